Context: an optimization exercise on an open-source flow, tuned for small area, a short achievable clock period and few clock cycles. The choices shown serve that exercise and are no tape-out recipe.
At most, simulation tests tie the RTL to the original design; equivalence was not proved.
Runs are listed by start time; runs that overlapped did not see each other's results, and the first one shown may already differ from the original design.
Some runs may be left out. An edit can pass the tests and still lose a function that they never use.
Function not checked in runs 1, 9 to 11 and 14: the RTL went through the layout flow alone.

## design.v

```verilog
`default_nettype none
package ellipse_pkg;
  localparam int COORD_BITS = 12;               
  localparam int RAD_BITS   = COORD_BITS - 1;   
  typedef logic signed [COORD_BITS-1:0] coord_t;
  typedef logic [RAD_BITS-1:0] rad_t;
  typedef logic [2*RAD_BITS-1:0] sq_t;
  typedef logic [3*RAD_BITS-1:0] prod_t;
  typedef logic signed [3*RAD_BITS+1:0] err_t;
  typedef enum logic [2:0] {
    idle,    
    point,   
    setup,   
    arc,     
    flat,    
    done     
  } ctrl_state_t;
endpackage
`default_nettype wire
`default_nettype none
module ellipse_generator (
  input  logic        clk,
  input  logic        reset,
  input  logic        enable,
  input  logic        run,
  input  logic        ena_pause,
  input  logic [1:0]  quadrant,
  input  logic [11:0] xc,
  input  logic [11:0] yc,
  input  logic [11:0] xr,
  input  logic [11:0] yr,
  output logic        busy,
  output logic        pixel_data_rdy,
  output logic        ellipse_complete,
  output logic [11:0] x_coord,
  output logic [11:0] y_coord
);
  localparam logic [2:0] ST_IDLE  = 3'd0;
  localparam logic [2:0] ST_POINT = 3'd1;
  localparam logic [2:0] ST_PASS  = 3'd2;
  localparam logic [2:0] ST_INIT  = 3'd3;
  localparam logic [2:0] ST_ARC   = 3'd4;
  localparam logic [2:0] ST_FLAT  = 3'd5;
  localparam logic [2:0] ST_DONE  = 3'd6;
  logic [2:0]         state;
  logic               half;       
  logic signed [11:0] rm, rn;     
  logic [11:0]        cxr, cyr;   
  logic [1:0]         quad;
  logic [3:0]         cnt;        
  logic signed [11:0] lx, ly;     
  logic signed [34:0] P;          
  logic signed [34:0] A;          
  logic signed [34:0] B;          
  logic [22:0]        S;          
  logic [21:0]        R;          
  logic [23:0]        G;          
  logic valid, step, accept;
  assign valid  = (state == ST_POINT) || (state == ST_ARC) || (state == ST_FLAT);
  assign step   = enable && !(ena_pause && valid);
  assign accept = run && enable && ((state == ST_IDLE) || (state == ST_DONE));
  assign pixel_data_rdy   = valid && !ena_pause;
  assign ellipse_complete = (state == ST_DONE);
  assign busy             = run || !((state == ST_IDLE) || (state == ST_DONE));
  logic [11:0] u, v;
  assign u = half ? ly : lx;
  assign v = half ? lx : ly;
  assign x_coord = quad[0] ? cxr - u : cxr + u;
  assign y_coord = quad[1] ? cyr - v : cyr + v;
  function automatic logic [1:0] half_kind(input logic signed [11:0] m, input logic signed [11:0] n);
    if (m >= 12'sd2) half_kind = 2'd2;
    else if ((n < 12'sd2) && (m >= 12'sd0)) half_kind = 2'd1;
    else half_kind = 2'd0;
  endfunction
  function automatic logic [3:0] top_bit(input logic [10:0] x);
    top_bit = 4'd0;
    for (int i = 0; i < 11; i++) if (x[i]) top_bit = i[3:0];
  endfunction
  logic        neg;
  logic        en_next;
  logic signed [11:0] ly_step, lx_step;
  logic        flat_next;
  assign neg       = P[34];
  assign en_next   = neg ? (B <= $signed({11'd0, G})) : (B <= $signed({13'd0, R}));
  assign ly_step   = neg ? ly : ly - 12'sd1;
  assign lx_step   = lx + 12'sd1;
  assign flat_next = (ly_step < 12'sd2) && (lx_step <= rm);
  logic alpha, beta;
  assign alpha = rm[cnt];
  assign beta  = rn[cnt];
  logic [1:0] k_acc, k_acc2, k_sw;
  assign k_acc  = half_kind(xr, yr);
  assign k_acc2 = half_kind(yr, xr);
  assign k_sw   = half_kind(rn, rm);
  always_ff @(posedge clk or posedge reset) begin
    if (reset) begin
      state <= ST_IDLE;
      half  <= 1'b0;
    end else if (step) begin
      case (state)
        ST_IDLE, ST_DONE: begin
          if (run) begin
            half <= 1'b0;
            if (xr == 12'd0 && yr == 12'd0) state <= ST_POINT;
            else if (k_acc == 2'd2) state <= ST_PASS;
            else if (k_acc == 2'd1) state <= ST_FLAT;
            else begin
              half <= 1'b1;
              state <= (k_acc2 == 2'd2) ? ST_PASS : (k_acc2 == 2'd1) ? ST_FLAT : ST_DONE;
            end
          end else begin
            state <= ST_IDLE;
          end
        end
        ST_POINT: state <= ST_DONE;
        ST_PASS:  if (cnt == 4'd0) state <= ST_INIT;
        ST_INIT:  state <= ST_ARC;
        ST_ARC, ST_FLAT: begin
          if ((state == ST_ARC) ? (!en_next && !flat_next) : (lx == rm)) begin
            if (!half) begin
              half  <= 1'b1;
              state <= (k_sw == 2'd2) ? ST_PASS : (k_sw == 2'd1) ? ST_FLAT : ST_DONE;
            end else begin
              state <= ST_DONE;
            end
          end else if (state == ST_ARC && !en_next) begin
            state <= ST_FLAT;
          end
        end
        default: state <= ST_IDLE;
      endcase
    end
  end
  always_ff @(posedge clk) begin
    if (step) begin
      case (state)
        ST_IDLE, ST_DONE: begin
          if (run) begin
            cxr  <= xc;
            cyr  <= yc;
            quad <= quadrant;
            lx   <= '0;
            ly   <= '0;
            S    <= '0;
            R    <= '0;
            A    <= '0;
            B    <= '0;
            if (xr == 12'd0 && yr == 12'd0 || k_acc != 2'd0) begin
              rm  <= xr;
              rn  <= yr;
            end else begin
              rm  <= yr;
              rn  <= xr;
            end
            cnt <= top_bit(xr[10:0] | yr[10:0]);
          end
        end
        ST_PASS: begin
          S   <= {S[20:0], 2'b00} + (alpha ? {10'd0, lx[10:0], 2'b01} : 23'd0);
          R   <= {R[19:0], 2'b00} + (beta  ? {9'd0,  ly[10:0], 2'b01} : 22'd0);
          A   <= (A <<< 1) + (alpha ? $signed({24'd0, rn[10:0]}) : 35'sd0);
          B   <= (B <<< 2) + (alpha ? (A <<< 2) + $signed({24'd0, rn[10:0]}) : 35'sd0);
          lx  <= {lx[10:0], alpha};
          ly  <= {ly[10:0], beta};
          cnt <= cnt - 4'd1;
        end
        ST_INIT: begin
          P  <= $signed({14'd0, S[22:2]}) + $signed({34'd0, S[1]}) + $signed({13'd0, R}) - B - 35'sd1;
          A  <= $signed({13'd0, R}) * 35'sd3;
          B  <= $signed({12'd0, S[21:0], 1'b0}) + $signed({13'd0, R}) * 35'sd3 - (B <<< 1);
          G  <= {1'b0, S[21:0], 1'b0} + {2'b0, R};
          S  <= S + {1'b0, R};
          lx <= '0;
          ly <= rn;
        end
        ST_ARC: begin
          lx <= lx_step;
          A  <= A + $signed({12'd0, R, 1'b0});
          if (neg) begin
            P <= P + A;
            B <= B + $signed({12'd0, R, 1'b0});
          end else begin
            P <= P + B;
            B <= B + $signed({11'd0, S, 1'b0});
            ly <= ly - 12'sd1;
          end
          if (!en_next) begin
            if (flat_next) ly <= '0;
            else if (!half) begin
              rm <= rn; rn <= rm;
              lx <= '0; ly <= '0; S <= '0; R <= '0; A <= '0; B <= '0;
              cnt <= top_bit(rm[10:0] | rn[10:0]);
            end
          end
        end
        ST_FLAT: begin
          lx <= lx_step;
          if (lx == rm && !half) begin
            rm <= rn; rn <= rm;
            lx <= '0; ly <= '0; S <= '0; R <= '0; A <= '0; B <= '0;
            cnt <= top_bit(rm[10:0] | rn[10:0]);
          end
        end
        default: ;
      endcase
    end
  end
endmodule
`default_nettype wire
```

## run.sh

```bash
#!/bin/bash
# synth_recipe.tcl (not shown) runs the flow's synth.tcl, then flattens the netlist and writes it again
# the make line also repeats each setting of config.mk as NAME=value (left out here)
make -C /OpenROAD-flow-scripts/flow DESIGN_CONFIG=/design/flow/config.mk WORK_HOME=/design/flow/orfs CLKGATE_MAP_FILE= SYNTH_SCRIPT=/design/flow/synth_recipe.tcl finish
```

## config.mk

```make
export PLATFORM = sky130hd
export DESIGN_NAME = ellipse_generator
export DESIGN_NICKNAME = ellipse_generator
export VERILOG_FILES = /design/flow/design.v
export SDC_FILE = /design/flow/constraint.sdc
export NUM_CORES = 4
export LEC_CHECK = 0
export ABC_CLOCK_PERIOD_IN_PS = 4000
export CAP_MARGIN = 20
export CORE_MARGIN = 2
export CORE_UTILIZATION = 55
export SETUP_SLACK_MARGIN = 4.0
export SLEW_MARGIN = 20
```

## constraint.sdc

```tcl
create_clock -name core_clock -period 8.5 [get_ports {clk}]
set_input_delay 1.7000 -clock core_clock [delete_from_list [all_inputs] [get_ports {clk}]]
set_output_delay 1.7000 -clock core_clock [all_outputs]
set_load 0.01 [all_outputs]
```

==> run notes, run 1 <==
Leading area contributor after synthesis -> edfxtp_1
Met2 GRT Util -> 62.2%
Net Count, Synth -> 4121
RSZ-0062 raised after global routing -> yes
Grt ovf -> 0
Worst Setup End Kind -> flip-flop
Via/cell ratio -> 6.43
Post-Synthesis Cells -> 3667
Clock buffer depth -> 3
CP startpoint kind -> flip-flop
M3 GR Usage -> 5.55%
HP Class -> flip-flop to flip-flop
Slew headroom -> 20.7%
Final-report hold violation count -> 0
# DRC -> 0
Crit Path Max Fanout -> 5
Die Height -> 241 um
Number of global-route vias before repair -> 29344
Initial DRC count -> 2635
Hold-fix buffers, CTS -> 0
Layout Nets -> 4405
Fill count -> 4461
Core area -> 0.0561 mm2
Slowest Stage Delay on Critical Path -> 0.46 ns
# rows -> 87
Worst Setup SP -> R[4]$_SDFFCE_PN0P_
Routed WL -> 115 mm
RD Place Congestion -> 0.990
R2R Path End -> B[33]$_DFFE_PP_
Critical path class -> flip-flop to flip-flop
CTS tree -> done
Routed vias -> 30423
Area of the mapped netlist -> 0.0310 mm2
Top-area cell type share of the netlist area -> 24.2%
Cts bufs inserted -> 36
CP Data Arrival Time -> 6.13 ns
Ys flop type -> edfxtp_1
Worst-path clk slew -> 0.06 ns
Number of placed I/O pins -> 82
Clock sink count -> 254
Max-cap violations -> 0
Layout Skew -> 0.0237 ns
# setup viols final -> 0
1st-pass router iterations -> 6
Measured slew at the worst slew-check pin -> 1.19 ns
Detail Route Antenna Nets -> 0
First-pass GRT wire length -> 168 mm
CP max-delay cell -> o41a_1
Min cycle time layout -> 5.82 ns
Initial antenna violation count -> 1
Ys async rst share -> 1.57%
R2R setup slack -> 2.68 ns
CTS root buffer -> clkbuf_16
R2R cell count -> 28
Setup_tns -> 0 ns
Clock latency on the worst-skew pair -> 0.57 ns
Sequential element share of the synthesized area -> 24.5%
Top cells by area, synth -> edfxtp_1 24%, ha_1 16%, xnor2_1 7.1%
Synth cell types -> 86
Syn avg cell area -> 8.45 um2
Most common cell in the synthesized netlist -> ha_1
Worst hold slack -> 0.621 ns
Met1 usage in global routing -> 43.7%
Starting Density -> 55.3%
Critical Path RT -> 8.82 ns
Post-detail-place hpwl -> 82.1 mm
Setup crit end -> B[33]$_DFFE_PP_
Post-route insts no fill -> 4734
Start of the worst register-to-register path -> R[4]$_SDFFCE_PN0P_
Largest net degree at the start of global routing -> 61
GRT busiest layer -> met2
Most frequent CP cell -> a21o_1
Status -> complete, no violations
Synth Register Bits -> 254
Fmax -> 172 MHz
Die area -> 0.0583 mm2
H-tree lvl count -> 2
Syn-to-layout area delta -> 23.4%
DP Cell Count -> 4398
Die Wd -> 241 um
Fin crit share -> 68.4%
Share of cells above drive strength 1 -> 19.3%
Post-synth EDFFs -> 250
Slew Viols, Final -> 0
YS warnings -> 1
Port bufs -> 81
Top post-synthesis cells by count -> 385 x ha_1, 289 x nor2_1, 288 x a21oi_1, 250 x edfxtp_1, 250 x xnor2_1
Wire per inst -> 24.3 um
Overall routing resource usage -> 37.5%
worst min path at each step:
stage / depth (start not counted) / startpoint / endpoint / slack, ns
floorplan: 0 / S[0]$_DFFE_PP_ / G[1]$_DFFE_PP_ / 0.48
global placement: 0 / S[0]$_DFFE_PP_ / G[1]$_DFFE_PP_ / 0.58
detailed placement: 0 / S[0]$_DFFE_PP_ / G[1]$_DFFE_PP_ / 0.57
CTS: 0 / S[0]$_DFFE_PP_ / G[1]$_DFFE_PP_ / 0.58
global route: 0 / S[0]$_DFFE_PP_ / G[1]$_DFFE_PP_ / 0.65
finish: 0 / S[0]$_DFFE_PP_ / G[1]$_DFFE_PP_ / 0.62
layer usage:
layer,vias up,wire length (um)
met5,-,0
met4,0,10300
met3,476,7450
met2,1407,53400
met1,14389,43800
li1,14151,-
cells by family after synthesis:
family / synth area share, %
AND/OR/NAND/NOR: 16.8
AO/OA/AOI/OAI: 23.1
flip-flops: 24.5
multiplexers: 3.22
buffers and inverters: 4.26
XOR/XNOR: 11.6
adder cells (fa/ha/maj): 16.5
sequential cells by signal, indices dropped and copies added (netlist names), 12 cells and up:
signal,count
R,21
cyr,12
cxr,12
rm,12
lx,12
B,35
G,24
S,23
A,34
P,35
rn,12
ly,12
what timing repair did:
| item | in CTS | in global routing |
|---|---|---|
| setup buffers | 165 | 104 |
| pin swaps | 120 | 170 |
| endpoints found under the setup margin | 198 | 175 |
| cloned | 1 | 1 |
| resized for setup | 298 | 256 |
metrics by stage:
| step | instance area, um2 | utilization [%] | worst slack, ns |
|---|---|---|---|
| after CTS | 36300 | 64.7 | 2.71 |
| after floorplan | 31300 | - | 3.11 |
| after global routing | 38200 | 68.2 | 2.41 |
| after detailed placement | 32800 | 58.5 | 2.32 |
| after global placement | 32800 | 58.5 | 2.42 |
| final | 38200 | 68.2 | 2.68 |
area by class of cell:
class	count	area, um2	share of cell area (%)
tap	756	946	2.47
clock inverter	19	209	0.546
timing repair buffer	378	3290	8.60
inverter	210	793	2.07
sequential	254	7610	19.9
multi-input combinational	3071	24400	63.9
clock buffer	45	956	2.50
antenna	1	2.50	0.00654
critical path: cells and delay by family, from the launching register on:
| kind | cells | cell delay, ns |
|---|---|---|
| XOR/XNOR | 3 | 0.38 |
| AO/OA/AOI/OAI | 15 | 3.11 |
| buffers and inverters | 2 | 0.36 |
| AND/OR/NAND/NOR | 5 | 0.47 |
| flip-flops | 1 | 0.40 |
| adder cells (fa/ha/maj) | 3 | 0.87 |
cell usage in the layout, fill, tap and decap left out, drive strengths merged, types with 65 or more instances in the layout:
cell and instances:
buf 315, nor3 97, xor2 160, a21o 123, o21ai 229, a21oi 288
edfxtp 250, and2 65, xnor2 250, nand2 248, nand3 86, nor2 289
ha 385, inv 208
Power of run 1 is not shown: default switching activity piles up to over one toggle a cycle in this logic, so the estimate is an artifact.
==> run 2: changes to the inputs <==
==> design.v (replaced) <==
`default_nettype none
package ellipse_pkg;
  localparam int COORD_BITS = 12;               
  localparam int RAD_BITS   = COORD_BITS - 1;   
  typedef logic signed [COORD_BITS-1:0] coord_t;
  typedef logic [RAD_BITS-1:0] rad_t;
  typedef logic [2*RAD_BITS-1:0] sq_t;
  typedef logic [3*RAD_BITS-1:0] prod_t;
  typedef logic signed [3*RAD_BITS+1:0] err_t;
  typedef enum logic [2:0] {
    idle,    
    point,   
    setup,   
    arc,     
    flat,    
    done     
  } ctrl_state_t;
endpackage
`default_nettype wire
`default_nettype none
module ellipse_generator (
  input  logic        clk,
  input  logic        reset,
  input  logic        enable,
  input  logic        run,
  input  logic        ena_pause,
  input  logic [1:0]  quadrant,
  input  logic [11:0] xc,
  input  logic [11:0] yc,
  input  logic [11:0] xr,
  input  logic [11:0] yr,
  output logic        busy,
  output logic        pixel_data_rdy,
  output logic        ellipse_complete,
  output logic [11:0] x_coord,
  output logic [11:0] y_coord
);
  localparam logic [2:0] ST_IDLE  = 3'd0;
  localparam logic [2:0] ST_POINT = 3'd1;
  localparam logic [2:0] ST_PASS  = 3'd2;
  localparam logic [2:0] ST_I1    = 3'd3;
  localparam logic [2:0] ST_I2    = 3'd4;
  localparam logic [2:0] ST_ARC   = 3'd5;
  localparam logic [2:0] ST_FLAT  = 3'd6;
  localparam logic [2:0] ST_DONE  = 3'd7;
  logic [2:0]         state;
  logic               half;       
  logic signed [11:0] rm, rn;     
  logic [11:0]        cxr, cyr;   
  logic [1:0]         quad;
  logic [3:0]         cnt;        
  logic signed [11:0] lx, ly;     
  logic signed [34:0] P;          
  logic signed [34:0] A;          
  logic signed [34:0] B;          
  logic signed [22:0] R;          
  logic signed [23:0] S;          
  logic signed [24:0] G;          
  logic valid, step;
  assign valid = (state == ST_POINT) || (state == ST_ARC) || (state == ST_FLAT);
  assign step  = enable && !(ena_pause && valid);
  assign pixel_data_rdy   = valid && !ena_pause;
  assign ellipse_complete = (state == ST_DONE);
  assign busy             = run || !((state == ST_IDLE) || (state == ST_DONE));
  logic [11:0] u, v;
  assign u = half ? ly : lx;
  assign v = half ? lx : ly;
  assign x_coord = quad[0] ? cxr - u : cxr + u;
  assign y_coord = quad[1] ? cyr - v : cyr + v;
  function automatic logic [1:0] half_kind(input logic signed [11:0] m, input logic signed [11:0] n);
    if (m >= 12'sd2) half_kind = 2'd2;
    else if ((n < 12'sd2) && (m >= 12'sd0)) half_kind = 2'd1;
    else half_kind = 2'd0;
  endfunction
  function automatic logic [3:0] top_bit(input logic [10:0] x);
    top_bit = 4'd0;
    for (int i = 0; i < 11; i++) if (x[i]) top_bit = i[3:0];
  endfunction
  logic [1:0]  k_acc, k_acc2, k_sw;
  logic        acc_swap;           
  logic        start_now;          
  logic [1:0]  start_kind;
  logic [11:0] start_n;            
  logic [3:0]  start_cnt;
  logic [12:0] start_3n;
  assign k_acc    = half_kind(xr, yr);
  assign k_acc2   = half_kind(yr, xr);
  assign k_sw     = half_kind(rn, rm);
  assign acc_swap = !(xr == 12'd0 && yr == 12'd0) && (k_acc == 2'd0);
  logic               dx;          
  logic               en_next;     
  logic signed [11:0] ly_step, lx_step;
  logic               flat_next;
  logic               half_end;    
  assign dx        = !P[34];
  logic signed [35:0] cmp_b, cmp_g, cmp_r, dif_g, dif_r;
  assign cmp_b = 36'(B);
  assign cmp_g = 36'(G);
  assign cmp_r = 36'(R);
  bk_add #(36) cmp_add_g (.a(cmp_b), .b(~cmp_g), .ci(1'b1), .s(dif_g));
  bk_add #(36) cmp_add_r (.a(cmp_b), .b(~cmp_r), .ci(1'b1), .s(dif_r));
  assign en_next   = dx ? !dif_g[35] : !dif_r[35];
  assign ly_step   = dx ? ly : ly - 12'sd1;
  assign lx_step   = lx + 12'sd1;
  logic flat_x, flat_d, lx_ok;
  assign lx_ok     = (lx_step <= rm);
  assign flat_x    = (ly < 12'sd2) && lx_ok;
  assign flat_d    = (ly < 12'sd3) && (ly != -12'sd2048) && lx_ok;
  assign flat_next = dx ? flat_x : flat_d;
  assign half_end  = (state == ST_ARC)  ? (!en_next && !flat_next) :
                     (state == ST_FLAT) ? (lx == rm) : 1'b0;
  assign start_n   = (state == ST_IDLE || state == ST_DONE) ? (acc_swap ? xr : yr) : rm;
  assign start_cnt = (state == ST_IDLE || state == ST_DONE) ? top_bit(xr[10:0] | yr[10:0])
                                                            : top_bit(rm[10:0] | rn[10:0]);
  assign start_3n  = {2'b00, start_n[10:0]} + {1'b0, start_n[10:0], 1'b0};
  always_ff @(posedge clk or posedge reset) begin
    if (reset) begin
      state <= ST_IDLE;
      half  <= 1'b0;
    end else if (step) begin
      case (state)
        ST_IDLE, ST_DONE: begin
          if (run) begin
            half <= acc_swap;
            if (xr == 12'd0 && yr == 12'd0) state <= ST_POINT;
            else if (k_acc == 2'd2) state <= ST_PASS;
            else if (k_acc == 2'd1) state <= ST_FLAT;
            else state <= (k_acc2 == 2'd2) ? ST_PASS : (k_acc2 == 2'd1) ? ST_FLAT : ST_DONE;
          end else begin
            state <= ST_IDLE;
          end
        end
        ST_POINT: state <= ST_DONE;
        ST_PASS:  if (cnt == 4'd0) state <= ST_I1;
        ST_I1:    state <= ST_I2;
        ST_I2:    state <= ST_ARC;
        ST_ARC, ST_FLAT: begin
          if (half_end) begin
            if (!half) begin
              half  <= 1'b1;
              state <= (k_sw == 2'd2) ? ST_PASS : (k_sw == 2'd1) ? ST_FLAT : ST_DONE;
            end else begin
              state <= ST_DONE;
            end
          end else if (state == ST_ARC && !en_next) begin
            state <= ST_FLAT;
          end
        end
        default: state <= ST_IDLE;
      endcase
    end
  end
  logic alpha, beta;
  assign alpha = rm[cnt];
  assign beta  = rn[cnt];
  logic signed [34:0] nz, nzi;     
  assign nz  = 35'(rn[10:0]);
  assign nzi = ~nz;
  logic signed [34:0] p1, p2, a1, a2, b1, b2, sumP, sumA, sumB;
  logic               pc, ac;
  logic signed [24:0] r1, r2, sumR;
  logic               rc;
  always_comb begin
    p1 = P; p2 = dx ? A : B; pc = 1'b0;
    a1 = A; a2 = 35'(R) <<< 1; ac = 1'b0;
    b1 = B; b2 = dx ? (35'(R) <<< 1) : (35'(S) <<< 1);
    r1 = {R, 2'b00}; r2 = '0; rc = 1'b0;
    case (state)
      ST_PASS: begin
        p1 = P <<< 1;
        p2 = alpha ? 35'(G) : nzi;
        pc = !alpha;
        a1 = A <<< 2;
        a2 = alpha ? ~{22'd0, lx[10:0], 2'b01} : 35'sd0;
        ac = alpha;
        b1 = B <<< 2;
        b2 = alpha ? P : 35'sd0;
        r1 = 25'({R, 2'b00});
        r2 = beta ? ~{12'd0, ly[10:0], 2'b01} : 25'sd0;
        rc = beta;
      end
      ST_I1: begin
        p1 = B;
        p2 = 35'(R);
        b1 = B <<< 1;
        b2 = 35'(R);
        r1 = A[24:0];
        r2 = 25'(R);
      end
      ST_I2: begin
        p1 = P;
        p2 = A >>> 2;
        pc = rm[0];
        a1 = 35'(R);
        a2 = 35'(R) <<< 1;
        b1 = B;
        b2 = 35'(S) <<< 1;
        r1 = A[24:0];
        r2 = 25'(S);
      end
      default: ;
    endcase
  end
  bk_add #(35) add_p (.a(p1), .b(p2), .ci(pc), .s(sumP));
  bk_add #(35) add_a (.a(a1), .b(a2), .ci(ac), .s(sumA));
  bk_add #(35) add_b (.a(b1), .b(b2), .ci(1'b0), .s(sumB));
  bk_add #(25) add_r (.a(r1), .b(r2), .ci(rc), .s(sumR));
  always_ff @(posedge clk) begin
    if (step) begin
      case (state)
        ST_IDLE, ST_DONE: begin
          if (run) begin
            cxr  <= xc;
            cyr  <= yc;
            quad <= quadrant;
            lx   <= '0;
            ly   <= '0;
            A    <= '0;
            B    <= '0;
            R    <= '0;
            P    <= 35'(start_n[10:0]);
            G    <= 25'(start_3n);
            cnt  <= start_cnt;
            if (acc_swap) begin
              rm <= yr; rn <= xr;
            end else begin
              rm <= xr; rn <= yr;
            end
          end
        end
        ST_PASS: begin
          P   <= sumP;
          A   <= sumA;
          B   <= sumB;
          R   <= sumR[22:0];
          lx  <= {lx[10:0], alpha};
          ly  <= {ly[10:0], beta};
          cnt <= cnt - 4'd1;
        end
        ST_I1: begin
          P <= sumP;
          B <= sumB;
          S <= sumR[23:0];
        end
        ST_I2: begin
          P  <= sumP;
          A  <= sumA;
          B  <= sumB;
          G  <= sumR;
          lx <= '0;
          ly <= rn;
        end
        ST_ARC: begin
          lx <= lx_step;
          P  <= sumP;
          A  <= sumA;
          B  <= sumB;
          if (!dx) ly <= ly - 12'sd1;
          if (!en_next) begin
            if (flat_next) ly <= '0;
          end
        end
        ST_FLAT: begin
          lx <= lx_step;
        end
        default: ;
      endcase
      if (half_end && !half) begin
        rm  <= rn;
        rn  <= rm;
        lx  <= '0;
        ly  <= '0;
        A   <= '0;
        B   <= '0;
        R   <= '0;
        P   <= 35'(start_n[10:0]);
        G   <= 25'(start_3n);
        cnt <= start_cnt;
      end
    end
  end
endmodule
`default_nettype wire
module bk_add #(parameter int N = 35) (
  input  logic [N-1:0] a,
  input  logic [N-1:0] b,
  input  logic         ci,
  output logic [N-1:0] s
);
  logic [N-1:0] p0, p, gg;
  always_comb begin
    p0 = a ^ b;
    p  = p0;
    gg = a & b;
    gg[0] = gg[0] | (p0[0] & ci);
    for (int i = 0; i < 6; i++) begin
      for (int j = 0; j < N; j++) begin
        if ((j % (2 ** (i + 1)) == 2 ** (i + 1) - 1) && (2 ** i < N)) begin
          gg[j] = gg[j] | (p[j] & gg[j - 2 ** i]);
          p[j]  = p[j] & p[j - 2 ** i];
        end
      end
    end
    for (int i = 5; i > 0; i--) begin
      for (int j = 0; j < N; j++) begin
        if ((j % (2 ** i) == 2 ** (i - 1) - 1) && (j >= 2 ** i) && (2 ** i < N)) begin
          gg[j] = gg[j] | (p[j] & gg[j - 2 ** (i - 1)]);
          p[j]  = p[j] & p[j - 2 ** (i - 1)];
        end
      end
    end
    s = p0 ^ {gg[N-2:0], ci};
  end
endmodule
==> run 2 against run 1 <==
  * Die area decreased by 17%
  * Wire length decreased by 19%
  * Final area decreased by 16%
  * Via count decreased by 20%
  * Hold slack improved by 0.15 ns
  * Synthesized cell count decreased by 22%
  * Critical path depth decreased by 12
  * Register-to-register slack improved by 0.46 ns
  * Final cell count decreased by 21%
==> run notes, run 2 <==
Min cycle time layout -> 5.42 ns
Starting Density -> 55.5%
Slew Viols, Final -> 0
Ant. Diodes -> 0
Most common cell in the synthesized netlist -> nand2_1
First-pass GRT wire length -> 140 mm
Critical path class -> flip-flop to output port
Sequential element share of the synthesized area -> 30.2%
Worst-path clk slew -> 0.05 ns
Number of placed I/O pins -> 82
WHS Endpoint -> rm[0]$_DFFE_PP_
R2R setup slack -> 3.14 ns
Most frequent CP cell -> o21ai_2
Setup WS pre-CTS -> 1.90 ns
Synth cell types -> 94
Share of cells above drive strength 1 -> 23.1%
RSZ-0062 raised after global routing -> yes
Fin crit share -> 63.7%
CP max-delay cell -> dfrtp_4
YS warnings -> 4
Final-report hold violation count -> 0
1st-pass router iterations -> 9
H-tree lvl count -> 2
HP Class -> flip-flop to flip-flop
# rows -> 79
Status -> complete, no violations
Hold path start -> rn[0]$_DFFE_PP_
Setup ws final -> 3.08 ns
Critical path buffers and inverters -> 2
Worst path top cell family by delay -> compound AO/OA/AOI/OAI gates
Detail Route Antenna Nets -> 0
Setup_tns -> 0 ns
CP Data Arrival Time -> 3.72 ns
Overall routing resource usage -> 38.0%
Routed WL -> 93.6 mm
Start of the worst register-to-register path -> rm[7]$_DFFE_PP_
RD Place Congestion -> 0.955
Synth Register Bits -> 259
R2R Path End -> B[31]$_SDFFCE_PP0P_
Fmax -> 185 MHz
Net Count, Synth -> 3226
Cell Chain, Critical Path -> buf_12, mux2i_4, ha_4, o21ai_4, ha_4, nor2b_4, o21ai_2, a21boi_2, o21ai_2, a21boi_2, o21ai_2, a21boi_2, o21ai_2, nor2b_4, xnor2_2, buf_2
CP startpoint kind -> flip-flop
Critical Path RT -> 6.80 ns
Layout Nets -> 3475
Measured slew at the worst slew-check pin -> 0.992 ns
Die Wd -> 220 um
Ys async rst share -> 1.54%
# setup viols final -> 0
Post-detail-place hpwl -> 59.9 mm
Largest registers -> A: 35 flops, B: 35 flops, P: 35 flops
Commonest non-fill, non-tap cells in the layout -> 286 x nand2_1, 255 x edfxtp_1, 245 x nor2_1
CTS tree -> done
Port bufs -> 81
Layout Skew -> 0.0212 ns
Die area -> 0.0484 mm2
Wire per inst -> 25.0 um
Slew headroom -> 33.9%
Leading area contributor after synthesis -> edfxtp_1
Hold-fix buffers, CTS -> 0
CTS root buffer -> clkbuf_16
Clock sink count -> 259
Clock latency on the worst-skew pair -> 0.56 ns
Largest net degree at the start of global routing -> 80
Crit Path Max Fanout -> 6
Slowest Stage Delay on Critical Path -> 0.53 ns
Die Height -> 220 um
Post-synth EDFFs -> 255
Hold path depth -> 2
Top-area cell type share of the netlist area -> 29.8%
Core area -> 0.0463 mm2
Cts bufs inserted -> 34
Top cells by area, synth -> edfxtp_1 30%, ha_1 12%, mux2i_1 7.4%
Worst Setup End Kind -> output port
Via/cell ratio -> 6.51
Clock buffer depth -> 3
Ys flop type -> edfxtp_1
Commonest non-fill, non-tap cell in the layout -> nand2_1
Grt ovf -> 0
Routed vias -> 24346
Number of global-route vias before repair -> 23762
Initial antenna violation count -> 0
Post-Synthesis Cells -> 2863
R2R cell count -> 21
# DRC -> 0
Top post-synthesis cells by count -> 292 x nand2_1, 271 x nor2_1, 255 x edfxtp_1, 240 x ha_1, 222 x o21ai_0
Initial DRC count -> 2479
Syn-to-layout area delta -> 25.1%
Area of the mapped netlist -> 0.0257 mm2
Syn avg cell area -> 8.96 um2
Max-cap violations -> 0
## run 2: cells by family (layout without fill, tap and decap cells)
logic type / Yosys count / in the layout / share of synthesized area, %
AND/OR/NAND/NOR: 815 / 822 / 14.3
AO/OA/AOI/OAI: 768 / 770 / 19.6
buffers and inverters: 368 / 628 / 5.72
adder cells (fa/ha/maj): 308 / 308 / 17.0
flip-flops: 259 / 259 / 30.2
multiplexers: 203 / 203 / 8.25
XOR/XNOR: 142 / 142 / 4.85
## run 2: timing repair
item / in CTS / in global routing
setup endpoints to repair: 418 / 307
gates cloned: 14 / 0
setup buffers: 187 / 61
pin swaps: 158 / 149
endpoints found under the hold margin: 0 / 0
gates resized for setup: 395 / 225
## run 2: final cells by class
cell class	instances	area, um2
well taps	607	759
flip-flops and latches	259	7770
clock inverters	13	56.3
inverters	204	781
repair buffers	368	3480
multi-input cells	2245	18300
clock buffers	43	948
fillers	3621	14200
## run 2: per-stage QoR
step,util (%),instances,cell area (um2),hold slack [ns]
detailed placement,58.8,3421,27200,0.727
global route,69.4,3739,32100,0.771
CTS,66.6,3678,30800,0.738
floorplan,-,2863,26100,0.563
global placement,58.7,3420,27200,0.723
finish,69.4,3739,32100,0.766
## run 2: worst max-delay path by stage
stage	startpoint	end	slack (ns)	depth (start not counted)
floorplan	yr[6]	G[10]$_DFFE_PP_	3.35	21
global placement	yr[1]	G[11]$_DFFE_PP_	2.08	21
global route	half$_DFFE_PP0P_	x_coord[10]	2.91	17
CTS	half$_DFFE_PP0P_	x_coord[11]	3.02	16
detailed placement	yr[6]	G[11]$_DFFE_PP_	1.90	21
finish	half$_DFFE_PP0P_	x_coord[9]	3.08	16
## run 2: per-layer routing
metal	share of wire [%]	vias to the layer above	track usage [%]
li1	-	10864	-
met1	41	11891	52.1
met2	45	1353	58.7
met3	10	238	8.18
met4	3.9	0	14.7
met5	0	-	0
## run 2: worst reg2reg max path, cell delays in order, from the launching register on
cell and delay, ns:
edfxtp_1 0.63, mux4_2 0.60, a2bb2oi_4 0.21, buf_8 0.15, nor2_4 0.08, a22o_1 0.23
ha_2 0.19, fa_2 0.35, a211oi_2 0.25, o21bai_2 0.15, o2111ai_2 0.20, buf_6 0.15
a2111oi_4 0.10, o22a_2 0.32, a41o_1 0.29, nand3_1 0.09, nand2_1 0.06, a21o_1 0.19
a221o_1 0.35, fa_2 0.34, xnor2_1 0.14, nor2_1 0.05
Testbench counts for the RTL of run 2, summed over its fixed seeds: cycles 113,847.
Power of run 2 is left out for the same reason.
==> run 3: changes to the inputs <==
--- a/design.v
+++ b/design.v
@@ -51,6 +51,7 @@
   logic [3:0]         cnt;        
   logic signed [11:0] lx, ly;     
   logic signed [34:0] P;          
+  logic               alpha_r, beta_r;
   logic signed [34:0] A;          
   logic signed [34:0] B;          
   logic signed [22:0] R;          
@@ -65,8 +66,11 @@
   logic [11:0] u, v;
   assign u = half ? ly : lx;
   assign v = half ? lx : ly;
-  assign x_coord = quad[0] ? cxr - u : cxr + u;
-  assign y_coord = quad[1] ? cyr - v : cyr + v;
+  logic [11:0] ux, vx;
+  assign ux = u ^ {12{quad[0]}};
+  assign vx = v ^ {12{quad[1]}};
+  bk_add #(12) add_x (.a(cxr), .b(ux), .ci(quad[0]), .s(x_coord));
+  bk_add #(12) add_y (.a(cyr), .b(vx), .ci(quad[1]), .s(y_coord));
   function automatic logic [1:0] half_kind(input logic signed [11:0] m, input logic signed [11:0] n);
     if (m >= 12'sd2) half_kind = 2'd2;
     else if ((n < 12'sd2) && (m >= 12'sd0)) half_kind = 2'd1;
@@ -103,7 +107,7 @@
   assign ly_step   = dx ? ly : ly - 12'sd1;
   assign lx_step   = lx + 12'sd1;
   logic flat_x, flat_d, lx_ok;
-  assign lx_ok     = (lx_step <= rm);
+  assign lx_ok     = (lx < rm);
   assign flat_x    = (ly < 12'sd2) && lx_ok;
   assign flat_d    = (ly < 12'sd3) && (ly != -12'sd2048) && lx_ok;
   assign flat_next = dx ? flat_x : flat_d;
@@ -150,9 +154,34 @@
       endcase
     end
   end
-  logic alpha, beta;
-  assign alpha = rm[cnt];
-  assign beta  = rn[cnt];
+  always_ff @(posedge clk) begin
+    if (step) begin
+      alpha_r <= (bit_i < 4'd12) && bit_m[bit_i];
+      beta_r  <= (bit_i < 4'd12) && bit_n[bit_i];
+    end
+  end
+  logic alpha, beta;              
+  assign alpha = alpha_r;
+  assign beta  = beta_r;
+  logic [3:0] cnt_next;
+  logic [11:0] bit_m, bit_n;      
+  logic [3:0]  bit_i;
+  assign cnt_next = cnt - 4'd1;
+  always_comb begin
+    if (state == ST_IDLE || state == ST_DONE) begin
+      bit_m = acc_swap ? yr : xr;
+      bit_n = acc_swap ? xr : yr;
+      bit_i = start_cnt;
+    end else if (state == ST_PASS) begin
+      bit_m = rm;
+      bit_n = rn;
+      bit_i = cnt_next;
+    end else begin
+      bit_m = rn;
+      bit_n = rm;
+      bit_i = start_cnt;
+    end
+  end
   logic signed [34:0] nz, nzi;     
   assign nz  = 35'(rn[10:0]);
   assign nzi = ~nz;
==> run 3 against run 2 <==
  * Still clean on timing, DRC and antenna
  * Die area increased by 0.18%
  * Critical path depth increased by 2
  * Fmax decreased by 4.7%
  * Non-clock buffer count decreased by 7
  * Hold slack got worse by 0.029 ns
  * Sequential share of layout area decreased by 0.19 points
  * Via count increased by 3.7%
  * Clock skew increased by 0.015 ns
  * First-iteration DRC count increased by 36%
==> run notes, run 3 <==
Status -> complete, no violations
Via/cell ratio -> 6.71
Post-synthesis xor/xnor area fraction -> 4.40%
Wire per inst -> 27.0 um
Synth Register Bits -> 261
Area of the mapped netlist -> 0.0257 mm2
CP Data Arrival Time -> 3.98 ns
YS warnings -> 5
Sequential element share of the synthesized area -> 30.4%
Cts bufs inserted -> 37
Initial antenna violation count -> 3
Measured slew at the worst slew-check pin -> 0.944 ns
Adder-cell share of the synthesized area -> 17.4%
Ys flop type -> edfxtp_1
CTS root buffer -> clkbuf_16
First-pass GRT wire length -> 146 mm
Crit Path Max Fanout -> 8
Worst Setup SP -> half$_DFFE_PP0P_
RSZ-0062 raised after global routing -> yes
Hold path start -> half$_DFFE_PP0P_
CTS tree -> done
Clock latency on the worst-skew pair -> 0.58 ns
Leading area contributor after synthesis -> edfxtp_1
Most common cell in the synthesized netlist -> nor2_1
Largest net degree at the start of global routing -> 71
Post-synthesis compound-gate area fraction -> 20.0%
Start of the worst register-to-register path -> state[2]$_DFFE_PP0P_
H-tree lvl count -> 2
Grt ovf -> 0
Post-detail-place hpwl -> 62.9 mm
Die Height -> 220 um
Fill count -> 3533
Max-cap violations -> 0
R2R setup slack -> 3.73 ns
Top cells by area, synth -> edfxtp_1 30%, ha_1 11%, mux2i_1 6.3%
Die area -> 0.0485 mm2
Worst Setup End Kind -> output port
1st-pass router iterations -> 8
Fmax -> 176 MHz
Layout Nets -> 3491
Commonest non-fill, non-tap cell in the layout -> nor2_1
Post-synth EDFFs -> 257
Number of global-route vias before repair -> 23722
Syn avg cell area -> 8.89 um2
Commonest non-fill, non-tap cells in the layout -> 283 x nor2_1, 257 x edfxtp_1, 251 x nand2_1
Critical path class -> flip-flop to output port
Detail Route Antenna Nets -> 0
Clock buffer depth -> 3
# setup viols final -> 0
Setup_tns -> 0 ns
Starting Density -> 55.4%
Overall routing resource usage -> 40.0%
Sequential Area -> 0.00783 mm2
Worst-path clk slew -> 0.06 ns
Number of placed I/O pins -> 82
Slew Viols, Final -> 0
Final Instance Area -> 0.0326 mm2
HP Class -> flip-flop to flip-flop
Syn-to-layout area delta -> 26.8%
# DRC -> 0
Final-report hold violation count -> 0
CP max-delay cell -> dfrtp_2
Synth cell types -> 85
Net Count, Synth -> 3257
Post-Synthesis Cells -> 2892
CP startpoint kind -> flip-flop
Cell Chain, Critical Path -> buf_12, mux2i_4, mux2i_2, fa_2, nor2b_2, o21ai_2, a21boi_1, o21a_1, nor2_2, o21bai_1, a21oi_2, o21bai_1, a21oi_2, fa_2, xor2_2, xnor2_1, xnor2_1, buf_2
Port bufs -> 81
Clock sink count -> 261
Initial DRC count -> 3367
Share of cells above drive strength 1 -> 22.4%
Ys async rst share -> 1.53%
# rows -> 79
Top post-synthesis cells by count -> 304 x nor2_1, 264 x nand2_1, 257 x edfxtp_1, 246 x a21oi_1, 232 x ha_1
Main combinational cell family by area after synthesis -> compound AO/OA/AOI/OAI gates
Min cycle time layout -> 5.68 ns
Layout Skew -> 0.0361 ns
Post-synthesis simple-gate area fraction -> 15.0%
Critical Path RT -> 6.80 ns
Post-placement cell area -> 0.0273 mm2
Routed vias -> 25237
Core area -> 0.0464 mm2
Top-area cell type share of the netlist area -> 30.0%
Largest registers -> A: 35 flops, B: 35 flops, P: 35 flops
Multi-input gate area -> 0.0182 mm2
RD Place Congestion -> 0.926
Multiplexer area fraction after synthesis -> 7.14%
Die Wd -> 220 um
Worst hold slack -> 0.738 ns
Slew headroom -> 37.0%
Fin crit share -> 66.9%
Routed WL -> 102 mm
Slowest Stage Delay on Critical Path -> 0.42 ns
==> run 3: cell type report <==
type                            count  share of cell area (%)
Timing Repair Buffer              361                    11.9
Clock inverter                     20                   0.441
Sequential cell                   261                    24.0
Inverter                          208                    2.45
Clock buffer                       45                    3.06
Multi-Input combinational cell   2257                    55.8
Antenna cell                        2                  0.0154
Tap cell                          607                    2.33
==> run 3: cell families (layout without fill, tap and decap cells) <==
kind of cell	count (synthesis)	in the layout
other	0	2
adder cells (fa/ha/maj)	310	310
multiplexers	181	181
buffers and inverters	379	634
flip-flops	261	261
AND/OR/NAND/NOR	846	850
XOR/XNOR	129	129
AO/OA/AOI/OAI	786	787
==> run 3: timing repair <==
action | 4_1_cts | 5_1_grt
pin swaps | 108 | 169
gates resized for setup | 404 | 241
hold buffers | 0 | 0
cloned | 17 | 5
endpoints found under the setup margin | 395 | 213
setup buffers | 140 | 74
==> run 3: critical path: cells and delay by family (launching register included) <==
family / cells / cell delay (ns)
compound gates: 7 / 0.83
fa+ha+maj: 2 / 0.76
xor+xnor: 3 / 0.53
flops: 1 / 0.42
mux: 2 / 0.37
buf+inv: 2 / 0.32
simple gates: 2 / 0.18
==> run 3: routing by layer <==
layer	up-vias	share of wire (%)	track usage (%)
met4	0	4.9	15.2
met2	1608	42	59.7
met1	12255	40	56.3
met3	355	12	9.48
met5	-	0	0
li1	11019	-	-
==> run 3: final timing paths <==
kind                       cells after the start                    to
max                                           18           x_coord[11]
min                                            2      half$_DFFE_PP0P_
max reg2reg                                   21   A[32]$_SDFFCE_PP0P_
min reg2reg                                    2      half$_DFFE_PP0P_
max in group asynchronous                      2  state[0]$_DFFE_PP0P_
min in group asynchronous                      2  state[2]$_DFFE_PP0P_
==> run 3: stage by stage <==
| stage | util (%) | instances | setup slack [ns] |
|---|---|---|---|
| CTS | 66.7 | 3680 | 2.80 |
| floorplan | - | 2892 | 3.48 |
| global route | 70.3 | 3761 | 2.66 |
| detailed placement | 58.9 | 3458 | 2.26 |
| finish | 70.3 | 3761 | 2.82 |
| global placement | 58.9 | 3458 | 2.37 |
Testbench counts for the RTL of run 3, summed over its fixed seeds: cycles 113,847.
Power of run 3 is not shown: the default activity estimate is doubtful for this run.
==> run 4: changes to the inputs <==
--- a/config.mk
+++ b/config.mk
@@ -9,5 +9,5 @@
 export CAP_MARGIN = 20
 export CORE_MARGIN = 2
 export CORE_UTILIZATION = 55
-export SETUP_SLACK_MARGIN = 4.0
+export SETUP_SLACK_MARGIN = 3.6
 export SLEW_MARGIN = 20
==> run 4 against run 3 <==
  * First-iteration DRC count is 12% lower
  * Global-route usage is 1.7 points lower
  * Final cell count is 3.2% lower
  * Via count is 4.5% lower
  * Largest cell class unchanged
  * Still clean
  * Sequential cell count stayed put
  * Count of clock-buffer cells in the layout is 2 higher
  * Setup slack worse by 0.033 ns
  * Non-clock buffer count is 117 lower
==> run notes, run 4 <==
Ys async rst share -> 1.53%
Top-area cell type share of the netlist area -> 30.0%
# rows -> 79
Final Instance Area -> 0.0302 mm2
Via/cell ratio -> 6.62
Slew Viols, Final -> 0
Layout Nets -> 3372
HP Class -> flip-flop to flip-flop
Post-detail-place hpwl -> 63.8 mm
Sequential element share of the synthesized area -> 30.4%
Port bufs -> 81
CP max-delay cell -> edfxtp_1
Layout Skew -> 0.0336 ns
Status -> complete, no violations
R2R cell count -> 12
1st-pass router iterations -> 8
Detail Route Antenna Nets -> 0
Initial DRC count -> 2951
Top cells by area, synth -> edfxtp_1 30%, ha_1 11%, mux2i_1 6.3%
Worst Setup End Kind -> output port
Wire per inst -> 25.8 um
Commonest non-fill, non-tap cell in the layout -> nor2_1
Number of global-route vias before repair -> 22890
Critical Path RT -> 6.80 ns
Setup_tns -> 0 ns
Ys flop type -> edfxtp_1
Starting Density -> 55.4%
Measured slew at the worst slew-check pin -> 0.952 ns
Setup WS pre-CTS -> 2.02 ns
Number of placed I/O pins -> 82
Initial antenna violation count -> 2
Syn-to-layout area delta -> 17.6%
# DRC -> 0
# setup viols final -> 0
Min cycle time layout -> 5.72 ns
Post-placement cell area -> 0.0272 mm2
Crit Path Max Fanout -> 3
Synth cell types -> 85
Post-synth EDFFs -> 257
Worst-path clk slew -> 0.06 ns
Commonest non-fill, non-tap cells in the layout -> 292 x nor2_1, 259 x nand2_1, 257 x edfxtp_1
Die Height -> 220 um
Largest registers -> A: 35 flops, B: 35 flops, P: 35 flops
Share of cells above drive strength 1 -> 13.5%
Clock latency on the worst-skew pair -> 0.57 ns
RSZ-0062 raised after global routing -> yes
Clock buffer depth -> 3
RD Place Congestion -> 0.953
Post-Synthesis Cells -> 2892
Leading area contributor after synthesis -> edfxtp_1
Clock sink count -> 261
Slew headroom -> 35.9%
Final-report hold violation count -> 0
CP startpoint kind -> flip-flop
Fin crit share -> 67.3%
CP Data Arrival Time -> 4.02 ns
Net Count, Synth -> 3257
Routed vias -> 24098
Die area -> 0.0485 mm2
Routed WL -> 94.0 mm
Die Wd -> 220 um
Core area -> 0.0464 mm2
Slowest Stage Delay on Critical Path -> 0.51 ns
YS warnings -> 5
Grt ovf -> 0
Most common cell in the synthesized netlist -> nor2_1
Largest net degree at the start of global routing -> 71
Setup ws final -> 2.78 ns
First-pass GRT wire length -> 140 mm
Cts bufs inserted -> 36
Hold path depth -> 2
H-tree lvl count -> 2
Top post-synthesis cells by count -> 304 x nor2_1, 264 x nand2_1, 257 x edfxtp_1, 246 x a21oi_1, 232 x ha_1
Hold-fix buffers, CTS -> 0
Synth Register Bits -> 261
Syn avg cell area -> 8.89 um2
Fmax -> 175 MHz
Area of the mapped netlist -> 0.0257 mm2
CTS tree -> done
Cell Chain, Critical Path -> buf_6, mux2i_4, mux2i_2, fa_2, nor2b_1, o21ai_1, a21boi_1, o21a_1, nor2_2, o21bai_1, a21oi_2, o21bai_1, a21oi_2, fa_1, xor2_1, xnor2_1, xnor2_1, buf_2
CTS root buffer -> clkbuf_16
Max-cap violations -> 0
Overall routing resource usage -> 38.3%
Critical path class -> flip-flop to output port
-- run 4: worst paths after layout --
check / startpoint / to / slack [ns]
min reg2reg: rm[11]$_DFFE_PP_ / rn[11]$_DFFE_PP_ / 0.73
min: rm[11]$_DFFE_PP_ / rn[11]$_DFFE_PP_ / 0.73
min in group asynchronous: reset / state[0]$_DFFE_PP0P_ / 1.40
max reg2reg: R[22]$_SDFFCE_PP0P_ / P[9]$_DFFE_PP_ / 3.61
max: ly[0]$_SDFFCE_PP0P_ / y_coord[11] / 2.78
max in group asynchronous: reset / state[2]$_DFFE_PP0P_ / 6.81
-- run 4: kinds of logic (layout without fill, tap and decap cells) --
kind of cell	Yosys count	in the layout	share of synthesized area, %
XOR/XNOR	129	129	4.40
AO/OA/AOI/OAI	786	787	20.0
adder cells (fa/ha/maj)	310	310	17.4
flip-flops	261	261	30.4
buffers and inverters	379	516	5.74
multiplexers	181	181	7.14
other	0	2	0
AND/OR/NAND/NOR	846	849	15.0
-- run 4: timing repair --
| item | CTS | global route |
|---|---|---|
| pin swaps | 56 | 55 |
| setup buffers | 67 | 36 |
| cloned | 13 | 3 |
| setup endpoints to repair | 284 | 130 |
| gates resized for setup | 214 | 111 |
-- run 4: worst max-delay path, delay by kind of cell, from the launching register on --
kind	cells	cell delay (ns)
buffers and inverters	2	0.35
AND/OR/NAND/NOR	2	0.16
AO/OA/AOI/OAI	7	0.88
multiplexers	2	0.29
XOR/XNOR	3	0.48
adder cells (fa/ha/maj)	2	0.80
flip-flops	1	0.51
-- run 4: layout make-up --
cell class	count	area [um2]
Clock buffer	47	973
Sequential cell	261	7830
Multi-Input combinational cell	2256	17200
Inverter	208	787
Timing Repair Buffer	244	2530
Fill cell	3894	16100
Antenna cell	2	5.00
Tap cell	607	759
Clock inverter	17	133
-- run 4: metrics by stage --
step,hold WS (ns),utilization (%),std cells
floorplan,0.629,-,2892
global placement,0.691,58.6,3457
detailed placement,0.706,58.6,3457
CTS,0.719,63.8,3601
global route,0.781,65.2,3642
finish,0.728,65.2,3642
-- run 4: per-layer routing --
metal,routed length [um],global-route usage [%]
met5,0,0
met4,3620,14.4
met3,10900,8.85
met2,40300,57.1
met1,39200,54.2
Power of run 4 is not shown: the default activity estimate is doubtful for this run.
==> run 5: changes to the inputs <==
--- a/design.v
+++ b/design.v
@@ -35,15 +35,15 @@
   output logic [11:0] x_coord,
   output logic [11:0] y_coord
 );
-  localparam logic [2:0] ST_IDLE  = 3'd0;
-  localparam logic [2:0] ST_POINT = 3'd1;
-  localparam logic [2:0] ST_PASS  = 3'd2;
-  localparam logic [2:0] ST_I1    = 3'd3;
-  localparam logic [2:0] ST_I2    = 3'd4;
-  localparam logic [2:0] ST_ARC   = 3'd5;
-  localparam logic [2:0] ST_FLAT  = 3'd6;
-  localparam logic [2:0] ST_DONE  = 3'd7;
-  logic [2:0]         state;
+  localparam int ST_IDLE  = 0;
+  localparam int ST_POINT = 1;
+  localparam int ST_PASS  = 2;
+  localparam int ST_I1    = 3;
+  localparam int ST_I2    = 4;
+  localparam int ST_ARC   = 5;
+  localparam int ST_FLAT  = 6;
+  localparam int ST_DONE  = 7;
+  logic [7:0]         st;         
   logic               half;       
   logic signed [11:0] rm, rn;     
   logic [11:0]        cxr, cyr;   
@@ -58,19 +58,34 @@
   logic signed [23:0] S;          
   logic signed [24:0] G;          
   logic valid, step;
-  assign valid = (state == ST_POINT) || (state == ST_ARC) || (state == ST_FLAT);
-  assign step  = enable && !(ena_pause && valid);
-  assign pixel_data_rdy   = valid && !ena_pause;
-  assign ellipse_complete = (state == ST_DONE);
-  assign busy             = run || !((state == ST_IDLE) || (state == ST_DONE));
+  logic valid_out;                
+  logic [11:0] x_next, y_next;
+  assign valid = (st[ST_POINT]) || (st[ST_ARC]) || (st[ST_FLAT]);
+  assign step  = enable && !(ena_pause && valid_out);
+  assign pixel_data_rdy   = valid_out && !ena_pause;
+  assign ellipse_complete = (st[ST_DONE]) && (!valid_out || (enable && !ena_pause));
+  assign busy             = run || !((st[ST_IDLE]) || ellipse_complete);
+  always_ff @(posedge clk or posedge reset) begin
+    if (reset) begin
+      valid_out <= 1'b0;
+    end else if (step) begin
+      valid_out <= valid;
+    end
+  end
+  always_ff @(posedge clk) begin
+    if (step) begin
+      x_coord <= x_next;
+      y_coord <= y_next;
+    end
+  end
   logic [11:0] u, v;
   assign u = half ? ly : lx;
   assign v = half ? lx : ly;
   logic [11:0] ux, vx;
   assign ux = u ^ {12{quad[0]}};
   assign vx = v ^ {12{quad[1]}};
-  bk_add #(12) add_x (.a(cxr), .b(ux), .ci(quad[0]), .s(x_coord));
-  bk_add #(12) add_y (.a(cyr), .b(vx), .ci(quad[1]), .s(y_coord));
+  bk_add #(12) add_x (.a(cxr), .b(ux), .ci(quad[0]), .s(x_next));
+  bk_add #(12) add_y (.a(cyr), .b(vx), .ci(quad[1]), .s(y_next));
   function automatic logic [1:0] half_kind(input logic signed [11:0] m, input logic signed [11:0] n);
     if (m >= 12'sd2) half_kind = 2'd2;
     else if ((n < 12'sd2) && (m >= 12'sd0)) half_kind = 2'd1;
@@ -111,46 +126,48 @@
   assign flat_x    = (ly < 12'sd2) && lx_ok;
   assign flat_d    = (ly < 12'sd3) && (ly != -12'sd2048) && lx_ok;
   assign flat_next = dx ? flat_x : flat_d;
-  assign half_end  = (state == ST_ARC)  ? (!en_next && !flat_next) :
-                     (state == ST_FLAT) ? (lx == rm) : 1'b0;
-  assign start_n   = (state == ST_IDLE || state == ST_DONE) ? (acc_swap ? xr : yr) : rm;
-  assign start_cnt = (state == ST_IDLE || state == ST_DONE) ? top_bit(xr[10:0] | yr[10:0])
+  assign half_end  = (st[ST_ARC])  ? (!en_next && !flat_next) :
+                     (st[ST_FLAT]) ? (lx == rm) : 1'b0;
+  assign start_n   = (st[ST_IDLE] || st[ST_DONE]) ? (acc_swap ? xr : yr) : rm;
+  assign start_cnt = (st[ST_IDLE] || st[ST_DONE]) ? top_bit(xr[10:0] | yr[10:0])
                                                             : top_bit(rm[10:0] | rn[10:0]);
   assign start_3n  = {2'b00, start_n[10:0]} + {1'b0, start_n[10:0], 1'b0};
+  logic [13:0] start_5n;
+  assign start_5n  = {3'b000, start_n[10:0]} + {1'b0, start_n[10:0], 2'b00};
   always_ff @(posedge clk or posedge reset) begin
     if (reset) begin
-      state <= ST_IDLE;
+      st <= 8'd1 << ST_IDLE;
       half  <= 1'b0;
     end else if (step) begin
-      case (state)
-        ST_IDLE, ST_DONE: begin
+      case (1'b1)
+        st[ST_IDLE], st[ST_DONE]: begin
           if (run) begin
             half <= acc_swap;
-            if (xr == 12'd0 && yr == 12'd0) state <= ST_POINT;
-            else if (k_acc == 2'd2) state <= ST_PASS;
-            else if (k_acc == 2'd1) state <= ST_FLAT;
-            else state <= (k_acc2 == 2'd2) ? ST_PASS : (k_acc2 == 2'd1) ? ST_FLAT : ST_DONE;
+            if (xr == 12'd0 && yr == 12'd0) st <= 8'd1 << ST_POINT;
+            else if (k_acc == 2'd2) st <= 8'd1 << ST_PASS;
+            else if (k_acc == 2'd1) st <= 8'd1 << ST_FLAT;
+            else st <= (k_acc2 == 2'd2) ? (8'd1 << ST_PASS) : (k_acc2 == 2'd1) ? (8'd1 << ST_FLAT) : (8'd1 << ST_DONE);
           end else begin
-            state <= ST_IDLE;
+            st <= 8'd1 << ST_IDLE;
           end
         end
-        ST_POINT: state <= ST_DONE;
-        ST_PASS:  if (cnt == 4'd0) state <= ST_I1;
-        ST_I1:    state <= ST_I2;
-        ST_I2:    state <= ST_ARC;
-        ST_ARC, ST_FLAT: begin
+        st[ST_POINT]: st <= 8'd1 << ST_DONE;
+        st[ST_PASS]:  if (cnt == 4'd0) st <= 8'd1 << ST_I1;
+        st[ST_I1]:    st <= 8'd1 << ST_I2;
+        st[ST_I2]:    st <= 8'd1 << ST_ARC;
+        st[ST_ARC], st[ST_FLAT]: begin
           if (half_end) begin
             if (!half) begin
               half  <= 1'b1;
-              state <= (k_sw == 2'd2) ? ST_PASS : (k_sw == 2'd1) ? ST_FLAT : ST_DONE;
+              st <= (k_sw == 2'd2) ? (8'd1 << ST_PASS) : (k_sw == 2'd1) ? (8'd1 << ST_FLAT) : (8'd1 << ST_DONE);
             end else begin
-              state <= ST_DONE;
+              st <= 8'd1 << ST_DONE;
             end
-          end else if (state == ST_ARC && !en_next) begin
-            state <= ST_FLAT;
+          end else if (st[ST_ARC] && !en_next) begin
+            st <= 8'd1 << ST_FLAT;
           end
         end
-        default: state <= ST_IDLE;
+        default: st <= 8'd1 << ST_IDLE;
       endcase
     end
   end
@@ -167,21 +184,27 @@
   logic [11:0] bit_m, bit_n;      
   logic [3:0]  bit_i;
   assign cnt_next = cnt - 4'd1;
+  logic        alpha0, beta0;     
   always_comb begin
-    if (state == ST_IDLE || state == ST_DONE) begin
+    if (st[ST_IDLE] || st[ST_DONE]) begin
       bit_m = acc_swap ? yr : xr;
       bit_n = acc_swap ? xr : yr;
-      bit_i = start_cnt;
-    end else if (state == ST_PASS) begin
+      bit_i = start_cnt - 4'd1;
+    end else if (st[ST_PASS]) begin
       bit_m = rm;
       bit_n = rn;
       bit_i = cnt_next;
     end else begin
       bit_m = rn;
       bit_n = rm;
-      bit_i = start_cnt;
+      bit_i = start_cnt - 4'd1;
     end
   end
+  logic        start_arc;         
+  assign start_arc = (st[ST_IDLE] || st[ST_DONE]) ? (acc_swap ? (k_acc2 == 2'd2) : (k_acc == 2'd2))
+                                                            : (k_sw == 2'd2);
+  assign alpha0 = start_arc && bit_m[start_cnt];
+  assign beta0  = start_arc && bit_n[start_cnt];
   logic signed [34:0] nz, nzi;     
   assign nz  = 35'(rn[10:0]);
   assign nzi = ~nz;
@@ -194,8 +217,8 @@
     a1 = A; a2 = 35'(R) <<< 1; ac = 1'b0;
     b1 = B; b2 = dx ? (35'(R) <<< 1) : (35'(S) <<< 1);
     r1 = {R, 2'b00}; r2 = '0; rc = 1'b0;
-    case (state)
-      ST_PASS: begin
+    case (1'b1)
+      st[ST_PASS]: begin
         p1 = P <<< 1;
         p2 = alpha ? 35'(G) : nzi;
         pc = !alpha;
@@ -208,7 +231,7 @@
         r2 = beta ? ~{12'd0, ly[10:0], 2'b01} : 25'sd0;
         rc = beta;
       end
-      ST_I1: begin
+      st[ST_I1]: begin
         p1 = B;
         p2 = 35'(R);
         b1 = B <<< 1;
@@ -216,7 +239,7 @@
         r1 = A[24:0];
         r2 = 25'(R);
       end
-      ST_I2: begin
+      st[ST_I2]: begin
         p1 = P;
         p2 = A >>> 2;
         pc = rm[0];
@@ -236,20 +259,20 @@
   bk_add #(25) add_r (.a(r1), .b(r2), .ci(rc), .s(sumR));
   always_ff @(posedge clk) begin
     if (step) begin
-      case (state)
-        ST_IDLE, ST_DONE: begin
+      case (1'b1)
+        st[ST_IDLE], st[ST_DONE]: begin
           if (run) begin
             cxr  <= xc;
             cyr  <= yc;
             quad <= quadrant;
-            lx   <= '0;
-            ly   <= '0;
-            A    <= '0;
-            B    <= '0;
-            R    <= '0;
-            P    <= 35'(start_n[10:0]);
+            lx   <= 12'(alpha0);
+            ly   <= 12'(beta0);
+            A    <= {35{alpha0}};
+            B    <= alpha0 ? 35'(start_n[10:0]) : 35'sd0;
+            R    <= {23{beta0}};
+            P    <= alpha0 ? 35'(start_5n) : 35'(start_n[10:0]);
             G    <= 25'(start_3n);
-            cnt  <= start_cnt;
+            cnt  <= start_cnt - 4'd1;
             if (acc_swap) begin
               rm <= yr; rn <= xr;
             end else begin
@@ -257,7 +280,7 @@
             end
           end
         end
-        ST_PASS: begin
+        st[ST_PASS]: begin
           P   <= sumP;
           A   <= sumA;
           B   <= sumB;
@@ -266,12 +289,12 @@
           ly  <= {ly[10:0], beta};
           cnt <= cnt - 4'd1;
         end
-        ST_I1: begin
+        st[ST_I1]: begin
           P <= sumP;
           B <= sumB;
           S <= sumR[23:0];
         end
-        ST_I2: begin
+        st[ST_I2]: begin
           P  <= sumP;
           A  <= sumA;
           B  <= sumB;
@@ -279,7 +302,7 @@
           lx <= '0;
           ly <= rn;
         end
-        ST_ARC: begin
+        st[ST_ARC]: begin
           lx <= lx_step;
           P  <= sumP;
           A  <= sumA;
@@ -289,7 +312,7 @@
             if (flat_next) ly <= '0;
           end
         end
-        ST_FLAT: begin
+        st[ST_FLAT]: begin
           lx <= lx_step;
         end
         default: ;
@@ -297,14 +320,14 @@
       if (half_end && !half) begin
         rm  <= rn;
         rn  <= rm;
-        lx  <= '0;
-        ly  <= '0;
-        A   <= '0;
-        B   <= '0;
-        R   <= '0;
-        P   <= 35'(start_n[10:0]);
+        lx  <= 12'(alpha0);
+        ly  <= 12'(beta0);
+        A   <= {35{alpha0}};
+        B   <= alpha0 ? 35'(start_n[10:0]) : 35'sd0;
+        R   <= {23{beta0}};
+        P   <= alpha0 ? 35'(start_5n) : 35'(start_n[10:0]);
         G   <= 25'(start_3n);
-        cnt <= start_cnt;
+        cnt <= start_cnt - 4'd1;
       end
     end
   end
--- a/config.mk
+++ b/config.mk
@@ -9,5 +9,5 @@
 export CAP_MARGIN = 20
 export CORE_MARGIN = 2
 export CORE_UTILIZATION = 55
-export SETUP_SLACK_MARGIN = 3.6
+export SETUP_SLACK_MARGIN = 4.4
 export SLEW_MARGIN = 20
==> run 5 against run 4 <==
  * Still clean
  * Utilization increased by 6.6 points
  * Wire length increased by 12%
  * Critical path depth unchanged
  * Global-route usage increased by 0.32 points
  * Sequential share of layout area decreased by 1.6 points
  * Hold slack got worse by 0.17 ns
  * Highest routed layer unchanged
==> run notes, run 5 <==
Ys flop type -> edfxtp_1
Setup_tns -> 0 ns
Number of placed I/O pins -> 82
CP startpoint kind -> input pin
Post-synth EDFFs -> 281
Min cycle time layout -> 5.06 ns
Cell Chain, Critical Path -> buf_8, or4_4, nor4_4, a21oi_4, buf_12, mux2i_4, a21oi_4, ha_4, fa_2, a21o_1, a21oi_2, o21bai_1, a21oi_2, nor2b_1, o21a_1, or3_1, nand4_1, a31oi_1
Grt ovf -> 0
Synth Register Bits -> 291
DP Cell Count -> 3644
Layout Skew -> 0.0165 ns
Final-report hold violation count -> 0
Commonest non-fill, non-tap cell in the layout -> edfxtp_1
Top post-synthesis cells by count -> 281 x edfxtp_1, 271 x nand2_1, 265 x a21oi_1, 241 x o21ai_0, 240 x ha_1
Setup WS pre-CTS -> 1.92 ns
Initial DRC count -> 3230
Net Count, Synth -> 3403
CTS root buffer -> clkbuf_16
Crit Path Max Fanout -> 4
Number of global-route vias before repair -> 25232
Measured slew at the worst slew-check pin -> 0.937 ns
Hold-fix buffers, CTS -> 0
Post-route insts no fill -> 4013
Commonest non-fill, non-tap cells in the layout -> 281 x edfxtp_1, 261 x nand2_1, 219 x ha_1
H-tree lvl count -> 2
Top-area cell type share of the netlist area -> 30.6%
Critical path buffers and inverters -> 2
Critical Path RT -> 8.82 ns
Adder-cell share of the synthesized area -> 16.6%
Worst path top cell family by delay -> simple AND/OR/NAND/NOR gates
Clock latency on the worst-skew pair -> 0.59 ns
Worst-path clk slew -> 0.06 ns
Area of the mapped netlist -> 0.0276 mm2
Port bufs -> 81
1st-pass router iterations -> 6
Multiplexer area fraction after synthesis -> 9.05%
Detail Route Antenna Nets -> 0
Die Height -> 228 um
Initial antenna violation count -> 3
Syn-to-layout area delta -> 29.7%
Largest registers -> A: 35 flops, B: 35 flops, P: 35 flops
Fill count -> 3788
Die Wd -> 228 um
Layout Nets -> 3684
Slowest Stage Delay on Critical Path -> 0.54 ns
Most common cell in the synthesized netlist -> edfxtp_1
Via/cell ratio -> 6.57
Status -> complete, no violations
Syn avg cell area -> 9.12 um2
RSZ-0062 raised after global routing -> yes
Post-synthesis xor/xnor area fraction -> 4.28%
CTS tree -> done
Leading area contributor after synthesis -> edfxtp_1
CP max-delay cell -> or4_4
Fmax -> 198 MHz
Sequential element share of the synthesized area -> 31.5%
Clock sink count -> 291
# DRC -> 0
CP Data Arrival Time -> 5.38 ns
RD Place Congestion -> 0.902
HP Class -> flip-flop to flip-flop
Max-cap violations -> 0
# setup viols final -> 0
Worst hold slack -> 0.559 ns
Post-Synthesis Cells -> 3029
Die area -> 0.0520 mm2
Critical path class -> input pin to flip-flop
Clock buffer depth -> 3
Routed vias -> 26360
Slew Viols, Final -> 0
First-pass GRT wire length -> 155 mm
Share of cells above drive strength 1 -> 23.9%
Starting Density -> 55.4%
Fin crit share -> 59.5%
Setup ws final -> 3.44 ns
Slew headroom -> 37.5%
Cts bufs inserted -> 39
Top cells by area, synth -> edfxtp_1 31%, ha_1 11%, mux2i_1 7.5%
Worst Setup End Kind -> flip-flop
# rows -> 82
Post-synthesis simple-gate area fraction -> 12.9%
Ys async rst share -> 3.44%
Largest net degree at the start of global routing -> 85
YS warnings -> 5
Post-synthesis compound-gate area fraction -> 20.4%
Routed WL -> 105 mm
Main combinational cell family by area after synthesis -> compound AO/OA/AOI/OAI gates
Core area -> 0.0499 mm2
Wire per inst -> 26.3 um
Post-detail-place hpwl -> 63.7 mm
Overall routing resource usage -> 38.6%
Synth cell types -> 85
[run 5: cell type report]
type,instances,area [um2],share of cell area (%)
Tap cell,672,841,2.35
Clock inverter,21,153,0.426
Timing Repair Buffer,405,4550,12.7
Sequential cell,291,8700,24.3
Antenna cell,3,7.51,0.0210
Multi-Input combinational cell,2368,19700,55.1
Inverter,205,806,2.25
Clock buffer,48,1010,2.82
[run 5: kinds of logic (layout without fill, tap and decap cells)]
logic type,Yosys count,after routing
buffers and inverters,378,679
DFF,291,291
xor gates and xnor gates,135,135
other,1,4
adders and majority gates,319,319
AOI/OAI and AO/OA,899,900
and+or+nand+nor,763,770
muxes,243,243
[run 5: routing by layer]
layer	global-route usage [%]	part of all wire, %	wire length (um)	vias up
met5	0	0	0	-
met4	18.3	5.8	6110	0
met3	8.83	11	11800	370
met2	59.4	44	46300	1528
met1	51.7	39	41300	12831
li1	-	-	-	11631
[run 5: worst reg2reg max path, delay by kind of cell (launching register included)]
| family | cells | cell delay [ns] |
|---|---|---|
| buf+inv | 4 | 0.59 |
| mux | 1 | 0.36 |
| simple gates | 5 | 0.70 |
| compound gates | 5 | 1.55 |
| fa+ha+maj | 2 | 0.83 |
| flops | 1 | 0.55 |
[run 5: worst paths after layout]
kind	from	endpoint	slack (ns)	cells after the start
worst max-delay path	xr[5]	P[10]$_DFFE_PP_	3.44	18
worst min-delay path	st[0]$_DFFE_PP1P_	st[0]$_DFFE_PP1P_	0.56	2
worst max register to register	st[3]$_DFFE_PP0P_	R[22]$_DFFE_PP_	3.66	17
worst min register to register	st[0]$_DFFE_PP1P_	st[0]$_DFFE_PP1P_	0.56	2
max in group asynchronous	reset	st[3]$_DFFE_PP0P_	6.69	2
min in group asynchronous	reset	st[5]$_DFFE_PP0P_	1.43	2
[run 5: repair_timing]
action / in CTS / in global routing
gates resized for setup: 386 / 154
pin swaps: 155 / 127
setup endpoints to repair: 442 / 390
setup buffers: 186 / 76
cloned: 25 / 10
[run 5: per-stage QoR]
stage / instance area, um2 / utilization [%]
2_1_floorplan: 28600 / -
3_3_place_gp: 29600 / 59.3
3_5_place_dp: 29600 / 59.3
4_1_cts: 34300 / 68.8
6_report: 35800 / 71.8
5_1_grt: 35800 / 71.8
Testbench counts for the RTL of run 5, summed over its fixed seeds: cycles 112,045.
Power of run 5 is not shown: the default activity estimate is doubtful for this run.
==> run 6: changes to the inputs <==
--- a/config.mk
+++ b/config.mk
@@ -9,5 +9,5 @@
 export CAP_MARGIN = 20
 export CORE_MARGIN = 2
 export CORE_UTILIZATION = 55
-export SETUP_SLACK_MARGIN = 4.4
+export SETUP_SLACK_MARGIN = 4.0
 export SLEW_MARGIN = 20
==> run 6 against run 5 <==
  * Clock skew increased by 0.013 ns
  * Setup slack improved by 0.076 ns
  * Utilization decreased by 3.2 points
  * Register-to-register slack improved by 0.09 ns
==> run notes, run 6 <==
Status -> complete, no violations
Grt ovf -> 0
Commonest non-fill, non-tap cell in the layout -> edfxtp_1
Starting Density -> 55.4%
Worst-path clk slew -> 0.05 ns
Top cells by area, synth -> edfxtp_1 31%, ha_1 11%, mux2i_1 7.5%
Die area -> 0.0520 mm2
Ys flop type -> edfxtp_1
Syn-to-layout area delta -> 23.9%
Detail Route Antenna Nets -> 0
Initial antenna violation count -> 4
Synth Register Bits -> 291
Worst Setup End Kind -> flip-flop
Largest registers -> A: 35 flops, B: 35 flops, P: 35 flops
Worst hold slack -> 0.529 ns
Commonest non-fill, non-tap cells in the layout -> 281 x edfxtp_1, 268 x nand2_1, 232 x ha_1
Net Count, Synth -> 3403
CTS root buffer -> clkbuf_16
Post-synth EDFFs -> 281
Crit Path Max Fanout -> 6
CTS tree -> done
Slew headroom -> 36.2%
Routed vias -> 25799
Layout Nets -> 3616
Initial DRC count -> 2859
Slew Viols, Final -> 0
Core area -> 0.0499 mm2
Via/cell ratio -> 6.54
Measured slew at the worst slew-check pin -> 0.956 ns
Min cycle time layout -> 4.99 ns
R2R setup slack -> 3.75 ns
Layout Skew -> 0.0291 ns
Hold path start -> valid_out$_DFFE_PP0P_
Fmax -> 201 MHz
Start of the worst register-to-register path -> P[34]$_SDFFCE_PP0P_
Final core occ -> 68.6%
# rows -> 82
Critical path class -> input pin to flip-flop
# DRC -> 0
Largest net degree at the start of global routing -> 71
First-pass GRT wire length -> 150 mm
Cts bufs inserted -> 39
Setup WS pre-CTS -> 1.88 ns
Syn avg cell area -> 9.12 um2
Setup_tns -> 0 ns
Share of cells above drive strength 1 -> 19.6%
Die Height -> 228 um
Hold path depth -> 2
Post-Synthesis Cells -> 3029
HP Class -> flip-flop to flip-flop
1st-pass router iterations -> 5
H-tree lvl count -> 2
YS warnings -> 5
Top-area cell type share of the netlist area -> 30.6%
CP Data Arrival Time -> 5.30 ns
Sequential element share of the synthesized area -> 31.5%
Hold-fix buffers, CTS -> 0
Wire per inst -> 25.9 um
Post-detail-place hpwl -> 65.1 mm
Routed WL -> 102 mm
Synth cell types -> 85
Top post-synthesis cells by count -> 281 x edfxtp_1, 271 x nand2_1, 265 x a21oi_1, 241 x o21ai_0, 240 x ha_1
RD Place Congestion -> 0.920
Area of the mapped netlist -> 0.0276 mm2
Clock latency on the worst-skew pair -> 0.59 ns
Port bufs -> 81
Setup ws final -> 3.51 ns
WHS Endpoint -> valid_out$_DFFE_PP0P_
Number of global-route vias before repair -> 24585
Critical Path RT -> 8.81 ns
Overall routing resource usage -> 37.3%
# setup viols final -> 0
Clock sink count -> 291
R2R cell count -> 21
R2R Path End -> P[33]$_SDFFCE_PP0P_
Most common cell in the synthesized netlist -> edfxtp_1
Number of placed I/O pins -> 82
CP startpoint kind -> input pin
Clock buffer depth -> 3
Max-cap violations -> 0
Fin crit share -> 58.6%
Ys async rst share -> 3.44%
Die Wd -> 228 um
RSZ-0062 raised after global routing -> yes
Final-report hold violation count -> 0
Leading area contributor after synthesis -> edfxtp_1
-- run 6: cell counts after synthesis --
Identical to the previous run, type by type.
-- run 6: layout make-up --
| type | instances | area (um2) |
|---|---|---|
| clock inverter | 20 | 158 |
| antenna | 3 | 7.51 |
| clock buffer | 48 | 1030 |
| multi-input combinational | 2369 | 19100 |
| fill | 3936 | 15600 |
| tap | 672 | 841 |
| timing repair buffer | 336 | 3630 |
| inverter | 205 | 778 |
| sequential | 291 | 8700 |
-- run 6: cells by family after synthesis --
| group | share of synthesized area [%] |
|---|---|
| mux | 9.05 |
| compound gates | 20.4 |
| flops | 31.5 |
| simple gates | 12.9 |
| xor+xnor | 4.28 |
| other cells | 0.0136 |
| fa+ha+maj | 16.6 |
| buf+inv | 5.25 |
-- run 6: metal layers --
metal / routed length [um] / GRT usage [%] / vias to the layer above
met5: 35 / 0 / -
met4: 4190 / 13.8 / 6
met3: 10900 / 6.84 / 282
met2: 45500 / 57.6 / 1438
met1: 41400 / 52.4 / 12592
li1: - / - / 11481
-- run 6: worst max-delay path, cell delays in order --
cell and delay [ns]:
buf_8 0.10, or4_4 0.54, nor4_4 0.35, a21oi_4 0.15, buf_6 0.18, a22oi_2 0.24
a21oi_4 0.14, buf_6 0.17, buf_4 0.13, ha_4 0.22, a21o_1 0.16, a21oi_2 0.15
o21bai_1 0.10, a21oi_2 0.17, o21bai_1 0.09, a21oi_2 0.17, xor2_1 0.16, nor3_1 0.08
o31a_1 0.29
-- run 6: what timing repair did --
item                                    in CTS  in global routing
endpoints found under the setup margin     394                358
cloned                                      18                  9
pin swaps                                  112                119
setup buffers                              116                 80
gates resized for setup                    267                169
-- run 6: worst max path at each step --
stage	startpoint	endpoint	slack [ns]	depth (start not counted)
after floorplan	xr[5]	P[10]$_DFFE_PP_	3.26	17
after global placement	yr[5]	G[11]$_DFFE_PP_	2.06	18
after detailed placement	yr[2]	G[11]$_DFFE_PP_	1.88	18
after CTS	xr[1]	P[10]$_DFFE_PP_	3.49	18
after global routing	xr[5]	P[9]$_DFFE_PP_	3.38	19
final	xr[5]	P[9]$_DFFE_PP_	3.51	19
-- run 6: per-stage QoR --
step | cells | instance area [um2]
floorplan | 3029 | 28200
global placement | 3650 | 29300
detailed placement | 3650 | 29300
CTS | 3852 | 32800
global route | 3942 | 34200
finish | 3944 | 34200
Power of run 6 is not shown: the default activity estimate is doubtful for this run.
==> run 7: changes to the inputs <==
--- a/design.v
+++ b/design.v
@@ -112,13 +112,18 @@
   logic               flat_next;
   logic               half_end;    
   assign dx        = !P[34];
-  logic signed [35:0] cmp_b, cmp_g, cmp_r, dif_g, dif_r;
-  assign cmp_b = 36'(B);
-  assign cmp_g = 36'(G);
-  assign cmp_r = 36'(R);
-  bk_add #(36) cmp_add_g (.a(cmp_b), .b(~cmp_g), .ci(1'b1), .s(dif_g));
-  bk_add #(36) cmp_add_r (.a(cmp_b), .b(~cmp_r), .ci(1'b1), .s(dif_r));
-  assign en_next   = dx ? !dif_g[35] : !dif_r[35];
+  logic        b_top_ones;
+  logic        ge_g, ge_r;
+  assign b_top_ones = &B[34:24];
+  logic [25:0] cb, cg, cr, dg, dr;
+  assign cb = {B[24], B[24:0]};
+  assign cg = ~{G[24], G};
+  assign cr = ~{{3{R[22]}}, R};
+  bk_add #(26) cmp_add_g (.a(cb), .b(cg), .ci(1'b1), .s(dg));
+  bk_add #(26) cmp_add_r (.a(cb), .b(cr), .ci(1'b1), .s(dr));
+  assign ge_g    = !dg[25];
+  assign ge_r    = !dr[25];
+  assign en_next = !B[34] || (b_top_ones && (dx ? ge_g : ge_r));
   assign ly_step   = dx ? ly : ly - 12'sd1;
   assign lx_step   = lx + 12'sd1;
   logic flat_x, flat_d, lx_ok;
@@ -208,51 +213,55 @@
   logic signed [34:0] nz, nzi;     
   assign nz  = 35'(rn[10:0]);
   assign nzi = ~nz;
-  logic signed [34:0] p1, p2, a1, a2, b1, b2, sumP, sumA, sumB;
+  logic signed [34:0] p1, p2, p2a, a1, a2, b1, b2, b2a, sumP, sumA, sumB;
   logic               pc, ac;
   logic signed [24:0] r1, r2, sumR;
   logic               rc;
   always_comb begin
-    p1 = P; p2 = dx ? A : B; pc = 1'b0;
+    p1 = P; p2a = B; pc = 1'b0;
     a1 = A; a2 = 35'(R) <<< 1; ac = 1'b0;
-    b1 = B; b2 = dx ? (35'(R) <<< 1) : (35'(S) <<< 1);
+    b1 = B; b2a = 35'(S) <<< 1;
     r1 = {R, 2'b00}; r2 = '0; rc = 1'b0;
     case (1'b1)
       st[ST_PASS]: begin
         p1 = P <<< 1;
-        p2 = alpha ? 35'(G) : nzi;
+        p2a = alpha ? 35'(G) : nzi;
         pc = !alpha;
         a1 = A <<< 2;
         a2 = alpha ? ~{22'd0, lx[10:0], 2'b01} : 35'sd0;
         ac = alpha;
         b1 = B <<< 2;
-        b2 = alpha ? P : 35'sd0;
+        b2a = alpha ? P : 35'sd0;
         r1 = 25'({R, 2'b00});
         r2 = beta ? ~{12'd0, ly[10:0], 2'b01} : 25'sd0;
         rc = beta;
       end
       st[ST_I1]: begin
         p1 = B;
-        p2 = 35'(R);
+        p2a = 35'(R);
         b1 = B <<< 1;
-        b2 = 35'(R);
+        b2a = 35'(R);
         r1 = A[24:0];
         r2 = 25'(R);
       end
       st[ST_I2]: begin
         p1 = P;
-        p2 = A >>> 2;
+        p2a = A >>> 2;
         pc = rm[0];
         a1 = 35'(R);
         a2 = 35'(R) <<< 1;
         b1 = B;
-        b2 = 35'(S) <<< 1;
+        b2a = 35'(S) <<< 1;
         r1 = A[24:0];
         r2 = 25'(S);
       end
       default: ;
     endcase
   end
+  logic dxw;
+  assign dxw = st[ST_ARC] && dx;
+  assign p2 = dxw ? A : p2a;
+  assign b2 = dxw ? (35'(R) <<< 1) : b2a;
   bk_add #(35) add_p (.a(p1), .b(p2), .ci(pc), .s(sumP));
   bk_add #(35) add_a (.a(a1), .b(a2), .ci(ac), .s(sumA));
   bk_add #(35) add_b (.a(b1), .b(b2), .ci(1'b0), .s(sumB));
--- a/config.mk
+++ b/config.mk
@@ -5,9 +5,7 @@
 export SDC_FILE = /design/flow/constraint.sdc
 export NUM_CORES = 4
 export LEC_CHECK = 0
-export ABC_CLOCK_PERIOD_IN_PS = 4000
 export CAP_MARGIN = 20
 export CORE_MARGIN = 2
 export CORE_UTILIZATION = 55
-export SETUP_SLACK_MARGIN = 4.0
 export SLEW_MARGIN = 20
==> run 7 against run 6 <==
  * Still clean
  * Utilization decreased by 7.5 points
  * Die area decreased by 0.56%
  * Critical path depth decreased by 2
  * Clock skew decreased by 0.0095 ns
  * Final cell count decreased by 5.7%
  * Final area decreased by 12%
  * Hold slack improved by 0.021 ns
  * Sequential cell count unchanged
  * Register-to-register slack got worse by 1.5 ns
  * Setup slack got worse by 1.5 ns
  * Critical path type unchanged
==> run notes, run 7 <==
Status -> complete, no violations
First-pass GRT wire length -> 140 mm
Start of the worst register-to-register path -> st[3]$_DFFE_PP0P_
Grt ovf -> 0
Via/cell ratio -> 6.48
R2R cell count -> 19
CTS root buffer -> clkbuf_16
Top cells by area, synth -> edfxtp_1 31%, ha_1 10%, mux2i_1 6.6%
Max-cap violations -> 0
Die Wd -> 227 um
Commonest non-fill, non-tap cells in the layout -> 310 x nand2_1, 281 x edfxtp_1, 250 x o21ai_0
M3 GR Usage -> 7.43%
Min cycle time layout -> 6.53 ns
RSZ-0062 raised after global routing -> no
R2R setup slack -> 2.21 ns
Post-CTS Resized -> 0
Critical Path RT -> 8.83 ns
Setup_tns -> 0 ns
CTS tree -> done
# rows -> 81
Ant. Diodes -> 0
Met2 GRT Util -> 55.1%
H-tree lvl count -> 2
Worst Setup End Kind -> flip-flop
# setup viols final -> 0
Clock latency on the worst-skew pair -> 0.59 ns
Commonest non-fill, non-tap cell in the layout -> nand2_1
Most frequent CP cell -> a21oi_1
Number of placed I/O pins -> 82
R2R Path End -> P[23]$_SDFFCE_PP0P_
Wire per inst -> 24.7 um
Fmax -> 153 MHz
YS warnings -> 5
1st-pass router iterations -> 6
Number of global-route vias before repair -> 23365
Post-detail-place hpwl -> 65.6 mm
Worst-path clk slew -> 0.05 ns
Initial DRC count -> 2690
Syn-to-layout area delta -> 9.42%
# DRC -> 0
CP Data Arrival Time -> 6.86 ns
Die Height -> 227 um
Fin crit share -> 76.8%
Layout Skew -> 0.0195 ns
GRT busiest layer -> met2
Synth cell types -> 96
Largest net degree at the start of global routing -> 166
Routed vias -> 24104
Clock sink count -> 291
Port bufs -> 81
Met1 usage in global routing -> 49.7%
Post-Synthesis Cells -> 3048
Starting Density -> 55.9%
Area of the mapped netlist -> 0.0275 mm2
Hold path depth -> 2
Setup crit end -> P[12]$_DFFE_PP_
Syn avg cell area -> 9.01 um2
CP max-delay cell -> a21oi_4
Final-report hold violation count -> 0
Crit Path Max Fanout -> 17
Hold-fix buffers, CTS -> 0
Synth Register Bits -> 291
Cell Chain, Critical Path -> clkdlybuf4s50_1, nor4_1, nand4b_2, a21oi_4, mux2i_1, a21oi_1, ha_1, fa_1, a21o_1, a21oi_1, o21bai_1, a21oi_1, o21ai_0, a21oi_1, nor2_1, xor2_1, a31o_2
Critical path class -> input pin to flip-flop
Post-CTS setup buffer count -> 0
Overall routing resource usage -> 35.7%
Most common cell in the synthesized netlist -> nand2_1
Sequential element share of the synthesized area -> 31.7%
Clock buffer depth -> 3
Cts bufs inserted -> 39
Share of cells above drive strength 1 -> 6.19%
Die area -> 0.0517 mm2
Worst Setup SP -> yr[11]
RD Place Congestion -> 0.945
Ys async rst share -> 3.44%
Leading area contributor after synthesis -> edfxtp_1
Largest registers -> A: 35 flops, B: 35 flops, P: 35 flops
Net Count, Synth -> 3402
Top-area cell type share of the netlist area -> 30.7%
Detail Route Antenna Nets -> 0
Routed WL -> 91.8 mm
Slowest Stage Delay on Critical Path -> 0.66 ns
Slew headroom -> 30.2%
Core area -> 0.0492 mm2
Post-synth EDFFs -> 281
Slew Viols, Final -> 0
Layout Nets -> 3381
HP Class -> flip-flop to flip-flop
Measured slew at the worst slew-check pin -> 1.05 ns
CP startpoint kind -> input pin
Ys flop type -> edfxtp_1
Top post-synthesis cells by count -> 311 x nand2_1, 281 x edfxtp_1, 251 x o21ai_0, 248 x nor2_1, 243 x a21oi_1
Initial antenna violation count -> 1
## run 7: cell count changes in the layout (fill, tap and decap cells not counted), moves of 38 or more
cell	before	now
buf_4	162	42
buf_6	45	0
nor2_1	201	241
a21oi_2	40	2
o21ai_0	208	250
nand2_1	268	310
## run 7: worst max-delay path: cells and delay by family
family,cells,cell delay [ns]
adder cells (fa/ha/maj),2,0.76
multiplexers,1,0.53
XOR/XNOR,1,0.14
buffers and inverters,1,0.57
AND/OR/NAND/NOR,3,0.79
AO/OA/AOI/OAI,9,2.35
## run 7: kinds of logic (layout without fill, tap and decap cells)
group	count (synthesis)	after routing	synth area share [%]
multiplexers	210	210	7.83
AND/OR/NAND/NOR	843	843	14.2
adder cells (fa/ha/maj)	299	299	15.8
XOR/XNOR	139	139	4.43
AO/OA/AOI/OAI	890	890	20.6
flip-flops	291	291	31.7
other	1	1	0.0137
buffers and inverters	375	382	5.46
## run 7: layout make-up
type | count | area (um2)
inverter | 189 | 714
multi-input combinational | 2382 | 17400
clock inverter | 22 | 264
timing repair buffer | 124 | 1150
fill | 4337 | 19100
sequential | 291 | 8700
clock buffer | 47 | 1010
tap | 664 | 831
## run 7: worst min-delay path by stage
stage	start	to	slack, ns
final	st[0]$_DFFE_PP1P_	st[0]$_DFFE_PP1P_	0.55
after global routing	cyr[0]$_DFFE_PP_	y_coord[0]$_DFFE_PP_	0.60
after CTS	st[0]$_DFFE_PP1P_	st[0]$_DFFE_PP1P_	0.55
after detailed placement	st[0]$_DFFE_PP1P_	st[0]$_DFFE_PP1P_	0.54
after global placement	st[0]$_DFFE_PP1P_	st[0]$_DFFE_PP1P_	0.53
after floorplan	valid_out$_DFFE_PP0P_	valid_out$_DFFE_PP0P_	0.51
## run 7: layer usage
metal,part of all wire (%),routed length (um)
met3,9.2,8460
met5,0.014,13
met4,3.6,3310
met2,44,40600
met1,43,39400
## run 7: through the flow
| stage | area [um2] | util (%) | std cells | hold slack [ns] | worst slack, ns |
|---|---|---|---|---|---|
| 3_5_place_dp | 28800 | 58.5 | 3650 | 0.538 | 1.48 |
| 2_1_floorplan | 27500 | - | 3048 | 0.505 | 1.84 |
| 4_1_cts | 30000 | 61.1 | 3719 | 0.546 | 2.07 |
| 6_report | 30000 | 61.1 | 3719 | 0.550 | 1.97 |
| 5_1_grt | 30000 | 61.1 | 3719 | 0.598 | 1.64 |
| 3_3_place_gp | 28800 | 58.5 | 3650 | 0.526 | 1.56 |
Testbench counts for the RTL of run 7, summed over its fixed seeds: cycles 112,045.
Power of run 7 is not shown: the default activity estimate is doubtful for this run.
==> run 8: changes to the inputs <==
--- a/config.mk
+++ b/config.mk
@@ -8,4 +8,5 @@
 export CAP_MARGIN = 20
 export CORE_MARGIN = 2
 export CORE_UTILIZATION = 55
+export SETUP_SLACK_MARGIN = 3.0
 export SLEW_MARGIN = 20
==> run 8 against run 7 <==
  * Non-clock buffer count is 30 higher
  * Fmax increased by 20%
  * Synthesized area unchanged
  * Via count rose by 1.9%
  * Highest routed layer is now met4
  * Critical path type is now flip-flop to flip-flop
  * Hold slack improved by 0.011 ns
  * Still clean
==> run notes, run 8 <==
Clock sink count -> 291
WHS Endpoint -> valid_out$_DFFE_PP0P_
Share of cells above drive strength 1 -> 8.08%
Detail Route Antenna Nets -> 0
CP Data Arrival Time -> 5.62 ns
Clock buffer depth -> 3
Clock latency on the worst-skew pair -> 0.59 ns
Min cycle time layout -> 5.42 ns
Ant. Diodes -> 0
Synth Register Bits -> 291
Initial DRC count -> 3000
HP Class -> flip-flop to flip-flop
Ys async rst share -> 3.44%
Post-synthesis compound-gate area fraction -> 20.6%
Post-placement cell area -> 0.0288 mm2
Routed vias -> 24550
Most common cell in the synthesized netlist -> nand2_1
Post-Synthesis Cells -> 3048
Cts bufs inserted -> 38
RD Place Congestion -> 0.926
Syn-to-layout area delta -> 11.6%
CP startpoint kind -> flip-flop
Top-area cell type share of the netlist area -> 30.7%
CTS tree -> done
Setup_tns -> 0 ns
R2R Path End -> A[21]$_DFFE_PP_
Synth cell types -> 96
Status -> complete, no violations
Fmax -> 184 MHz
Slew headroom -> 32.0%
Hold path start -> valid_out$_DFFE_PP0P_
Main combinational cell family by area after synthesis -> compound AO/OA/AOI/OAI gates
Wire per inst -> 25.1 um
Start of the worst register-to-register path -> B[13]$_SDFFCE_PP0P_
Slew Viols, Final -> 0
Top cells by area, synth -> edfxtp_1 31%, ha_1 10%, mux2i_1 6.6%
R2R cell count -> 11
Leading area contributor after synthesis -> edfxtp_1
Worst-path clk slew -> 0.06 ns
Layout Skew -> 0.0256 ns
Core area -> 0.0492 mm2
Net Count, Synth -> 3402
Crit Path Max Fanout -> 43
Overall routing resource usage -> 36.1%
Area of the mapped netlist -> 0.0275 mm2
Final Instance Area -> 0.0306 mm2
Sequential element share of the synthesized area -> 31.7%
Number of placed I/O pins -> 82
Final-report hold violation count -> 0
Critical Path RT -> 8.70 ns
RSZ-0062 raised after global routing -> yes
Post-detail-place hpwl -> 66.3 mm
Critical path class -> flip-flop to flip-flop
R2R setup slack -> 3.08 ns
Post-synthesis xor/xnor area fraction -> 4.43%
Routed WL -> 93.9 mm
Syn avg cell area -> 9.01 um2
Hold path depth -> 2
Commonest non-fill, non-tap cells in the layout -> 310 x nand2_1, 281 x edfxtp_1, 248 x o21ai_0
CTS root buffer -> clkbuf_16
Port bufs -> 81
Post-synthesis simple-gate area fraction -> 14.2%
Die area -> 0.0517 mm2
Max-cap violations -> 0
# rows -> 81
Largest net degree at the start of global routing -> 127
Top post-synthesis cells by count -> 311 x nand2_1, 281 x edfxtp_1, 251 x o21ai_0, 248 x nor2_1, 243 x a21oi_1
Multiplexer area fraction after synthesis -> 7.83%
Largest registers -> A: 35 flops, B: 35 flops, P: 35 flops
Grt ovf -> 0
Die Height -> 227 um
Via/cell ratio -> 6.55
# DRC -> 0
Measured slew at the worst slew-check pin -> 1.01 ns
1st-pass router iterations -> 10
H-tree lvl count -> 2
# setup viols final -> 0
Commonest non-fill, non-tap cell in the layout -> nand2_1
YS warnings -> 5
First-pass GRT wire length -> 142 mm
Post-synth EDFFs -> 281
Initial antenna violation count -> 2
Fill count -> 4250
Worst Setup End Kind -> flip-flop
Adder-cell share of the synthesized area -> 15.8%
Die Wd -> 227 um
Number of global-route vias before repair -> 23567
Hold-fix buffers, CTS -> 0
Starting Density -> 55.9%
Fin crit share -> 63.8%
Layout Nets -> 3411
Ys flop type -> edfxtp_1
==> run 8: cell counts after synthesis <==
No cell type changed its count.
==> run 8: stage by stage <==
| stage | util (%) | cells | hold WS [ns] | setup slack, ns |
|---|---|---|---|---|
| 4_1_cts | 61.6 | 3727 | 0.562 | 2.92 |
| 2_1_floorplan | - | 3048 | 0.505 | 3.01 |
| 5_1_grt | 62.3 | 3746 | 0.583 | 2.96 |
| 3_3_place_gp | 58.5 | 3650 | 0.535 | 1.53 |
| 3_5_place_dp | 58.6 | 3651 | 0.551 | 1.43 |
| 6_report | 62.3 | 3746 | 0.561 | 3.08 |
==> run 8: layer usage <==
| metal | share of wire (%) | track usage [%] |
|---|---|---|
| met2 | 44 | 54.9 |
| met1 | 42 | 51.0 |
| met3 | 11 | 7.29 |
| met5 | 0 | 0 |
| met4 | 3.7 | 12.8 |
==> run 8: cell type report <==
type,instances,area [um2],share of cell area (%)
Clock buffer,43,990,3.23
Clock inverter,22,270,0.882
Inverter,189,718,2.35
Multi-Input combinational cell,2383,17600,57.4
Sequential cell,291,8700,28.4
Tap cell,664,831,2.71
Timing Repair Buffer,154,1540,5.02
==> run 8: logic make-up (layout without fill, tap and decap cells) <==
kind of cell / Yosys count / count (layout)
flops: 291 / 291
mux: 210 / 210
simple gates: 843 / 844
buf+inv: 375 / 408
compound gates: 890 / 890
other cells: 1 / 1
xor+xnor: 139 / 139
fa+ha+maj: 299 / 299
==> run 8: how the worst max path moves through the flow <==
| stage | to | slack [ns] | from | depth (start not counted) |
|---|---|---|---|---|
| after floorplan | P[23]$_SDFFCE_PP0P_ | 3.01 | P[34]$_SDFFCE_PP0P_ | 19 |
| after global placement | P[12]$_DFFE_PP_ | 1.53 | yr[3] | 17 |
| after detailed placement | P[12]$_DFFE_PP_ | 1.43 | yr[11] | 17 |
| after CTS | P[23]$_SDFFCE_PP0P_ | 2.92 | st[3]$_DFFE_PP0P_ | 17 |
| after global routing | P[11]$_DFFE_PP_ | 2.96 | yr[11] | 17 |
| final | A[21]$_DFFE_PP_ | 3.08 | B[13]$_SDFFCE_PP0P_ | 11 |
==> run 8: timing repair <==
item | in CTS | in global routing
pin swaps | 5 | 11
gates cloned | 2 | 0
gates resized for setup | 28 | 42
setup buffers | 9 | 19
setup endpoints to repair | 110 | 104
==> run 8: worst max-delay path, cell delays in order (launching register included) <==
cell,delay (ns)
edfxtp_1,0.54
ha_1,0.39
a21o_1,0.19
a211o_1,0.39
a2111oi_0,0.84
a31oi_1,0.28
o21ai_1,0.48
nand4_1,0.32
a21oi_1,0.43
o21ai_0,0.26
a31oi_4,0.28
buf_4,0.59
Power of run 8 is not shown: the default activity estimate is doubtful for this run.
==> run 9: changes to the inputs <==
--- a/design.v
+++ b/design.v
@@ -262,10 +262,10 @@
   assign dxw = st[ST_ARC] && dx;
   assign p2 = dxw ? A : p2a;
   assign b2 = dxw ? (35'(R) <<< 1) : b2a;
-  bk_add #(35) add_p (.a(p1), .b(p2), .ci(pc), .s(sumP));
-  bk_add #(35) add_a (.a(a1), .b(a2), .ci(ac), .s(sumA));
-  bk_add #(35) add_b (.a(b1), .b(b2), .ci(1'b0), .s(sumB));
-  bk_add #(25) add_r (.a(r1), .b(r2), .ci(rc), .s(sumR));
+  assign sumP = p1 + p2 + 35'(pc);
+  assign sumA = a1 + a2 + 35'(ac);
+  assign sumB = b1 + b2;
+  assign sumR = r1 + r2 + 25'(rc);
   always_ff @(posedge clk) begin
     if (step) begin
       case (1'b1)
--- a/config.mk
+++ b/config.mk
@@ -8,5 +8,5 @@
 export CAP_MARGIN = 20
 export CORE_MARGIN = 2
 export CORE_UTILIZATION = 55
-export SETUP_SLACK_MARGIN = 3.0
+export SETUP_SLACK_MARGIN = 4.0
 export SLEW_MARGIN = 20
==> run 9 against run 8 <==
  * First-iteration DRC count is 14% higher
  * Global-route usage rose by 2.9 points
  * Count of clock-buffer cells in the layout grew 8
  * Synthesized area rose by 3.2%
  * Clock skew down 0.0011 ns
  * Wire length up 14%
  * Non-clock buffer count is 108 higher
==> run notes, run 9 <==
Status -> complete, no violations
Die Wd -> 231 um
Clock buffer depth -> 3
Detail Route Antenna Nets -> 0
YS warnings -> 3
Commonest non-fill, non-tap cell in the layout -> nand2_1
First-pass GRT wire length -> 160 mm
RSZ-0062 raised after global routing -> yes
Slew Viols, Final -> 0
CTS root buffer -> clkbuf_16
Net Count, Synth -> 3658
Final-report hold violation count -> 0
Largest registers -> A: 35 flops, B: 35 flops, P: 35 flops
Measured slew at the worst slew-check pin -> 0.968 ns
Hold path depth -> 1
Die Height -> 231 um
Syn-to-layout area delta -> 17.5%
Max-cap violations -> 0
Port bufs -> 81
Clock sink count -> 291
Initial antenna violation count -> 7
Core area -> 0.0511 mm2
Hold path start -> st[0]$_DFFE_PP1P_
Number of placed I/O pins -> 82
Grt ovf -> 0
Die area -> 0.0533 mm2
Synth Register Bits -> 291
Area of the mapped netlist -> 0.0283 mm2
Via/cell ratio -> 6.68
Cts bufs inserted -> 39
Number of global-route vias before repair -> 26740
# rows -> 83
Min cycle time layout -> 4.98 ns
CP startpoint kind -> input pin
Post-detail-place hpwl -> 72.8 mm
1st-pass router iterations -> 7
Slowest Stage Delay on Critical Path -> 0.56 ns
Worst Setup End Kind -> flip-flop
Fin crit share -> 58.6%
Synth cell types -> 85
HP Class -> flip-flop to flip-flop
Start of the worst register-to-register path -> B[2]$_DFFE_PP_
Wire per inst -> 25.6 um
Initial DRC count -> 3425
Largest net degree at the start of global routing -> 104
Hold-fix buffers, CTS -> 0
Share of cells above drive strength 1 -> 12.3%
Crit Path Max Fanout -> 5
Slew headroom -> 35.5%
Routed WL -> 107 mm
Post-synth EDFFs -> 281
Layout Skew -> 0.0244 ns
Sequential element share of the synthesized area -> 30.7%
H-tree lvl count -> 2
Overall routing resource usage -> 38.9%
Layout Nets -> 3783
CTS tree -> done
Critical Path RT -> 8.82 ns
Setup_tns -> 0 ns
Top cells by area, synth -> edfxtp_1 30%, ha_1 9.9%, mux2i_1 8.2%
# DRC -> 0
R2R Path End -> G[10]$_DFFE_PP_
Fmax -> 201 MHz
Clock latency on the worst-skew pair -> 0.60 ns
# setup viols final -> 0
CP Data Arrival Time -> 5.31 ns
Routed vias -> 28039
Starting Density -> 55.4%
Ys async rst share -> 3.44%
R2R cell count -> 11
CP max-delay cell -> or4_4
Most frequent CP cell -> buf_4
Syn avg cell area -> 8.43 um2
Worst-path clk slew -> 0.06 ns
R2R setup slack -> 3.83 ns
Most common cell in the synthesized netlist -> nand2_1
RD Place Congestion -> 0.963
Top-area cell type share of the netlist area -> 29.8%
Leading area contributor after synthesis -> edfxtp_1
Critical path class -> input pin to flip-flop
Commonest non-fill, non-tap cells in the layout -> 402 x nand2_1, 330 x o21ai_0, 281 x edfxtp_1
Post-Synthesis Cells -> 3359
WHS Endpoint -> st[0]$_DFFE_PP1P_
Ys flop type -> edfxtp_1
Top post-synthesis cells by count -> 409 x nand2_1, 354 x o21ai_0, 285 x a21oi_1, 281 x edfxtp_1, 240 x nor2_1
==> run 9: cell type report <==
cell class,count,area (um2)
multi-input cells,2698,19100
fillers,4303,17800
flip-flops and latches,291,8700
repair buffers,262,2670
clock buffers,51,1030
well taps,680,851
inverters,192,756
clock inverters,21,210
diodes,3,7.51
==> run 9: how the worst max path moves through the flow <==
stage,from,endpoint,slack (ns),cells past startpoint
after floorplan,xr[11],P[12]$_DFFE_PP_,3.21,18
after global placement,xr[11],G[11]$_DFFE_PP_,1.94,19
after detailed placement,yr[4],G[11]$_DFFE_PP_,1.85,19
after CTS,xr[7],P[12]$_DFFE_PP_,3.52,18
after global routing,xr[2],G[11]$_DFFE_PP_,3.44,19
final,xr[2],P[1]$_DFFE_PP_,3.52,26
==> run 9: cells by family (layout without fill, tap and decap cells) <==
logic type,Yosys count,in the layout,share of synthesized area [%]
multiplexers,248,248,8.99
AO/OA/AOI/OAI,1056,1059,22.9
XOR/XNOR,165,165,5.10
adder cells (fa/ha/maj),244,244,11.3
flip-flops,291,291,30.7
buffers and inverters,379,526,5.27
other,1,4,0.0132
AND/OR/NAND/NOR,975,981,15.7
==> run 9: per-layer routing <==
metal / track usage [%] / up-vias / wire length [um]
met5: 0 / - / 34
li1: - / 12611 / -
met4: 15.8 / 6 / 4630
met1: 53.6 / 13449 / 43500
met2: 59.5 / 1691 / 47100
met3: 8.30 / 282 / 12200
==> run 9: timing repair <==
action	in CTS	in global routing
gates cloned	10	5
resized for setup	196	122
endpoints found under the setup margin	411	310
pin swaps	46	66
setup buffers	89	46
==> run 9: per-stage QoR <==
step	cells	area, um2	hold slack (ns)	util (%)	worst slack (ns)
2_1_floorplan	3359	28600	0.497	-	3.21
3_5_place_dp	3973	29800	0.525	58.3	1.85
4_1_cts	4144	32400	0.532	63.3	3.52
5_1_grt	4198	33300	0.548	65.1	3.44
6_report	4198	33300	0.532	65.1	3.52
3_3_place_gp	3973	29800	0.515	58.3	1.94
==> run 9: critical path: cells and delay by family <==
family	cells	cell delay [ns]
AOI/OAI and AO/OA	2	0.16
buffers and inverters	19	2.28
muxes	1	0.19
and+or+nand+nor	4	0.97
Power of run 9 is not shown: the default activity estimate is doubtful for this run.
==> run 10: changes to the inputs <==
--- a/design.v
+++ b/design.v
@@ -43,7 +43,8 @@
   localparam int ST_ARC   = 5;
   localparam int ST_FLAT  = 6;
   localparam int ST_DONE  = 7;
-  logic [7:0]         st;         
+  localparam int ST_H2    = 8;    
+  logic [8:0]         st;         
   logic               half;       
   logic signed [11:0] rm, rn;     
   logic [11:0]        cxr, cyr;   
@@ -141,38 +142,39 @@
   assign start_5n  = {3'b000, start_n[10:0]} + {1'b0, start_n[10:0], 2'b00};
   always_ff @(posedge clk or posedge reset) begin
     if (reset) begin
-      st <= 8'd1 << ST_IDLE;
+      st <= 9'd1 << ST_IDLE;
       half  <= 1'b0;
     end else if (step) begin
       case (1'b1)
         st[ST_IDLE], st[ST_DONE]: begin
           if (run) begin
             half <= acc_swap;
-            if (xr == 12'd0 && yr == 12'd0) st <= 8'd1 << ST_POINT;
-            else if (k_acc == 2'd2) st <= 8'd1 << ST_PASS;
-            else if (k_acc == 2'd1) st <= 8'd1 << ST_FLAT;
-            else st <= (k_acc2 == 2'd2) ? (8'd1 << ST_PASS) : (k_acc2 == 2'd1) ? (8'd1 << ST_FLAT) : (8'd1 << ST_DONE);
+            if (xr == 12'd0 && yr == 12'd0) st <= 9'd1 << ST_POINT;
+            else if (k_acc == 2'd2) st <= 9'd1 << ST_PASS;
+            else if (k_acc == 2'd1) st <= 9'd1 << ST_FLAT;
+            else st <= (k_acc2 == 2'd2) ? (9'd1 << ST_PASS) : (k_acc2 == 2'd1) ? (9'd1 << ST_FLAT) : (9'd1 << ST_DONE);
           end else begin
-            st <= 8'd1 << ST_IDLE;
+            st <= 9'd1 << ST_IDLE;
           end
         end
-        st[ST_POINT]: st <= 8'd1 << ST_DONE;
-        st[ST_PASS]:  if (cnt == 4'd0) st <= 8'd1 << ST_I1;
-        st[ST_I1]:    st <= 8'd1 << ST_I2;
-        st[ST_I2]:    st <= 8'd1 << ST_ARC;
+        st[ST_POINT]: st <= 9'd1 << ST_DONE;
+        st[ST_H2]: st <= (k_sw == 2'd2) ? (9'd1 << ST_PASS) : (k_sw == 2'd1) ? (9'd1 << ST_FLAT) : (9'd1 << ST_DONE);
+        st[ST_PASS]:  if (cnt == 4'd0) st <= 9'd1 << ST_I1;
+        st[ST_I1]:    st <= 9'd1 << ST_I2;
+        st[ST_I2]:    st <= 9'd1 << ST_ARC;
         st[ST_ARC], st[ST_FLAT]: begin
           if (half_end) begin
             if (!half) begin
               half  <= 1'b1;
-              st <= (k_sw == 2'd2) ? (8'd1 << ST_PASS) : (k_sw == 2'd1) ? (8'd1 << ST_FLAT) : (8'd1 << ST_DONE);
+              st <= 9'd1 << ST_H2;
             end else begin
-              st <= 8'd1 << ST_DONE;
+              st <= 9'd1 << ST_DONE;
             end
           end else if (st[ST_ARC] && !en_next) begin
-            st <= 8'd1 << ST_FLAT;
+            st <= 9'd1 << ST_FLAT;
           end
         end
-        default: st <= 8'd1 << ST_IDLE;
+        default: st <= 9'd1 << ST_IDLE;
       endcase
     end
   end
@@ -262,10 +264,10 @@
   assign dxw = st[ST_ARC] && dx;
   assign p2 = dxw ? A : p2a;
   assign b2 = dxw ? (35'(R) <<< 1) : b2a;
-  assign sumP = p1 + p2 + 35'(pc);
-  assign sumA = a1 + a2 + 35'(ac);
-  assign sumB = b1 + b2;
-  assign sumR = r1 + r2 + 25'(rc);
+  bk_add #(35) add_p (.a(p1), .b(p2), .ci(pc), .s(sumP));
+  bk_add #(35) add_a (.a(a1), .b(a2), .ci(ac), .s(sumA));
+  bk_add #(35) add_b (.a(b1), .b(b2), .ci(1'b0), .s(sumB));
+  bk_add #(25) add_r (.a(r1), .b(r2), .ci(rc), .s(sumR));
   always_ff @(posedge clk) begin
     if (step) begin
       case (1'b1)
@@ -326,7 +328,7 @@
         end
         default: ;
       endcase
-      if (half_end && !half) begin
+      if (st[ST_H2]) begin
         rm  <= rn;
         rn  <= rm;
         lx  <= 12'(alpha0);
--- a/config.mk
+++ b/config.mk
@@ -8,5 +8,5 @@
 export CAP_MARGIN = 20
 export CORE_MARGIN = 2
 export CORE_UTILIZATION = 55
-export SETUP_SLACK_MARGIN = 4.0
+export SETUP_SLACK_MARGIN = 3.5
 export SLEW_MARGIN = 20
==> run 10 against run 9 <==
  * Critical path depth decreased by 9
  * Final cell count decreased by 9.2%
  * Register-to-register slack got worse by 0.32 ns
  * Clock skew decreased by 0.0068 ns
  * Hold slack improved by 0.0078 ns
  * Sequential share of layout area increased by 1.7 points
  * Synthesized area decreased by 3.5%
==> run notes, run 10 <==
Status -> complete, no violations
Routed vias -> 24323
Syn avg cell area -> 8.97 um2
Clock sink count -> 292
Syn-to-layout area delta -> 14.8%
Largest registers -> A: 35 flops, B: 35 flops, P: 35 flops
# DRC -> 0
Most common cell in the synthesized netlist -> nand2_1
Fmax -> 200 MHz
Synth cell types -> 89
Layout Skew -> 0.0177 ns
CP startpoint kind -> flip-flop
Core area -> 0.0490 mm2
Detail Route Antenna Nets -> 0
CP Data Arrival Time -> 5.28 ns
Critical Path RT -> 8.79 ns
Layout Nets -> 3472
Measured slew at the worst slew-check pin -> 1.09 ns
CTS tree -> done
Initial DRC count -> 2397
Clock latency on the worst-skew pair -> 0.57 ns
Overall routing resource usage -> 35.8%
Setup_tns -> 0 ns
Top post-synthesis cells by count -> 377 x nand2_1, 297 x o21ai_0, 281 x edfxtp_1, 227 x a21oi_1, 220 x ha_1
Number of placed I/O pins -> 82
Crit Path Max Fanout -> 23
Clock buffer depth -> 3
Via/cell ratio -> 6.38
Initial antenna violation count -> 0
Slew Viols, Final -> 0
Ant. Diodes -> 0
Worst Setup End Kind -> flip-flop
Fill count -> 4185
Die Height -> 227 um
Hold-fix buffers, CTS -> 0
Largest net degree at the start of global routing -> 84
First-pass GRT wire length -> 140 mm
Die Wd -> 227 um
Sequential element share of the synthesized area -> 31.9%
Synth Register Bits -> 292
Cts bufs inserted -> 38
HP Class -> flip-flop to flip-flop
Post-placement cell area -> 0.0288 mm2
H-tree lvl count -> 2
Port bufs -> 81
RSZ-0062 raised after global routing -> yes
CTS root buffer -> clkbuf_16
Net Count, Synth -> 3401
DP Cell Count -> 3660
Max-cap violations -> 0
# rows -> 81
Post-synth EDFFs -> 281
YS warnings -> 5
Final Instance Area -> 0.0314 mm2
Post-route insts no fill -> 3811
Top cells by area, synth -> edfxtp_1 31%, ha_1 10%, mux2i_1 7.5%
# setup viols final -> 0
Final-report hold violation count -> 0
1st-pass router iterations -> 6
Ys async rst share -> 3.77%
Ys flop type -> edfxtp_1
Min cycle time layout -> 4.99 ns
Worst-path clk slew -> 0.06 ns
Slew headroom -> 27.2%
Number of global-route vias before repair -> 23747
Share of cells above drive strength 1 -> 11.5%
Commonest non-fill, non-tap cell in the layout -> nand2_1
RD Place Congestion -> 0.938
Die area -> 0.0515 mm2
Starting Density -> 55.8%
Post-Synthesis Cells -> 3047
Post-detail-place hpwl -> 64.7 mm
Commonest non-fill, non-tap cells in the layout -> 374 x nand2_1, 281 x edfxtp_1, 278 x o21ai_0
Top-area cell type share of the netlist area -> 30.9%
Fin crit share -> 58.8%
Leading area contributor after synthesis -> edfxtp_1
Routed WL -> 92.7 mm
Grt ovf -> 0
Critical path class -> flip-flop to flip-flop
Wire per inst -> 24.3 um
Area of the mapped netlist -> 0.0273 mm2
[run 10: changes by cell type after synthesis, moves of 19 or more]
cell / previous run / this run
fa_1: 20 / 79
a21oi_1: 285 / 227
o21ai_0: 354 / 297
nor2_1: 240 / 185
nand2_1: 409 / 377
mux2_2: 11 / 40
nor3_1: 59 / 30
mux2i_1: 233 / 205
o22ai_1: 13 / 40
xor2_1: 67 / 44
clkbuf_1: 143 / 123
o31ai_1: 30 / 11
[run 10: area by class of cell]
class | instances | area, um2 | area share (%)
clock buffers | 46 | 1050 | 3.36
flip-flops and latches | 292 | 8730 | 27.8
well taps | 664 | 831 | 2.65
inverters | 207 | 793 | 2.53
clock inverters | 23 | 240 | 0.766
multi-input cells | 2378 | 17700 | 56.6
repair buffers | 201 | 1980 | 6.31
[run 10: path summary, 6_finish.rpt]
check | startpoint | endpoint | slack (ns) | cells after the start
min | st[6]$_DFFE_PP0P_ | st[6]$_DFFE_PP0P_ | 0.54 | 1
min in group asynchronous | reset | st[2]$_DFFE_PP0P_ | 1.45 | 2
max reg2reg | st[3]$_DFFE_PP0P_ | G[23]$_SDFFCE_PN0P_ | 3.51 | 17
max in group asynchronous | reset | st[3]$_DFFE_PP0P_ | 6.70 | 2
min reg2reg | st[6]$_DFFE_PP0P_ | st[6]$_DFFE_PP0P_ | 0.54 | 1
max | st[3]$_DFFE_PP0P_ | G[23]$_SDFFCE_PN0P_ | 3.51 | 17
[run 10: per-stage QoR]
stage / hold slack, ns / utilization [%] / setup WS, ns
floorplan: 0.487 / - / 3.16
global placement: 0.523 / 58.8 / 1.86
detailed placement: 0.527 / 58.8 / 1.77
CTS: 0.538 / 63.1 / 3.45
global route: 0.573 / 64.1 / 3.37
finish: 0.540 / 64.1 / 3.51
[run 10: logic make-up (layout without fill, tap and decap cells)]
logic type | count (synthesis) | after routing | synth area share [%]
AO/OA/AOI/OAI | 861 | 861 | 19.2
AND/OR/NAND/NOR | 831 | 831 | 13.9
buffers and inverters | 377 | 477 | 5.33
adder cells (fa/ha/maj) | 299 | 299 | 15.9
flip-flops | 292 | 292 | 31.9
multiplexers | 248 | 248 | 9.39
XOR/XNOR | 138 | 138 | 4.42
other | 1 | 1 | 0.0137
[run 10: timing repair]
action                                  in CTS  in global routing
gates resized for setup                    133                 67
gates cloned                                 2                  2
pin swaps                                   32                 46
endpoints found under the setup margin     154                 72
setup buffers                               51                 27
[run 10: metal layers]
layer  vias up  share of wire (%)  global-route usage [%]
met4         0                3.5                    12.6
li1      11163                  -                       -
met3       169                8.9                    7.33
met1     11852                 43                    49.0
met2      1139                 45                    56.3
met5         -                  0                       0
[run 10: worst max-delay path, cell delays in order, from the launching register on]
cell and delay [ns]:
dfrtp_4 0.57, buf_8 0.20, buf_4 0.19, buf_12 0.18, a22oi_1 0.22, nor2_1 0.09
fa_2 0.38, fa_2 0.38, a21oi_4 0.20, o211ai_1 0.24, a2111oi_4 0.48, o21ai_4 0.15
a221o_1 0.41, a21oi_2 0.15, o21bai_1 0.09, fa_1 0.43, xor2_1 0.19, nor2b_1 0.14
Power of run 10 is left out: the tool's default activity adds up to more than one toggle a clock period on the data nets, which glitch-free logic cannot reach.
==> run 11: changes to the inputs <==
--- a/design.v
+++ b/design.v
@@ -264,10 +264,10 @@
   assign dxw = st[ST_ARC] && dx;
   assign p2 = dxw ? A : p2a;
   assign b2 = dxw ? (35'(R) <<< 1) : b2a;
-  bk_add #(35) add_p (.a(p1), .b(p2), .ci(pc), .s(sumP));
-  bk_add #(35) add_a (.a(a1), .b(a2), .ci(ac), .s(sumA));
-  bk_add #(35) add_b (.a(b1), .b(b2), .ci(1'b0), .s(sumB));
-  bk_add #(25) add_r (.a(r1), .b(r2), .ci(rc), .s(sumR));
+  assign sumP = p1 + p2 + 35'(pc);
+  assign sumA = a1 + a2 + 35'(ac);
+  assign sumB = b1 + b2;
+  assign sumR = r1 + r2 + 25'(rc);
   always_ff @(posedge clk) begin
     if (step) begin
       case (1'b1)
--- a/config.mk
+++ b/config.mk
@@ -8,5 +8,5 @@
 export CAP_MARGIN = 20
 export CORE_MARGIN = 2
 export CORE_UTILIZATION = 55
-export SETUP_SLACK_MARGIN = 3.5
+export SETUP_SLACK_MARGIN = 4.0
 export SLEW_MARGIN = 20
==> run 11 against run 10 <==
  * Final area up 8.5%
  * Synthesized area up 3.2%
  * Utilization up 3.5 points
  * Fmax up 1.7%
  * Via count up 15%
  * Critical endpoint is now P[6]$_DFFE_PP_
  * Still clean on timing, DRC and antenna
==> run notes, run 11 <==
Initial antenna violation count -> 2
CTS tree -> done
Min cycle time layout -> 4.91 ns
Final-report hold violation count -> 0
Layout Nets -> 3801
RSZ-0062 raised after global routing -> yes
Slew headroom -> 17.4%
Ys async rst share -> 3.77%
Die Wd -> 230 um
YS warnings -> 3
CP startpoint kind -> input pin
Top-area cell type share of the netlist area -> 29.9%
Worst Setup End Kind -> flip-flop
Syn avg cell area -> 8.45 um2
CTS root buffer -> clkbuf_16
Post-route insts no fill -> 4206
Leading area contributor after synthesis -> edfxtp_1
First-pass GRT wire length -> 157 mm
Post-detail-place hpwl -> 70.6 mm
Post-synth EDFFs -> 281
Synth cell types -> 97
Cts bufs inserted -> 39
Status -> complete, no violations
Top cells by area, synth -> edfxtp_1 30%, ha_1 9.9%, o21ai_0 6.8%
Fill count -> 4089
Most common cell in the synthesized netlist -> o21ai_0
Worst Setup SP -> yr[9]
RD Place Congestion -> 0.932
Crit Path Max Fanout -> 5
Number of placed I/O pins -> 82
Core area -> 0.0504 mm2
CP Data Arrival Time -> 5.25 ns
Final Instance Area -> 0.0340 mm2
Die Height -> 230 um
Layout Skew -> 0.0328 ns
Worst-path clk slew -> 0.06 ns
R2R setup slack -> 4.01 ns
# setup viols final -> 0
Via/cell ratio -> 6.65
Detail Route Antenna Nets -> 0
HP Class -> flip-flop to flip-flop
R2R cell count -> 20
Starting Density -> 56.0%
Port bufs -> 81
Number of global-route vias before repair -> 26262
Synth Register Bits -> 292
Start of the worst register-to-register path -> st[2]$_DFFE_PP0P_
1st-pass router iterations -> 6
Wire per inst -> 25.5 um
Routed WL -> 107 mm
Commonest non-fill, non-tap cell in the layout -> nand2_1
Area of the mapped netlist -> 0.0282 mm2
Share of cells above drive strength 1 -> 15.7%
Hold path depth -> 2
Overall routing resource usage -> 38.3%
Hold path start -> valid_out$_DFFE_PP0P_
Setup_tns -> 0 ns
Sequential element share of the synthesized area -> 30.9%
Critical path class -> input pin to flip-flop
Net Count, Synth -> 3638
Commonest non-fill, non-tap cells in the layout -> 366 x nand2_1, 342 x o21ai_0, 281 x edfxtp_1
H-tree lvl count -> 2
Post-placement cell area -> 0.0296 mm2
Critical Path RT -> 8.84 ns
Ys flop type -> edfxtp_1
Post-Synthesis Cells -> 3339
Routed vias -> 27970
Fin crit share -> 57.8%
Syn-to-layout area delta -> 20.7%
Measured slew at the worst slew-check pin -> 1.24 ns
Clock sink count -> 292
# DRC -> 0
Clock buffer depth -> 3
Clock latency on the worst-skew pair -> 0.60 ns
Max-cap violations -> 0
Largest net degree at the start of global routing -> 107
Largest registers -> A: 35 flops, B: 35 flops, P: 35 flops
Grt ovf -> 0
# rows -> 82
Slew Viols, Final -> 0
Top post-synthesis cells by count -> 385 x o21ai_0, 371 x nand2_1, 281 x edfxtp_1, 257 x nor2_1, 251 x a21oi_1
Initial DRC count -> 3648
DP Cell Count -> 3946
Fmax -> 204 MHz
Die area -> 0.0531 mm2
## run 11: cell count changes after synthesis, sizes merged, moves of 23 or more
cell	before	now
o21ai	299	399
fa	79	20
a21o	58	93
o22ai	40	13
nand3	38	68
a21oi	229	252
nor3	30	56
nor2	185	258
## run 11: path summary, 6_finish.rpt
| check | to |
|---|---|
| min in group asynchronous | st[7]$_DFFE_PP0P_ |
| setup / recovery | P[6]$_DFFE_PP_ |
| hold / removal | valid_out$_DFFE_PP0P_ |
| hold reg to reg | valid_out$_DFFE_PP0P_ |
| setup reg to reg | B[28]$_SDFFCE_PP0P_ |
| max in group asynchronous | st[4]$_DFFE_PP0P_ |
## run 11: stage by stage
| stage | util, % | worst slack (ns) | hold slack (ns) |
|---|---|---|---|
| 4_1_cts | 64.9 | 3.59 | 0.550 |
| 5_1_grt | 67.6 | 3.49 | 0.583 |
| 3_5_place_dp | 58.7 | 1.80 | 0.549 |
| 6_report | 67.6 | 3.59 | 0.542 |
| 3_3_place_gp | 58.7 | 1.89 | 0.521 |
| 2_1_floorplan | - | 3.35 | 0.502 |
## run 11: worst max-delay path, cell delays in order
cell and delay (ns):
buf_8 0.10, nor4_4 0.35, a31oi_4 0.16, a21oi_4 0.28, mux2i_2 0.31, nand2_2 0.11, a21boi_4 0.19, buf_6 0.15
buf_4 0.14, ha_4 0.27, a21o_1 0.13, a21oi_2 0.06, buf_4 0.13, buf_6 0.11, buf_6 0.11, buf_6 0.11
buf_6 0.10, buf_6 0.10, buf_6 0.10, buf_6 0.11, xnor2_2 0.13, a221o_1 0.31
## run 11: area by class of cell
type                       instances  area [um2]  share of cell area (%)
timing repair buffer             301        3100                    9.11
tap                              672         841                    2.47
clock buffer                      50        1030                    3.02
multi-input combinational       2676       19400                    56.9
inverter                         191         726                    2.13
timing repair inverter             1        5.00                  0.0147
antenna                            3        7.51                  0.0221
sequential                       292        8730                    25.6
clock inverter                    20         225                   0.662
## run 11: kinds of logic (layout without fill, tap and decap cells)
logic type                 Yosys count  count (layout)  share of synthesized area (%)
AOI/OAI and AO/OA                 1073            1081                           23.7
muxes                              215             215                           7.87
buffers and inverters              379             563                           5.19
and+or+nand+nor                    971             971                           15.9
adders and majority gates          244             244                           11.4
xor gates and xnor gates           164             164                           5.09
DFF                                292             292                           30.9
other                                1               4                         0.0133
## run 11: timing repair
action                     CTS  global route
gates cloned                 6            11
pin swaps                   69            58
setup endpoints to repair  169           120
setup buffers              115            55
hold buffers                 0             0
resized for setup          306           170
## run 11: per-layer routing
metal	up-vias	wire (um)	track usage [%]
met3	361	13200	9.18
li1	12565	-	-
met4	2	4770	14.8
met5	-	13	0
met2	1735	47200	59.2
met1	13307	42100	51.8
Power of run 11 is not shown: the default activity estimate is doubtful for this run.
==> run 12: changes to the inputs <==
==> design.v: back to that of run 7 <==
--- a/config.mk
+++ b/config.mk
@@ -7,6 +7,6 @@
 export LEC_CHECK = 0
 export CAP_MARGIN = 20
 export CORE_MARGIN = 2
-export CORE_UTILIZATION = 55
-export SETUP_SLACK_MARGIN = 4.0
+export CORE_UTILIZATION = 65
+export SETUP_SLACK_MARGIN = 3.5
 export SLEW_MARGIN = 20
==> run 12 against run 11 <==
  * Still clean on timing, DRC and antenna
  * Clock skew rose by 0.0019 ns
  * Count of clock-buffer cells in the layout decreased by 3
  * Sequential share of layout area increased by 2.4 points
  * Non-clock buffer count is 110 lower
  * Hold slack better by 0.013 ns
  * Critical endpoint is now B[31]$_SDFFCE_PP0P_
  * Largest cell class unchanged
==> run notes, run 12 <==
Area of the mapped netlist -> 0.0275 mm2
Port bufs -> 81
H-tree lvl count -> 2
Share of cells above drive strength 1 -> 10.7%
Routed WL -> 95.4 mm
Via/cell ratio -> 7.01
Overall routing resource usage -> 42.2%
CTS tree -> done
Synth cell types -> 96
Ys async rst share -> 3.44%
Commonest non-fill, non-tap cells in the layout -> 309 x nand2_1, 281 x edfxtp_1, 241 x o21ai_0
Die Wd -> 210 um
Most common cell in the synthesized netlist -> nand2_1
# rows -> 75
CP startpoint kind -> flip-flop
Worst-path clk slew -> 0.06 ns
Initial antenna violation count -> 3
Measured slew at the worst slew-check pin -> 1.07 ns
RSZ-0062 raised after global routing -> yes
Worst Setup SP -> alpha_r$_DFFE_PP_
Clock latency on the worst-skew pair -> 0.60 ns
Ys flop type -> edfxtp_1
Detail Route Antenna Nets -> 0
Leading area contributor after synthesis -> edfxtp_1
Setup_tns -> 0 ns
1st-pass router iterations -> 12
Post-detail-place hpwl -> 64.0 mm
Post-synth EDFFs -> 281
Sequential element share of the synthesized area -> 31.7%
Post-Synthesis Cells -> 3048
Layout Nets -> 3446
Clock sink count -> 291
# DRC -> 0
Top-area cell type share of the netlist area -> 30.7%
Final core occ -> 74.0%
Hold path start -> st[0]$_DFFE_PP1P_
Fin crit share -> 58.6%
Grt ovf -> 0
Number of global-route vias before repair -> 24764
Post-synthesis compound-gate area fraction -> 20.6%
Worst Setup End Kind -> flip-flop
Clock buffer depth -> 3
Max-cap violations -> 0
Slew Viols, Final -> 0
Start of the worst register-to-register path -> alpha_r$_DFFE_PP_
Routed vias -> 25658
RD Place Congestion -> 0.980
Wire per inst -> 26.1 um
Post-synthesis simple-gate area fraction -> 14.2%
Number of placed I/O pins -> 82
Post-route insts no fill -> 3659
Starting Density -> 65.6%
CP Data Arrival Time -> 5.27 ns
Slew headroom -> 28.7%
Largest registers -> A: 35 flops, B: 35 flops, P: 35 flops
Largest net degree at the start of global routing -> 130
Min cycle time layout -> 4.98 ns
Critical path class -> flip-flop to flip-flop
CTS root buffer -> clkbuf_16
Die area -> 0.0439 mm2
Net Count, Synth -> 3402
Synth Register Bits -> 291
DP Cell Count -> 3519
Syn-to-layout area delta -> 12.8%
# setup viols final -> 0
Core area -> 0.0419 mm2
Crit Path Max Fanout -> 21
Final-report hold violation count -> 0
Status -> complete, no violations
Cts bufs inserted -> 36
Syn avg cell area -> 9.01 um2
Top post-synthesis cells by count -> 311 x nand2_1, 281 x edfxtp_1, 251 x o21ai_0, 248 x nor2_1, 243 x a21oi_1
YS warnings -> 5
Layout Skew -> 0.0347 ns
Top cells by area, synth -> edfxtp_1 31%, ha_1 10%, mux2i_1 6.6%
Post-synthesis xor/xnor area fraction -> 4.43%
Adder-cell share of the synthesized area -> 15.8%
Fmax -> 201 MHz
Die Height -> 210 um
Initial DRC count -> 3786
HP Class -> flip-flop to flip-flop
Multiplexer area fraction after synthesis -> 7.83%
Commonest non-fill, non-tap cell in the layout -> nand2_1
Critical Path RT -> 8.79 ns
First-pass GRT wire length -> 143 mm
Main combinational cell family by area after synthesis -> compound AO/OA/AOI/OAI gates
R2R setup slack -> 3.52 ns
-- run 12: cell types whose count changed after synthesis, sizes merged, moves of 13 or more --
cell    previous run  this run
fa                20        79
nand2            371       312
a21o              93        71
o21ai            399       255
nand3             68        35
xor2              60        38
nand2b            48        35
and3              19        33
nor3              56        33
-- run 12: cell type report --
class	instances	area, um2
well taps	539	674
fillers	3066	10900
inverters	189	723
clock inverters	18	120
flip-flops and latches	291	8700
multi-input cells	2383	17900
clock buffers	47	942
repair buffers	191	1910
diodes	1	2.50
-- run 12: timing repair --
item                                    4_1_cts  5_1_grt
endpoints found under the setup margin      198      176
setup buffers                                39       28
pin swaps                                    16       36
hold buffers                                  0        0
cloned                                        4        2
resized for setup                            95       93
-- run 12: worst paths after layout --
check	end	depth (start not counted)
min reg2reg	st[0]$_DFFE_PP1P_	2
max	B[31]$_SDFFCE_PP0P_	20
min in group asynchronous	st[1]$_DFFE_PP0P_	2
max in group asynchronous	st[3]$_DFFE_PP0P_	2
min	st[0]$_DFFE_PP1P_	2
max reg2reg	B[31]$_SDFFCE_PP0P_	20
-- run 12: cells by family (layout without fill, tap and decap cells) --
group | after synthesis | in the layout
muxes | 210 | 210
adders and majority gates | 299 | 299
other | 1 | 2
buffers and inverters | 375 | 445
xor gates and xnor gates | 139 | 139
AOI/OAI and AO/OA | 890 | 890
DFF | 291 | 291
and+or+nand+nor | 843 | 844
-- run 12: through the flow --
| step | setup slack [ns] | hold WS [ns] | cell area [um2] |
|---|---|---|---|
| detailed placement | 2.01 | 0.548 | 28700 |
| CTS | 3.51 | 0.554 | 30500 |
| finish | 3.52 | 0.555 | 31000 |
| floorplan | 3.32 | 0.505 | 27700 |
| global route | 3.40 | 0.568 | 31000 |
| global placement | 2.12 | 0.529 | 28700 |
-- run 12: layer usage --
metal / part of all wire (%) / wire length [um] / GRT usage [%]
met1: 38 / 35900 / 56.4
met2: 43 / 41000 / 63.6
met3: 14 / 13000 / 10.7
met4: 5.7 / 5440 / 22.1
met5: 0.12 / 114 / 0
-- run 12: critical path, cell delays in order (launching register included) --
cell and delay [ns]:
edfxtp_1 0.44, buf_12 0.20, and2_4 0.25, buf_4 0.25, a21oi_1 0.20, nor2_1 0.06, a21oi_1 0.23, inv_1 0.08
ha_1 0.30, and4_1 0.24, o211ai_1 0.30, nor3_4 0.46, o2111ai_1 0.24, a21oi_1 0.26, o21ai_0 0.12, nand2b_1 0.14
a21o_1 0.14, a21oi_1 0.08, fa_1 0.46, xor2_1 0.15, nor2_1 0.05
Testbench counts for the RTL of run 12, summed over its fixed seeds: cycles 112,045.
Power of run 12 is not shown: the default activity estimate is doubtful for this run.
==> run 13: changes to the inputs <==
--- a/config.mk
+++ b/config.mk
@@ -5,6 +5,7 @@
 export SDC_FILE = /design/flow/constraint.sdc
 export NUM_CORES = 4
 export LEC_CHECK = 0
+export ABC_AREA = 1
 export CAP_MARGIN = 20
 export CORE_MARGIN = 2
 export CORE_UTILIZATION = 65
==> run 13 against run 12 <==
  * Critical path depth increased by 3
  * Critical endpoint is now B[21]$_SDFFCE_PP0P_
  * Die area decreased by 3.6%
  * Global-route usage increased by 2.6 points
  * Fmax increased by 0.95%
  * Wire length increased by 0.60%
  * Register-to-register slack improved by 0.05 ns
  * Sequential cell count unchanged
==> run notes, run 13 <==
# setup viols final -> 0
Cts bufs inserted -> 36
Measured slew at the worst slew-check pin -> 1.02 ns
Adder-cell share of the synthesized area -> 16.4%
Ant. Diodes -> 0
R2R setup slack -> 3.57 ns
Wire per inst -> 24.3 um
Die Height -> 206 um
Overall routing resource usage -> 44.8%
Most frequent CP cell -> nand2_1
Die area -> 0.0423 mm2
Core area -> 0.0399 mm2
Initial antenna violation count -> 0
Post-synth EDFFs -> 281
1st-pass router iterations -> 9
Post-synthesis compound-gate area fraction -> 19.8%
Clock latency on the worst-skew pair -> 0.59 ns
Top post-synthesis cells by count -> 569 x nand2_1, 453 x inv_1, 282 x o21ai_0, 281 x edfxtp_1, 261 x nor2_1
Hold path depth -> 2
YS warnings -> 5
CTS root buffer -> clkbuf_16
Main combinational cell family by area after synthesis -> compound AO/OA/AOI/OAI gates
Syn-to-layout area delta -> 13.2%
Slew Viols, Final -> 0
Status -> complete, no violations
Setup_tns -> 0 ns
Sequential element share of the synthesized area -> 32.8%
Layout Nets -> 3746
Crit Path Max Fanout -> 64
CTS tree -> done
Slew headroom -> 31.9%
First-pass GRT wire length -> 144 mm
RSZ-0062 raised after global routing -> yes
Clock sink count -> 291
WHS Endpoint -> valid_out$_DFFE_PP0P_
Routed WL -> 96.0 mm
Critical Path RT -> 8.77 ns
Top cells by area, synth -> edfxtp_1 32%, ha_1 10%, nand2_1 8.1%
# rows -> 73
Critical path class -> flip-flop to flip-flop
Fmax -> 203 MHz
Syn avg cell area -> 8.00 um2
Ys async rst share -> 3.44%
Largest net degree at the start of global routing -> 113
Number of placed I/O pins -> 82
Routed vias -> 26549
Worst Setup End Kind -> flip-flop
Via/cell ratio -> 6.73
Post-detail-place hpwl -> 66.0 mm
Clock buffer depth -> 3
H-tree lvl count -> 2
Top-area cell type share of the netlist area -> 31.9%
Die Wd -> 206 um
Detail Route Antenna Nets -> 0
Max-cap violations -> 0
Fin crit share -> 58.0%
Post-Synthesis Cells -> 3309
Worst Setup SP -> R[1]$_DFFE_PP_
Commonest non-fill, non-tap cells in the layout -> 560 x nand2_1, 433 x inv_1, 281 x edfxtp_1
Synth Register Bits -> 291
Slowest Stage Delay on Critical Path -> 0.68 ns
Share of cells above drive strength 1 -> 9.39%
HP Class -> flip-flop to flip-flop
# DRC -> 0
Synth cell types -> 61
CP Data Arrival Time -> 5.20 ns
Ys flop type -> edfxtp_1
Most common cell in the synthesized netlist -> nand2_1
Worst-path clk slew -> 0.06 ns
Grt ovf -> 0
Layout Skew -> 0.0240 ns
Min cycle time layout -> 4.93 ns
Final-report hold violation count -> 0
CP max-delay cell -> nor2_1
Post-synthesis xor/xnor area fraction -> 4.04%
Port bufs -> 81
Commonest non-fill, non-tap cell in the layout -> nand2_1
Largest registers -> A: 35 flops, B: 35 flops, P: 35 flops
Cell Chain, Critical Path -> inv_1, ha_1, o21ai_0, nand2_1, nand2_1, nand2_1, nand2_1, nand2_1, nand2_1, nand2_1, nand2_1, nand2_1, nand2_1, nand2_1, nand3_1, nand2_1, nand2_1, nand4_1, buf_4, nand2_8, nor2_1, nor2_4, buf_6
Multiplexer area fraction after synthesis -> 0.0757%
Fill count -> 2990
Number of global-route vias before repair -> 25835
CP startpoint kind -> flip-flop
R2R cell count -> 23
Leading area contributor after synthesis -> edfxtp_1
RD Place Congestion -> 1.01
Start of the worst register-to-register path -> R[1]$_DFFE_PP_
R2R Path End -> B[21]$_SDFFCE_PP0P_
Net Count, Synth -> 3663
Hold path start -> st[1]$_DFFE_PP0P_
Starting Density -> 66.3%
Area of the mapped netlist -> 0.0265 mm2
Post-synthesis simple-gate area fraction -> 17.5%
Initial DRC count -> 4251
[run 13: changes by cell type in the layout (fill, tap and decap cells not counted), moves of 32 or more]
cell      delta
a21o_1      -55
a21oi_1     -45
a22oi_1     +39
inv_1      +247
mux2i_1    -170
nand2_1    +251
nand2b_1    -34
nand3_1    +152
nor2b_1     -32
o21ai_1     +32
o22ai_1     +43
xnor2_1     -49
xor2_1      +33
[run 13: per-stage QoR]
| stage | util [%] | instances | hold WS (ns) | setup slack, ns | cell area (um2) |
|---|---|---|---|---|---|
| final | 75.1 | 3943 | 0.542 | 3.57 | 30000 |
| after global routing | 75.1 | 3943 | 0.612 | 3.42 | 30000 |
| after CTS | 73.9 | 3919 | 0.525 | 3.45 | 29500 |
| after detailed placement | 69.1 | 3795 | 0.514 | 2.06 | 27600 |
| after global placement | 69.1 | 3795 | 0.514 | 2.23 | 27600 |
| after floorplan | - | 3309 | 0.474 | 3.51 | 26500 |
[run 13: worst max path at each step]
| stage | to | cells past startpoint | slack (ns) |
|---|---|---|---|
| global placement | P[12]$_DFFE_PP_ | 26 | 2.23 |
| finish | B[21]$_SDFFCE_PP0P_ | 23 | 3.57 |
| floorplan | P[12]$_DFFE_PP_ | 27 | 3.51 |
| CTS | G[23]$_SDFFCE_PP0P_ | 22 | 3.45 |
| detailed placement | G[23]$_SDFFCE_PP0P_ | 24 | 2.06 |
| global route | G[23]$_SDFFCE_PP0P_ | 25 | 3.42 |
[run 13: cell type report]
type / count / area [um2] / share of cell area [%]
inverters: 466 / 1780 / 5.95
well taps: 525 / 657 / 2.19
repair inverters: 1 / 5.00 / 0.0167
clock inverters: 24 / 293 / 0.977
multi-input cells: 2403 / 15700 / 52.6
clock buffers: 40 / 916 / 3.06
repair buffers: 193 / 1860 / 6.22
flip-flops and latches: 291 / 8700 / 29.0
[run 13: cell families after synthesis]
family / count (synthesis)
AO/OA/AOI/OAI: 861
buffers and inverters: 622
adder cells (fa/ha/maj): 299
AND/OR/NAND/NOR: 1111
XOR/XNOR: 122
other: 1
flip-flops: 291
multiplexers: 2
[run 13: worst max-delay path: cells and delay by family, from the launching register on]
| family | cells | cell delay [ns] |
|---|---|---|
| buffers and inverters | 3 | 0.83 |
| DFF | 1 | 0.43 |
| AOI/OAI and AO/OA | 1 | 0.07 |
| adders and majority gates | 1 | 0.30 |
| and+or+nand+nor | 18 | 2.84 |
[run 13: routing by layer]
metal	global-route usage [%]	wire length, um	share of wire [%]	vias up
li1	-	-	-	11668
met3	12.2	13500	14	495
met4	27.7	7170	7.5	0
met1	56.1	33800	35	12251
met5	0	0	0	-
met2	68.8	41500	43	2135
[run 13: what timing repair did]
action                                  in CTS  in global routing
hold buffers                                 0                  0
endpoints found under the setup margin     198                187
pin swaps                                   11                 21
gates cloned                                 8                  2
setup buffers                               52                 20
resized for setup                           83                 76
Power of run 13 is left out: the tool's default activity adds up to more than one toggle a clock period on the data nets, which glitch-free logic cannot reach.
==> run 14: changes to the inputs <==
--- a/design.v
+++ b/design.v
@@ -111,7 +111,7 @@
   logic signed [11:0] ly_step, lx_step;
   logic               flat_next;
   logic               half_end;    
-  assign dx        = !P[34];
+  assign dx        = dxc_r;
   logic        b_top_ones;
   logic        ge_g, ge_r;
   assign b_top_ones = &B[34:24];
@@ -139,41 +139,68 @@
   assign start_3n  = {2'b00, start_n[10:0]} + {1'b0, start_n[10:0], 1'b0};
   logic [13:0] start_5n;
   assign start_5n  = {3'b000, start_n[10:0]} + {1'b0, start_n[10:0], 2'b00};
-  always_ff @(posedge clk or posedge reset) begin
-    if (reset) begin
-      st <= 8'd1 << ST_IDLE;
-      half  <= 1'b0;
-    end else if (step) begin
-      case (1'b1)
-        st[ST_IDLE], st[ST_DONE]: begin
-          if (run) begin
-            half <= acc_swap;
-            if (xr == 12'd0 && yr == 12'd0) st <= 8'd1 << ST_POINT;
-            else if (k_acc == 2'd2) st <= 8'd1 << ST_PASS;
-            else if (k_acc == 2'd1) st <= 8'd1 << ST_FLAT;
-            else st <= (k_acc2 == 2'd2) ? (8'd1 << ST_PASS) : (k_acc2 == 2'd1) ? (8'd1 << ST_FLAT) : (8'd1 << ST_DONE);
-          end else begin
-            st <= 8'd1 << ST_IDLE;
-          end
+  logic [7:0] st_nx;              
+  logic       half_nx;
+  always_comb begin
+    st_nx   = st;
+    half_nx = half;
+    case (1'b1)
+      st[ST_IDLE], st[ST_DONE]: begin
+        if (run) begin
+          half_nx = acc_swap;
+          if (xr == 12'd0 && yr == 12'd0) st_nx = 8'd1 << ST_POINT;
+          else if (k_acc == 2'd2) st_nx = 8'd1 << ST_PASS;
+          else if (k_acc == 2'd1) st_nx = 8'd1 << ST_FLAT;
+          else st_nx = (k_acc2 == 2'd2) ? (8'd1 << ST_PASS) : (k_acc2 == 2'd1) ? (8'd1 << ST_FLAT) : (8'd1 << ST_DONE);
+        end else begin
+          st_nx = 8'd1 << ST_IDLE;
         end
-        st[ST_POINT]: st <= 8'd1 << ST_DONE;
-        st[ST_PASS]:  if (cnt == 4'd0) st <= 8'd1 << ST_I1;
-        st[ST_I1]:    st <= 8'd1 << ST_I2;
-        st[ST_I2]:    st <= 8'd1 << ST_ARC;
-        st[ST_ARC], st[ST_FLAT]: begin
-          if (half_end) begin
-            if (!half) begin
-              half  <= 1'b1;
-              st <= (k_sw == 2'd2) ? (8'd1 << ST_PASS) : (k_sw == 2'd1) ? (8'd1 << ST_FLAT) : (8'd1 << ST_DONE);
-            end else begin
-              st <= 8'd1 << ST_DONE;
-            end
-          end else if (st[ST_ARC] && !en_next) begin
-            st <= 8'd1 << ST_FLAT;
+      end
+      st[ST_POINT]: st_nx = 8'd1 << ST_DONE;
+      st[ST_PASS]:  if (cnt == 4'd0) st_nx = 8'd1 << ST_I1;
+      st[ST_I1]:    st_nx = 8'd1 << ST_I2;
+      st[ST_I2]:    st_nx = 8'd1 << ST_ARC;
+      st[ST_ARC], st[ST_FLAT]: begin
+        if (half_end) begin
+          if (!half) begin
+            half_nx = 1'b1;
+            st_nx = (k_sw == 2'd2) ? (8'd1 << ST_PASS) : (k_sw == 2'd1) ? (8'd1 << ST_FLAT) : (8'd1 << ST_DONE);
+          end else begin
+            st_nx = 8'd1 << ST_DONE;
           end
+        end else if (st[ST_ARC] && !en_next) begin
+          st_nx = 8'd1 << ST_FLAT;
         end
-        default: st <= 8'd1 << ST_IDLE;
-      endcase
+      end
+      default: st_nx = 8'd1 << ST_IDLE;
+    endcase
+  end
+  always_ff @(posedge clk or posedge reset) begin
+    if (reset) begin
+      st   <= 8'd1 << ST_IDLE;
+      half <= 1'b0;
+    end else if (step) begin
+      st   <= st_nx;
+      half <= half_nx;
+    end
+  end
+  logic fPp, fPa, fPb, fPr, f1p, f1b, f1r, f2p, f2a, f2r;
+  logic alpha_p, alpha_a, alpha_b;
+  always_ff @(posedge clk) begin
+    if (step) begin
+      fPp <= st_nx[ST_PASS];
+      fPa <= st_nx[ST_PASS] | st_nx[ST_IDLE];
+      fPb <= st_nx[ST_PASS] | st_nx[ST_DONE];
+      fPr <= st_nx[ST_PASS] | st_nx[ST_POINT];
+      f1p <= st_nx[ST_I1];
+      f1b <= st_nx[ST_I1] | st_nx[ST_IDLE];
+      f1r <= st_nx[ST_I1] | st_nx[ST_DONE];
+      f2p <= st_nx[ST_I2];
+      f2a <= st_nx[ST_I2] | st_nx[ST_DONE];
+      f2r <= st_nx[ST_I2] | st_nx[ST_POINT];
+      alpha_p <= (bit_i < 4'd12) && bit_m[bit_i];
+      alpha_a <= (bit_i < 4'd12) && bit_m[bit_i] && !st_nx[ST_I1];
+      alpha_b <= (bit_i < 4'd12) && bit_m[bit_i] && !st_nx[ST_IDLE];
     end
   end
   always_ff @(posedge clk) begin
@@ -219,53 +246,57 @@
   logic               rc;
   always_comb begin
     p1 = P; p2a = B; pc = 1'b0;
+    if (fPp) begin
+      p1 = P <<< 1; p2a = alpha_p ? 35'(G) : nzi; pc = !alpha_p;
+    end else if (f1p) begin
+      p1 = B; p2a = 35'(R);
+    end else if (f2p) begin
+      p2a = A >>> 2; pc = rm[0];
+    end
     a1 = A; a2 = 35'(R) <<< 1; ac = 1'b0;
+    if (fPa) begin
+      a1 = A <<< 2; a2 = alpha_a ? ~{22'd0, lx[10:0], 2'b01} : 35'sd0; ac = alpha_a;
+    end else if (f2a) begin
+      a1 = 35'(R);
+    end
     b1 = B; b2a = 35'(S) <<< 1;
+    if (fPb) begin
+      b1 = B <<< 2; b2a = alpha_b ? P : 35'sd0;
+    end else if (f1b) begin
+      b1 = B <<< 1; b2a = 35'(R);
+    end
     r1 = {R, 2'b00}; r2 = '0; rc = 1'b0;
-    case (1'b1)
-      st[ST_PASS]: begin
-        p1 = P <<< 1;
-        p2a = alpha ? 35'(G) : nzi;
-        pc = !alpha;
-        a1 = A <<< 2;
-        a2 = alpha ? ~{22'd0, lx[10:0], 2'b01} : 35'sd0;
-        ac = alpha;
-        b1 = B <<< 2;
-        b2a = alpha ? P : 35'sd0;
-        r1 = 25'({R, 2'b00});
-        r2 = beta ? ~{12'd0, ly[10:0], 2'b01} : 25'sd0;
-        rc = beta;
-      end
-      st[ST_I1]: begin
-        p1 = B;
-        p2a = 35'(R);
-        b1 = B <<< 1;
-        b2a = 35'(R);
-        r1 = A[24:0];
-        r2 = 25'(R);
-      end
-      st[ST_I2]: begin
-        p1 = P;
-        p2a = A >>> 2;
-        pc = rm[0];
-        a1 = 35'(R);
-        a2 = 35'(R) <<< 1;
-        b1 = B;
-        b2a = 35'(S) <<< 1;
-        r1 = A[24:0];
-        r2 = 25'(S);
-      end
-      default: ;
-    endcase
+    if (fPr) begin
+      r1 = 25'({R, 2'b00}); r2 = beta ? ~{12'd0, ly[10:0], 2'b01} : 25'sd0; rc = beta;
+    end else if (f1r) begin
+      r1 = A[24:0]; r2 = 25'(R);
+    end else if (f2r) begin
+      r1 = A[24:0]; r2 = 25'(S);
+    end
   end
-  logic dxw;
-  assign dxw = st[ST_ARC] && dx;
-  assign p2 = dxw ? A : p2a;
-  assign b2 = dxw ? (35'(R) <<< 1) : b2a;
+  assign p2 = dxp_r ? A : p2a;
+  assign b2 = dxb_r ? (35'(R) <<< 1) : b2a;
   bk_add #(35) add_p (.a(p1), .b(p2), .ci(pc), .s(sumP));
   bk_add #(35) add_a (.a(a1), .b(a2), .ci(ac), .s(sumA));
   bk_add #(35) add_b (.a(b1), .b(b2), .ci(1'b0), .s(sumB));
   bk_add #(25) add_r (.a(r1), .b(r2), .ci(rc), .s(sumR));
+  logic signed [34:0] P_d;
+  logic               dxp_r, dxb_r, dxc_r;
+  logic               load_start;     
+  assign load_start = ((st[ST_IDLE] || st[ST_DONE]) && run) || (half_end && !half);
+  always_comb begin
+    if (load_start) P_d = alpha0 ? 35'(start_5n) : 35'(start_n[10:0]);
+    else if (st[ST_PASS] || st[ST_I1] || st[ST_I2] || st[ST_ARC]) P_d = sumP;
+    else P_d = P;
+  end
+  always_ff @(posedge clk) begin
+    if (step) begin
+      P     <= P_d;
+      dxp_r <= st_nx[ST_ARC] && !P_d[34];
+      dxb_r <= (st_nx[ST_ARC] || st_nx[ST_FLAT]) && !P_d[34];
+      dxc_r <= (st_nx[ST_ARC] || st_nx[ST_POINT]) && !P_d[34];
+    end
+  end
   always_ff @(posedge clk) begin
     if (step) begin
       case (1'b1)
@@ -279,7 +310,6 @@
             A    <= {35{alpha0}};
             B    <= alpha0 ? 35'(start_n[10:0]) : 35'sd0;
             R    <= {23{beta0}};
-            P    <= alpha0 ? 35'(start_5n) : 35'(start_n[10:0]);
             G    <= 25'(start_3n);
             cnt  <= start_cnt - 4'd1;
             if (acc_swap) begin
@@ -290,7 +320,6 @@
           end
         end
         st[ST_PASS]: begin
-          P   <= sumP;
           A   <= sumA;
           B   <= sumB;
           R   <= sumR[22:0];
@@ -299,12 +328,10 @@
           cnt <= cnt - 4'd1;
         end
         st[ST_I1]: begin
-          P <= sumP;
           B <= sumB;
           S <= sumR[23:0];
         end
         st[ST_I2]: begin
-          P  <= sumP;
           A  <= sumA;
           B  <= sumB;
           G  <= sumR;
@@ -313,7 +340,6 @@
         end
         st[ST_ARC]: begin
           lx <= lx_step;
-          P  <= sumP;
           A  <= sumA;
           B  <= sumB;
           if (!dx) ly <= ly - 12'sd1;
@@ -334,7 +360,6 @@
         A   <= {35{alpha0}};
         B   <= alpha0 ? 35'(start_n[10:0]) : 35'sd0;
         R   <= {23{beta0}};
-        P   <= alpha0 ? 35'(start_5n) : 35'(start_n[10:0]);
         G   <= 25'(start_3n);
         cnt <= start_cnt - 4'd1;
       end
==> run 14 against run 13 <==
  * Still clean
  * Register-to-register slack got worse by 0.12 ns
  * First-iteration DRC count increased by 6.5%
  * Via count is 8.3% higher
  * Count of clock-buffer cells in the layout up 1
  * Critical path depth down 3
  * Hold slack improved by 0.017 ns
  * Global-route usage up 1.7 points
  * Setup slack lost 0.12 ns
  * Synthesized area up 5.0%
  * Die area increased by 4.9%
  * Fmax shrank 2.5%
  * Clock skew shrank 0.0041 ns
  * Critical path type unchanged
==> run notes, run 14 <==
Most common cell in the synthesized netlist -> nand2_1
Slowest Stage Delay on Critical Path -> 0.76 ns
Cts bufs inserted -> 37
Share of cells above drive strength 1 -> 8.68%
# DRC -> 0
Worst Setup End Kind -> flip-flop
R2R cell count -> 20
Fmax -> 198 MHz
Layout Skew -> 0.0199 ns
Setup crit end -> P[4]$_DFFE_PP_
Net Count, Synth -> 3952
Layout Nets -> 4026
1st-pass router iterations -> 13
Via/cell ratio -> 6.78
Core area -> 0.0420 mm2
Overall routing resource usage -> 46.5%
Synth cell types -> 59
Die Height -> 211 um
Slew Viols, Final -> 0
Post-detail-place hpwl -> 71.8 mm
Top post-synthesis cells by count -> 677 x nand2_1, 441 x o21ai_0, 438 x inv_1, 376 x a21oi_1, 296 x edfxtp_1
Die area -> 0.0444 mm2
Clock buffer depth -> 3
Initial antenna violation count -> 9
Commonest non-fill, non-tap cells in the layout -> 669 x nand2_1, 429 x inv_1, 422 x o21ai_0
Wire per inst -> 24.8 um
R2R setup slack -> 3.44 ns
CTS tree -> done
RD Place Congestion -> 1.02
Sequential element share of the synthesized area -> 32.9%
Measured slew at the worst slew-check pin -> 1.28 ns
CTS root buffer -> clkbuf_16
Starting Density -> 66.1%
Status -> complete, no violations
Most frequent CP cell -> nand2_1
Post-placement cell area -> 0.0289 mm2
Syn avg cell area -> 7.72 um2
Die Wd -> 211 um
Initial DRC count -> 4528
R2R Path End -> P[4]$_DFFE_PP_
Fin crit share -> 59.5%
Post-route insts no fill -> 4242
Cell Chain, Critical Path -> inv_1, ha_1, nand2_1, nor4_1, nand2_1, nand2_1, nand2_1, nand2_1, nand2_1, nand2_1, nand2_1, nand3_1, nand2_2, nand3_4, inv_1, buf_4, nor2_4, inv_1, nand3_1, nand2_1
Critical path class -> flip-flop to flip-flop
YS warnings -> 5
# setup viols final -> 0
Number of placed I/O pins -> 82
Commonest non-fill, non-tap cell in the layout -> nand2_1
Top-area cell type share of the netlist area -> 32.0%
CP Data Arrival Time -> 5.39 ns
# rows -> 75
RSZ-0062 raised after global routing -> yes
Ys flop type -> edfxtp_1
Final Instance Area -> 0.0315 mm2
Leading area contributor after synthesis -> edfxtp_1
H-tree lvl count -> 2
Area of the mapped netlist -> 0.0278 mm2
Max-cap violations -> 0
Worst-path clk slew -> 0.06 ns
Crit Path Max Fanout -> 25
Grt ovf -> 0
HP Class -> flip-flop to flip-flop
Synth Register Bits -> 306
Min cycle time layout -> 5.06 ns
Worst Setup SP -> G[11]$_DFFE_PP_
Routed vias -> 28743
Largest registers -> A: 35 flops, B: 35 flops, P: 35 flops
Setup_tns -> 0 ns
Post-synth EDFFs -> 296
Port bufs -> 81
Critical Path RT -> 8.83 ns
Final-report hold violation count -> 0
Clock latency on the worst-skew pair -> 0.59 ns
Clock sink count -> 306
Start of the worst register-to-register path -> G[11]$_DFFE_PP_
CP startpoint kind -> flip-flop
Detail Route Antenna Nets -> 0
Routed WL -> 105 mm
Top cells by area, synth -> edfxtp_1 32%, ha_1 9.9%, nand2_1 9.1%
Number of global-route vias before repair -> 27794
Post-Synthesis Cells -> 3598
DP Cell Count -> 4085
CP max-delay cell -> edfxtp_1
First-pass GRT wire length -> 156 mm
Syn-to-layout area delta -> 13.2%
Ys async rst share -> 3.27%
Slew headroom -> 14.6%
Largest net degree at the start of global routing -> 85
## run 14: cell count changes after synthesis, sizes merged, moves of 26 or more
cell / previous run / this run
nand3: 188 / 123
a22oi: 52 / 26
a221oi: 41 / 4
a21oi: 187 / 376
nor2: 261 / 226
o21ai: 340 / 484
nand2: 579 / 706
clkbuf: 91 / 126
## run 14: metrics by stage
| step | util [%] | setup WS (ns) | hold slack, ns |
|---|---|---|---|
| floorplan | - | 3.40 | 0.494 |
| global placement | 68.8 | 2.25 | 0.528 |
| detailed placement | 68.8 | 2.14 | 0.547 |
| CTS | 73.1 | 3.38 | 0.555 |
| global route | 74.8 | 3.36 | 0.572 |
| finish | 74.8 | 3.44 | 0.558 |
## run 14: cell families after synthesis
family | Yosys count | synth area share (%)
mux | 2 | 0.0720
simple gates | 1154 | 17.5
flops | 306 | 32.9
other cells | 1 | 0.0135
xor+xnor | 128 | 4.03
fa+ha+maj | 299 | 15.6
buf+inv | 636 | 8.95
compound gates | 1072 | 21.0
## run 14: worst max-delay path: cells and delay by family (launching register included)
family	cells	cell delay, ns
fa+ha+maj	1	0.32
buf+inv	4	1.14
flops	1	0.76
simple gates	15	2.54
## run 14: cell type report
cell class              count  area, um2
diodes                      6       15.0
well taps                 539        674
multi-input cells        2662      16700
repair inverters            2       10.0
clock inverters            23        264
inverters                 463       1760
fillers                  3080      10600
clock buffers              41        961
repair buffers            200       1960
flip-flops and latches    306       9140
## run 14: worst min path at each step
stage / slack, ns / cells after the start / endpoint / start
finish: 0.56 / 2 / st[0]$_DFFE_PP1P_ / st[0]$_DFFE_PP1P_
global route: 0.57 / 2 / st[0]$_DFFE_PP1P_ / st[0]$_DFFE_PP1P_
CTS: 0.56 / 2 / st[0]$_DFFE_PP1P_ / st[0]$_DFFE_PP1P_
detailed placement: 0.55 / 2 / st[0]$_DFFE_PP1P_ / st[0]$_DFFE_PP1P_
global placement: 0.53 / 2 / st[6]$_DFFE_PP0P_ / st[6]$_DFFE_PP0P_
floorplan: 0.49 / 2 / st[6]$_DFFE_PP0P_ / st[6]$_DFFE_PP0P_
## run 14: metal layers
layer | routed length, um | track usage (%) | up-vias
li1 | - | - | 12474
met5 | 113 | 0 | -
met1 | 34400 | 53.1 | 13185
met3 | 14200 | 13.4 | 673
met2 | 46800 | 72.4 | 2399
met4 | 9700 | 39.0 | 12
## run 14: timing repair
action	4_1_cts	5_1_grt
pin swaps	12	21
gates cloned	5	6
setup buffers	37	39
setup endpoints to repair	310	239
resized for setup	72	73
hold buffers	0	0
Power of run 14 is left out for the same reason.
==> run 15: changes to the inputs <==
--- a/design.v
+++ b/design.v
@@ -43,7 +43,8 @@
   localparam int ST_ARC   = 5;
   localparam int ST_FLAT  = 6;
   localparam int ST_DONE  = 7;
-  logic [7:0]         st;         
+  localparam int ST_H2    = 8;    
+  logic [8:0]         st;         
   logic               half;       
   logic signed [11:0] rm, rn;     
   logic [11:0]        cxr, cyr;   
@@ -139,7 +140,7 @@
   assign start_3n  = {2'b00, start_n[10:0]} + {1'b0, start_n[10:0], 1'b0};
   logic [13:0] start_5n;
   assign start_5n  = {3'b000, start_n[10:0]} + {1'b0, start_n[10:0], 2'b00};
-  logic [7:0] st_nx;              
+  logic [8:0] st_nx;              
   logic       half_nx;
   always_comb begin
     st_nx   = st;
@@ -148,36 +149,37 @@
       st[ST_IDLE], st[ST_DONE]: begin
         if (run) begin
           half_nx = acc_swap;
-          if (xr == 12'd0 && yr == 12'd0) st_nx = 8'd1 << ST_POINT;
-          else if (k_acc == 2'd2) st_nx = 8'd1 << ST_PASS;
-          else if (k_acc == 2'd1) st_nx = 8'd1 << ST_FLAT;
-          else st_nx = (k_acc2 == 2'd2) ? (8'd1 << ST_PASS) : (k_acc2 == 2'd1) ? (8'd1 << ST_FLAT) : (8'd1 << ST_DONE);
+          if (xr == 12'd0 && yr == 12'd0) st_nx = 9'd1 << ST_POINT;
+          else if (k_acc == 2'd2) st_nx = 9'd1 << ST_PASS;
+          else if (k_acc == 2'd1) st_nx = 9'd1 << ST_FLAT;
+          else st_nx = (k_acc2 == 2'd2) ? (9'd1 << ST_PASS) : (k_acc2 == 2'd1) ? (9'd1 << ST_FLAT) : (9'd1 << ST_DONE);
         end else begin
-          st_nx = 8'd1 << ST_IDLE;
+          st_nx = 9'd1 << ST_IDLE;
         end
       end
-      st[ST_POINT]: st_nx = 8'd1 << ST_DONE;
-      st[ST_PASS]:  if (cnt == 4'd0) st_nx = 8'd1 << ST_I1;
-      st[ST_I1]:    st_nx = 8'd1 << ST_I2;
-      st[ST_I2]:    st_nx = 8'd1 << ST_ARC;
+      st[ST_POINT]: st_nx = 9'd1 << ST_DONE;
+      st[ST_H2]:    st_nx = (k_sw == 2'd2) ? (9'd1 << ST_PASS) : (k_sw == 2'd1) ? (9'd1 << ST_FLAT) : (9'd1 << ST_DONE);
+      st[ST_PASS]:  if (cnt == 4'd0) st_nx = 9'd1 << ST_I1;
+      st[ST_I1]:    st_nx = 9'd1 << ST_I2;
+      st[ST_I2]:    st_nx = 9'd1 << ST_ARC;
       st[ST_ARC], st[ST_FLAT]: begin
         if (half_end) begin
           if (!half) begin
             half_nx = 1'b1;
-            st_nx = (k_sw == 2'd2) ? (8'd1 << ST_PASS) : (k_sw == 2'd1) ? (8'd1 << ST_FLAT) : (8'd1 << ST_DONE);
+            st_nx = 9'd1 << ST_H2;
           end else begin
-            st_nx = 8'd1 << ST_DONE;
+            st_nx = 9'd1 << ST_DONE;
           end
         end else if (st[ST_ARC] && !en_next) begin
-          st_nx = 8'd1 << ST_FLAT;
+          st_nx = 9'd1 << ST_FLAT;
         end
       end
-      default: st_nx = 8'd1 << ST_IDLE;
+      default: st_nx = 9'd1 << ST_IDLE;
     endcase
   end
   always_ff @(posedge clk or posedge reset) begin
     if (reset) begin
-      st   <= 8'd1 << ST_IDLE;
+      st   <= 9'd1 << ST_IDLE;
       half <= 1'b0;
     end else if (step) begin
       st   <= st_nx;
@@ -283,7 +285,7 @@
   logic signed [34:0] P_d;
   logic               dxp_r, dxb_r, dxc_r;
   logic               load_start;     
-  assign load_start = ((st[ST_IDLE] || st[ST_DONE]) && run) || (half_end && !half);
+  assign load_start = ((st[ST_IDLE] || st[ST_DONE]) && run) || st[ST_H2];
   always_comb begin
     if (load_start) P_d = alpha0 ? 35'(start_5n) : 35'(start_n[10:0]);
     else if (st[ST_PASS] || st[ST_I1] || st[ST_I2] || st[ST_ARC]) P_d = sumP;
@@ -352,7 +354,7 @@
         end
         default: ;
       endcase
-      if (half_end && !half) begin
+      if (st[ST_H2]) begin
         rm  <= rn;
         rn  <= rm;
         lx  <= 12'(alpha0);
==> run 15 against run 14 <==
  * Still clean
  * Utilization is 1.6 points lower
  * Register-to-register slack better by 0.28 ns
  * Wire length is 5.6% lower
  * Die area is 0.20% lower
  * Final area is 2.1% lower
  * Via count is 3.3% lower
  * Clock skew is 0.014 ns higher
  * Non-clock buffer count is 40 lower
==> run notes, run 15 <==
Commonest non-fill, non-tap cells in the layout -> 612 x nand2_1, 449 x o21ai_0, 442 x inv_1
Setup_tns -> 0 ns
Clock buffer depth -> 3
Layout Skew -> 0.0340 ns
Post-Synthesis Cells -> 3556
Final-report hold violation count -> 0
Leading area contributor after synthesis -> edfxtp_1
Cts bufs inserted -> 38
Worst hold slack -> 0.550 ns
Starting Density -> 66.0%
# DRC -> 0
Max-cap violations -> 0
Slew Viols, Final -> 0
Post-route insts no fill -> 4154
Clock sink count -> 307
Area of the mapped netlist -> 0.0277 mm2
Status -> complete, no violations
Fmax -> 203 MHz
CP startpoint kind -> input pin
Cell Chain, Critical Path -> clkdlybuf4s50_1, inv_2, nand4_1, nor2_2, nand2_2, nand2_2, nand2_4, nand2_4, nand2_1, o21ai_1, nand2_1, o21ai_1, inv_1, ha_1, nand3_1, nand2_1, a21oi_1, o21bai_1, xor2_1, inv_1, nand2_1, o21ai_0
Most common cell in the synthesized netlist -> nand2_1
R2R cell count -> 18
Top-area cell type share of the netlist area -> 32.0%
Routed WL -> 99.2 mm
CTS root buffer -> clkbuf_16
CP max-delay cell -> ha_1
Worst Setup End Kind -> flip-flop
Sequential element share of the synthesized area -> 33.0%
Grt ovf -> 0
Die Wd -> 211 um
H-tree lvl count -> 2
First-pass GRT wire length -> 150 mm
Slew headroom -> 6.39%
# rows -> 75
Most frequent CP cell -> nand2_1
Net Count, Synth -> 3910
Hold path depth -> 2
Routed vias -> 27792
Layout Nets -> 3940
Critical path class -> input pin to flip-flop
Synth Register Bits -> 307
Initial DRC count -> 4072
Wire per inst -> 23.9 um
Post-detail-place hpwl -> 69.9 mm
Syn avg cell area -> 7.80 um2
Measured slew at the worst slew-check pin -> 1.40 ns
Initial antenna violation count -> 6
YS warnings -> 5
Post-synth EDFFs -> 296
Worst-path clk slew -> 0.05 ns
Clock latency on the worst-skew pair -> 0.61 ns
Top cells by area, synth -> edfxtp_1 32%, ha_1 9.9%, nand2_1 8.4%
CP Data Arrival Time -> 5.26 ns
CTS tree -> done
Hold path start -> st[1]$_DFFE_PP0P_
Fin crit share -> 58.0%
Slowest Stage Delay on Critical Path -> 0.43 ns
Port bufs -> 81
Largest registers -> A: 35 flops, B: 35 flops, P: 35 flops
Ys flop type -> edfxtp_1
R2R setup slack -> 3.72 ns
Number of placed I/O pins -> 82
Ys async rst share -> 3.58%
Worst path top cell family by delay -> simple AND/OR/NAND/NOR gates
Critical Path RT -> 8.83 ns
Overall routing resource usage -> 44.1%
Synth cell types -> 65
R2R Path End -> B[30]$_SDFFCE_PP0P_
Top post-synthesis cells by count -> 621 x nand2_1, 465 x o21ai_0, 449 x inv_1, 367 x a21oi_1, 296 x edfxtp_1
Via/cell ratio -> 6.69
Largest net degree at the start of global routing -> 71
WHS Endpoint -> valid_out$_DFFE_PP0P_
Share of cells above drive strength 1 -> 8.22%
Detail Route Antenna Nets -> 0
Die Height -> 211 um
1st-pass router iterations -> 9
DP Cell Count -> 4041
Syn-to-layout area delta -> 11.0%
Start of the worst register-to-register path -> fPb$_DFFE_PP_
Core area -> 0.0420 mm2
RSZ-0062 raised after global routing -> yes
Commonest non-fill, non-tap cell in the layout -> nand2_1
HP Class -> flip-flop to flip-flop
Number of global-route vias before repair -> 27402
Min cycle time layout -> 4.93 ns
RD Place Congestion -> 1.05
Die area -> 0.0443 mm2
Crit Path Max Fanout -> 11
Critical path buffers and inverters -> 4
# setup viols final -> 0
[run 15: cell types whose count changed after synthesis, sizes merged, moves of 7 or more]
cell / before / now
a21oi: 376 / 368
a31oi: 48 / 41
buf: 47 / 35
clkbuf: 126 / 140
inv: 455 / 471
nand2: 706 / 649
nand3: 123 / 91
nor2: 226 / 249
o21ai: 484 / 504
o221ai: 5 / 15
or2: 19 / 9
[run 15: cells by family (layout without fill, tap and decap cells)]
family | count (synthesis) | in the layout | synth area share (%)
AOI/OAI and AO/OA | 1097 | 1097 | 22.0
xor gates and xnor gates | 122 | 122 | 3.85
adders and majority gates | 299 | 299 | 15.6
buffers and inverters | 654 | 707 | 9.24
DFF | 307 | 307 | 33.0
muxes | 3 | 3 | 0.108
other | 1 | 3 | 0.0135
and+or+nand+nor | 1073 | 1077 | 16.1
[run 15: routing by layer]
metal,wire length [um],global-route usage [%]
met1,33000,49.5
met5,48,0
met4,9370,35.0
met3,11600,11.2
met2,45200,71.8
[run 15: worst max-delay path by stage]
stage | startpoint | end | depth (start not counted)
after floorplan | yr[9] | P[10]$_DFFE_PP_ | 25
after global placement | yr[11] | G[10]$_DFFE_PP_ | 26
after detailed placement | yr[11] | G[12]$_DFFE_PP_ | 26
after CTS | yr[11] | P[11]$_DFFE_PP_ | 26
after global routing | yr[5] | P[11]$_DFFE_PP_ | 22
final | yr[5] | P[11]$_DFFE_PP_ | 22
[run 15: timing repair]
| action | in CTS | in global routing |
|---|---|---|
| endpoints found under the setup margin | 144 | 144 |
| setup buffers | 11 | 28 |
| cloned | 2 | 3 |
| resized for setup | 44 | 72 |
| pin swaps | 3 | 18 |
| hold buffers | 0 | 0 |
[run 15: cell type report]
cell class	instances	area [um2]
Antenna cell	2	5.00
Clock buffer	51	1020
Clock inverter	16	173
Fill cell	3291	11200
Inverter	479	1820
Multi-Input combinational cell	2599	16400
Sequential cell	307	9170
Tap cell	539	674
Timing Repair Buffer	160	1490
Timing Repair inverter	1	5.00
[run 15: through the flow]
| stage | worst slack, ns | area, um2 | util (%) |
|---|---|---|---|
| 3_5_place_dp | 2.37 | 28800 | 68.6 |
| 4_1_cts | 3.41 | 30300 | 72.0 |
| 6_report | 3.57 | 30800 | 73.3 |
| 2_1_floorplan | 3.58 | 27700 | - |
| 5_1_grt | 3.34 | 30800 | 73.2 |
| 3_3_place_gp | 2.52 | 28800 | 68.6 |
[run 15: tightest hold or removal path, stage by stage (launching register included)]
cell     delay (ns)
dfrtp_1        0.36
o21ai_0        0.09
o21ai_0        0.08
Testbench counts for the RTL of run 15, summed over its fixed seeds: cycles 112,956.
Power of run 15 is not shown: the default activity estimate is doubtful for this run.
==> run 16: changes to the inputs <==
==> design.v: back to that of run 7 <==
--- a/config.mk
+++ b/config.mk
@@ -9,5 +9,5 @@
 export CAP_MARGIN = 20
 export CORE_MARGIN = 2
 export CORE_UTILIZATION = 65
-export SETUP_SLACK_MARGIN = 3.5
+export SETUP_SLACK_MARGIN = 3.0
 export SLEW_MARGIN = 20
==> run 16 against run 15 <==
  * Count of clock-buffer cells in the layout is 13 lower
  * Critical path depth is 3 higher
  * Final area is 4.9% lower
  * Via count is 4.8% lower
  * Still clean on timing, DRC and antenna
  * Synthesized area is 4.6% lower
  * Utilization is 0.12 points higher
  * Critical path type unchanged
  * Final cell count is 6.3% lower
  * Die area is 4.5% lower
  * Hold slack worse by 0.020 ns
  * Non-clock buffer count is 13 lower
  * Synthesized cell count is 6.9% lower
==> run notes, run 16 <==
Share of cells above drive strength 1 -> 6.83%
Most common cell in the synthesized netlist -> nand2_1
Synth cell types -> 61
Ys flop type -> edfxtp_1
Die Wd -> 206 um
Sequential element share of the synthesized area -> 32.8%
Top-area cell type share of the netlist area -> 31.9%
R2R setup slack -> 3.20 ns
Post-synthesis compound-gate area fraction -> 19.8%
Largest registers -> A: 35 flops, B: 35 flops, P: 35 flops
Routed vias -> 26451
Commonest non-fill, non-tap cells in the layout -> 565 x nand2_1, 444 x inv_1, 281 x edfxtp_1
Routed WL -> 93.5 mm
R2R Path End -> P[23]$_SDFFCE_PP0P_
Initial antenna violation count -> 2
Fill count -> 2988
Max-cap violations -> 0
HP Class -> flip-flop to flip-flop
YS warnings -> 5
# setup viols final -> 0
Cts bufs inserted -> 36
# rows -> 73
Number of placed I/O pins -> 82
Post-placement cell area -> 0.0276 mm2
Core area -> 0.0399 mm2
Top cells by area, synth -> edfxtp_1 32%, ha_1 10%, nand2_1 8.1%
Detail Route Antenna Nets -> 0
CTS root buffer -> clkbuf_16
Grt ovf -> 0
Number of global-route vias before repair -> 25534
CP startpoint kind -> input pin
Critical Path RT -> 8.83 ns
Slew Viols, Final -> 0
Final core occ -> 73.4%
Die area -> 0.0423 mm2
Area of the mapped netlist -> 0.0265 mm2
Post-synthesis xor/xnor area fraction -> 4.04%
Layout Skew -> 0.0331 ns
Initial DRC count -> 4426
Clock buffer depth -> 3
Layout Nets -> 3696
CTS tree -> done
Synth Register Bits -> 291
Crit Path Max Fanout -> 10
Port bufs -> 81
Commonest non-fill, non-tap cell in the layout -> nand2_1
Hold path depth -> 2
Overall routing resource usage -> 43.9%
RD Place Congestion -> 0.981
Fin crit share -> 62.7%
Starting Density -> 66.3%
Clock latency on the worst-skew pair -> 0.58 ns
Start of the worst register-to-register path -> st[3]$_DFFE_PP0P_
# DRC -> 0
Ys async rst share -> 3.44%
Post-synthesis simple-gate area fraction -> 17.5%
Multi-input gate area -> 0.0155 mm2
Critical path class -> input pin to flip-flop
Worst-path clk slew -> 0.06 ns
Measured slew at the worst slew-check pin -> 1.06 ns
Post-Synthesis Cells -> 3309
Wire per inst -> 24.0 um
Min cycle time layout -> 5.33 ns
First-pass GRT wire length -> 142 mm
Top post-synthesis cells by count -> 569 x nand2_1, 453 x inv_1, 282 x o21ai_0, 281 x edfxtp_1, 261 x nor2_1
CP Data Arrival Time -> 5.66 ns
Worst hold slack -> 0.530 ns
RSZ-0062 raised after global routing -> yes
Post-synth EDFFs -> 281
Final-report hold violation count -> 0
Sequential Area -> 0.00869 mm2
Fmax -> 188 MHz
1st-pass router iterations -> 9
Die Height -> 206 um
WHS Endpoint -> st[0]$_DFFE_PP1P_
Syn-to-layout area delta -> 10.7%
Clock sink count -> 291
Final Instance Area -> 0.0293 mm2
H-tree lvl count -> 2
Setup_tns -> 0 ns
Leading area contributor after synthesis -> edfxtp_1
Post-detail-place hpwl -> 66.9 mm
Status -> complete, no violations
Worst Setup End Kind -> flip-flop
Slew headroom -> 28.8%
R2R cell count -> 24
Syn avg cell area -> 8.00 um2
Multiplexer area fraction after synthesis -> 0.0757%
Main combinational cell family by area after synthesis -> compound AO/OA/AOI/OAI gates
Adder-cell share of the synthesized area -> 16.4%
Hold path start -> st[0]$_DFFE_PP1P_
Largest net degree at the start of global routing -> 77
Net Count, Synth -> 3663
Via/cell ratio -> 6.79
Hold-fix buffers, CTS -> 0
-- run 16: cell count changes after synthesis, moves of 13 or more --
cell      before  now
buf_2          6   26
o221ai_1      11   24
a221oi_1       5   41
nand2_2       27    8
clkbuf_1     140   91
a22oi_1       20   52
nor2_1       240  261
o21ai_0      465  282
nand2_1      621  569
a21oi_1      367  186
edfxtp_1     296  281
nand3_1       89  186
o22ai_1       43   61
-- run 16: cell type report --
| type | instances | share of cell area [%] |
|---|---|---|
| antenna | 1 | 0.00854 |
| clock buffer | 38 | 3.10 |
| clock inverter | 26 | 1.14 |
| inverter | 466 | 6.05 |
| multi-input combinational | 2399 | 53.1 |
| sequential | 291 | 29.7 |
| tap | 525 | 2.24 |
| timing repair buffer | 147 | 4.67 |
| timing repair inverter | 1 | 0.0171 |
-- run 16: metrics by stage --
stage          std cells  setup slack (ns)
4_1_cts             3875              2.95
6_report            3894              3.17
3_3_place_gp        3798              2.10
3_5_place_dp        3798              2.14
5_1_grt             3893              2.92
2_1_floorplan       3309              3.05
-- run 16: worst max-delay path by stage --
stage                                   start             endpoint  cells past startpoint
after global placement    P[34]$_SDFFCE_PP0P_  P[31]$_SDFFCE_PP0P_                     17
final                                   xr[8]      G[11]$_DFFE_PP_                     25
after detailed placement                xr[8]      P[12]$_DFFE_PP_                     26
after global routing        st[4]$_DFFE_PP0P_  G[23]$_SDFFCE_PP0P_                     25
after CTS                   st[3]$_DFFE_PP0P_  G[23]$_SDFFCE_PP0P_                     25
after floorplan                        enable       B[0]$_DFFE_PP_                      5
-- run 16: repair_timing --
action,in CTS,in global routing
gates resized for setup,19,36
setup buffers,10,16
gates cloned,3,1
pin swaps,1,3
endpoints found under the setup margin,71,69
-- run 16: layer usage --
metal	vias to the layer above	GRT usage, %	share of wire, %
met5	-	0	0.020
met4	4	26.6	7.1
met3	472	11.5	14
met2	2098	67.1	43
met1	12342	55.7	36
li1	11535	-	-
-- run 16: cell families (layout without fill, tap and decap cells) --
family / Yosys count / count (layout)
compound gates: 861 / 861
xor+xnor: 122 / 122
fa+ha+maj: 299 / 299
buf+inv: 622 / 678
flops: 291 / 291
mux: 2 / 2
other cells: 1 / 2
simple gates: 1111 / 1114
-- run 16: worst max-delay path, cell delays in order --
cell and delay (ns):
clkdlybuf4s50_1 0.44, inv_1 0.13, nand3_1 0.13, nor2_1 0.17, nand2_1 0.12, nand2_4 0.18
nand2_8 0.10, nand2_1 0.12, o211ai_1 0.16, o21ai_0 0.20, inv_2 0.16, ha_1 0.26
fa_1 0.47, nand3_1 0.09, nand2_1 0.08, nand2_1 0.09, nand2_1 0.08, a21oi_1 0.24
o21ai_0 0.16, nand2_1 0.11, nand2_1 0.05, a21oi_1 0.15, xor2_1 0.10, nand2_1 0.09
nand2_1 0.06
Testbench counts for the RTL of run 16, summed over its fixed seeds: cycles 112,045.
Power of run 16 is left out: the tool's default activity adds up to more than one toggle a clock period on the data nets, which glitch-free logic cannot reach.
==> run 17: changes to the inputs <==
--- a/config.mk
+++ b/config.mk
@@ -9,5 +9,5 @@
 export CAP_MARGIN = 20
 export CORE_MARGIN = 2
 export CORE_UTILIZATION = 65
-export SETUP_SLACK_MARGIN = 3.0
+export SETUP_SLACK_MARGIN = 4.5
 export SLEW_MARGIN = 20
==> run 17 against run 16 <==
  * The flow now stops in 5_1_grt
  * Synthesized cell count unchanged
  * Synthesized area unchanged
==> run notes, run 17 <==
Most common cell in the synthesized netlist -> nand2_1
Top-area cell type share of the netlist area -> 31.9%
H-tree lvl count -> 2
Die Height -> 206 um
Synth cell types -> 61
Grt repair worst endpoint -> P[12]$_DFFE_PP_/D
Port bufs -> 81
Post-synth EDFFs -> 281
First Error -> [ERROR GRT-0232] Routing congestion too high. Check the congestion heatmap in the GUI.
Ys async rst share -> 3.44%
Syn avg cell area -> 8.00 um2
RD Place Congestion -> 1.01
Leading area contributor after synthesis -> edfxtp_1
Ys flop type -> edfxtp_1
Failed at -> 5_1_grt
CTS root buffer -> clkbuf_16
Sequential element share of the synthesized area -> 32.8%
YS warnings -> 5
Top cells by area, synth -> edfxtp_1 32%, ha_1 10%, nand2_1 8.1%
Cts bufs inserted -> 37
Post-detail-place hpwl -> 66.0 mm
# rows -> 73
Clock buffer depth -> 3
Synth Register Bits -> 291
Largest net degree at the start of global routing -> 53
Number of placed I/O pins -> 82
Area of the mapped netlist -> 0.0265 mm2
Hold-fix buffers, CTS -> 0
Starting Density -> 66.3%
Net Count, Synth -> 3663
Post-Synthesis Cells -> 3309
Grt ovf -> 70
Die Wd -> 206 um
Status -> stopped before the end
Worst End Pin Type -> register data pin
Overall routing resource usage -> 72.7%
Top post-synthesis cells by count -> 569 x nand2_1, 453 x inv_1, 282 x o21ai_0, 281 x edfxtp_1, 261 x nor2_1
Clock sink count -> 291
run 17: cell counts after synthesis:
Identical to the previous run, type by type.
run 17: kinds of logic after synthesis:
family	after synthesis	share of synthesized area, %
buffers and inverters	622	9.30
AOI/OAI and AO/OA	861	19.8
other	1	0.0142
DFF	291	32.8
adders and majority gates	299	16.4
xor gates and xnor gates	122	4.04
muxes	2	0.0757
and+or+nand+nor	1111	17.5
run 17: how the worst max path moves through the flow:
stage                                  from                   to  slack [ns]  cells after the start
after detailed placement              xr[8]      P[12]$_DFFE_PP_        2.48                     25
after global placement               xr[10]      P[12]$_DFFE_PP_        2.62                     25
after CTS                 st[2]$_DFFE_PP0P_  P[22]$_SDFFCE_PP0P_        4.14                     22
after floorplan                       yr[3]      P[12]$_DFFE_PP_        3.61                     27
run 17: through the flow:
| step | hold slack, ns | worst slack, ns | instance area, um2 | utilization, % | cells |
|---|---|---|---|---|---|
| 4_1_cts | 0.548 | 4.14 | 32900 | 82.4 | 4110 |
| 3_5_place_dp | 0.538 | 2.48 | 27800 | 69.6 | 3797 |
| 3_3_place_gp | 0.527 | 2.62 | 27800 | 69.6 | 3797 |
| 2_1_floorplan | 0.494 | 3.61 | 26800 | - | 3309 |
run 17: metal layers:
layer | overflow | track usage, %
met3 | 1 | 56.9
met1 | 3 | 73.9
met4 | 36 | 67.6
met2 | 30 | 90.2
met5 | 0 | 28.0
run 17: what timing repair did:
| item | CTS |
|---|---|
| setup endpoints to repair | 390 |
| hold endpoints to repair | 0 |
| pin swaps | 136 |
| setup buffers | 221 |
| gates resized for setup | 520 |
| gates cloned | 24 |
==> run 18: changes to the inputs <==
--- a/config.mk
+++ b/config.mk
@@ -9,5 +9,5 @@
 export CAP_MARGIN = 20
 export CORE_MARGIN = 2
 export CORE_UTILIZATION = 65
-export SETUP_SLACK_MARGIN = 4.5
+export SETUP_SLACK_MARGIN = 4.0
 export SLEW_MARGIN = 20
==> run 18 against run 17 <==
  * Now clean on timing, DRC and antenna
  * Synthesized cell count unchanged
  * Synthesized area unchanged
==> run notes, run 18 <==
Routed WL -> 98.5 mm
HP Class -> flip-flop to flip-flop
Starting Density -> 66.3%
First-pass GRT wire length -> 146 mm
Grt ovf -> 0
Measured slew at the worst slew-check pin -> 0.844 ns
Cts bufs inserted -> 37
Most common cell in the synthesized netlist -> nand2_1
Slew headroom -> 43.2%
Overall routing resource usage -> 45.4%
Number of placed I/O pins -> 82
Post-synth EDFFs -> 281
Fin crit share -> 54.0%
Status -> complete, no violations
Crit Path Max Fanout -> 14
Critical path class -> flip-flop to flip-flop
Commonest non-fill, non-tap cells in the layout -> 548 x nand2_1, 427 x inv_1, 281 x edfxtp_1
Worst hold slack -> 0.542 ns
Synth Register Bits -> 291
Min cycle time layout -> 4.59 ns
Critical Path RT -> 8.81 ns
Leading area contributor after synthesis -> edfxtp_1
Initial DRC count -> 4473
Layout Skew -> 0.0304 ns
1st-pass router iterations -> 13
RSZ-0062 raised after global routing -> yes
Die Height -> 206 um
Core area -> 0.0399 mm2
Via/cell ratio -> 6.77
Largest net degree at the start of global routing -> 78
Worst-path clk slew -> 0.06 ns
CTS tree -> done
Initial antenna violation count -> 1
CP Data Arrival Time -> 4.90 ns
Die Wd -> 206 um
Top-area cell type share of the netlist area -> 31.9%
Share of cells above drive strength 1 -> 13.4%
Port bufs -> 81
Sequential element share of the synthesized area -> 32.8%
Clock latency on the worst-skew pair -> 0.58 ns
Die area -> 0.0423 mm2
Net Count, Synth -> 3663
Setup_tns -> 0 ns
# DRC -> 0
Layout Nets -> 3797
CP startpoint kind -> flip-flop
Largest registers -> A: 35 flops, B: 35 flops, P: 35 flops
Syn-to-layout area delta -> 17.2%
Max-cap violations -> 0
Ys flop type -> edfxtp_1
Post-detail-place hpwl -> 66.1 mm
Slew Viols, Final -> 0
YS warnings -> 5
Number of global-route vias before repair -> 25759
Fmax -> 218 MHz
Worst Setup End Kind -> flip-flop
# setup viols final -> 0
Ys async rst share -> 3.44%
Synth cell types -> 61
Commonest non-fill, non-tap cell in the layout -> nand2_1
Top post-synthesis cells by count -> 569 x nand2_1, 453 x inv_1, 282 x o21ai_0, 281 x edfxtp_1, 261 x nor2_1
Routed vias -> 27042
Final-report hold violation count -> 0
CTS root buffer -> clkbuf_16
Post-Synthesis Cells -> 3309
Top cells by area, synth -> edfxtp_1 32%, ha_1 10%, nand2_1 8.1%
# rows -> 73
Clock buffer depth -> 3
Detail Route Antenna Nets -> 0
RD Place Congestion -> 1.01
Syn avg cell area -> 8.00 um2
Clock sink count -> 291
Wire per inst -> 24.7 um
H-tree lvl count -> 2
Area of the mapped netlist -> 0.0265 mm2
run 18: cell counts after synthesis:
Identical to the previous run, type by type.
run 18: what timing repair did:
item | 4_1_cts | 5_1_grt
gates resized for setup | 197 | 163
hold buffers | 0 | 0
gates cloned | 13 | 1
pin swaps | 39 | 56
endpoints found under the hold margin | 0 | 0
setup buffers | 75 | 41
endpoints found under the setup margin | 245 | 294
run 18: routing by layer:
layer	wire, um	global-route usage, %
met5	0	0
met4	7640	29.3
met3	14200	12.9
met2	42200	68.4
met1	34500	57.0
run 18: stage by stage:
step	setup slack (ns)	std cells	utilization (%)	instance area [um2]
6_report	3.91	3993	77.7	31000
3_3_place_gp	2.42	3797	69.2	27600
2_1_floorplan	3.61	3309	-	26500
3_5_place_dp	2.39	3798	69.3	27600
4_1_cts	3.85	3949	75.6	30200
5_1_grt	3.83	3993	77.7	31000
run 18: logic make-up (layout without fill, tap and decap cells):
kind of cell,after synthesis,count (layout),share of synthesized area (%)
AND/OR/NAND/NOR,1111,1118,17.5
AO/OA/AOI/OAI,861,861,19.8
buffers and inverters,622,773,9.30
adder cells (fa/ha/maj),299,299,16.4
flip-flops,291,291,32.8
XOR/XNOR,122,122,4.04
multiplexers,2,2,0.0757
other,1,2,0.0142
run 18: path summary, 6_finish.rpt:
path                                    from  cells after the start  slack [ns]                  end
min                        st[0]$_DFFE_PP1P_                      2        0.54    st[0]$_DFFE_PP1P_
max reg2reg                st[2]$_DFFE_PP0P_                     23        3.91  B[31]$_SDFFCE_PP0P_
min reg2reg                st[0]$_DFFE_PP1P_                      2        0.54    st[0]$_DFFE_PP1P_
max                        st[2]$_DFFE_PP0P_                     23        3.91  B[31]$_SDFFCE_PP0P_
min in group asynchronous              reset                      2        1.46    st[5]$_DFFE_PP0P_
max in group asynchronous              reset                      2        6.67    st[3]$_DFFE_PP0P_
run 18: final cells by class:
class | instances | area (um2)
fill | 2748 | 8900
clock inverter | 19 | 204
timing repair buffer | 244 | 2450
antenna | 1 | 2.50
sequential | 291 | 8700
inverter | 466 | 1790
multi-input combinational | 2403 | 16200
tap | 525 | 657
clock buffer | 44 | 973
run 18: worst max-delay path, stage by stage (launching register included):
cell        delay, ns
dfrtp_4          0.55
buf_6            0.17
buf_4            0.14
nor2_4           0.19
clkinvlp_4       0.13
buf_4            0.14
buf_6            0.17
o21ai_0          0.22
a221oi_2         0.09
a21oi_1          0.21
ha_1             0.25
nand2_1          0.07
nor3_1           0.26
nand3_1          0.18
nand4_1          0.13
buf_6            0.16
inv_2            0.07
o21bai_4         0.19
nand2_1          0.11
nand3_2          0.12
a31oi_4          0.09
fa_1             0.44
xor2_1           0.15
nor2_1           0.06
Power of run 18 is left out for the same reason.
==> run 19: changes to the inputs <==
==> design.v: back to that of run 15 <==
--- a/config.mk
+++ b/config.mk
@@ -8,6 +8,6 @@
 export ABC_AREA = 1
 export CAP_MARGIN = 20
 export CORE_MARGIN = 2
-export CORE_UTILIZATION = 65
-export SETUP_SLACK_MARGIN = 4.0
+export CORE_UTILIZATION = 55
+export SETUP_SLACK_MARGIN = 4.5
 export SLEW_MARGIN = 20
==> run 19 against run 18 <==
  * Still clean
  * Synthesized area up 4.8%
  * Die area rose by 23%
  * Setup slack gained 0.14 ns
  * Final area up 10%
  * Non-clock buffer count increased by 93
  * Via count up 5.7%
  * Sequential cell count increased by 16
  * Critical path depth down 3
  * Hold slack improved by 0.026 ns
  * Fmax grew 3.2%
  * First-iteration DRC count fell by 22%
  * Highest routed layer is now met5
==> run notes, run 19 <==
Synth Register Bits -> 307
CP Data Arrival Time -> 4.78 ns
H-tree lvl count -> 2
Share of cells above drive strength 1 -> 18.0%
Routed vias -> 28586
Leading area contributor after synthesis -> edfxtp_1
1st-pass router iterations -> 6
Most frequent CP cell -> buf_4
CTS tree -> done
RD Place Congestion -> 0.992
Layout Nets -> 4124
CP max-delay cell -> o21ai_1
Core area -> 0.0500 mm2
Commonest non-fill, non-tap cells in the layout -> 572 x nand2_1, 415 x inv_1, 397 x o21ai_0
# setup viols final -> 0
CTS root buffer -> clkbuf_16
Min cycle time layout -> 4.45 ns
Syn-to-layout area delta -> 23.3%
Top post-synthesis cells by count -> 621 x nand2_1, 465 x o21ai_0, 449 x inv_1, 367 x a21oi_1, 296 x edfxtp_1
Post-placement cell area -> 0.0292 mm2
Final-report hold violation count -> 0
Initial antenna violation count -> 1
Die Wd -> 229 um
Port bufs -> 81
CP startpoint kind -> flip-flop
Cts bufs inserted -> 40
Cell Chain, Critical Path -> buf_12, buf_4, nand2_1, o21ai_0, o21ai_1, o211ai_1, o21ai_0, ha_1, buf_4, a221oi_2, o211ai_1, buf_4, buf_6, buf_12, clkinv_8, o21ai_4, a31o_4, fa_2, xnor2_1, nor2_1
Die area -> 0.0522 mm2
Layout Skew -> 0.0285 ns
Synth cell types -> 65
Commonest non-fill, non-tap cell in the layout -> nand2_1
Grt ovf -> 0
Status -> complete, no violations
Top-area cell type share of the netlist area -> 32.0%
Number of placed I/O pins -> 82
Post-Synthesis Cells -> 3556
Slew headroom -> 28.7%
Ys async rst share -> 3.58%
Die Height -> 229 um
Final Instance Area -> 0.0342 mm2
Sequential element share of the synthesized area -> 33.0%
Slowest Stage Delay on Critical Path -> 0.61 ns
Crit Path Max Fanout -> 7
Fin crit share -> 52.4%
# DRC -> 0
Post-detail-place hpwl -> 72.1 mm
Syn avg cell area -> 7.80 um2
Net Count, Synth -> 3910
Clock buffer depth -> 3
Area of the mapped netlist -> 0.0277 mm2
Top cells by area, synth -> edfxtp_1 32%, ha_1 9.9%, nand2_1 8.4%
Starting Density -> 55.5%
Worst-path clk slew -> 0.06 ns
Number of global-route vias before repair -> 27350
RSZ-0062 raised after global routing -> yes
YS warnings -> 5
Overall routing resource usage -> 39.3%
Fill count -> 4128
Post-synth EDFFs -> 296
# rows -> 82
Setup_tns -> 0 ns
Measured slew at the worst slew-check pin -> 1.07 ns
Fmax -> 225 MHz
First-pass GRT wire length -> 157 mm
Slew Viols, Final -> 0
Routed WL -> 110 mm
Detail Route Antenna Nets -> 0
Final core occ -> 68.4%
Max-cap violations -> 0
Worst Setup End Kind -> flip-flop
Clock sink count -> 307
HP Class -> flip-flop to flip-flop
Initial DRC count -> 3467
Wire per inst -> 24.6 um
Ys flop type -> edfxtp_1
Largest net degree at the start of global routing -> 73
Most common cell in the synthesized netlist -> nand2_1
Clock latency on the worst-skew pair -> 0.60 ns
Critical path class -> flip-flop to flip-flop
Largest registers -> A: 35 flops, B: 35 flops, P: 35 flops
Critical Path RT -> 8.83 ns
Via/cell ratio -> 6.39
run 19: cell types whose count changed after synthesis, sizes merged, moves of 12 or more:
| cell | before | now |
|---|---|---|
| buf | 65 | 35 |
| clkbuf | 91 | 140 |
| o22ai | 61 | 47 |
| edfxtp | 281 | 296 |
| nand2 | 579 | 649 |
| a221oi | 41 | 5 |
| nor2 | 261 | 249 |
| o21ai | 340 | 504 |
| a22oi | 52 | 20 |
| a21oi | 187 | 368 |
| nand3 | 188 | 91 |
| o211ai | 41 | 29 |
run 19: kinds of logic after synthesis:
kind of cell	after synthesis	share of synthesized area (%)
xor+xnor	122	3.85
compound gates	1097	22.0
mux	3	0.108
other cells	1	0.0135
flops	307	33.0
simple gates	1073	16.1
fa+ha+maj	299	15.6
buf+inv	654	9.24
run 19: final timing paths:
check	startpoint	endpoint	slack, ns	depth (start not counted)
min reg2reg	st[6]$_DFFE_PP0P_	st[6]$_DFFE_PP0P_	0.57	2
max	f2p$_DFFE_PP_	P[23]$_SDFFCE_PN0P_	4.05	20
min in group asynchronous	reset	st[4]$_DFFE_PP0P_	1.43	2
min	st[6]$_DFFE_PP0P_	st[6]$_DFFE_PP0P_	0.57	2
max reg2reg	f2p$_DFFE_PP_	P[23]$_SDFFCE_PN0P_	4.05	20
max in group asynchronous	reset	st[0]$_DFFE_PP1P_	6.71	2
run 19: final cells by class:
class	count	area [um2]	area share [%]
antenna	1	2.50	0.00732
clock buffer	42	1030	3.01
clock inverter	31	323	0.944
inverter	479	1920	5.63
multi-input combinational	2602	17500	51.1
sequential	307	9170	26.8
tap	672	841	2.46
timing repair buffer	337	3430	10.0
timing repair inverter	3	20.0	0.0586
run 19: critical path: cells and delay by family, from the launching register on:
family,cells,cell delay [ns]
adders and majority gates,2,0.71
xor gates and xnor gates,1,0.14
and+or+nand+nor,2,0.17
DFF,1,0.47
buffers and inverters,7,0.95
AOI/OAI and AO/OA,8,1.73
run 19: per-stage QoR:
stage | setup slack, ns | cells | hold slack (ns)
after floorplan | 3.88 | 3556 | 0.493
after global placement | 2.62 | 4173 | 0.546
after detailed placement | 2.56 | 4173 | 0.537
after CTS | 4.27 | 4373 | 0.553
after global routing | 3.98 | 4473 | 0.595
final | 4.05 | 4474 | 0.568
run 19: metal layers:
layer	part of all wire (%)	vias to the layer above	wire length [um]	track usage, %
met3	11	574	11800	7.46
met2	46	1927	50300	64.4
li1	-	12641	-	-
met4	9.3	2	10300	30.8
met1	34	13442	37600	45.5
met5	0.010	-	11	0
run 19: repair_timing:
item,CTS,global route
pin swaps,90,119
hold buffers,0,0
resized for setup,331,210
setup endpoints to repair,306,148
gates cloned,15,11
setup buffers,112,89
Testbench counts for the RTL of run 19, summed over its fixed seeds: cycles 112,956.
Power of run 19 is not shown: the default activity estimate is doubtful for this run.
==> run 20: changes to the inputs <==
==> design.v: back to that of run 7 <==
--- a/config.mk
+++ b/config.mk
@@ -8,6 +8,6 @@
 export ABC_AREA = 1
 export CAP_MARGIN = 20
 export CORE_MARGIN = 2
-export CORE_UTILIZATION = 55
-export SETUP_SLACK_MARGIN = 4.5
+export CORE_UTILIZATION = 62
+export SETUP_SLACK_MARGIN = 4.25
 export SLEW_MARGIN = 20
==> run 20 against run 19 <==
  * Global-route usage up 5.6 points
  * Die area down 15%
  * Critical path depth shrank 1
  * Count of clock-buffer cells in the layout rose by 8
  * Non-clock buffer count rose by 34
  * Final cell count is 7.3% lower
  * Final area down 1.9%
  * Fmax shrank 2.9%
  * Register-to-register slack got worse by 0.13 ns
  * Clock skew decreased by 0.011 ns
  * Hold slack got worse by 0.051 ns
  * Critical path type unchanged
  * Critical endpoint is now A[21]$_DFFE_PP_
  * Largest cell class unchanged
==> run notes, run 20 <==
Starting Density -> 62.9%
Status -> complete, no violations
Post-Synthesis Cells -> 3309
Clock buffer depth -> 3
Number of placed I/O pins -> 82
Syn avg cell area -> 8.00 um2
Hold-fix buffers, CTS -> 0
Commonest non-fill, non-tap cell in the layout -> nand2_1
Area of the mapped netlist -> 0.0265 mm2
Sequential element share of the synthesized area -> 32.8%
Worst Setup SP -> st[4]$_DFFE_PP0P_
Core area -> 0.0420 mm2
Clock latency on the worst-skew pair -> 0.60 ns
Leading area contributor after synthesis -> edfxtp_1
CP startpoint kind -> flip-flop
Ys flop type -> edfxtp_1
Fin crit share -> 53.9%
Post-detail-place hpwl -> 66.1 mm
Port bufs -> 81
Multi-input gate area -> 0.0172 mm2
Post-synth EDFFs -> 281
RSZ-0062 raised after global routing -> yes
Synth Register Bits -> 291
Layout Nets -> 3927
Routed vias -> 28697
Die Height -> 211 um
Cts bufs inserted -> 38
Wire per inst -> 26.5 um
Via/cell ratio -> 6.92
Initial DRC count -> 4966
Hold path start -> st[0]$_DFFE_PP1P_
Number of global-route vias before repair -> 26406
HP Class -> flip-flop to flip-flop
# DRC -> 0
Setup_tns -> 0 ns
Post-route insts no fill -> 4147
# rows -> 75
Largest registers -> A: 35 flops, B: 35 flops, P: 35 flops
Fill count -> 2700
Die Wd -> 211 um
CTS root buffer -> clkbuf_16
Final-report hold violation count -> 0
Worst Setup End Kind -> flip-flop
Fmax -> 218 MHz
Top-area cell type share of the netlist area -> 31.9%
CTS tree -> done
RD Place Congestion -> 0.995
Most common cell in the synthesized netlist -> nand2_1
H-tree lvl count -> 2
Net Count, Synth -> 3663
Syn-to-layout area delta -> 26.8%
Max-cap violations -> 0
Ys async rst share -> 3.44%
Detail Route Antenna Nets -> 0
1st-pass router iterations -> 14
Clock sink count -> 291
Synth cell types -> 61
Largest net degree at the start of global routing -> 93
Top cells by area, synth -> edfxtp_1 32%, ha_1 10%, nand2_1 8.1%
Routed WL -> 110 mm
Final core occ -> 79.8%
YS warnings -> 5
Measured slew at the worst slew-check pin -> 0.975 ns
Start of the worst register-to-register path -> st[4]$_DFFE_PP0P_
# setup viols final -> 0
Commonest non-fill, non-tap cells in the layout -> 523 x nand2_1, 411 x inv_1, 281 x edfxtp_1
Top post-synthesis cells by count -> 569 x nand2_1, 453 x inv_1, 282 x o21ai_0, 281 x edfxtp_1, 261 x nor2_1
Min cycle time layout -> 4.59 ns
Slew headroom -> 34.3%
Overall routing resource usage -> 44.9%
Initial antenna violation count -> 5
Slew Viols, Final -> 0
CP Data Arrival Time -> 4.90 ns
Grt ovf -> 0
Critical Path RT -> 8.81 ns
Sequential Area -> 0.00870 mm2
Worst-path clk slew -> 0.06 ns
Die area -> 0.0443 mm2
Layout Skew -> 0.0170 ns
Crit Path Max Fanout -> 21
First-pass GRT wire length -> 151 mm
DP Cell Count -> 3811
Critical path class -> flip-flop to flip-flop
Share of cells above drive strength 1 -> 20.6%
run 20: cell types whose count changed in the layout (fill, tap and decap cells not counted), moves of 14 or more:
cell      change
o21ai_0     -164
nand3_1      +90
nand2_1      -49
edfxtp_1     -15
a21oi_1     -177
o22ai_1      +14
nand2_2      -16
a22oi_1      +27
a221oi_1     +27
buf_6        +16
run 20: stage by stage:
| step | setup WS, ns | instance area, um2 | hold slack (ns) |
|---|---|---|---|
| after CTS | 4.11 | 31300 | 0.519 |
| after floorplan | 3.61 | 26600 | 0.475 |
| after global routing | 3.87 | 33500 | 0.561 |
| after detailed placement | 2.51 | 27700 | 0.510 |
| final | 3.91 | 33500 | 0.517 |
| after global placement | 2.57 | 27700 | 0.507 |
run 20: worst paths after layout:
check                                    endpoint  slack, ns  depth (start not counted)
worst max-delay path              A[21]$_DFFE_PP_       3.91                         19
worst min register to register  st[0]$_DFFE_PP1P_       0.52                          2
worst min-delay path            st[0]$_DFFE_PP1P_       0.52                          2
worst max register to register    A[21]$_DFFE_PP_       3.91                         19
max in group asynchronous       st[2]$_DFFE_PP0P_       6.71                          2
min in group asynchronous       st[3]$_DFFE_PP0P_       1.42                          2
run 20: repair_timing:
item / CTS / global route
endpoints found under the hold margin: 0 / 0
gates cloned: 17 / 11
pin swaps: 102 / 150
endpoints found under the setup margin: 366 / 330
resized for setup: 389 / 294
setup buffers: 131 / 101
run 20: critical path, stage by stage, from the launching register on:
cell and delay [ns]:
dfrtp_4 0.50, clkinvlp_4 0.14, nor2_4 0.16, inv_4 0.09, buf_12 0.19, a21oi_1 0.46, o21ai_0 0.33, o21ai_0 0.17
ha_1 0.32, a21oi_1 0.18, o21ai_0 0.16, a21oi_1 0.25, o21ai_4 0.11, inv_4 0.12, o31ai_4 0.08, nand3_1 0.09
nand2_1 0.11, fa_1 0.46, xnor2_1 0.25, o21ai_1 0.14
run 20: cells by family after synthesis:
logic type                 after synthesis  share of synthesized area, %
and+or+nand+nor                       1111                          17.5
AOI/OAI and AO/OA                      861                          19.8
buffers and inverters                  622                          9.30
adders and majority gates              299                          16.4
DFF                                    291                          32.8
xor gates and xnor gates               122                          4.04
muxes                                    2                        0.0757
other                                    1                        0.0142
run 20: layout make-up:
class                      instances  area share (%)
antenna                            6          0.0448
multi-input combinational       2405            51.3
timing repair buffer             371            11.8
clock buffer                      50            2.97
sequential                       291            25.9
tap                              539            2.01
clock inverter                    19           0.567
inverter                         466            5.36
run 20: layer usage:
metal / part of all wire [%] / vias to the layer above / GRT usage (%)
met5: 0 / - / 0
met4: 9.1 / 0 / 27.1
met3: 15 / 821 / 13.2
met2: 42 / 2634 / 68.7
met1: 34 / 13216 / 56.3
li1: - / 12026 / -
Testbench counts for the RTL of run 20, summed over its fixed seeds: cycles 112,045.
Power of run 20 is left out: the tool's default activity adds up to more than one toggle a clock period on the data nets, which glitch-free logic cannot reach.
==> run 21: changes to the inputs <==
==> design.v: back to that of run 15 <==
--- a/config.mk
+++ b/config.mk
@@ -8,6 +8,6 @@
 export ABC_AREA = 1
 export CAP_MARGIN = 20
 export CORE_MARGIN = 2
-export CORE_UTILIZATION = 62
+export CORE_UTILIZATION = 65
 export SETUP_SLACK_MARGIN = 4.25
 export SLEW_MARGIN = 20
==> run 21 against run 20 <==
  * Wire length is 0.23% lower
  * First-iteration DRC count is 7.6% lower
  * Register-to-register slack better by 0.13 ns
  * Final area shrank 2.0%
  * Synthesized cell count up 7.5%
  * Fmax grew 2.9%
  * Still clean on timing, DRC and antenna
  * Critical endpoint is now A[31]$_DFFE_PP_
  * Setup slack improved by 0.13 ns
  * Non-clock buffer count down 95
==> run notes, run 21 <==
Starting Density -> 66.0%
Post-detail-place hpwl -> 69.3 mm
Slew headroom -> 36.5%
Clock latency on the worst-skew pair -> 0.61 ns
Die area -> 0.0443 mm2
Overall routing resource usage -> 45.6%
# setup viols final -> 0
Grt ovf -> 0
Detail Route Antenna Nets -> 0
Final-report hold violation count -> 0
Top-area cell type share of the netlist area -> 32.0%
Ys flop type -> edfxtp_1
Layout Skew -> 0.0285 ns
Largest registers -> A: 35 flops, B: 35 flops, P: 35 flops
Hold-fix buffers, CTS -> 0
# rows -> 75
HP Class -> flip-flop to flip-flop
Top cells by area, synth -> edfxtp_1 32%, ha_1 9.9%, nand2_1 8.4%
Post-Synthesis Cells -> 3556
H-tree lvl count -> 2
Via/cell ratio -> 6.89
Routed vias -> 29488
CP max-delay cell -> edfxtp_1
Fill count -> 2957
Worst Setup End Kind -> flip-flop
Post-synth EDFFs -> 296
Net Count, Synth -> 3910
Die Height -> 211 um
Cell Chain, Critical Path -> clkinv_4, buf_12, o21ai_0, a21oi_1, a21oi_2, ha_1, a21oi_1, nand2_1, nand4_1, nand2_1, nand4_1, nand2_2, a21oi_4, inv_2, nand2_1, nand2_2, a21oi_4, o21ai_2, nand3_1, nand2_1, fa_1, xnor2_1, o21ai_0
Top post-synthesis cells by count -> 621 x nand2_1, 465 x o21ai_0, 449 x inv_1, 367 x a21oi_1, 296 x edfxtp_1
# DRC -> 0
CTS root buffer -> clkbuf_16
Slowest Stage Delay on Critical Path -> 0.56 ns
Clock sink count -> 307
Critical Path RT -> 8.81 ns
Number of placed I/O pins -> 82
Largest net degree at the start of global routing -> 79
CTS tree -> done
Synth cell types -> 65
Synth Register Bits -> 307
Number of global-route vias before repair -> 27909
Min cycle time layout -> 4.46 ns
Slew Viols, Final -> 0
Start of the worst register-to-register path -> f2a$_DFFE_PP_
Most common cell in the synthesized netlist -> nand2_1
Initial antenna violation count -> 10
Worst-path clk slew -> 0.06 ns
Fin crit share -> 52.4%
Leading area contributor after synthesis -> edfxtp_1
Sequential element share of the synthesized area -> 33.0%
Hold path start -> st[6]$_DFFE_PP0P_
Commonest non-fill, non-tap cell in the layout -> nand2_1
Wire per inst -> 25.6 um
Syn-to-layout area delta -> 18.5%
CP Data Arrival Time -> 4.77 ns
Initial DRC count -> 4590
RD Place Congestion -> 1.06
Crit Path Max Fanout -> 10
Status -> complete, no violations
Cts bufs inserted -> 38
Layout Nets -> 4058
Share of cells above drive strength 1 -> 14.9%
Die Wd -> 211 um
YS warnings -> 5
Fmax -> 224 MHz
First-pass GRT wire length -> 154 mm
Worst Setup SP -> f2a$_DFFE_PP_
Critical path class -> flip-flop to flip-flop
Ys async rst share -> 3.58%
Core area -> 0.0420 mm2
Measured slew at the worst slew-check pin -> 0.953 ns
Most frequent CP cell -> nand2_1
Area of the mapped netlist -> 0.0277 mm2
Routed WL -> 110 mm
RSZ-0062 raised after global routing -> yes
Commonest non-fill, non-tap cells in the layout -> 581 x nand2_1, 427 x inv_1, 412 x o21ai_0
Port bufs -> 81
1st-pass router iterations -> 10
Max-cap violations -> 0
Setup_tns -> 0 ns
Clock buffer depth -> 3
Syn avg cell area -> 7.80 um2
CP startpoint kind -> flip-flop
## run 21: changes by cell type after synthesis, moves of 18 or more
cell / before / now
a221oi_1: 41 / 5
nand2_1: 569 / 621
a21oi_1: 186 / 367
a22oi_1: 52 / 20
nand3_1: 186 / 89
nand2_2: 8 / 27
o21ai_0: 282 / 465
o22ai_1: 61 / 43
nor2_1: 261 / 240
clkbuf_1: 91 / 140
buf_2: 26 / 6
## run 21: final timing paths
check / to / slack, ns / depth (start not counted)
worst max-delay path: A[31]$_DFFE_PP_ / 4.04 / 23
worst min register to register: st[6]$_DFFE_PP0P_ / 0.55 / 2
max in group asynchronous: st[0]$_DFFE_PP1P_ / 6.73 / 2
min in group asynchronous: st[2]$_DFFE_PP0P_ / 1.42 / 2
worst min-delay path: st[6]$_DFFE_PP0P_ / 0.55 / 2
worst max register to register: A[31]$_DFFE_PP_ / 4.04 / 23
## run 21: per-layer routing
| metal | track usage (%) | routed length, um |
|---|---|---|
| met2 | 73.6 | 48000 |
| met3 | 11.9 | 15100 |
| met5 | 0.222 | 15 |
| met1 | 51.0 | 34300 |
| met4 | 37.6 | 12200 |
## run 21: layout make-up
class	instances	area (um2)	share of cell area (%)
inverters	479	1930	5.86
well taps	539	674	2.05
clock inverters	25	255	0.777
repair buffers	276	2740	8.33
flip-flops and latches	307	9170	27.9
clock buffers	44	973	2.96
multi-input cells	2600	17100	52.0
repair inverters	2	16.3	0.0495
diodes	6	15.0	0.0457
## run 21: critical path: cells and delay by family (launching register included)
| family | cells | cell delay (ns) |
|---|---|---|
| compound gates | 8 | 1.32 |
| xor+xnor | 1 | 0.22 |
| fa+ha+maj | 2 | 0.78 |
| buf+inv | 3 | 0.39 |
| flops | 1 | 0.56 |
| simple gates | 9 | 0.87 |
## run 21: timing repair
| action | in CTS | in global routing |
|---|---|---|
| gates resized for setup | 266 | 168 |
| pin swaps | 56 | 73 |
| endpoints found under the setup margin | 224 | 148 |
| setup buffers | 62 | 78 |
| gates cloned | 9 | 15 |
## run 21: cells by family (layout without fill, tap and decap cells)
kind of cell               after synthesis  after routing  share of synthesized area [%]
other                                    1              7                         0.0135
buffers and inverters                  654            826                           9.24
and+or+nand+nor                       1073           1078                           16.1
adders and majority gates              299            299                           15.6
AOI/OAI and AO/OA                     1097           1097                           22.0
DFF                                    307            307                           33.0
muxes                                    3              3                          0.108
xor gates and xnor gates               122            122                           3.85
## run 21: through the flow
step / util (%) / hold slack, ns / cells / cell area [um2] / worst slack, ns
2_1_floorplan: - / 0.493 / 3556 / 27900 / 3.84
3_3_place_gp: 68.9 / 0.527 / 4039 / 29000 / 2.56
3_5_place_dp: 68.9 / 0.526 / 4039 / 29000 / 2.49
4_1_cts: 74.8 / 0.540 / 4179 / 31400 / 4.14
5_1_grt: 78.1 / 0.570 / 4273 / 32800 / 3.94
6_report: 78.1 / 0.552 / 4278 / 32900 / 4.04
Testbench counts for the RTL of run 21, summed over its fixed seeds: cycles 112,956.
Power of run 21 is not shown: the default activity estimate is doubtful for this run.
==> run 22: changes to the inputs <==
==> design.v: back to that of run 7 <==
--- a/config.mk
+++ b/config.mk
@@ -8,6 +8,6 @@
 export ABC_AREA = 1
 export CAP_MARGIN = 20
 export CORE_MARGIN = 2
-export CORE_UTILIZATION = 65
-export SETUP_SLACK_MARGIN = 4.25
+export CORE_UTILIZATION = 70
+export SETUP_SLACK_MARGIN = 4.0
 export SLEW_MARGIN = 20
==> run 22 against run 21 <==
  * Hold slack got worse by 0.020 ns
  * Final cell count decreased by 5.9%
  * Final area decreased by 4.0%
  * First-iteration DRC count increased by 12%
  * Synthesized cell count decreased by 6.9%
  * Global-route usage increased by 3.6 points
  * Utilization increased by 6.0 points
  * Sequential share of layout area decreased by 0.32 points
  * Highest routed layer unchanged
==> run notes, run 22 <==
Status -> complete, no violations
First-pass GRT wire length -> 148 mm
Layout Nets -> 3840
Die Height -> 198 um
CP startpoint kind -> flip-flop
Crit Path Max Fanout -> 41
Area of the mapped netlist -> 0.0265 mm2
Setup_tns -> 0 ns
Sequential element share of the synthesized area -> 32.8%
Number of placed I/O pins -> 82
RSZ-0062 raised after global routing -> yes
Routed vias -> 28300
Top post-synthesis cells by count -> 569 x nand2_1, 453 x inv_1, 282 x o21ai_0, 281 x edfxtp_1, 261 x nor2_1
Fmax -> 216 MHz
Syn-to-layout area delta -> 19.2%
Slew headroom -> 34.0%
Share of cells above drive strength 1 -> 14.9%
Syn avg cell area -> 8.00 um2
# DRC -> 0
Detail Route Antenna Nets -> 0
Sequential Area -> 0.00870 mm2
Measured slew at the worst slew-check pin -> 0.984 ns
Multi-input gate area -> 0.0164 mm2
Most common cell in the synthesized netlist -> nand2_1
H-tree lvl count -> 2
Core area -> 0.0375 mm2
# rows -> 71
Number of global-route vias before repair -> 26824
Top-area cell type share of the netlist area -> 31.9%
Die Wd -> 198 um
Worst-path clk slew -> 0.07 ns
Initial DRC count -> 5162
Clock buffer depth -> 3
Worst Setup End Kind -> flip-flop
Ys flop type -> edfxtp_1
Fill count -> 2240
Wire per inst -> 25.6 um
YS warnings -> 5
Slew Viols, Final -> 0
Leading area contributor after synthesis -> edfxtp_1
Hold-fix buffers, CTS -> 0
CTS tree -> done
Largest registers -> A: 35 flops, B: 35 flops, P: 35 flops
DP Cell Count -> 3783
Post-synth EDFFs -> 281
Ant. Diodes -> 0
Starting Density -> 70.6%
Synth cell types -> 61
1st-pass router iterations -> 11
Critical path class -> flip-flop to flip-flop
Synth Register Bits -> 291
Worst hold slack -> 0.531 ns
Die area -> 0.0394 mm2
Port bufs -> 81
Min cycle time layout -> 4.63 ns
Clock sink count -> 291
Post-route insts no fill -> 4024
Overall routing resource usage -> 49.2%
Net Count, Synth -> 3663
Max-cap violations -> 0
Clock latency on the worst-skew pair -> 0.60 ns
Final-report hold violation count -> 0
Via/cell ratio -> 7.03
RD Place Congestion -> 1.07
Critical Path RT -> 8.83 ns
Top cells by area, synth -> edfxtp_1 32%, ha_1 10%, nand2_1 8.1%
Commonest non-fill, non-tap cells in the layout -> 546 x nand2_1, 427 x inv_1, 281 x edfxtp_1
CTS root buffer -> clkbuf_16
Grt ovf -> 0
# setup viols final -> 0
Layout Skew -> 0.0261 ns
Ys async rst share -> 3.44%
Post-Synthesis Cells -> 3309
CP Data Arrival Time -> 4.96 ns
Post-detail-place hpwl -> 64.6 mm
Routed WL -> 103 mm
R2R cell count -> 18
Hold path depth -> 2
Fin crit share -> 54.5%
HP Class -> flip-flop to flip-flop
Cts bufs inserted -> 35
Largest net degree at the start of global routing -> 95
Commonest non-fill, non-tap cell in the layout -> nand2_1
Initial antenna violation count -> 1
## run 22: cell type report
cell class | count | area share [%]
clock buffer | 44 | 2.98
multi-input combinational | 2401 | 51.9
tap | 511 | 2.03
sequential | 291 | 27.6
timing repair buffer | 291 | 9.17
clock inverter | 20 | 0.686
inverter | 466 | 5.66
## run 22: logic make-up (layout without fill, tap and decap cells)
family                     count (synthesis)  after routing  share of synthesized area (%)
adders and majority gates                299            299                           16.4
DFF                                      291            291                           32.8
xor gates and xnor gates                 122            122                           4.04
AOI/OAI and AO/OA                        861            861                           19.8
muxes                                      2              2                         0.0757
and+or+nand+nor                         1111           1116                           17.5
other                                      1              1                         0.0142
buffers and inverters                    622            821                           9.30
## run 22: final timing paths
check	slack, ns	from	endpoint
worst min register to register	0.53	st[0]$_DFFE_PP1P_	st[0]$_DFFE_PP1P_
max in group asynchronous	6.56	reset	st[4]$_DFFE_PP0P_
worst min-delay path	0.53	st[0]$_DFFE_PP1P_	st[0]$_DFFE_PP1P_
worst max register to register	3.87	st[4]$_DFFE_PP0P_	A[31]$_DFFE_PP_
worst max-delay path	3.87	st[4]$_DFFE_PP0P_	A[31]$_DFFE_PP_
min in group asynchronous	1.48	reset	st[3]$_DFFE_PP0P_
## run 22: repair_timing
action,in CTS,in global routing
setup buffers,100,63
setup endpoints to repair,272,258
resized for setup,206,200
pin swaps,39,84
cloned,10,4
## run 22: stage by stage
stage	instance area, um2	util [%]	setup WS, ns
6_report	31500	84.1	3.87
5_1_grt	31500	84.1	3.75
4_1_cts	30400	81.0	3.89
3_5_place_dp	27600	73.7	2.40
3_3_place_gp	27600	73.7	2.56
2_1_floorplan	26500	-	3.61
## run 22: critical path: stages (launching register included)
cell	delay, ns
dfrtp_4	0.52
clkinvlp_4	0.20
nor2_4	0.22
buf_8	0.33
nand2_1	0.13
o211ai_1	0.12
o21ai_0	0.24
ha_1	0.25
a21oi_1	0.31
o21ai_0	0.27
a211oi_2	0.52
o21ai_2	0.15
inv_1	0.14
o21ai_2	0.08
nand3_1	0.07
nand2_1	0.08
fa_1	0.44
xnor2_1	0.19
o21ai_1	0.09
## run 22: routing by layer
layer	track usage (%)	wire length (um)
met5	0	56
met4	34.9	10300
met2	73.6	42200
met1	60.0	33500
met3	16.4	16800
Testbench counts for the RTL of run 22, summed over its fixed seeds: cycles 112,045.
Power of run 22 is not shown: default switching activity piles up to over one toggle a cycle in this logic, so the estimate is an artifact.
==> run 23: changes to the inputs <==
==> design.v: back to that of run 15 <==
--- a/config.mk
+++ b/config.mk
@@ -8,6 +8,6 @@
 export ABC_AREA = 1
 export CAP_MARGIN = 20
 export CORE_MARGIN = 2
-export CORE_UTILIZATION = 70
+export CORE_UTILIZATION = 65
 export SETUP_SLACK_MARGIN = 4.0
 export SLEW_MARGIN = 20
==> run 23 against run 22 <==
  * Critical path type is now input pin to flip-flop
  * Largest cell class unchanged
  * Clock skew grew 0.016 ns
  * Hold slack gained 0.036 ns
  * Die area rose by 13%
==> run notes, run 23 <==
Status -> complete, no violations
Measured slew at the worst slew-check pin -> 1.10 ns
Net Count, Synth -> 3910
Cell Chain, Critical Path -> clkdlybuf4s15_1, inv_2, nand2_2, nor2_2, nand2_1, nand2_2, nand2_8, buf_4, nand2_4, nand2_1, o21ai_1, o21ai_0, o21ai_1, nand2_1, nand2_1, nand4_1, buf_8, o21ai_0
Ys async rst share -> 3.58%
Critical path depth in cells -> 18
Clock latency on the worst-skew pair -> 0.60 ns
Max-cap violations -> 0
Fmax -> 226 MHz
Layout Skew -> 0.0417 ns
Post-Synthesis Cells -> 3556
RD Place Congestion -> 1.04
Slowest Stage Delay on Critical Path -> 0.40 ns
Layout Nets -> 4002
Via/cell ratio -> 6.69
Core area -> 0.0420 mm2
Post-synth EDFFs -> 296
Final Instance Area -> 0.0317 mm2
Setup WS pre-CTS -> 2.57 ns
Syn-to-layout area delta -> 14.2%
Starting Density -> 66.0%
Die area -> 0.0443 mm2
Leading area contributor after synthesis -> edfxtp_1
Critical path buffers and inverters -> 4
Fill count -> 3121
Final core occ -> 75.3%
Area of the mapped netlist -> 0.0277 mm2
Ys flop type -> edfxtp_1
Start of the worst register-to-register path -> alpha_r$_DFFE_PP_
Initial antenna violation count -> 6
CTS tree -> done
# rows -> 75
Slew Viols, Final -> 0
Setup_tns -> 0 ns
Final-report hold violation count -> 0
R2R cell count -> 15
Worst Setup End Kind -> flip-flop
Top cells by area, synth -> edfxtp_1 32%, ha_1 9.9%, nand2_1 8.4%
Clock buffer depth -> 3
Most frequent CP cell -> nand2_1
Number of placed I/O pins -> 82
Number of global-route vias before repair -> 26929
Routed WL -> 101 mm
Clock sink count -> 307
Wire per inst -> 24.0 um
CP startpoint kind -> input pin
Setup crit end -> A[15]$_DFFE_PP_
Synth cell types -> 65
Post-detail-place hpwl -> 70.0 mm
# setup viols final -> 0
Critical path class -> input pin to flip-flop
Top post-synthesis cells by count -> 621 x nand2_1, 465 x o21ai_0, 449 x inv_1, 367 x a21oi_1, 296 x edfxtp_1
Worst Setup SP -> yr[3]
Commonest non-fill, non-tap cell in the layout -> nand2_1
Worst-path clk slew -> 0.06 ns
Synth Register Bits -> 307
Setup ws final -> 4.08 ns
CP Data Arrival Time -> 4.72 ns
Min cycle time layout -> 4.42 ns
Crit Path Max Fanout -> 47
Sequential element share of the synthesized area -> 33.0%
Most common cell in the synthesized netlist -> nand2_1
Routed vias -> 28190
Detail Route Antenna Nets -> 0
Fin crit share -> 52.0%
First-pass GRT wire length -> 150 mm
Critical Path RT -> 8.80 ns
RSZ-0062 raised after global routing -> yes
CTS root buffer -> clkbuf_16
Die Wd -> 211 um
Share of cells above drive strength 1 -> 11.8%
Die Height -> 211 um
Top-area cell type share of the netlist area -> 32.0%
Post-placement cell area -> 0.0289 mm2
R2R Path End -> P[23]$_SDFFCE_PN0P_
Hold-fix buffers, CTS -> 0
Commonest non-fill, non-tap cells in the layout -> 594 x nand2_1, 439 x o21ai_0, 435 x inv_1
Overall routing resource usage -> 44.3%
1st-pass router iterations -> 9
CP max-delay cell -> o21ai_0
Largest net degree at the start of global routing -> 89
# DRC -> 0
Port bufs -> 81
R2R setup slack -> 4.09 ns
Slew headroom -> 26.1%
Worst path top cell family by delay -> simple AND/OR/NAND/NOR gates
Syn avg cell area -> 7.80 um2
HP Class -> flip-flop to flip-flop
YS warnings -> 5
Cts bufs inserted -> 38
Grt ovf -> 0
H-tree lvl count -> 2
Initial DRC count -> 3951
Largest registers -> A: 35 flops, B: 35 flops, P: 35 flops
[run 23: cell count changes after synthesis, moves of 11 or more]
cell / delta
buf_2: -20
o21ai_0: +183
a21oi_1: +181
clkbuf_1: +49
edfxtp_1: +15
nand2_2: +19
nand3_1: -97
inv_2: +11
nand2_1: +52
nor2_1: -21
a221oi_1: -36
o22ai_1: -18
a22oi_1: -32
o221ai_1: -13
[run 23: tightest hold or removal path, stage by stage (launching register included)]
cell and delay (ns):
dfrtp_1 0.37, o21ai_0 0.09, o21ai_0 0.07
[run 23: layer usage]
layer / vias up / part of all wire, % / GRT usage, %
met1: 13133 / 33 / 49.6
met3: 634 / 11 / 11.2
met2: 2038 / 46 / 71.6
met5: - / 0.086 / 0
li1: 12375 / - / -
met4: 10 / 9.9 / 36.6
[run 23: timing repair]
action | 4_1_cts | 5_1_grt
cloned | 8 | 5
gates resized for setup | 127 | 156
endpoints found under the setup margin | 188 | 170
setup buffers | 57 | 39
pin swaps | 30 | 50
[run 23: worst min-delay path by stage]
| stage | startpoint | slack, ns | cells past startpoint | endpoint |
|---|---|---|---|---|
| final | st[1]$_DFFE_PP0P_ | 0.57 | 2 | valid_out$_DFFE_PP0P_ |
| after global routing | st[6]$_DFFE_PP0P_ | 0.58 | 2 | st[6]$_DFFE_PP0P_ |
| after CTS | st[6]$_DFFE_PP0P_ | 0.56 | 2 | st[6]$_DFFE_PP0P_ |
| after detailed placement | st[6]$_DFFE_PP0P_ | 0.54 | 2 | st[6]$_DFFE_PP0P_ |
| after global placement | st[6]$_DFFE_PP0P_ | 0.52 | 2 | st[6]$_DFFE_PP0P_ |
| after floorplan | st[6]$_DFFE_PP0P_ | 0.49 | 2 | st[6]$_DFFE_PP0P_ |
[run 23: layout make-up]
cell class	instances	area (um2)	area share, %
clock inverter	21	159	0.502
sequential	307	9170	28.9
clock buffer	42	976	3.08
inverter	479	1880	5.92
timing repair buffer	219	2080	6.56
antenna	4	10.0	0.0316
timing repair inverter	2	12.5	0.0395
multi-input combinational	2601	16700	52.8
tap	539	674	2.13
[run 23: logic make-up (layout without fill, tap and decap cells)]
logic type      count (synthesis)  count (layout)  synth area share (%)
compound gates               1097            1098                  22.0
simple gates                 1073            1078                  16.1
buf+inv                       654             763                  9.24
flops                         307             307                  33.0
fa+ha+maj                     299             299                  15.6
xor+xnor                      122             122                  3.85
mux                             3               3                 0.108
other cells                     1               5                0.0135
[run 23: metrics by stage]
step | std cells | hold slack (ns)
after floorplan | 3556 | 0.493
after global placement | 4038 | 0.521
after CTS | 4166 | 0.555
final | 4214 | 0.568
after detailed placement | 4038 | 0.537
after global routing | 4210 | 0.580
Testbench counts for the RTL of run 23, summed over its fixed seeds: cycles 112,956.
Power of run 23 is not shown: the default activity estimate is doubtful for this run.

-- what the ideal ports hide --
Ports are ideal in the flow. The routed layouts listed here were re-timed in OpenROAD.
Step 1, drivers: a clkbuf_16 drives clk and a buf_2 each remaining input, both assumed.
Step 2 adds t to the input delays and takes it off the output delays; t is the mean of the earliest and latest rising clock arrival at the registers after step 1. Input paths then give back, and output paths get back, about the clock's delay inside the block.
a / b / c = ideal ports / drivers / drivers and shift; a / b = the first two.
| run | shift t [ns] | slack for setup (ns) | latest minus earliest clock arrival (ns) |
|---|---|---|---|
| run 1 | 0.623 | 2.683 / 2.683 / 2.683 | 0.024 / 0.024 |
| run 2 | 0.613 | 3.082 / 3.022 / 3.071 | 0.021 / 0.021 |
| run 3 | 0.628 | 2.816 / 2.752 / 3.351 | 0.036 / 0.036 |
| run 4 | 0.618 | 2.783 / 2.722 / 3.157 | 0.034 / 0.034 |
| run 5 | 0.648 | 3.439 / 3.461 / 2.813 | 0.016 / 0.016 |
| run 6 | 0.639 | 3.515 / 3.537 / 2.899 | 0.029 / 0.029 |
| run 7 | 0.641 | 1.969 / 2.007 / 1.366 | 0.020 / 0.020 |
| run 8 | 0.636 | 3.078 / 3.077 / 2.573 | 0.026 / 0.026 |
| run 9 | 0.649 | 3.516 / 3.538 / 2.890 | 0.025 / 0.025 |
| run 10 | 0.625 | 3.505 / 3.505 / 2.943 | 0.019 / 0.019 |
| run 11 | 0.649 | 3.591 / 3.614 / 2.964 | 0.033 / 0.033 |
| run 12 | 0.637 | 3.520 / 3.520 / 3.007 | 0.034 / 0.035 |
| run 13 | 0.632 | 3.567 / 3.567 / 3.063 | 0.024 / 0.024 |
| run 14 | 0.642 | 3.443 / 3.443 / 2.935 | 0.020 / 0.020 |
| run 15 | 0.649 | 3.568 / 3.598 / 2.949 | 0.034 / 0.034 |
| run 16 | 0.633 | 3.169 / 3.196 / 2.574 | 0.033 / 0.033 |
| run 18 | 0.631 | 3.908 / 3.908 / 3.309 | 0.030 / 0.030 |
| run 19 | 0.650 | 4.049 / 4.049 / 3.552 | 0.029 / 0.028 |
| run 20 | 0.655 | 3.915 / 3.915 / 3.414 | 0.018 / 0.017 |
| run 21 | 0.655 | 4.043 / 4.043 / 3.484 | 0.028 / 0.029 |
| run 22 | 0.646 | 3.872 / 3.872 / 3.281 | 0.026 / 0.026 |
| run 23 | 0.641 | 4.077 / 4.067 / 3.464 | 0.042 / 0.042 |
After both steps every run listed still meets setup and hold. The setup slack of run 11, which loses most, moves by +0.023 ns with the drivers and by -0.627 ns with both steps.
